This is an optimization exercise on Yosys and OpenROAD, whose aim is small area, a short achievable clock period and few clock cycles per item, not a production implementation. RTL that was checked went through simulation tests only; none was proved equivalent to the original. Order is by start time. A run may have started before the one above it ended, and the first run may already hold edits. Some runs may be left out. An edit can pass the tests and still lose a function that they never use. Only the layout flow was run in runs 3 and 4; the RTL was not checked for function there. No activity file was given, so power comes from the tool's default toggle rates.

**flow/config.mk**
```make
export PLATFORM = sky130hd
export DESIGN_NAME = data_mem_ctrl
export DESIGN_NICKNAME = data_mem_ctrl
export VERILOG_FILES = /design/flow/design.v
export SDC_FILE = /design/flow/constraint.sdc
export NUM_CORES = 4
export LEC_CHECK = 0
export CAP_MARGIN = 20
export CORE_MARGIN = 2
export CORE_UTILIZATION = 40
export SLEW_MARGIN = 20
```
**flow/constraint.sdc**
```tcl
create_clock -name core_clock -period 5.0 [get_ports {clk}]
set_input_delay 1.0000 -clock core_clock [delete_from_list [all_inputs] [get_ports {clk}]]
set_output_delay 1.0000 -clock core_clock [all_outputs]
set_load 0.01 [all_outputs]
```
**flow/design.v**
```verilog
module data_mem_ctrl #(
   parameter int ADDR_WIDTH = 6
) (
   input  logic        clk,
   input  logic        reset_n,
   input  logic        req_valid,
   output logic        req_ready,
   input  logic        req_we,
   input  logic [2:0]  req_funct3,
   input  logic [31:0] req_addr,
   input  logic [31:0] req_wdata,
   output logic        rsp_valid,
   input  logic        rsp_ready,
   output logic [31:0] rsp_rdata,
   output logic        rsp_err
);
   localparam int DEPTH = 1 << ADDR_WIDTH;
   logic [31:0] mem [DEPTH];
   logic                  req_fire;
   logic                  f3_legal;
   logic                  misaligned;
   logic                  out_of_range;
   logic                  acc_err;
   logic [ADDR_WIDTH-1:0] word_idx;
   logic [31:0]           wr_data;
   logic [3:0]            wr_be;
   logic                  mem_we;
   assign req_fire = req_valid && req_ready;
   assign word_idx = req_addr[ADDR_WIDTH+1:2];
   always_comb begin
      out_of_range = |req_addr[31:ADDR_WIDTH+2];
      if (req_we) begin
         f3_legal = (req_funct3 == 3'b000) || (req_funct3 == 3'b001) ||
                    (req_funct3 == 3'b010);
      end else begin
         f3_legal = (req_funct3 == 3'b000) || (req_funct3 == 3'b001) ||
                    (req_funct3 == 3'b010) || (req_funct3 == 3'b100) ||
                    (req_funct3 == 3'b101);
      end
      case (req_funct3[1:0])
         2'b01:   misaligned = req_addr[0];
         2'b10:   misaligned = |req_addr[1:0];
         default: misaligned = 1'b0;
      endcase
      acc_err = !f3_legal || misaligned || out_of_range;
   end
   always_comb begin
      case (req_funct3[1:0])
         2'b00: begin
            wr_data = {4{req_wdata[7:0]}};
            wr_be   = 4'b0001 << req_addr[1:0];
         end
         2'b01: begin
            wr_data = {2{req_wdata[15:0]}};
            wr_be   = req_addr[1] ? 4'b1100 : 4'b0011;
         end
         default: begin
            wr_data = req_wdata;
            wr_be   = 4'b1111;
         end
      endcase
      mem_we = req_fire && req_we && !acc_err;
   end
   always_ff @(posedge clk) begin
      if (mem_we) begin
         for (int i = 0; i < 4; i++) begin
            if (wr_be[i]) begin
               mem[word_idx][8*i +: 8] <= wr_data[8*i +: 8];
            end
         end
      end
   end
   logic                  s1_v;
   logic                  s1_ld;       
   logic                  s1_err;
   logic [2:0]            s1_f3;
   logic [1:0]            s1_off;
   logic [ADDR_WIDTH-1:0] s1_idx;
   logic [31:0]           rd_word;
   logic [15:0]           ld_half;
   logic [31:0]           ld_data;
   logic [31:0]           s1_rdata;
   assign rd_word = mem[s1_idx];
   always_comb begin
      ld_half = 16'(rd_word >> {s1_off, 3'b000});
      case (s1_f3)
         3'b000:  ld_data = {{24{ld_half[7]}}, ld_half[7:0]};
         3'b001:  ld_data = {{16{ld_half[15]}}, ld_half};
         3'b010:  ld_data = rd_word;
         3'b100:  ld_data = {24'd0, ld_half[7:0]};
         3'b101:  ld_data = {16'd0, ld_half};
         default: ld_data = 32'd0;
      endcase
      s1_rdata = s1_ld ? ld_data : 32'd0;
   end
   logic        hd_v, sk_v;
   logic [31:0] hd_rdata, sk_rdata;
   logic        hd_err, sk_err;
   logic        rsp_fire;
   logic        hd_free;       
   logic        s1_go;         
   logic        s1_v_d, hd_v_d, sk_v_d;
   assign rsp_fire = hd_v && rsp_ready;
   assign hd_free  = !hd_v || rsp_ready;
   assign s1_go    = s1_v && (hd_free || !sk_v);
   always_comb begin
      s1_v_d = req_fire || (s1_v && !s1_go);
      if (hd_free) begin
         hd_v_d = sk_v || s1_v;
         sk_v_d = sk_v && s1_v;
      end else begin
         hd_v_d = 1'b1;
         sk_v_d = sk_v || s1_v;
      end
   end
   always_ff @(posedge clk or negedge reset_n) begin
      if (!reset_n) begin
         s1_v      <= 1'b0;
         hd_v      <= 1'b0;
         sk_v      <= 1'b0;
         req_ready <= 1'b0;
      end else begin
         s1_v      <= s1_v_d;
         hd_v      <= hd_v_d;
         sk_v      <= sk_v_d;
         req_ready <= !(s1_v_d && hd_v_d && sk_v_d);
      end
   end
   always_ff @(posedge clk) begin
      if (req_fire) begin
         s1_ld  <= !req_we && !acc_err;
         s1_err <= acc_err;
         s1_f3  <= req_funct3;
         s1_off <= req_addr[1:0];
         s1_idx <= word_idx;
      end
      if (hd_free) begin
         if (sk_v) begin
            hd_rdata <= sk_rdata;
            hd_err   <= sk_err;
         end else begin
            hd_rdata <= s1_rdata;
            hd_err   <= s1_err;
         end
      end
      if (hd_free ? sk_v : !sk_v) begin
         sk_rdata <= s1_rdata;
         sk_err   <= s1_err;
      end
   end
   assign rsp_valid = hd_v;
   assign rsp_rdata = hd_rdata;
   assign rsp_err   = hd_err;
endmodule
```
**flow/run.sh**
```bash
#!/bin/bash
# synth_recipe.tcl (not shown) runs the flow's synth.tcl, then flattens the netlist and writes it again
# the make line also repeats each setting of config.mk as NAME=value (left out here)
make -C /OpenROAD-flow-scripts/flow DESIGN_CONFIG=/design/flow/config.mk WORK_HOME=/design/flow/orfs CLKGATE_MAP_FILE= SYNTH_SCRIPT=/design/flow/synth_recipe.tcl finish
```
==> qor.tcl, run 1 <==
set qor(outcome) {finished clean}
set qor(unrepaired_setup_endpoints_after_global_routing) {false}
set qor(tightest_slew_ns) 1.14
set qor(comb_power_share) 0.140
set qor(drt-initial-drc-count) 6697
set qor(final_max_slew_viol_count) 0
set qor(synth-seq-cells) 2137
set qor(global_route.usage.met1) 0.329
set qor(timing.critical_path.to_type) {flip-flop}
set qor(netlist_instances) 3994
set qor(grt-ovfl-total) 0
set qor(ys_seq_area_frac) 0.766
set qor(gr-usage-met2) 0.354
set qor(hold_violations) 0
set qor(worst_slew_margin_rel) 0.230
set qor(detail_route.drc_violations) 0
set qor(p_leak_uw) 0.0308
set qor(ys_dominant_reg_cell) {edfxtp_1}
set qor(cp.buffers_inverters) 3
set qor(numClockSinks) 2137
set qor(die_w_microns) 461
set qor(synthesis.nets) 4070
set qor(slowest_delay_ns) 0.59
set qor(initial_utilization) 0.403
set qor(synthDistinctLibCells) 60
set qor(grt_start_max_net_pins) 65
set qor(route.detailed.wl_per_inst_microns) 33.2
set qor(placement_rows) 167
set qor(ios) 107
set qor(timing.critical_path.from_type) {flip-flop}
set qor(skew_ns) 0.0319
set qor(period_minus_slack_ns) 4.51
set qor(use_met3) 0.0503
set qor(hold_bufs_inserted_after_cts) 0
set qor(clockRootBuffer) {clkbuf_16}
set qor(netlist_area_sq_mm) 0.0837
set qor(drive_above_1_share) 0.283
set qor(finalWirelength_microns) 247000
set qor(largest_driver_fanout_on_the_critical_path) 27
set qor(async_set_or_reset_register_ratio_after_synthesis) 0.00187
set qor(grt_antenna_before_repair) 20
set qor(critical_path.slowest_cell) {mux4_2}
set qor(grt_pass1_wl_microns) 344000
set qor(crit_required_ns) 5.59
set qor(dpl.hpwl_microns) 167000
set qor(tritoncts) {built}
set qor(seq_power_share) 0.481
set qor(drt_pre_antenna_iters) 11
set qor(ir_drop_mv) 0.415
set qor(die_height_microns) 461
set qor(min_path_type) {in2async}
set qor(clock_pin_slew_on_the_worst_setup_and_hold_paths_ns) 0.07
set qor(pre_cts_ws_ns) 0.00790
set qor(vias) 43858
set qor(crit_path_cell_trace) {buf_12 > buf_12 > mux4_2 > mux4_2 > mux2_2 > a21oi_1 > o21ai_0 > a311oi_1 > buf_4 > o21ai_0}
set qor(numCtsBuffers) 202
set qor(clkLatencyLatePin_ns) 0.86
set qor(clockPowerShare) 0.379
set qor(grt_pass1_vias) 42395
set qor(achievable-frequency_mhz) 222
set qor(final_setup_viols) 0
set qor(setup_tns_ns) 0
set qor(final_nets) 4547
set qor(gp_congestion) 0.905
set qor(areaGrowthSynthToFinish_pct) 16.6
set qor(cts_setup_buffers) 0
set qor(p_sw_uw) 10500
set qor(synth-warning-count) 1
set qor(area_of_the_die_sq_mm) 0.213
set qor(postCtsResizedCells) 0
set qor(worst_hold_slack_ns) 0.336
set qor(number_of_enable_flip_flop_cells_after_synthesis) 2127
set qor(port_buffers) 106
set qor(route.antenna.remaining_nets) 0
set qor(critPathKind) {reg2reg}
set qor(cap_viol_max_count) 0
set qor(utilization) 0.470
set qor(route.detailed.vias_per_inst) 5.89
set qor(fin_ws_ns) 0.490
set qor(clock_tree.htree_level_count) 4
set qor(clock_tree.buffer_depth) 3
set qor(syn_area_per_cell_sq_um) 21.0
set qor(power.density_cell_area_mw_per_mm2) 433
set qor(gr_busiest_metal) {met2}
set qor(min_period_over_period) 0.902
set qor(power_switching_share) 0.250
set qor(core_ar_sq_mm) 0.207
set qor(cp_data_arrival_time_ns) 5.10
set qor(p_int_uw) 31700
set qor(critical-path-top-delay-family) {multiplexers}
set qor(gr_usage_total) 0.232
## synth_stat cells, types with 9 or more instances
| cell type | instances | area share |
|---|---|---|
| inv_1 | 15 | 0.00067 |
| nor2_1 | 317 | 0.014 |
| nand3_1 | 13 | 0.00078 |
| a221oi_1 | 10 | 0.0010 |
| mux4_2 | 548 | 0.15 |
| nor3_1 | 14 | 0.00084 |
| nor2b_1 | 13 | 0.00097 |
| nor4_1 | 15 | 0.0011 |
| nand2b_1 | 9 | 0.00067 |
| mux2i_1 | 125 | 0.015 |
| buf_1 | 20 | 0.00090 |
| edfxtp_1 | 2127 | 0.76 |
| o22ai_1 | 21 | 0.0016 |
| a211oi_1 | 10 | 0.00090 |
| a22o_1 | 11 | 0.0012 |
| o21ai_0 | 53 | 0.0032 |
| buf_2 | 70 | 0.0042 |
| buf_6 | 10 | 0.0013 |
| a22oi_1 | 62 | 0.0056 |
| a21oi_1 | 59 | 0.0035 |
| mux2_2 | 17 | 0.0023 |
| buf_4 | 32 | 0.0029 |
| nand2_1 | 194 | 0.0087 |
| a31oi_1 | 25 | 0.0019 |
| clkbuf_1 | 96 | 0.0043 |
| o221ai_1 | 9 | 0.00094 |
## per-stage QoR
step | power [uW] | area, sq um | instances
CTS | 42400 | 97600 | 7431
finish | 42300 | 97600 | 7441
detailed placement | 26600 | 90700 | 7055
global placement | 26600 | 90700 | 7055
global route | 43400 | 97600 | 7438
floorplan | 24000 | 83700 | 3994
## sequential cells by signal, indices dropped and copies added (netlist names), named ones only
name and flops:
s1_v 1, hd_err 1, sk_v 1, sk_rdata 32, s1_err 1, s1_f3 3
sk_err 1, mem 2048, hd_rdata 32, s1_idx 6, s1_ld 1, s1_off 2
hd_v 1, req_ready 1
## cells in the final DEF (no fill, tap or decap), types with 46 or more instances in the layout
cell type / count
clkbuf_16: 205
o21ai_0: 48
clkdlybuf4s50_1: 98
clkinv_1: 46
a22oi_1: 62
buf_4: 364
a21oi_1: 59
mux4_2: 548
nor2_1: 315
mux2i_1: 125
nand2_1: 186
edfxtp_1: 2127
## power groups by stage
stage | Clock (uW) | Sequential [uW] | Combinational (uW)
after floorplan | 0 | 20700 | 3340
after global placement | 0 | 20700 | 5870
after detailed placement | 0 | 20700 | 5890
after CTS | 16200 | 20300 | 5900
after global routing | 16900 | 20300 | 6130
final | 16000 | 20300 | 5910
## layer usage
metal | up-vias | share of wire
met5 | - | 0.00037
met4 | 16 | 0.040
met3 | 430 | 0.099
met2 | 2665 | 0.46
met1 | 23174 | 0.40
li1 | 17573 | -
## cells by family after synthesis
| group | synth area share |
|---|---|
| compound gates | 0.0245 |
| simple gates | 0.0301 |
| fa+ha+maj | 0.000717 |
| flops | 0.766 |
| mux | 0.165 |
| buf+inv | 0.0144 |
## layout make-up
class / count / area [sq um]
Antenna cell: 10 / 25.0
Clock buffer: 240 / 5260
Clock inverter: 136 / 1660
Fill cell: 16950 / 110000
Inverter: 18 / 75.1
Multi-Input combinational cell: 1611 / 18600
Sequential cell: 2137 / 64100
Tap cell: 2788 / 3490
Timing Repair Buffer: 501 / 4370
## final timing paths
kind | from | end | slack (ns) | cells past startpoint
setup / recovery | flip-flop | hd_rdata[2] | 0.49 | 10
min in group core_clock | s1_idx[1] | flip-flop | 0.48 | 1
setup reg to reg | flip-flop | hd_rdata[2] | 0.49 | 10
hold / removal | reset_n | req_ready | 0.34 | 1
hold reg to reg | s1_idx[1] | flip-flop | 0.48 | 1
max in group asynchronous | reset_n | s1_v | 4.50 | 1
Testbench counts, summed over its fixed seeds: cycles 12,016, items 12,000.
==> run 2: changes to the inputs <==
--- a/flow/config.mk
+++ b/flow/config.mk
@@ -7,5 +7,7 @@
 export LEC_CHECK = 0
+export ABC_CLOCK_PERIOD_IN_PS = 2400
 export CAP_MARGIN = 20
 export CORE_MARGIN = 2
-export CORE_UTILIZATION = 40
+export CORE_UTILIZATION = 55
+export SETUP_SLACK_MARGIN = 2.6
 export SLEW_MARGIN = 20
==> qor.tcl, run 2 <==
set qor(slowest_delay_ns) 0.43 ;# -0.16 ns
set qor(tightest_slew_ns) 1.05 ;# -0.0983 ns
set qor(largestRegisters) {mem (2048), hd_rdata (32), sk_rdata (32)}
set qor(grt_antenna_before_repair) 12 ;# -40%
set qor(min_period_over_period) 0.763 ;# -0.139
set qor(clkLatencyLatePin_ns) 0.85 ;# about the same
set qor(synthesis.nets) 4070 ;# unchanged
set qor(utilization) 0.703 ;# +0.232
set qor(largest_register) {mem}
set qor(final_nets) 4927 ;# +8.4%
set qor(layout.cell_area.non_filler_sq_mm) 0.107 ;# +9.1%
set qor(finalWirelength_microns) 275000 ;# +12%
set qor(largest_driver_fanout_on_the_critical_path) 6 ;# -78%
set qor(gp_congestion) 0.957 ;# +5.8%
set qor(clock_pin_slew_on_the_worst_setup_and_hold_paths_ns) 0.07 ;# about the same
set qor(numCtsBuffers) 205 ;# +1.5%
set qor(ys_seq_area_frac) 0.766 ;# unchanged
set qor(filler_cell_count) 9248 ;# -45%
set qor(cp.buffers_inverters) 7 ;# +4
set qor(drt_pre_antenna_iters) 7 ;# -4
set qor(route.detailed.wl_per_inst_microns) 39.0 ;# +18%
set qor(critical_path.slowest_cell) {nor4_2}
set qor(tritoncts) {built}
set qor(syn_area_per_cell_sq_um) 21.0 ;# unchanged
set qor(largest_reg_flops) 2048 ;# unchanged
set qor(register_area_sq_mm) 0.0641 ;# about the same
set qor(critical-path-top-delay-family) {simple AND/OR/NAND/NOR gates}
set qor(synth.top_cells.by_area) {edfxtp_1 76%, mux4_2 15%, mux2i_1 1.5%}
set qor(critPathKind) {reg2reg}
set qor(power.density_cell_area_mw_per_mm2) 402 ;# -7.1%
set qor(ys_top_cells_by_count) {2127 x edfxtp_1, 548 x mux4_2, 317 x nor2_1, 194 x nand2_1, 125 x mux2i_1}
set qor(drt-initial-drc-count) 7393 ;# +10%
set qor(numClockSinks) 2137 ;# unchanged
set qor(area_of_the_die_sq_mm) 0.155 ;# -27%
set qor(ir_drop_mv) 0.411 ;# -0.93%
set qor(crit_required_ns) 5.59 ;# about the same
set qor(grt_pass1_vias) 45753 ;# +7.9%
set qor(synth_top_cell_by_area) {edfxtp_1}
set qor(ys_dominant_reg_cell) {edfxtp_1}
set qor(hold_violations) 0 ;# unchanged
set qor(setup.reg_to_reg.worst_slack_ns) 1.19 ;# +0.70 ns
set qor(final_setup_viols) 0 ;# unchanged
set qor(netlist_area_sq_mm) 0.0837 ;# unchanged
set qor(route.antenna.remaining_nets) 0 ;# unchanged
set qor(cap_viol_max_count) 0 ;# unchanged
set qor(vias) 47340 ;# +7.9%
set qor(synth_largest_type_area_fraction) 0.763 ;# unchanged
set qor(post_dp_cell_area_sq_mm) 0.0901 ;# -0.67%
set qor(clockRootBuffer) {clkbuf_16}
set qor(die_height_microns) 394 ;# -15%
set qor(initial_utilization) 0.552 ;# +0.149
set qor(min_path_type) {in2async}
set qor(multi_input_area_sq_mm) 0.0223 ;# +20%
set qor(clock_tree.htree_level_count) 4 ;# unchanged
set qor(worst_r2r_endpoint) {hd_rdata[15]}
set qor(route.detailed.vias_per_inst) 6.71 ;# +14%
set qor(grt_pass1_wl_microns) 372000 ;# +8.1%
set qor(grt_start_max_net_pins) 67 ;# +3.1%
set qor(p_leak_uw) 0.0345 ;# +12%
set qor(unrepaired_setup_endpoints_after_global_routing) {true}
set qor(core_ar_sq_mm) 0.152 ;# -27%
set qor(period_minus_slack_ns) 3.81 ;# -0.695 ns
set qor(timing.critical_path.from_type) {flip-flop}
set qor(synthDistinctLibCells) 60 ;# unchanged
set qor(clock_tree.buffer_depth) 3 ;# unchanged
set qor(number_of_enable_flip_flop_cells_after_synthesis) 2127 ;# unchanged
set qor(synth-warning-count) 1 ;# unchanged
set qor(layout_common_cells) {2127 x edfxtp_1, 548 x mux4_2, 308 x buf_6}
set qor(ios) 107 ;# unchanged
set qor(mostFrequentLayoutCell) {edfxtp_1}
set qor(detail_route.drc_violations) 0 ;# unchanged
set qor(synth-seq-cells) 2137 ;# unchanged
set qor(crit_path_cell_trace) {buf_4 > buf_12 > buf_8 > and2_2 > buf_4 > a22oi_1 > nand2_1 > o22ai_1 > nor4_2 > nor4_1 > buf_4 > a311oi_2 > buf_4 > buf_8 > o211ai_1 > a22o_1}
set qor(timing.critical_path.to_type) {flip-flop}
set qor(placement_rows) 143 ;# -14%
set qor(drive_above_1_share) 0.441 ;# +0.158
set qor(cp_data_arrival_time_ns) 4.41 ;# -0.69 ns
set qor(gr_usage_total) 0.350 ;# +0.118
set qor(async_set_or_reset_register_ratio_after_synthesis) 0.00187 ;# unchanged
set qor(worst_hold_slack_ns) 0.364 ;# +0.0275 ns
set qor(die_w_microns) 394 ;# -15%
set qor(netlist_instances) 3994 ;# unchanged
set qor(port_buffers) 106 ;# unchanged
set qor(most_common_cell_on_crit_path) {buf_4}
set qor(skew_ns) 0.0219 ;# -0.0101 ns
set qor(grt-ovfl-total) 0 ;# unchanged
set qor(dpl.hpwl_microns) 163000 ;# -1.9%
set qor(synth_most_common_cell) {edfxtp_1}
set qor(worst_slew_margin_rel) 0.299 ;# +0.0688
set qor(final_max_slew_viol_count) 0 ;# unchanged
set qor(setup_tns_ns) 0 ;# unchanged
set qor(achievable-frequency_mhz) 262 ;# +18%
set qor(areaGrowthSynthToFinish_pct) 27.2
set qor(outcome) {finished clean}
set qor(design_power_total_uw) 42800 ;# +1.3%
set qor(timing.reg2reg.worst_path_depth) 16 ;# +6
-- run 2: how the worst max path moves through the flow --
stage	to	slack, ns	cells past startpoint
floorplan	hd_rdata[14]	1.71	12
detailed placement	mem[0][4]	0.19	12
global placement	mem[9][3]	0.27	12
global route	hd_rdata[19]	1.24	14
finish	hd_rdata[15]	1.19	16
CTS	hd_rdata[19]	1.41	13
-- run 2: what timing repair did --
action                                  4_1_cts  5_1_grt
endpoints found under the setup margin     3493     3138
setup buffers                               218       71
pin swaps                                   288       81
hold buffers                                  0        0
resized for setup                          1349      241
gates cloned                                 60       16
-- run 2: where the power goes --
part / leakage, uW / total (uW) / switching (uW) / internal, uW
sequential: 0.0193 / 20300 / 107 / 20100
combinational: 0.0121 / 7590 / 4450 / 3140
clock: 0.00311 / 15000 / 6670 / 8330
total: 0.0345 / 42800 / 11200 / 31600
-- run 2: layer usage --
| metal | share of wire | global-route usage |
|---|---|---|
| met5 | 0.00069 | 0 |
| met4 | 0.056 | 0.158 |
| met3 | 0.14 | 0.111 |
| met2 | 0.43 | 0.494 |
| met1 | 0.37 | 0.505 |
-- run 2: final cells by class --
class,instances,area share
antenna,6,0.000141
clock buffer,253,0.0505
timing repair buffer,859,0.103
clock inverter,122,0.00948
multi-input combinational,1630,0.210
tap,2030,0.0238
inverter,18,0.000787
sequential,2137,0.602
-- run 2: cell families (layout without fill, tap and decap cells) --
logic type      Yosys count  count (layout)  synth area share
mux                     690             690             0.165
compound gates          306             321            0.0245
flops                  2137            2137             0.766
fa+ha+maj                 5               5          0.000717
other cells               0               6                 0
simple gates            610             614            0.0301
buf+inv                 246            1252            0.0144
-- run 2: worst reg2reg max path, stage by stage (launching register included) --
cell	delay (ns)
dfxtp_4	0.40
buf_4	0.14
buf_12	0.11
buf_8	0.12
and2_2	0.36
buf_4	0.19
a22oi_1	0.07
nand2_1	0.22
o22ai_1	0.19
nor4_2	0.43
nor4_1	0.11
buf_4	0.18
a311oi_2	0.34
buf_4	0.19
buf_8	0.14
o211ai_1	0.16
a22o_1	0.23
-- run 2: through the flow --
step | setup WS, ns | std cells
CTS | 1.41 | 6962
global placement | 0.270 | 6306
global route | 1.24 | 7049
detailed placement | 0.189 | 6309
finish | 1.19 | 7055
floorplan | 1.71 | 3994
==> run 3: changes to the inputs <==
--- a/flow/design.v
+++ b/flow/design.v
@@ -82,3 +82,9 @@
    logic [31:0]           s1_rdata;
-   assign rd_word = mem[s1_idx];
+   logic [DEPTH-1:0] s1_sel;
+   always_comb begin
+      rd_word = 32'd0;
+      for (int w = 0; w < DEPTH; w++) begin
+         rd_word = rd_word | (mem[w] & {32{s1_sel[w]}});
+      end
+   end
    always_comb begin
@@ -135,2 +141,3 @@
          s1_idx <= word_idx;
+         for (int w = 0; w < DEPTH; w++) s1_sel[w] <= (word_idx == ADDR_WIDTH'(w));
       end
==> qor.tcl, run 3 <==
set qor(tightest_slew_ns) 0.999 ;# -0.0472 ns
set qor(hold_bufs_inserted_after_cts) 0 ;# unchanged
set qor(placement_rows) 140 ;# -2.1%
set qor(mostFrequentLayoutCell) {edfxtp_1}
set qor(power.density_cell_area_mw_per_mm2) 400 ;# -0.52%
set qor(min_period_over_period) 0.694 ;# -0.0689
set qor(numCtsBuffers) 213 ;# +3.9%
set qor(numClockSinks) 2189 ;# +2.4%
set qor(synth_top_cell_by_area) {edfxtp_1}
set qor(p_leak_uw) 0.0347 ;# +0.59%
set qor(netlist_instances) 4310 ;# +7.9%
set qor(dpl.hpwl_microns) 217000 ;# +32%
set qor(cp-startpoint) {s1_sel[49]}
set qor(synthDistinctLibCells) 50 ;# -17%
set qor(grt_antenna_before_repair) 16 ;# +4
set qor(synth.top_cells.by_area) {edfxtp_1 82%, a22o_1 5.6%, a221oi_1 5.4%}
set qor(drt-initial-drc-count) 11618 ;# +57%
set qor(die_w_microns) 386 ;# -2.0%
set qor(final_max_slew_viol_count) 0 ;# unchanged
set qor(area_of_the_die_sq_mm) 0.149 ;# -4.0%
set qor(layout.cell_area.non_filler_sq_mm) 0.104 ;# -2.3%
set qor(final_setup_viols) 0 ;# unchanged
set qor(synth-warning-count) 1 ;# unchanged
set qor(tritoncts) {built}
set qor(route.detailed.vias_per_inst) 7.58 ;# +13%
set qor(timing.critical_path.from_type) {flip-flop}
set qor(placed_cells_incl_taps) 6560 ;# +4.0%
set qor(hold_violations) 0 ;# unchanged
set qor(critical_r2r_launch) {s1_sel[49]}
set qor(layout_common_cells) {2185 x edfxtp_1, 486 x a22o_1, 309 x a221oi_1}
set qor(ys_seq_area_frac) 0.818 ;# +0.0520
set qor(synthesis.nets) 4386 ;# +7.8%
set qor(initial_utilization) 0.553 ;# about the same
set qor(drt_pre_antenna_iters) 9 ;# +2
set qor(largestRegisters) {mem (2048), s1_sel (64)}
set qor(setup_tns_ns) 0 ;# unchanged
set qor(number_of_enable_flip_flop_cells_after_synthesis) 2185 ;# +2.7%
set qor(ios) 107 ;# unchanged
set qor(skew_ns) 0.0263 ;# +0.00446 ns
set qor(period_minus_slack_ns) 3.47 ;# -0.344 ns
set qor(utilization) 0.716 ;# +0.0132
set qor(cp_data_arrival_time_ns) 4.07 ;# -0.34 ns
set qor(gp_congestion) 0.990 ;# +3.4%
set qor(setup.reg_to_reg.worst_slack_ns) 1.53 ;# +0.34 ns
set qor(ys_dominant_reg_cell) {edfxtp_1}
set qor(synth_largest_type_area_fraction) 0.816 ;# +0.0534
set qor(clockRootBuffer) {clkbuf_16}
set qor(synth_most_common_cell) {edfxtp_1}
set qor(grt-ovfl-total) 0 ;# unchanged
set qor(clock_tree.buffer_depth) 3 ;# unchanged
set qor(finalWirelength_microns) 352000 ;# +28%
set qor(grt_start_max_net_pins) 65 ;# -3.0%
set qor(core_ar_sq_mm) 0.145 ;# -4.1%
set qor(route.antenna.remaining_nets) 0 ;# unchanged
set qor(drive_above_1_share) 0.342 ;# -0.0988
set qor(port_buffers) 106 ;# unchanged
set qor(route.detailed.wl_per_inst_microns) 48.3 ;# +24%
set qor(clock_tree.htree_level_count) 4 ;# unchanged
set qor(final_nets) 5253 ;# +6.6%
set qor(worst_r2r_endpoint) {hd_rdata[6]}
set qor(detail_route.drc_violations) 0 ;# unchanged
set qor(die_height_microns) 386 ;# -2.0%
set qor(largest_register) {mem}
set qor(ir_drop_mv) 0.309 ;# -25%
set qor(gr_usage_total) 0.467 ;# +0.118
set qor(cap_viol_max_count) 0 ;# unchanged
set qor(timing.reg2reg.worst_path_depth) 9 ;# -7
set qor(critPathKind) {reg2reg}
set qor(post_dp_cell_area_sq_mm) 0.0866 ;# -3.8%
set qor(unrepaired_setup_endpoints_after_global_routing) {true}
set qor(worst_slew_margin_rel) 0.334 ;# +0.0353
set qor(syn_area_per_cell_sq_um) 18.6 ;# -11%
set qor(min_path_type) {in2reg}
set qor(async_set_or_reset_register_ratio_after_synthesis) 0.00183 ;# -0.0000445
set qor(timing.critical_path.to_type) {flip-flop}
set qor(areaGrowthSynthToFinish_pct) 29.5
set qor(achievable-frequency_mhz) 288 ;# +9.9%
set qor(grt_pass1_vias) 51008 ;# +11%
set qor(synth-seq-cells) 2189 ;# +2.4%
set qor(clkLatencyLatePin_ns) 0.87 ;# +0.02 ns
set qor(largest_driver_fanout_on_the_critical_path) 31 ;# +25
set qor(setup.worst_path.end) {hd_rdata[6]}
set qor(clock_pin_slew_on_the_worst_setup_and_hold_paths_ns) 0.07 ;# about the same
set qor(grt_pass1_wl_microns) 457000 ;# +23%
set qor(crit_required_ns) 5.60 ;# about the same
set qor(finish.cell_count_without_fillers) 7281 ;# +3.2%
set qor(netlist_area_sq_mm) 0.0804 ;# -4.0%
set qor(largest_reg_flops) 2048 ;# unchanged
set qor(ys_top_cells_by_count) {2185 x edfxtp_1, 512 x a22o_1, 494 x a221oi_1, 301 x nor2_1}
set qor(vias) 55188 ;# +17%
set qor(outcome) {finished clean}
[run 3: cell families (layout without fill, tap and decap cells)]
logic type / Yosys count / after routing / synth area share
AOI/OAI and AO/OA: 1129 / 1130 / 0.122
other: 0 / 6 / 0
DFF: 2189 / 2189 / 0.818
muxes: 20 / 20 / 0.00276
adders and majority gates: 5 / 5 / 0.000747
and+or+nand+nor: 647 / 648 / 0.0378
buffers and inverters: 320 / 1366 / 0.0192
[run 3: what timing repair did]
item                                    in CTS  in global routing
setup buffers                              212                 63
resized for setup                         1712                228
endpoints found under the hold margin        0                  0
gates cloned                                38                  5
pin swaps                                  320                 90
endpoints found under the setup margin    3688               2421
[run 3: worst min-delay path by stage]
stage / start / slack (ns) / endpoint / depth (start not counted)
2_1_floorplan: s1_err / 0.42 / sk_err / 0
3_5_place_dp: s1_v / 0.49 / hd_v / 1
3_3_place_gp: s1_v / 0.49 / hd_v / 1
5_1_grt: req_funct3[0] / 0.34 / s1_f3[0] / 1
6_report: req_funct3[0] / 0.34 / s1_f3[0] / 1
4_1_cts: req_funct3[0] / 0.32 / s1_f3[0] / 1
[run 3: area by class of cell]
cell class,instances,area (sq um)
sequential,2189,65700
inverter,75,305
clock buffer,248,5460
fill,8851,41300
antenna,6,15.0
tap,1917,2400
multi-input combinational,1803,17900
timing repair buffer,895,11000
clock inverter,148,1260
[run 3: per-layer routing]
layer,routed length (microns),vias to the layer above,track usage,part of all wire
met5,613,-,0,0.0017
met4,32700,22,0.328,0.093
met3,62600,1451,0.199,0.18
met2,143000,6107,0.637,0.41
met1,113000,27558,0.604,0.32
li1,-,20050,-,-
[run 3: report_power, final]
group	internal, uW	total [uW]	switching (uW)
combinational	1490	5020	3520
sequential	20700	20800	134
clock	8700	15800	7110
total	30900	41700	10800
[run 3: stage by stage]
stage          total power [uW]  setup slack, ns  hold WS (ns)
2_1_floorplan             22900             1.81         0.422
6_report                  41700             1.53         0.338
4_1_cts                   41000             1.71         0.319
5_1_grt                   42200             1.56         0.337
3_3_place_gp              25100            0.580         0.492
3_5_place_dp              25200            0.582         0.493
[run 3: worst max-delay path: stages (launching register included)]
cell and delay, ns:
edfxtp_1 0.42, buf_8 0.20, a22o_1 0.46, a221oi_2 0.31, nand4_1 0.18, or4_4 0.62, mux2_4 0.34, nand3_4 0.09
a31oi_4 0.10, mux2_4 0.28
==> run 4: changes to the inputs <==
--- a/flow/design.v
+++ b/flow/design.v
@@ -72,13 +72,12 @@
    end
-   logic                  s1_v;
-   logic                  s1_ld;       
-   logic                  s1_err;
-   logic [2:0]            s1_f3;
-   logic [1:0]            s1_off;
-   logic [ADDR_WIDTH-1:0] s1_idx;
-   logic [31:0]           rd_word;
-   logic [15:0]           ld_half;
-   logic [31:0]           ld_data;
-   logic [31:0]           s1_rdata;
+   logic        s1_v, s2_v, hd_v, sk_v;
+   logic        s1_go, s2_go, hd_free;
+   logic        s1_v_d, s2_v_d, hd_v_d, sk_v_d;
+   logic        rsp_fire;
+   logic             s1_ld;        
+   logic             s1_err;
+   logic [2:0]       s1_f3;
+   logic [1:0]       s1_off;
    logic [DEPTH-1:0] s1_sel;
+   logic [31:0]      rd_word;
    always_comb begin
@@ -89,8 +88,16 @@
    end
+   logic        s2_ld;
+   logic        s2_err;
+   logic [2:0]  s2_f3;
+   logic [1:0]  s2_off;
+   logic [31:0] s2_word;
+   logic [15:0] ld_half;
+   logic [31:0] ld_data;
+   logic [31:0] s2_rdata;
    always_comb begin
-      ld_half = 16'(rd_word >> {s1_off, 3'b000});
-      case (s1_f3)
+      ld_half = 16'(s2_word >> {s2_off, 3'b000});
+      case (s2_f3)
          3'b000:  ld_data = {{24{ld_half[7]}}, ld_half[7:0]};
          3'b001:  ld_data = {{16{ld_half[15]}}, ld_half};
-         3'b010:  ld_data = rd_word;
+         3'b010:  ld_data = s2_word;
          3'b100:  ld_data = {24'd0, ld_half[7:0]};
@@ -99,22 +106,19 @@
       endcase
-      s1_rdata = s1_ld ? ld_data : 32'd0;
+      s2_rdata = s2_ld ? ld_data : 32'd0;
    end
-   logic        hd_v, sk_v;
    logic [31:0] hd_rdata, sk_rdata;
    logic        hd_err, sk_err;
-   logic        rsp_fire;
-   logic        hd_free;       
-   logic        s1_go;         
-   logic        s1_v_d, hd_v_d, sk_v_d;
    assign rsp_fire = hd_v && rsp_ready;
    assign hd_free  = !hd_v || rsp_ready;
-   assign s1_go    = s1_v && (hd_free || !sk_v);
+   assign s2_go    = s2_v && (hd_free || !sk_v);
+   assign s1_go    = s1_v && (!s2_v || s2_go);
    always_comb begin
       s1_v_d = req_fire || (s1_v && !s1_go);
+      s2_v_d = s1_go || (s2_v && !s2_go);
       if (hd_free) begin
-         hd_v_d = sk_v || s1_v;
-         sk_v_d = sk_v && s1_v;
+         hd_v_d = sk_v || s2_v;
+         sk_v_d = sk_v && s2_v;
       end else begin
          hd_v_d = 1'b1;
-         sk_v_d = sk_v || s1_v;
+         sk_v_d = sk_v || s2_v;
       end
@@ -124,2 +128,3 @@
          s1_v      <= 1'b0;
+         s2_v      <= 1'b0;
          hd_v      <= 1'b0;
@@ -129,5 +134,6 @@
          s1_v      <= s1_v_d;
+         s2_v      <= s2_v_d;
          hd_v      <= hd_v_d;
          sk_v      <= sk_v_d;
-         req_ready <= !(s1_v_d && hd_v_d && sk_v_d);
+         req_ready <= !(s1_v_d && s2_v_d && hd_v_d && sk_v_d);
       end
@@ -140,4 +146,12 @@
          s1_off <= req_addr[1:0];
-         s1_idx <= word_idx;
-         for (int w = 0; w < DEPTH; w++) s1_sel[w] <= (word_idx == ADDR_WIDTH'(w));
+         for (int w = 0; w < DEPTH; w++) begin
+            s1_sel[w] <= (word_idx == ADDR_WIDTH'(w));
+         end
+      end
+      if (s1_go) begin
+         s2_ld   <= s1_ld;
+         s2_err  <= s1_err;
+         s2_f3   <= s1_f3;
+         s2_off  <= s1_off;
+         s2_word <= rd_word;
       end
@@ -148,4 +162,4 @@
          end else begin
-            hd_rdata <= s1_rdata;
-            hd_err   <= s1_err;
+            hd_rdata <= s2_rdata;
+            hd_err   <= s2_err;
          end
@@ -153,4 +167,4 @@
       if (hd_free ? sk_v : !sk_v) begin
-         sk_rdata <= s1_rdata;
-         sk_err   <= s1_err;
+         sk_rdata <= s2_rdata;
+         sk_err   <= s2_err;
       end
==> qor.tcl, run 4 <==
set qor(critPathKind) {in2reg}
set qor(mostFrequentLayoutCell) {edfxtp_1}
set qor(gr_usage_total) 0.473 ;# +0.00530
set qor(port_buffers) 106 ;# unchanged
set qor(skew_ns) 0.0310 ;# +0.00464 ns
set qor(hold_violations) 0 ;# unchanged
set qor(timing.reg2reg.worst_path_depth) 5 ;# -4
set qor(placed_cells_incl_taps) 6534 ;# -0.40%
set qor(cp_data_arrival_time_ns) 3.44 ;# -0.63 ns
set qor(ys_seq_area_frac) 0.814 ;# -0.00377
set qor(largestRegisters) {mem (2048), s1_sel (64)}
set qor(core_ar_sq_mm) 0.148 ;# +1.8%
set qor(grt_start_max_net_pins) 65 ;# unchanged
set qor(dpl.hpwl_microns) 225000 ;# +4.1%
set qor(synth-seq-cells) 2229 ;# +1.8%
set qor(clock_pin_slew_on_the_worst_setup_and_hold_paths_ns) 0.06 ;# about the same
set qor(route.detailed.wl_per_inst_microns) 49.6 ;# +2.7%
set qor(most_common_cell_on_crit_path) {buf_12}
set qor(critical_r2r_launch) {s1_sel[23]}
set qor(route.antenna.remaining_nets) 0 ;# unchanged
set qor(tightest_slew_ns) 1.02 ;# +0.0160 ns
set qor(register_area_sq_mm) 0.0669 ;# +1.8%
set qor(synth_top_cell_by_area) {edfxtp_1}
set qor(synth_largest_type_area_fraction) 0.812 ;# -0.00404
set qor(ios) 107 ;# unchanged
set qor(critical_path.slowest_cell) {or4_4}
set qor(largest_register) {mem}
set qor(grt-ovfl-total) 0 ;# unchanged
set qor(slowest_delay_ns) 0.56 ;# -0.06 ns
set qor(clockPowerShare) 0.375 ;# -0.005
set qor(numClockSinks) 2229 ;# +1.8%
set qor(utilization) 0.735 ;# +0.0190
set qor(min_path_type) {in2async}
set qor(ys_top_cells_by_count) {2224 x edfxtp_1, 520 x a221oi_1, 520 x a22o_1, 241 x clkbuf_1, 199 x nor3_1}
set qor(worst_r2r_endpoint) {s2_word[14]}
set qor(clock_tree.buffer_depth) 3 ;# unchanged
set qor(clkLatencyLatePin_ns) 0.88 ;# about the same
set qor(ys_dominant_reg_cell) {edfxtp_1}
set qor(filler_cell_count) 8425 ;# -4.8%
set qor(layout_common_cells) {2224 x edfxtp_1, 474 x a22o_1, 277 x buf_4}
set qor(gp_congestion) 1.02 ;# +3.5%
set qor(crit_required_ns) 5.58 ;# -0.02 ns
set qor(synthDistinctLibCells) 49 ;# -2.0%
set qor(initial_utilization) 0.555 ;# +0.00263
set qor(vias) 57902 ;# +4.9%
set qor(comb_power_share) 0.130 ;# +0.010
set qor(seq_power_share) 0.495 ;# -0.005
set qor(drt_pre_antenna_iters) 8 ;# -1
set qor(synth_most_common_cell) {edfxtp_1}
set qor(async_set_or_reset_register_ratio_after_synthesis) 0.00224 ;# +0.000416
set qor(drive_above_1_share) 0.355 ;# +0.0131
set qor(synth-warning-count) 1 ;# unchanged
set qor(ir_drop_mv) 0.400 ;# +30%
set qor(die_height_microns) 391 ;# +1.1%
set qor(finalWirelength_microns) 368000 ;# +4.7%
set qor(p_int_uw) 31800 ;# +2.9%
set qor(worst_slew_margin_rel) 0.322 ;# -0.0123
set qor(grt_pass1_vias) 52375 ;# +2.7%
set qor(min_period_over_period) 0.573 ;# -0.121
set qor(placement_rows) 141 ;# +0.71%
set qor(areaGrowthSynthToFinish_pct) 32.3
set qor(period_minus_slack_ns) 2.87 ;# -0.605 ns
set qor(grt_antenna_before_repair) 28 ;# +12
set qor(netlist_instances) 4399 ;# +2.1%
set qor(final_nets) 5376 ;# +2.3%
set qor(largest_reg_flops) 2048 ;# unchanged
set qor(achievable-frequency_mhz) 349 ;# +21%
set qor(clockRootBuffer) {clkbuf_16}
set qor(final_setup_viols) 0 ;# unchanged
set qor(multi_input_area_sq_mm) 0.0200 ;# +11%
set qor(cp.buffers_inverters) 7 ;# +6
set qor(p_leak_uw) 0.0367 ;# +5.7%
set qor(netlist_area_sq_mm) 0.0822 ;# +2.3%
set qor(outcome) {finished clean}
set qor(clock_tree.htree_level_count) 4 ;# unchanged
set qor(numCtsBuffers) 215 ;# +0.94%
set qor(cap_viol_max_count) 0 ;# unchanged
set qor(power_switching_share) 0.262 ;# +0.00381
set qor(timing.critical_path.to_type) {flip-flop}
set qor(die_w_microns) 391 ;# +1.1%
set qor(power.density_cell_area_mw_per_mm2) 396 ;# -0.98%
set qor(area_of_the_die_sq_mm) 0.153 ;# +2.3%
set qor(syn_area_per_cell_sq_um) 18.7 ;# +0.22%
set qor(synth.top_cells.by_area) {edfxtp_1 81%, a221oi_1 5.5%, a22o_1 5.5%}
set qor(tritoncts) {built}
set qor(unrepaired_setup_endpoints_after_global_routing) {true}
set qor(grt_pass1_wl_microns) 474000 ;# +3.6%
set qor(drt-initial-drc-count) 12307 ;# +5.9%
set qor(detail_route.drc_violations) 0 ;# unchanged
set qor(number_of_enable_flip_flop_cells_after_synthesis) 2224 ;# +1.8%
set qor(timing.critical_path.from_type) {primary input}
set qor(setup_tns_ns) 0 ;# unchanged
set qor(finish.cell_count_without_fillers) 7423 ;# +2.0%
set qor(synthesis.nets) 4475 ;# +2.0%
set qor(largest_driver_fanout_on_the_critical_path) 8 ;# -74%
set qor(critical-path-top-delay-family) {buffers and inverters}
set qor(setup.reg_to_reg.worst_slack_ns) 2.22 ;# +0.69 ns
set qor(crit_path_cell_trace) {buf_6 > or4_4 > a2111oi_4 > nand4_4 > buf_12 > buf_12 > buf_16 > buf_12 > buf_12 > nor3_4 > buf_6}
set qor(route.detailed.vias_per_inst) 7.80 ;# +2.9%
set qor(final_max_slew_viol_count) 0 ;# unchanged
set qor(p_sw_uw) 11300 ;# +5.0%
-- run 4: cell count changes after synthesis, moves of 22 or more --
cell      previous run  this run
buf_2              102         2
a221oi_1           494       520
nor3_1              12       199
buf_4               26         3
edfxtp_1          2185      2224
a22oi_1             39        16
nor2_1             301        21
o21ai_1             23         1
buf_1               38        12
nor3_2               1        64
clkbuf_1            63       241
a21oi_1              2        62
-- run 4: final cells by class --
type	count	area share
sequential	2229	0.615
clock buffer	268	0.0515
antenna	12	0.000276
tap	1930	0.0222
clock inverter	130	0.0111
multi-input combinational	1811	0.183
timing repair buffer	965	0.114
inverter	78	0.00289
-- run 4: stage by stage --
step	total power, uW	hold slack [ns]	worst slack (ns)	instance area, sq um
6_report	43100	0.368	2.13	109000
5_1_grt	43700	0.392	2.10	109000
4_1_cts	42200	0.358	2.21	106000
3_5_place_dp	26000	0.406	0.327	88800
3_3_place_gp	26000	0.414	0.284	88700
2_1_floorplan	23600	0.400	1.55	82700
-- run 4: kinds of logic after synthesis --
| kind of cell | count (synthesis) | synth area share |
|---|---|---|
| flip-flops | 2229 | 0.814 |
| multiplexers | 18 | 0.00338 |
| AND/OR/NAND/NOR | 650 | 0.0453 |
| AO/OA/AOI/OAI | 1138 | 0.118 |
| buffers and inverters | 359 | 0.0187 |
| adder cells (fa/ha/maj) | 5 | 0.000731 |
-- run 4: metal layers --
layer  track usage  vias to the layer above  wire [microns]
li1              -                    20713               -
met1         0.611                    28722          115000
met2         0.646                     6733          149000
met3         0.212                     1703           70500
met4         0.308                       31           32800
met5        0.0121                        -             510
-- run 4: power groups by stage --
| stage | logic (uW) | clock network [uW] | registers, uW |
|---|---|---|---|
| after detailed placement | 4180 | 0 | 21800 |
| after global routing | 5510 | 16800 | 21400 |
| after global placement | 4150 | 0 | 21800 |
| after CTS | 4830 | 16000 | 21300 |
| after floorplan | 1820 | 0 | 21800 |
| final | 5590 | 16200 | 21300 |
-- run 4: worst max-delay path by stage --
| stage | from | endpoint | cells after the start |
|---|---|---|---|
| finish | req_addr[9] | mem[0][8] | 11 |
| global route | req_addr[9] | mem[0][15] | 11 |
| CTS | req_addr[9] | mem[0][12] | 11 |
| detailed placement | req_funct3[1] | mem[16][12] | 8 |
| global placement | req_funct3[1] | mem[58][0] | 7 |
| floorplan | req_addr[8] | mem[37][16] | 6 |
-- run 4: repair_timing --
action / 4_1_cts / 5_1_grt
pin swaps: 325 / 186
setup endpoints to repair: 3658 / 2190
hold buffers: 0 / 0
setup buffers: 347 / 95
resized for setup: 1288 / 325
cloned: 28 / 9
==> run 5: changes to the inputs <==
--- a/flow/design.v
+++ b/flow/design.v
@@ -61,9 +61,15 @@
       endcase
-      mem_we = req_fire && req_we && !acc_err;
+      mem_we = req_we && !acc_err;
    end
+   logic             s1_we;        
+   logic [3:0]       s1_be;
+   logic [31:0]      s1_wdata;
+   logic [DEPTH-1:0] s1_sel;
    always_ff @(posedge clk) begin
-      if (mem_we) begin
-         for (int i = 0; i < 4; i++) begin
-            if (wr_be[i]) begin
-               mem[word_idx][8*i +: 8] <= wr_data[8*i +: 8];
+      for (int w = 0; w < DEPTH; w++) begin
+         if (s1_v && s1_we && s1_sel[w]) begin
+            for (int i = 0; i < 4; i++) begin
+               if (s1_be[i]) begin
+                  mem[w][8*i +: 8] <= s1_wdata[8*i +: 8];
+               end
             end
@@ -80,3 +86,2 @@
    logic [1:0]       s1_off;
-   logic [DEPTH-1:0] s1_sel;
    logic [31:0]      rd_word;
@@ -146,2 +151,5 @@
          s1_off <= req_addr[1:0];
+         s1_we  <= mem_we;
+         s1_be  <= wr_be;
+         s1_wdata <= wr_data;
          for (int w = 0; w < DEPTH; w++) begin
--- a/flow/config.mk
+++ b/flow/config.mk
@@ -7,3 +7,2 @@
 export LEC_CHECK = 0
-export ABC_CLOCK_PERIOD_IN_PS = 2400
 export CAP_MARGIN = 20
@@ -11,2 +10,4 @@
 export CORE_UTILIZATION = 55
+export CTS_CLUSTER_DIAMETER = 80
+export CTS_CLUSTER_SIZE = 25
 export SETUP_SLACK_MARGIN = 2.6
==> qor.tcl, run 5 <==
set qor(outcome) {finished clean}
set qor(achievable-frequency_mhz) 378 ;# +8.2%
set qor(seq_power_share) 0.567 ;# +0.072
set qor(ys_top_cells_by_count) {2261 x edfxtp_1, 527 x a22o_1, 514 x a221oi_1, 264 x and2_1, 130 x nand4_1}
set qor(clkLatencyLatePin_ns) 0.79 ;# -0.09 ns
set qor(async_set_or_reset_register_ratio_after_synthesis) 0.00221 ;# -0.0000366
set qor(slowest_delay_ns) 0.57 ;# about the same
set qor(p_sw_uw) 11000 ;# -2.8%
set qor(crit_required_ns) 5.52 ;# -0.06 ns
set qor(clockPowerShare) 0.273 ;# -0.102
set qor(period_minus_slack_ns) 2.65 ;# -0.217 ns
set qor(number_of_enable_flip_flop_cells_after_synthesis) 2261 ;# +1.7%
set qor(drive_above_1_share) 0.229 ;# -0.126
set qor(finalWirelength_microns) 323000 ;# -12%
set qor(drt-initial-drc-count) 9572 ;# -22%
set qor(final_nets) 4800 ;# -11%
set qor(utilization) 0.635 ;# -0.0995
set qor(synthSimpleGateAreaFrac) 0.0437 ;# -0.00164
set qor(timing.critical_path.to_type) {flip-flop}
set qor(largest_driver_fanout_on_the_critical_path) 7 ;# -1
set qor(die_height_microns) 394 ;# +0.97%
set qor(route.detailed.vias_per_inst) 7.53 ;# -3.4%
set qor(critPathKind) {reg2reg}
set qor(port_buffers) 106 ;# unchanged
set qor(cap_viol_max_count) 0 ;# unchanged
set qor(tightest_slew_ns) 1.04 ;# +0.0269 ns
set qor(synth_top_cell_by_area) {edfxtp_1}
set qor(min_path_type) {in2async}
set qor(synth_largest_type_area_fraction) 0.810 ;# -0.00251
set qor(clock_tree.htree_level_count) 3 ;# -1
set qor(hold_bufs_inserted_after_cts) 0 ;# unchanged
set qor(synth_mux_area_frac) 0.00454 ;# +0.00116
set qor(route.detailed.wl_per_inst_microns) 47.3 ;# -4.5%
set qor(placement_rows) 143 ;# +1.4%
set qor(p_int_uw) 28900 ;# -9.1%
set qor(synth-seq-cells) 2266 ;# +1.7%
set qor(final_max_slew_viol_count) 0 ;# unchanged
set qor(finish.cell_count_without_fillers) 6833 ;# -7.9%
set qor(core_ar_sq_mm) 0.152 ;# +2.5%
set qor(synth-warning-count) 2 ;# +1
set qor(layout_common_cells) {2261 x edfxtp_1, 511 x a22o_1, 256 x buf_4}
set qor(area_of_the_die_sq_mm) 0.156 ;# +2.0%
set qor(cp_data_arrival_time_ns) 3.17 ;# -0.27 ns
set qor(fraction_of_the_mapped_netlist_area_in_compound_gates) 0.115 ;# -0.00265
set qor(synth_xor_xnor_area_share) 0 ;# unchanged
set qor(netlist_instances) 4388 ;# -0.25%
set qor(grt_pass1_vias) 46451 ;# -11%
set qor(post_dp_cell_area_sq_mm) 0.0873 ;# -1.7%
set qor(worst_slew_margin_rel) 0.305 ;# -0.0163
set qor(detail_route.drc_violations) 0 ;# unchanged
set qor(clockRootBuffer) {clkbuf_16}
set qor(clock_pin_slew_on_the_worst_setup_and_hold_paths_ns) 0.09 ;# +0.03 ns
set qor(layout.cell_area.non_filler_sq_mm) 0.0964 ;# -11%
set qor(ys_dominant_reg_cell) {edfxtp_1}
set qor(yosys.area_share.adder) 0.000716 ;# -0.0000142
set qor(largest_register) {mem}
set qor(syn_area_per_cell_sq_um) 19.1 ;# +2.2%
set qor(largest_reg_flops) 2048 ;# unchanged
set qor(areaGrowthSynthToFinish_pct) 15.0
set qor(timing.critical_path.from_type) {flip-flop}
set qor(critical_r2r_launch) {s1_sel[47]}
set qor(synth_most_common_cell) {edfxtp_1}
set qor(cp-startpoint) {s1_sel[47]}
set qor(power.density_cell_area_mw_per_mm2) 414 ;# +4.4%
set qor(fin_ws_ns) 2.35 ;# +0.217 ns
set qor(clock_tree.buffer_depth) 3 ;# unchanged
set qor(gp_congestion) 0.932 ;# -9.1%
set qor(die_w_microns) 394 ;# +0.97%
set qor(unrepaired_setup_endpoints_after_global_routing) {true}
set qor(grt_antenna_before_repair) 20 ;# -29%
set qor(p_leak_uw) 0.0309 ;# -16%
set qor(comb_power_share) 0.160 ;# +0.030
set qor(crit_path_cell_trace) {buf_12 > buf_16 > buf_6 > a221oi_2 > nand4_1 > or4_1}
set qor(drt_pre_antenna_iters) 6 ;# -2
set qor(critical_path.slowest_cell) {or4_1}
set qor(numClockSinks) 2266 ;# +1.7%
set qor(route.antenna.remaining_nets) 0 ;# unchanged
set qor(mostFrequentLayoutCell) {edfxtp_1}
set qor(ios) 107 ;# unchanged
set qor(hold_violations) 0 ;# unchanged
set qor(synthesis.nets) 4464 ;# -0.25%
set qor(numCtsBuffers) 112 ;# -48%
set qor(min_period_over_period) 0.530 ;# -0.0434
set qor(initial_utilization) 0.553 ;# -0.00286
set qor(ys_seq_area_frac) 0.811 ;# -0.00254
set qor(tritoncts) {built}
set qor(placed_cells_incl_taps) 6402 ;# -2.0%
set qor(grt-ovfl-total) 0 ;# unchanged
set qor(largestRegisters) {mem (2048), s1_sel (64)}
set qor(final_setup_viols) 0 ;# unchanged
set qor(gr_usage_total) 0.406 ;# -0.0665
set qor(pre_cts_ws_ns) 1.35 ;# +1.02 ns
set qor(ir_drop_mv) 0.372 ;# -7.1%
set qor(netlist_area_sq_mm) 0.0838 ;# +2.0%
set qor(power_switching_share) 0.276 ;# +0.0133
set qor(grt_pass1_wl_microns) 421000 ;# -11%
set qor(vias) 51486 ;# -11%
set qor(skew_ns) 0.0383 ;# +0.00736 ns
set qor(synth.top_cells.by_area) {edfxtp_1 81%, a22o_1 5.5%, a221oi_1 5.4%}
set qor(synthDistinctLibCells) 45 ;# -8.2%
set qor(synth_comb_area_leader) {compound AO/OA/AOI/OAI gates}
set qor(setup_tns_ns) 0 ;# unchanged
set qor(grt_start_max_net_pins) 97 ;# +49%
set qor(dpl.hpwl_microns) 191000 ;# -15%
run 5: cell count changes after synthesis, moves of 65 or more:
cell	before	now
and2_1	2	264
buf_2	2	83
nand2_1	142	66
clkbuf_1	241	123
buf_6	23	88
nor3_1	199	1
run 5: area by class of cell:
class                      count  area (sq um)
timing repair buffer         541          5980
sequential                  2266         68000
antenna                       15          37.5
clock buffer                 118          2860
multi-input combinational   1790         16200
tap                         2030          2540
fill                       10686         55300
clock inverter                60           689
inverter                      13          48.8
run 5: worst paths after layout:
path | to | slack, ns | depth (start not counted)
max | s2_word[3] | 2.35 | 6
min | hd_v | 0.42 | 1
max reg2reg | s2_word[3] | 2.35 | 6
min reg2reg | s2_off[0] | 0.43 | 0
max in group asynchronous | s1_v | 4.39 | 1
min in group core_clock | s2_off[0] | 0.43 | 0
run 5: cell families (layout without fill, tap and decap cells):
| kind of cell | after synthesis | count (layout) |
|---|---|---|
| AOI/OAI and AO/OA | 1128 | 1128 |
| adders and majority gates | 5 | 5 |
| buffers and inverters | 332 | 732 |
| DFF | 2266 | 2266 |
| muxes | 26 | 26 |
| other | 0 | 15 |
| and+or+nand+nor | 631 | 631 |
run 5: routing by layer:
metal  wire length (microns)  part of all wire  GRT usage
met1                  111000              0.34      0.562
met2                  141000              0.44      0.592
met3                   50900              0.16      0.118
met4                   20000             0.062      0.207
met5                      57           0.00018          0
run 5: critical path, delay by kind of cell (launching register included):
kind | cells | cell delay [ns]
and+or+nand+nor | 2 | 1.00
buffers and inverters | 3 | 0.56
DFF | 1 | 0.51
AOI/OAI and AO/OA | 1 | 0.25
run 5: timing repair:
action / in CTS / in global routing
setup endpoints to repair: 1648 / 285
pin swaps: 78 / 74
resized for setup: 568 / 221
cloned: 11 / 6
setup buffers: 156 / 65
run 5: per-stage QoR:
step | hold WS (ns) | total power, uW
floorplan | 0.400 | 25500
global placement | 0.402 | 28100
detailed placement | 0.405 | 28200
CTS | 0.393 | 39200
global route | 0.430 | 40500
finish | 0.422 | 39900
run 5: power groups by stage:
stage	combinational, uW	clock [uW]	sequential (uW)
final	6380	10900	22600
after global routing	6380	11400	22700
after CTS	5790	10800	22600
after detailed placement	4940	0	23200
after global placement	4900	0	23200
after floorplan	2210	0	23300
Testbench counts for the RTL of run 5, summed over its fixed seeds: cycles 12,024, items 12,000.
==> run 6: changes to the inputs <==
--- a/flow/design.v
+++ b/flow/design.v
@@ -63,4 +63,3 @@
    end
-   logic             s1_we;        
-   logic [3:0]       s1_be;
+   logic [3:0]       s1_lane;
    logic [31:0]      s1_wdata;
@@ -69,7 +68,5 @@
       for (int w = 0; w < DEPTH; w++) begin
-         if (s1_v && s1_we && s1_sel[w]) begin
-            for (int i = 0; i < 4; i++) begin
-               if (s1_be[i]) begin
-                  mem[w][8*i +: 8] <= s1_wdata[8*i +: 8];
-               end
+         for (int i = 0; i < 4; i++) begin
+            if (s1_sel[w] && s1_lane[i]) begin
+               mem[w][8*i +: 8] <= s1_wdata[8*i +: 8];
             end
@@ -86,7 +83,9 @@
    logic [1:0]       s1_off;
-   logic [31:0]      rd_word;
+   logic [31:0]      rd_lo, rd_hi;
    always_comb begin
-      rd_word = 32'd0;
-      for (int w = 0; w < DEPTH; w++) begin
-         rd_word = rd_word | (mem[w] & {32{s1_sel[w]}});
+      rd_lo = 32'd0;
+      rd_hi = 32'd0;
+      for (int w = 0; w < DEPTH/2; w++) begin
+         rd_lo = rd_lo | (mem[w] & {32{s1_sel[w]}});
+         rd_hi = rd_hi | (mem[w+DEPTH/2] & {32{s1_sel[w+DEPTH/2]}});
       end
@@ -97,2 +96,3 @@
    logic [1:0]  s2_off;
+   logic [31:0] s2_lo, s2_hi;
    logic [31:0] s2_word;
@@ -102,2 +102,3 @@
    always_comb begin
+      s2_word = s2_lo | s2_hi;
       ld_half = 16'(s2_word >> {s2_off, 3'b000});
@@ -133,2 +134,3 @@
          s1_v      <= 1'b0;
+         s1_lane   <= 4'd0;
          s2_v      <= 1'b0;
@@ -139,2 +141,7 @@
          s1_v      <= s1_v_d;
+         if (req_fire) begin
+            s1_lane <= mem_we ? wr_be : 4'd0;
+         end else if (s1_go || !s1_v) begin
+            s1_lane <= 4'd0;
+         end
          s2_v      <= s2_v_d;
@@ -151,4 +158,2 @@
          s1_off <= req_addr[1:0];
-         s1_we  <= mem_we;
-         s1_be  <= wr_be;
          s1_wdata <= wr_data;
@@ -163,13 +168,11 @@
          s2_off  <= s1_off;
-         s2_word <= rd_word;
+         s2_lo   <= rd_lo;
+         s2_hi   <= rd_hi;
       end
-      if (hd_free) begin
-         if (sk_v) begin
-            hd_rdata <= sk_rdata;
-            hd_err   <= sk_err;
-         end else begin
-            hd_rdata <= s2_rdata;
-            hd_err   <= s2_err;
-         end
-      end
+      hd_rdata <= ({32{hd_free &&  sk_v}} & sk_rdata) |
+                  ({32{hd_free && !sk_v}} & s2_rdata) |
+                  ({32{!hd_free}}         & hd_rdata);
+      hd_err   <= (hd_free &&  sk_v && sk_err) ||
+                  (hd_free && !sk_v && s2_err) ||
+                  (!hd_free && hd_err);
       if (hd_free ? sk_v : !sk_v) begin
--- a/flow/config.mk
+++ b/flow/config.mk
@@ -12,3 +12,3 @@
 export CTS_CLUSTER_SIZE = 25
-export SETUP_SLACK_MARGIN = 2.6
+export SETUP_SLACK_MARGIN = 2.8
 export SLEW_MARGIN = 20
==> qor.tcl, run 6 <==
set qor(outcome) {finished clean}
set qor(die_height_microns) 394 ;# about the same
set qor(ios) 107 ;# unchanged
set qor(filler_cell_count) 10952 ;# +2.5%
set qor(power.density_cell_area_mw_per_mm2) 401 ;# -3.1%
set qor(synthesis.nets) 4702 ;# +5.3%
set qor(critical_path.slowest_cell) {dfrtp_1}
set qor(tritoncts) {built}
set qor(largest_driver_fanout_on_the_critical_path) 2 ;# -5
set qor(setup_tns_ns) 0 ;# unchanged
set qor(layout_common_cells) {2255 x edfxtp_1, 1014 x a22oi_1, 258 x nand4_1}
set qor(timing.critical_path.from_type) {flip-flop}
set qor(die_w_microns) 394 ;# about the same
set qor(skew_ns) 0.0369 ;# -0.00147 ns
set qor(largest_register) {mem}
set qor(synth_most_common_cell) {edfxtp_1}
set qor(largestRegisters) {mem (2048), s1_sel (64)}
set qor(gr_usage_total) 0.330 ;# -0.0766
set qor(synth.top_cells.by_area) {edfxtp_1 81%, a22oi_1 9.5%, and2_1 1.9%}
set qor(worst_hold_slack_ns) 0.486 ;# +0.0638 ns
set qor(ys_top_cells_by_count) {2255 x edfxtp_1, 1064 x a22oi_1, 298 x clkbuf_1, 258 x and2_1, 258 x nand4_1}
set qor(route.detailed.vias_per_inst) 7.05 ;# -6.4%
set qor(ir_drop_mv) 0.331 ;# -11%
set qor(largest_reg_flops) 2048 ;# unchanged
set qor(worst_r2r_endpoint) {s2_hi[23]}
set qor(synthDistinctLibCells) 48 ;# +6.7%
set qor(min_path_type) {reg2reg}
set qor(cp_data_arrival_time_ns) 1.31 ;# -1.86 ns
set qor(gp_congestion) 0.888 ;# -4.7%
set qor(slowest_delay_ns) 0.40 ;# -0.17 ns
set qor(drive_above_1_share) 0.144 ;# -0.0842
set qor(synth_largest_type_area_fraction) 0.809 ;# -0.00130
set qor(clkLatencyLatePin_ns) 0.77 ;# -0.02 ns
set qor(grt_pass1_vias) 45259 ;# -2.6%
set qor(period_minus_slack_ns) 2.31 ;# -0.335 ns
set qor(clock_tree.buffer_depth) 3 ;# unchanged
set qor(final_max_slew_viol_count) 0 ;# unchanged
set qor(final_setup_viols) 0 ;# unchanged
set qor(mostFrequentLayoutCell) {edfxtp_1}
set qor(grt_pass1_wl_microns) 359000 ;# -15%
set qor(initial_utilization) 0.553 ;# about the same
set qor(worst_slew_margin_rel) 0.383 ;# +0.0774
set qor(drt-initial-drc-count) 6855 ;# -28%
set qor(areaGrowthSynthToFinish_pct) 11.0
set qor(crit_required_ns) 4.00 ;# -1.52 ns
set qor(clock_tree.htree_level_count) 3 ;# unchanged
set qor(numClockSinks) 2297 ;# +1.4%
set qor(route.detailed.wl_per_inst_microns) 38.2 ;# -19%
set qor(grt-ovfl-total) 0 ;# unchanged
set qor(grt_antenna_before_repair) 15 ;# -25%
set qor(port_buffers) 106 ;# unchanged
set qor(route.antenna.remaining_nets) 0 ;# unchanged
set qor(number_of_enable_flip_flop_cells_after_synthesis) 2255 ;# -0.27%
set qor(min_period_over_period) 0.463 ;# -0.0670
set qor(critical_r2r_launch) {s1_sel[35]}
set qor(core_ar_sq_mm) 0.152 ;# -0.12%
set qor(ys_dominant_reg_cell) {edfxtp_1}
set qor(critical-path-top-delay-family) {flip-flops}
set qor(dpl.hpwl_microns) 155000 ;# -19%
set qor(achievable-frequency_mhz) 432 ;# +14%
set qor(vias) 48453 ;# -5.9%
set qor(synth_top_cell_by_area) {edfxtp_1}
set qor(critPathKind) {reg2out}
set qor(final_nets) 4859 ;# +1.2%
set qor(finalWirelength_microns) 263000 ;# -19%
set qor(hold_violations) 0 ;# unchanged
set qor(timing.critical_path.to_type) {output port}
set qor(clock_pin_slew_on_the_worst_setup_and_hold_paths_ns) 0.10 ;# about the same
set qor(timing.hold.worst.start) {s2_err}
set qor(netlist_instances) 4624 ;# +5.4%
set qor(synth-warning-count) 2 ;# unchanged
set qor(timing.hold.worst_endpoint) {sk_err}
set qor(grt_start_max_net_pins) 84 ;# -13%
set qor(tightest_slew_ns) 0.926 ;# -0.116 ns
set qor(async_set_or_reset_register_ratio_after_synthesis) 0.00392 ;# +0.00171
set qor(netlist_area_sq_mm) 0.0838 ;# -0.10%
set qor(detail_route.drc_violations) 0 ;# unchanged
set qor(area_of_the_die_sq_mm) 0.155 ;# -0.10%
set qor(timing.reg2reg.worst_path_depth) 4 ;# -2
set qor(numCtsBuffers) 108 ;# -3.6%
set qor(cp.buffers_inverters) 1 ;# -2
set qor(placement_rows) 143 ;# unchanged
set qor(p_leak_uw) 0.0286 ;# -7.4%
set qor(timing.hold.worst_path_depth) 0
set qor(synth-seq-cells) 2297 ;# +1.4%
set qor(clockRootBuffer) {clkbuf_16}
set qor(unrepaired_setup_endpoints_after_global_routing) {true}
set qor(setup.reg_to_reg.worst_slack_ns) 2.75 ;# +0.40 ns
set qor(syn_area_per_cell_sq_um) 18.1 ;# -5.2%
set qor(crit_path_cell_trace) {buf_2}
set qor(drt_pre_antenna_iters) 7 ;# +1
set qor(ys_seq_area_frac) 0.819 ;# +0.00778
set qor(cap_viol_max_count) 0 ;# unchanged
## run 6: cell count changes after synthesis, sizes merged, moves of 128 or more
cell and change:
a22o -519, clkbuf +175, buf -174, nand4 +128
a221oi -519, a22oi +1054
## run 6: report_power, final
part / internal, uW / switching (uW) / total, uW
logic: 1410 / 3180 / 4600
clock network: 4420 / 5980 / 10400
registers: 22000 / 296 / 22300
## run 6: final cells by class
cell class              count  area [sq um]  area share
well taps                2030          2540      0.0273
clock buffers             124          2870      0.0309
repair buffers            366          3820      0.0411
clock inverters            37           418     0.00450
flip-flops and latches   2297         68700       0.739
diodes                      7          17.5    0.000188
inverters                  10          48.8    0.000525
repair inverters            1          5.00   0.0000539
multi-input cells        1997         14500       0.157
## run 6: worst max-delay path by stage
stage | startpoint | to | slack, ns | cells past startpoint
6_report | hd_v | rsp_valid | 2.69 | 1
4_1_cts | hd_v | rsp_valid | 2.64 | 1
3_3_place_gp | req_funct3[0] | s1_wdata[17] | 1.60 | 6
2_1_floorplan | req_valid | req_ready | 1.80 | 4
3_5_place_dp | req_funct3[0] | s1_wdata[20] | 1.57 | 6
5_1_grt | hd_v | rsp_valid | 2.65 | 1
## run 6: cell families after synthesis
family / Yosys count / share of synthesized area
flops: 2297 / 0.819
fa+ha+maj: 8 / 0.00114
simple gates: 799 / 0.0561
mux: 15 / 0.00296
buf+inv: 330 / 0.0152
compound gates: 1175 / 0.106
## run 6: timing repair
action,4_1_cts,5_1_grt
pin swaps,25,32
setup buffers,104,18
gates resized for setup,367,100
hold buffers,0,0
gates cloned,2,6
setup endpoints to repair,1281,445
## run 6: metrics by stage
stage	cells	power [uW]	area [sq um]	worst slack [ns]	util
2_1_floorplan	4624	24600	84100	1.80	-
3_3_place_gp	6571	26600	87400	1.60	0.577
3_5_place_dp	6571	26600	87400	1.57	0.577
4_1_cts	6838	37000	92400	2.64	0.609
5_1_grt	6862	38100	92900	2.65	0.613
6_report	6869	37300	92900	2.69	0.613
## run 6: per-layer routing
layer	global-route usage	part of all wire	up-vias	routed length, microns
li1	-	-	19367	-
met1	0.482	0.39	25395	102000
met2	0.513	0.46	3203	122000
met3	0.0597	0.11	470	29700
met4	0.0974	0.034	18	8880
met5	0	0.00046	-	121
Testbench counts for the RTL of run 6, summed over its fixed seeds: cycles 12,024, items 12,000.
==> run 7: changes to the inputs <==
--- a/flow/design.v
+++ b/flow/design.v
@@ -66,2 +66,19 @@
    logic [DEPTH-1:0] s1_sel;
+   logic [7:0] mem_d [DEPTH][4];
+   for (genvar w = 0; w < DEPTH; w++) begin : g_word
+      for (genvar i = 0; i < 4; i++) begin : g_lane
+         logic we, we_n;
+         assign we   = s1_sel[w] && s1_lane[i];
+         assign we_n = !we;
+         for (genvar b = 0; b < 8; b++) begin : g_bit
+            dmem_bit_next u_next (
+               .we   (we),
+               .we_n (we_n),
+               .wd   (s1_wdata[8*i+b]),
+               .q    (mem[w][8*i+b]),
+               .d    (mem_d[w][i][b])
+            );
+         end
+      end
+   end
    always_ff @(posedge clk) begin
@@ -69,5 +86,3 @@
          for (int i = 0; i < 4; i++) begin
-            if (s1_sel[w] && s1_lane[i]) begin
-               mem[w][8*i +: 8] <= s1_wdata[8*i +: 8];
-            end
+            mem[w][8*i +: 8] <= mem_d[w][i];
          end
@@ -186 +201,10 @@
 endmodule
+module dmem_bit_next (
+   input  logic we,
+   input  logic we_n,
+   input  logic wd,
+   input  logic q,
+   output logic d
+);
+   assign d = (we & wd) | (we_n & q);
+endmodule
--- a/flow/config.mk
+++ b/flow/config.mk
@@ -14 +14,3 @@
 export SLEW_MARGIN = 20
+export SYNTH_HIERARCHICAL = 1
+export SYNTH_MINIMUM_KEEP_SIZE = 0
==> qor.tcl, run 7 <==
set qor(synth_top_cell_by_area) {dfxtp_1}
set qor(ys_seq_area_frac) 0.592 ;# -0.227
set qor(timing.critical_path.from_type) {flip-flop}
set qor(port_buffers) 106 ;# unchanged
set qor(final_nets) 7156 ;# +47%
set qor(tightest_slew_ns) 1.17 ;# +0.243 ns
set qor(drt_pre_antenna_iters) 8 ;# +1
set qor(grt_antenna_before_repair) 14 ;# -1
set qor(grt-ovfl-total) 0 ;# unchanged
set qor(clock_tree.buffer_depth) 3 ;# unchanged
set qor(netlist_area_sq_mm) 0.0813 ;# -3.0%
set qor(synth_most_common_cell) {dfxtp_1}
set qor(ir_drop_mv) 0.272 ;# -18%
set qor(numClockSinks) 2297 ;# unchanged
set qor(core_ar_sq_mm) 0.147 ;# -2.8%
set qor(power.density_cell_area_mw_per_mm2) 381 ;# -5.0%
set qor(multi_input_area_sq_mm) 0.0322 ;# +120%
set qor(p_leak_uw) 0.0352 ;# +23%
set qor(period_minus_slack_ns) 2.37 ;# +0.0599 ns
set qor(route.antenna.remaining_nets) 0 ;# unchanged
set qor(synth_largest_type_area_fraction) 0.513 ;# -0.296
set qor(finalWirelength_microns) 312000 ;# +19%
set qor(clockPowerShare) 0.316 ;# +0.037
set qor(p_int_uw) 24900 ;# -10%
set qor(dr_wl_met3_microns) 37000 ;# +25%
set qor(ys_top_cells_by_count) {2081 x dfxtp_1, 2061 x a22o_1, 1064 x a22oi_1, 293 x nand2_1, 285 x clkbuf_1}
set qor(synth-seq-cells) 2297 ;# unchanged
set qor(p_sw_uw) 9650 ;# +2.0%
set qor(synth.top_cells.by_area) {dfxtp_1 51%, a22o_1 22%, a22oi_1 9.8%}
set qor(largest_register) {mem}
set qor(async_set_or_reset_register_ratio_after_synthesis) 0.00392 ;# unchanged
set qor(filler_cell_count) 12005 ;# +9.6%
set qor(synthesis.nets) 7033 ;# +50%
set qor(numCtsBuffers) 111 ;# +2.8%
set qor(outcome) {finished clean}
set qor(drt-initial-drc-count) 9217 ;# +34%
set qor(cap_viol_max_count) 0 ;# unchanged
set qor(power_switching_share) 0.279 ;# +0.0253
set qor(ios) 107 ;# unchanged
set qor(tritoncts) {built}
set qor(layout_common_cells) {2061 x a22o_1, 2048 x dfxtp_1, 921 x a22oi_1}
set qor(crit_path_cell_trace) {or2_4 > a222oi_1 > o22ai_4 > clkbuf_16 > a31oi_4 > nor2_1}
set qor(finish.cell_count_without_fillers) 9088 ;# +32%
set qor(layout.cell_area.non_filler_sq_mm) 0.0907 ;# -2.4%
set qor(syn_area_per_cell_sq_um) 11.7 ;# -35%
set qor(largest_driver_fanout_on_the_critical_path) 8 ;# +6
set qor(worst_hold_slack_ns) 0.479 ;# -0.00622 ns
set qor(seq_power_share) 0.567 ;# -0.031
set qor(crit_required_ns) 5.50 ;# +1.50 ns
set qor(comb_power_share) 0.117 ;# -0.006
set qor(placement_rows) 141 ;# -1.4%
set qor(min_period_over_period) 0.475 ;# +0.0120
set qor(clkLatencyLatePin_ns) 0.79 ;# +0.02 ns
set qor(netlist_instances) 6955 ;# +50%
set qor(final_max_slew_viol_count) 0 ;# unchanged
set qor(number_of_enable_flip_flop_cells_after_synthesis) 207 ;# -91%
set qor(cp_data_arrival_time_ns) 2.87 ;# +1.56 ns
set qor(timing.critical_path.to_type) {flip-flop}
set qor(hold_violations) 0 ;# unchanged
set qor(clockRootBuffer) {clkbuf_16}
set qor(critical_path.slowest_cell) {edfxtp_1}
set qor(clock_tree.htree_level_count) 3 ;# unchanged
set qor(initial_utilization) 0.552 ;# -0.000881
set qor(post_dp_cell_area_sq_mm) 0.0847 ;# -3.1%
set qor(worst_slew_margin_rel) 0.221 ;# -0.162
set qor(unrepaired_setup_endpoints_after_global_routing) {true}
set qor(gr_usage_total) 0.393 ;# +0.0634
set qor(placed_cells_incl_taps) 8803 ;# +34%
set qor(die_height_microns) 388 ;# -1.5%
set qor(m1_wire_length_microns) 130000 ;# +27%
set qor(synthDistinctLibCells) 40 ;# -17%
set qor(final_setup_viols) 0 ;# unchanged
set qor(largest_reg_flops) 2048 ;# unchanged
set qor(grt_pass1_vias) 61382 ;# +36%
set qor(detail_route.drc_violations) 0 ;# unchanged
set qor(skew_ns) 0.0338 ;# -0.00305 ns
set qor(synth-warning-count) 10 ;# +8
set qor(setup_tns_ns) 0 ;# unchanged
set qor(vias) 66877 ;# +38%
set qor(drive_above_1_share) 0.102 ;# -0.0428
set qor(areaGrowthSynthToFinish_pct) 11.6
set qor(area_of_the_die_sq_mm) 0.151 ;# -2.9%
set qor(mostFrequentLayoutCell) {a22o_1}
set qor(uppermost_routed_layer) {met5}
set qor(achievable-frequency_mhz) 421 ;# -2.5%
set qor(gp_congestion) 0.948 ;# +6.8%
set qor(critPathKind) {reg2reg}
set qor(utilization) 0.616 ;# +0.00265
set qor(slowest_delay_ns) 0.57 ;# +0.17 ns
set qor(register_area_sq_mm) 0.0482 ;# -30%
set qor(grt_start_max_net_pins) 86 ;# +2.4%
set qor(dpl.hpwl_microns) 200000 ;# +29%
set qor(min_path_type) {reg2reg}
set qor(ys_dominant_reg_cell) {dfxtp_1}
set qor(clock_pin_slew_on_the_worst_setup_and_hold_paths_ns) 0.10 ;# about the same
set qor(largestRegisters) {mem (2048), s1_sel (64)}
set qor(route.detailed.vias_per_inst) 7.36 ;# +4.3%
set qor(die_w_microns) 388 ;# -1.5%
set qor(grt_pass1_wl_microns) 445000 ;# +24%
set qor(route.detailed.wl_per_inst_microns) 34.3 ;# -10%
set qor(wl_met2_microns) 132000 ;# +8.8%
[run 7: cell count changes after synthesis, moves of 252 or more]
cell | previous run | this run
a22o_1 | 8 | 2061
dfxtp_1 | 33 | 2081
edfxtp_1 | 2255 | 207
and2_1 | 258 | 2
inv_1 | 10 | 263
nand2_1 | 41 | 293
[run 7: worst paths after layout]
kind	startpoint	to	slack, ns	depth (start not counted)
min	mem[1][22]	mem[1][22]	0.48	1
max	s2_lo[31]	sk_rdata[23]	2.63	6
max reg2reg	s2_lo[31]	sk_rdata[23]	2.63	6
min in group asynchronous	reset_n	s1_lane[2]	0.70	1
max in group asynchronous	reset_n	s1_lane[1]	3.68	1
min reg2reg	mem[1][22]	mem[1][22]	0.48	1
[run 7: modules after synthesis (local to each module, per instance)]
module         copies in the design  area, sq um
dmem_bit_next                  2048         8.76
data_mem_ctrl                     1        63300
[run 7: final cells by class]
cell class                 instances  area share
sequential                      2297       0.531
multi-input combinational       4074       0.355
timing repair buffer             331      0.0376
clock buffer                     146      0.0334
tap                             1930      0.0266
inverter                         263      0.0113
clock inverter                    39     0.00541
antenna                            8    0.000221
[run 7: timing repair]
item | in CTS | in global routing
endpoints found under the setup margin | 739 | 219
pin swaps | 12 | 65
cloned | 1 | 4
gates resized for setup | 378 | 177
setup buffers | 66 | 21
hold buffers | 0 | 0
[run 7: logic make-up after synthesis]
family	synth area share
buffers and inverters	0.0271
flip-flops	0.592
AND/OR/NAND/NOR	0.0514
AO/OA/AOI/OAI	0.327
adder cells (fa/ha/maj)	0.00117
multiplexers	0.00139
[run 7: worst max-delay path, delay by kind of cell, from the launching register on]
family	cells	cell delay, ns
buf+inv	1	0.24
flops	1	0.57
simple gates	2	0.38
compound gates	3	0.91
[run 7: power by group through the flow]
stage / sequential (uW) / combinational (uW) / clock [uW]
after floorplan: 20200 / 1270 / 0
after global placement: 20000 / 3340 / 0
after detailed placement: 20000 / 3350 / 0
after CTS: 19600 / 3730 / 11000
after global routing: 19600 / 4070 / 11600
final: 19600 / 4040 / 10900
[run 7: routing by layer]
layer | vias up | track usage
met5 | - | 0
met3 | 606 | 0.0855
met2 | 4476 | 0.566
met1 | 33572 | 0.576
met4 | 12 | 0.147
li1 | 28211 | -
[run 7: metrics by stage]
stage,total power (uW),worst slack (ns)
2_1_floorplan,21400,1.89
3_3_place_gp,23400,1.60
3_5_place_dp,23400,1.57
4_1_cts,34300,2.60
5_1_grt,35300,2.60
6_report,34600,2.63
Testbench counts for the RTL of run 7, summed over its fixed seeds: cycles 12,024, items 12,000.
==> run 8: changes to the inputs <==
--- a/flow/config.mk
+++ b/flow/config.mk
@@ -9,6 +9,6 @@
 export CORE_MARGIN = 2
-export CORE_UTILIZATION = 55
+export CORE_UTILIZATION = 70
 export CTS_CLUSTER_DIAMETER = 80
 export CTS_CLUSTER_SIZE = 25
-export SETUP_SLACK_MARGIN = 2.8
+export SETUP_SLACK_MARGIN = 3.0
 export SLEW_MARGIN = 20
==> qor.tcl, run 8 <==
set qor(crit_required_ns) 5.47 ;# -0.03 ns
set qor(areaGrowthSynthToFinish_pct) 14.5
set qor(route.detailed.wl_per_inst_microns) 35.6 ;# +3.7%
set qor(fraction_of_the_mapped_netlist_area_in_compound_gates) 0.327 ;# unchanged
set qor(clockRootBuffer) {clkbuf_16}
set qor(min_path_type) {reg2reg}
set qor(skew_ns) 0.0272 ;# -0.00666 ns
set qor(grt_antenna_before_repair) 17 ;# +3
set qor(ys_dominant_reg_cell) {dfxtp_1}
set qor(ir_drop_mv) 0.330 ;# +21%
set qor(synth_comb_area_leader) {compound AO/OA/AOI/OAI gates}
set qor(dr_wl_met3_microns) 48800 ;# +32%
set qor(synth_largest_type_area_fraction) 0.513 ;# unchanged
set qor(largestRegisters) {mem (2048), s1_sel (64)}
set qor(numCtsBuffers) 102 ;# -8.1%
set qor(cp_data_arrival_time_ns) 2.87 ;# about the same
set qor(drt_pre_antenna_iters) 9 ;# +1
set qor(post_dp_cell_area_sq_mm) 0.0841 ;# -0.69%
set qor(synth_mux_area_frac) 0.00139 ;# unchanged
set qor(comb_power_share) 0.145 ;# +0.028
set qor(synth_xor_xnor_area_share) 0 ;# unchanged
set qor(netlist_area_sq_mm) 0.0813 ;# unchanged
set qor(period_minus_slack_ns) 2.39 ;# +0.0197 ns
set qor(setup_tns_ns) 0 ;# unchanged
set qor(power.density_cell_area_mw_per_mm2) 368 ;# -3.3%
set qor(initial_utilization) 0.702 ;# +0.151
set qor(timing.critical_path.to_type) {flip-flop}
set qor(gp_congestion) 0.984 ;# +3.8%
set qor(synth-warning-count) 10 ;# unchanged
set qor(cap_viol_max_count) 0 ;# unchanged
set qor(syn_area_per_cell_sq_um) 11.7 ;# unchanged
set qor(clock_tree.buffer_depth) 3 ;# unchanged
set qor(clock_pin_slew_on_the_worst_setup_and_hold_paths_ns) 0.09 ;# about the same
set qor(grt_pass1_vias) 64731 ;# +5.5%
set qor(grt_pass1_wl_microns) 435000 ;# -2.1%
set qor(mostFrequentLayoutCell) {a22o_1}
set qor(gr_usage_total) 0.490 ;# +0.0968
set qor(async_set_or_reset_register_ratio_after_synthesis) 0.00392 ;# unchanged
set qor(ios) 107 ;# unchanged
set qor(ys_seq_area_frac) 0.592 ;# unchanged
set qor(final_nets) 7281 ;# +1.7%
set qor(largest_driver_fanout_on_the_critical_path) 7 ;# -1
set qor(finish.cell_count_without_fillers) 8786 ;# -3.3%
set qor(pre_cts_ws_ns) 1.15 ;# -0.424 ns
set qor(outcome) {finished clean}
set qor(achievable-frequency_mhz) 418 ;# -0.82%
set qor(worst_hold_slack_ns) 0.477 ;# -0.00282 ns
set qor(dpl.hpwl_microns) 183000 ;# -8.2%
set qor(number_of_enable_flip_flop_cells_after_synthesis) 207 ;# unchanged
set qor(area_of_the_die_sq_mm) 0.119 ;# -21%
set qor(clock_tree.htree_level_count) 3 ;# unchanged
set qor(synth_most_common_cell) {dfxtp_1}
set qor(drive_above_1_share) 0.144 ;# +0.0428
set qor(critical_r2r_launch) {s1_sel[58]}
set qor(largest_register) {mem}
set qor(synthDistinctLibCells) 40 ;# unchanged
set qor(netlist_instances) 6955 ;# unchanged
set qor(grt-ovfl-total) 0 ;# unchanged
set qor(min_period_over_period) 0.479 ;# +0.00394
set qor(p_sw_uw) 9580 ;# -0.73%
set qor(numClockSinks) 2297 ;# unchanged
set qor(unrepaired_setup_endpoints_after_global_routing) {true}
set qor(vias) 70400 ;# +5.3%
set qor(p_leak_uw) 0.0361 ;# +2.6%
set qor(wl_met2_microns) 127000 ;# -4.0%
set qor(tritoncts) {built}
set qor(die_w_microns) 345 ;# -11%
set qor(m1_wire_length_microns) 107000 ;# -17%
set qor(fin_ws_ns) 2.61 ;# -0.0197 ns
set qor(route.detailed.vias_per_inst) 8.01 ;# +8.9%
set qor(placement_rows) 125 ;# -11%
set qor(synth.top_cells.by_area) {dfxtp_1 51%, a22o_1 22%, a22oi_1 9.8%}
set qor(placed_cells_incl_taps) 8380 ;# -4.8%
set qor(timing.critical_path.from_type) {flip-flop}
set qor(ys_top_cells_by_count) {2081 x dfxtp_1, 2061 x a22o_1, 1064 x a22oi_1, 293 x nand2_1, 285 x clkbuf_1}
set qor(hold_violations) 0 ;# unchanged
set qor(tightest_slew_ns) 1.16 ;# -0.0137 ns
set qor(grt_start_max_net_pins) 68 ;# -21%
set qor(worst_slew_margin_rel) 0.230 ;# +0.00912
set qor(finalWirelength_microns) 313000 ;# +0.22%
set qor(final_setup_viols) 0 ;# unchanged
set qor(synthSimpleGateAreaFrac) 0.0514 ;# unchanged
set qor(seq_power_share) 0.570 ;# +0.003
set qor(power_switching_share) 0.279 ;# about the same
set qor(layout.cell_area.non_filler_sq_mm) 0.0931 ;# +2.6%
set qor(timing.hold.worst.start) {mem[46][4]}
set qor(detail_route.drc_violations) 0 ;# unchanged
set qor(critPathKind) {reg2reg}
set qor(yosys.area_share.adder) 0.00117 ;# unchanged
set qor(final_max_slew_viol_count) 0 ;# unchanged
set qor(core_ar_sq_mm) 0.116 ;# -21%
set qor(synth-seq-cells) 2297 ;# unchanged
set qor(port_buffers) 106 ;# unchanged
set qor(largest_reg_flops) 2048 ;# unchanged
set qor(clockPowerShare) 0.285 ;# -0.031
set qor(uppermost_routed_layer) {met5}
set qor(layout_common_cells) {2061 x a22o_1, 2048 x dfxtp_1, 729 x a22oi_1}
set qor(die_height_microns) 345 ;# -11%
set qor(cp-startpoint) {s1_sel[58]}
set qor(hold_bufs_inserted_after_cts) 0 ;# unchanged
set qor(route.antenna.remaining_nets) 0 ;# unchanged
set qor(p_int_uw) 24700 ;# -0.85%
set qor(synthesis.nets) 7033 ;# unchanged
set qor(drt-initial-drc-count) 12210 ;# +32%
set qor(clkLatencyLatePin_ns) 0.75 ;# -0.04 ns
set qor(synth_top_cell_by_area) {dfxtp_1}
-- run 8: changes by cell type in the layout (fill, tap and decap cells not counted), sizes merged, moves of 4 or more --
cell,change
inv,-13
clkbuf,+10
buf,+124
clkinvlp,-6
bufinv,-4
diode,+5
clkinv,-12
-- run 8: worst max-delay path, stage by stage (launching register included) --
cell      delay [ns]
edfxtp_1        0.50
buf_6           0.18
buf_12          0.15
buf_4           0.14
a22oi_2         0.16
nand4_1         0.34
or4_4           0.66
-- run 8: power groups by stage --
stage	combinational [uW]	sequential [uW]	clock, uW
floorplan	1270	20200	0
global placement	3160	20000	0
detailed placement	3190	20000	0
CTS	4230	19500	9660
global route	4890	19600	10300
finish	4970	19600	9770
-- run 8: kinds of logic (layout without fill, tap and decap cells) --
| group | after synthesis | count (layout) |
|---|---|---|
| buffers and inverters | 584 | 877 |
| and+or+nand+nor | 842 | 843 |
| AOI/OAI and AO/OA | 3215 | 3215 |
| other | 0 | 13 |
| DFF | 2297 | 2297 |
| adders and majority gates | 8 | 8 |
| muxes | 9 | 9 |
-- run 8: modules after synthesis (local to each module, per instance) --
module / copies in the design / cells inside
data_mem_ctrl: 1 / 4907
dmem_bit_next: 2048 / 1
-- run 8: routing by layer --
| metal | up-vias | global-route usage |
|---|---|---|
| li1 | 28453 | - |
| met1 | 33873 | 0.641 |
| met2 | 6388 | 0.699 |
| met3 | 1672 | 0.144 |
| met4 | 14 | 0.339 |
| met5 | - | 0 |
-- run 8: worst paths after layout --
kind | endpoint | slack [ns] | cells after the start
setup / recovery | s2_hi[19] | 2.61 | 6
hold / removal | mem[46][4] | 0.48 | 1
setup reg to reg | s2_hi[19] | 2.61 | 6
hold reg to reg | mem[46][4] | 0.48 | 1
max in group asynchronous | s1_lane[1] | 3.65 | 1
min in group asynchronous | req_ready | 0.72 | 1
-- run 8: final cells by class --
| cell class | count | area [sq um] |
|---|---|---|
| inverter | 263 | 1030 |
| timing repair buffer | 464 | 5700 |
| sequential | 2297 | 48200 |
| clock inverter | 4 | 83.8 |
| multi-input combinational | 4075 | 33400 |
| antenna | 13 | 32.5 |
| clock buffer | 146 | 2790 |
| tap | 1524 | 1910 |
| fill | 6906 | 22700 |
-- run 8: stage by stage --
stage / util / power (uW)
CTS: 0.790 / 33400
global placement: 0.727 / 23200
detailed placement: 0.727 / 23200
finish: 0.804 / 34300
global route: 0.804 / 34800
floorplan: - / 21400
-- run 8: what timing repair did --
item,CTS,global route
endpoints found under the setup margin,1408,534
resized for setup,791,212
setup buffers,147,65
gates cloned,18,13
pin swaps,191,140
==> run 9: changes to the inputs <==
--- a/flow/config.mk
+++ b/flow/config.mk
@@ -9,6 +9,6 @@
 export CORE_MARGIN = 2
-export CORE_UTILIZATION = 70
+export CORE_UTILIZATION = 65
 export CTS_CLUSTER_DIAMETER = 80
 export CTS_CLUSTER_SIZE = 25
-export SETUP_SLACK_MARGIN = 3.0
+export SETUP_SLACK_MARGIN = 2.8
 export SLEW_MARGIN = 20
==> qor.tcl, run 9 <==
set qor(critPathKind) {reg2reg}
set qor(numClockSinks) 2297 ;# unchanged
set qor(synth-warning-count) 10 ;# unchanged
set qor(skew_ns) 0.0403 ;# +0.0132 ns
set qor(clkLatencyLatePin_ns) 0.77 ;# +0.02 ns
set qor(ios) 107 ;# unchanged
set qor(period_minus_slack_ns) 2.35 ;# -0.0429 ns
set qor(synthesis.nets) 7033 ;# unchanged
set qor(timing.critical_path.from_type) {flip-flop}
set qor(timing.reg2reg.worst_path_depth) 6 ;# unchanged
set qor(fraction_of_the_mapped_netlist_area_in_compound_gates) 0.327 ;# unchanged
set qor(ir_drop_mv) 0.376 ;# +14%
set qor(numCtsBuffers) 103 ;# +0.98%
set qor(grt_pass1_wl_microns) 427000 ;# -1.9%
set qor(synth_most_common_cell) {dfxtp_1}
set qor(pre_cts_ws_ns) 1.78 ;# +0.638 ns
set qor(synth_largest_type_area_fraction) 0.513 ;# unchanged
set qor(die_height_microns) 358 ;# +3.7%
set qor(mostFrequentLayoutCell) {a22o_1}
set qor(setup.reg_to_reg.worst_slack_ns) 2.65 ;# +0.04 ns
set qor(synth_top_cell_by_area) {dfxtp_1}
set qor(tritoncts) {built}
set qor(design_power_total_uw) 33100 ;# -3.4%
set qor(achievable-frequency_mhz) 426 ;# +1.8%
set qor(cp_data_arrival_time_ns) 2.85 ;# -0.02 ns
set qor(placement_rows) 129 ;# +3.2%
set qor(grt_start_max_net_pins) 72 ;# +5.9%
set qor(async_set_or_reset_register_ratio_after_synthesis) 0.00392 ;# unchanged
set qor(tightest_slew_ns) 1.16 ;# +0.00484 ns
set qor(vias) 67630 ;# -3.9%
set qor(synth_xor_xnor_area_share) 0 ;# unchanged
set qor(synth_mux_area_frac) 0.00139 ;# unchanged
set qor(outcome) {finished clean}
set qor(synth-seq-cells) 2297 ;# unchanged
set qor(p_leak_uw) 0.0347 ;# -3.9%
set qor(route.antenna.remaining_nets) 0 ;# unchanged
set qor(core_ar_sq_mm) 0.124 ;# +7.1%
set qor(clockRootBuffer) {clkbuf_16}
set qor(drt-initial-drc-count) 10686 ;# -12%
set qor(timing.critical_path.to_type) {flip-flop}
set qor(grt-ovfl-total) 0 ;# unchanged
set qor(timing.hold.worst_endpoint) {mem[6][24]}
set qor(netlist_instances) 6955 ;# unchanged
set qor(timing.hold.worst.start) {mem[6][24]}
set qor(final_setup_viols) 0 ;# unchanged
set qor(syn_area_per_cell_sq_um) 11.7 ;# unchanged
set qor(detail_route.drc_violations) 0 ;# unchanged
set qor(yosys.area_share.adder) 0.00117 ;# unchanged
set qor(drive_above_1_share) 0.0855 ;# -0.0589
set qor(hold_violations) 0 ;# unchanged
set qor(route.detailed.vias_per_inst) 7.74 ;# -3.4%
set qor(fin_ws_ns) 2.65 ;# +0.0429 ns
set qor(crit_required_ns) 5.50 ;# +0.03 ns
set qor(clock_tree.htree_level_count) 3 ;# unchanged
set qor(synth_comb_area_leader) {compound AO/OA/AOI/OAI gates}
set qor(ys_seq_area_frac) 0.592 ;# unchanged
set qor(areaGrowthSynthToFinish_pct) 9.53
set qor(clock_pin_slew_on_the_worst_setup_and_hold_paths_ns) 0.10 ;# about the same
set qor(synthSimpleGateAreaFrac) 0.0514 ;# unchanged
set qor(power.density_cell_area_mw_per_mm2) 372 ;# +0.99%
set qor(number_of_enable_flip_flop_cells_after_synthesis) 207 ;# unchanged
set qor(netlist_area_sq_mm) 0.0813 ;# unchanged
set qor(cap_viol_max_count) 0 ;# unchanged
set qor(initial_utilization) 0.656 ;# -0.0466
set qor(layout_common_cells) {2061 x a22o_1, 2048 x dfxtp_1, 958 x a22oi_1}
set qor(hold_bufs_inserted_after_cts) 0 ;# unchanged
set qor(synth.top_cells.by_area) {dfxtp_1 51%, a22o_1 22%, a22oi_1 9.8%}
set qor(synthDistinctLibCells) 40 ;# unchanged
set qor(die_w_microns) 358 ;# +3.7%
set qor(ys_dominant_reg_cell) {dfxtp_1}
set qor(route.detailed.wl_per_inst_microns) 33.7 ;# -5.2%
set qor(grt_pass1_vias) 62734 ;# -3.1%
set qor(critical_r2r_launch) {s1_sel[41]}
set qor(grt_antenna_before_repair) 14 ;# -3
set qor(min_path_type) {reg2reg}
set qor(worst_hold_slack_ns) 0.477 ;# +0.000123 ns
set qor(largest_driver_fanout_on_the_critical_path) 3 ;# -4
set qor(clock_tree.buffer_depth) 3 ;# unchanged
set qor(dpl.hpwl_microns) 188000 ;# +2.3%
set qor(timing.hold.worst_path_depth) 1 ;# unchanged
set qor(min_period_over_period) 0.470 ;# -0.00859
set qor(largestRegisters) {mem (2048), s1_sel (64)}
set qor(finalWirelength_microns) 295000 ;# -5.7%
set qor(worst_r2r_endpoint) {s2_hi[18]}
set qor(final_nets) 7131 ;# -2.1%
set qor(setup_tns_ns) 0 ;# unchanged
set qor(ys_top_cells_by_count) {2081 x dfxtp_1, 2061 x a22o_1, 1064 x a22oi_1, 293 x nand2_1, 285 x clkbuf_1}
set qor(largest_register) {mem}
set qor(gp_congestion) 0.974 ;# -1.0%
set qor(gr_usage_total) 0.445 ;# -0.0452
set qor(worst_slew_margin_rel) 0.227 ;# -0.00323
set qor(drt_pre_antenna_iters) 6 ;# -3
set qor(port_buffers) 106 ;# unchanged
set qor(final_max_slew_viol_count) 0 ;# unchanged
set qor(largest_reg_flops) 2048 ;# unchanged
set qor(area_of_the_die_sq_mm) 0.128 ;# +7.6%
set qor(utilization) 0.718 ;# -0.0860
set qor(unrepaired_setup_endpoints_after_global_routing) {true}
==> run 9: cell count changes in the layout (fill, tap and decap cells not counted), moves of 11 or more <==
cell / before / now
buf_4: 153 / 138
or4_1: 1 / 24
inv_2: 18 / 1
nor2_4: 17 / 3
inv_1: 237 / 253
a22oi_2: 335 / 106
nor2_2: 1 / 14
a22oi_1: 729 / 958
buf_6: 116 / 82
buf_8: 25 / 3
or4_4: 63 / 40
buf_16: 19 / 2
buf_12: 66 / 15
clkbuf_16: 116 / 105
==> run 9: how the worst max path moves through the flow <==
stage / start / end / cells past startpoint
after floorplan: rsp_ready / s2_err / 6
final: s1_sel[41] / s2_hi[18] / 6
after detailed placement: rsp_ready / hd_rdata[4] / 6
after global placement: rsp_ready / hd_err / 6
after CTS: req_ready / req_ready / 1
after global routing: req_ready / req_ready / 1
==> run 9: final cells by class <==
| cell class | count | area (sq um) |
|---|---|---|
| diodes | 5 | 12.5 |
| clock buffers | 141 | 2780 |
| clock inverters | 7 | 61.3 |
| fillers | 8844 | 34900 |
| inverters | 263 | 1020 |
| multi-input cells | 4074 | 31900 |
| flip-flops and latches | 2297 | 48200 |
| well taps | 1637 | 2050 |
| repair buffers | 314 | 3090 |
==> run 9: where the power goes <==
part	total, uW	switching, uW	internal, uW	leakage [uW]
clock network	9710	5790	3920	0.00138
logic	3840	2900	944	0.0144
registers	19600	379	19200	0.0189
==> run 9: routing by layer <==
| metal | wire length [microns] | track usage |
|---|---|---|
| met1 | 109000 | 0.600 |
| met2 | 125000 | 0.649 |
| met5 | 116 | 0 |
| met4 | 20500 | 0.264 |
| met3 | 39700 | 0.111 |
==> run 9: critical path, stage by stage (launching register included) <==
cell and delay [ns]:
edfxtp_1 0.52, buf_6 0.18, buf_6 0.11, buf_6 0.11, a22oi_2 0.16, nand4_1 0.40, or4_4 0.60
==> run 9: what timing repair did <==
item,CTS,global route
setup buffers,77,11
pin swaps,13,43
endpoints found under the setup margin,907,248
gates resized for setup,337,123
==> run 9: logic make-up after synthesis <==
family                     count (synthesis)
buffers and inverters                    584
DFF                                     2297
and+or+nand+nor                          842
muxes                                      9
AOI/OAI and AO/OA                       3215
adders and majority gates                  8
==> run 9: per-module statistics from Yosys (local to each module, per instance) <==
module         copies in the design  cell area (sq um)
dmem_bit_next                  2048               8.76
data_mem_ctrl                     1              63300
==> run 9: metrics by stage <==
stage	cell area (sq um)	cells
after floorplan	81400	6955
after global placement	84200	8497
after detailed placement	84200	8497
after CTS	88400	8722
after global routing	89000	8733
final	89000	8738
==> run 10: changes to the inputs <==
--- a/flow/design.v
+++ b/flow/design.v
@@ -66,19 +66,2 @@
    logic [DEPTH-1:0] s1_sel;
-   logic [7:0] mem_d [DEPTH][4];
-   for (genvar w = 0; w < DEPTH; w++) begin : g_word
-      for (genvar i = 0; i < 4; i++) begin : g_lane
-         logic we, we_n;
-         assign we   = s1_sel[w] && s1_lane[i];
-         assign we_n = !we;
-         for (genvar b = 0; b < 8; b++) begin : g_bit
-            dmem_bit_next u_next (
-               .we   (we),
-               .we_n (we_n),
-               .wd   (s1_wdata[8*i+b]),
-               .q    (mem[w][8*i+b]),
-               .d    (mem_d[w][i][b])
-            );
-         end
-      end
-   end
    always_ff @(posedge clk) begin
@@ -86,3 +69,5 @@
          for (int i = 0; i < 4; i++) begin
-            mem[w][8*i +: 8] <= mem_d[w][i];
+            if (s1_sel[w] && s1_lane[i]) begin
+               mem[w][8*i +: 8] <= s1_wdata[8*i +: 8];
+            end
          end
@@ -201,10 +186 @@
 endmodule
-module dmem_bit_next (
-   input  logic we,
-   input  logic we_n,
-   input  logic wd,
-   input  logic q,
-   output logic d
-);
-   assign d = (we & wd) | (we_n & q);
-endmodule
--- a/flow/config.mk
+++ b/flow/config.mk
@@ -14,3 +14 @@
 export SLEW_MARGIN = 20
-export SYNTH_HIERARCHICAL = 1
-export SYNTH_MINIMUM_KEEP_SIZE = 0
==> qor.tcl, run 10 <==
set qor(outcome) {finished clean}
set qor(detail_route.drc_violations) 0 ;# unchanged
set qor(ir_drop_mv) 0.382 ;# +1.5%
set qor(gr-usage-met2) 0.584 ;# -0.0646
set qor(die_w_microns) 363 ;# +1.5%
set qor(synth-warning-count) 2 ;# -8
set qor(unrepaired_setup_endpoints_after_global_routing) {true}
set qor(final_nets) 4863 ;# -32%
set qor(drt_pre_antenna_iters) 6 ;# unchanged
set qor(use_met3) 0.0824 ;# -0.0283
set qor(tightest_slew_ns) 0.886 ;# -0.274 ns
set qor(initial_utilization) 0.656 ;# about the same
set qor(synthDistinctLibCells) 48 ;# +20%
set qor(cp.buffers_inverters) 2 ;# -1
set qor(synth_most_common_cell) {edfxtp_1}
set qor(number_of_enable_flip_flop_cells_after_synthesis) 2255 ;# +990%
set qor(vias) 48986 ;# -28%
set qor(grt_start_max_net_pins) 72 ;# unchanged
set qor(timing.critical_path.from_type) {flip-flop}
set qor(gr_busiest_metal) {met2}
set qor(synth.top_cells.by_area) {edfxtp_1 81%, a22oi_1 9.5%, and2_1 1.9%}
set qor(drt-initial-drc-count) 8742 ;# -18%
set qor(numCtsBuffers) 104 ;# +0.97%
set qor(clock_pin_slew_on_the_worst_setup_and_hold_paths_ns) 0.10 ;# about the same
set qor(largestRegisters) {mem (2048), s1_sel (64)}
set qor(critPathKind) {reg2reg}
set qor(slowest_delay_ns) 0.70 ;# +0.10 ns
set qor(critical_path.slowest_cell) {or4_4}
set qor(area_of_the_die_sq_mm) 0.132 ;# +3.0%
set qor(timing.critical_path.to_type) {flip-flop}
set qor(synthesis.nets) 4702 ;# -33%
set qor(setup_tns_ns) 0 ;# unchanged
set qor(numClockSinks) 2297 ;# unchanged
set qor(syn_area_per_cell_sq_um) 18.1 ;# +55%
set qor(netlist_instances) 4624 ;# -34%
set qor(ys_top_cells_by_count) {2255 x edfxtp_1, 1064 x a22oi_1, 298 x clkbuf_1, 258 x and2_1, 258 x nand4_1}
set qor(netlist_area_sq_mm) 0.0838 ;# +3.0%
set qor(hold_violations) 0 ;# unchanged
set qor(ys_seq_area_frac) 0.819 ;# +0.227
set qor(clock_tree.buffer_depth) 3 ;# unchanged
set qor(port_buffers) 106 ;# unchanged
set qor(min_path_type) {reg2reg}
set qor(synth_top_cell_by_area) {edfxtp_1}
set qor(final_setup_viols) 0 ;# unchanged
set qor(power.density_cell_area_mw_per_mm2) 396 ;# +6.5%
set qor(worst_slew_margin_rel) 0.409 ;# +0.182
set qor(power_switching_share) 0.254 ;# -0.0197
set qor(p_sw_uw) 9320 ;# +2.8%
set qor(ios) 107 ;# unchanged
set qor(post_dp_cell_area_sq_mm) 0.0869 ;# +3.2%
set qor(synth-seq-cells) 2297 ;# unchanged
set qor(critical-path-top-delay-family) {simple AND/OR/NAND/NOR gates}
set qor(seq_power_share) 0.607 ;# +0.016
set qor(final_max_slew_viol_count) 0 ;# unchanged
set qor(achievable-frequency_mhz) 426 ;# about the same
set qor(clockRootBuffer) {clkbuf_16}
set qor(placement_rows) 131 ;# +1.6%
set qor(clkLatencyLatePin_ns) 0.77 ;# about the same
set qor(comb_power_share) 0.129 ;# +0.013
set qor(finalWirelength_microns) 259000 ;# -12%
set qor(period_minus_slack_ns) 2.35 ;# +0.000220 ns
set qor(synth_largest_type_area_fraction) 0.809 ;# +0.296
set qor(route.detailed.wl_per_inst_microns) 39.8 ;# +18%
set qor(areaGrowthSynthToFinish_pct) 10.6
set qor(tritoncts) {built}
set qor(cap_viol_max_count) 0 ;# unchanged
set qor(grt-ovfl-total) 0 ;# unchanged
set qor(core_ar_sq_mm) 0.128 ;# +3.0%
set qor(clockPowerShare) 0.264 ;# -0.029
set qor(grt_pass1_vias) 45146 ;# -28%
set qor(drive_above_1_share) 0.150 ;# +0.0645
set qor(design_power_total_uw) 36700 ;# +11%
set qor(layout.cell_area.non_filler_sq_mm) 0.0926 ;# +4.0%
set qor(gp_congestion) 0.903 ;# -7.3%
set qor(skew_ns) 0.0313 ;# -0.00908 ns
set qor(crit_required_ns) 5.48 ;# -0.02 ns
set qor(async_set_or_reset_register_ratio_after_synthesis) 0.00392 ;# unchanged
set qor(clock_tree.htree_level_count) 3 ;# unchanged
set qor(largest_register) {mem}
set qor(route.antenna.remaining_nets) 0 ;# unchanged
set qor(grt_antenna_before_repair) 14 ;# unchanged
set qor(ys_dominant_reg_cell) {edfxtp_1}
set qor(grt_pass1_wl_microns) 353000 ;# -17%
set qor(layout_common_cells) {2255 x edfxtp_1, 975 x a22oi_1, 258 x nand4_1}
set qor(p_leak_uw) 0.0286 ;# -18%
set qor(cp_data_arrival_time_ns) 2.83 ;# -0.02 ns
set qor(global_route.usage.met1) 0.571 ;# -0.0286
set qor(p_int_uw) 27400 ;# +14%
set qor(mostFrequentLayoutCell) {edfxtp_1}
set qor(die_height_microns) 363 ;# +1.5%
set qor(largest_reg_flops) 2048 ;# unchanged
set qor(gr_usage_total) 0.388 ;# -0.0564
set qor(min_period_over_period) 0.470 ;# about the same
set qor(dpl.hpwl_microns) 149000 ;# -21%
set qor(crit_path_cell_trace) {buf_6 > buf_12 > a22oi_2 > nand4_1 > or4_4}
set qor(route.detailed.vias_per_inst) 7.54 ;# -2.6%
set qor(largest_driver_fanout_on_the_critical_path) 10 ;# +7
[run 10: cell count changes in the layout (fill, tap and decap cells not counted), moves of 18 or more]
cell / delta
nor2_1: -25
edfxtp_1: +2048
buf_4: +18
a22o_1: -2053
dfxtp_1: -2048
nand2_1: -245
and2_1: +196
and2_2: +60
inv_1: -246
[run 10: per-layer routing]
metal	wire length, microns	up-vias
met4	11300	12
met1	93500	25048
met2	117000	4002
li1	-	19372
met5	85	-
met3	36700	552
[run 10: final timing paths]
check                           startpoint         end  slack [ns]  depth (start not counted)
worst max-delay path            s1_sel[23]    s2_lo[1]        2.65                          5
worst min-delay path                s2_err      sk_err        0.46                          0
worst max register to register  s1_sel[23]    s2_lo[1]        2.65                          5
worst min register to register      s2_err      sk_err        0.46                          0
max in group asynchronous          reset_n  s1_lane[3]        4.16                          1
min in group asynchronous          reset_n  s1_lane[2]        0.53                          1
[run 10: cell families after synthesis]
family,share of synthesized area
AO/OA/AOI/OAI,0.106
adder cells (fa/ha/maj),0.00114
buffers and inverters,0.0152
flip-flops,0.819
multiplexers,0.00296
AND/OR/NAND/NOR,0.0561
[run 10: power groups by stage]
stage	logic, uW	clock network [uW]	registers [uW]
after floorplan	1770	0	22900
after global placement	3760	0	22700
after detailed placement	3840	0	22700
after CTS	4390	9650	22200
after global routing	4840	10300	22300
final	4740	9690	22300
[run 10: final cells by class]
| class | count | area [sq um] |
|---|---|---|
| timing repair buffer | 373 | 4080 |
| tap | 1662 | 2080 |
| antenna | 11 | 27.5 |
| timing repair inverter | 1 | 7.51 |
| fill | 7782 | 35100 |
| multi-input combinational | 1998 | 14800 |
| clock inverter | 21 | 213 |
| inverter | 10 | 48.8 |
| sequential | 2297 | 68700 |
| clock buffer | 124 | 2680 |
[run 10: metrics by stage]
stage                      util  instances  setup slack, ns  hold slack (ns)
final                     0.725       6497             2.65            0.464
after global routing      0.725       6486             2.67            0.473
after CTS                 0.717       6440             2.60            0.468
after detailed placement  0.680       6193             1.63            0.443
after global placement    0.680       6191             1.67            0.444
after floorplan               -       4624             1.80            0.400
[run 10: timing repair]
action | in CTS | in global routing
hold buffers | 0 | 0
pin swaps | 21 | 63
setup endpoints to repair | 1105 | 530
resized for setup | 385 | 161
setup buffers | 92 | 38
cloned | 10 | 8
Testbench counts for the RTL of run 10, summed over its fixed seeds: cycles 12,024, items 12,000.
==> run 11: changes to the inputs <==
--- a/flow/design.v
+++ b/flow/design.v
@@ -66,2 +66,19 @@
    logic [DEPTH-1:0] s1_sel;
+   logic [7:0] mem_d [DEPTH][4];
+   for (genvar w = 0; w < DEPTH; w++) begin : g_word
+      for (genvar i = 0; i < 4; i++) begin : g_lane
+         logic we, we_n;
+         assign we   = s1_sel[w] && s1_lane[i];
+         assign we_n = !we;
+         for (genvar b = 0; b < 8; b++) begin : g_bit
+            dmem_bit_next u_next (
+               .we   (we),
+               .we_n (we_n),
+               .wd   (s1_wdata[8*i+b]),
+               .q    (mem[w][8*i+b]),
+               .d    (mem_d[w][i][b])
+            );
+         end
+      end
+   end
    always_ff @(posedge clk) begin
@@ -69,5 +86,3 @@
          for (int i = 0; i < 4; i++) begin
-            if (s1_sel[w] && s1_lane[i]) begin
-               mem[w][8*i +: 8] <= s1_wdata[8*i +: 8];
-            end
+            mem[w][8*i +: 8] <= mem_d[w][i];
          end
@@ -83,11 +98,19 @@
    logic [1:0]       s1_off;
+   localparam int EIGHTH = DEPTH / 8;
+   logic [31:0]      rd_part [8];
+   logic [31:0]      rd_pair_n [4];
    logic [31:0]      rd_lo, rd_hi;
    always_comb begin
-      rd_lo = 32'd0;
-      rd_hi = 32'd0;
-      for (int w = 0; w < DEPTH/2; w++) begin
-         rd_lo = rd_lo | (mem[w] & {32{s1_sel[w]}});
-         rd_hi = rd_hi | (mem[w+DEPTH/2] & {32{s1_sel[w+DEPTH/2]}});
-      end
-   end
+      for (int k = 0; k < 8; k++) begin
+         rd_part[k] = 32'd0;
+         for (int w = 0; w < EIGHTH; w++) begin
+            rd_part[k] = rd_part[k] | (mem[k*EIGHTH+w] & {32{s1_sel[k*EIGHTH+w]}});
+         end
+      end
+   end
+   for (genvar k = 0; k < 4; k++) begin : g_pair
+      dmem_nor2 u_nor (.a(rd_part[2*k]), .b(rd_part[2*k+1]), .y(rd_pair_n[k]));
+   end
+   dmem_nand2 u_lo (.a(rd_pair_n[0]), .b(rd_pair_n[1]), .y(rd_lo));
+   dmem_nand2 u_hi (.a(rd_pair_n[2]), .b(rd_pair_n[3]), .y(rd_hi));
    logic        s2_ld;
@@ -186 +209,24 @@
 endmodule
+module dmem_bit_next (
+   input  logic we,
+   input  logic we_n,
+   input  logic wd,
+   input  logic q,
+   output logic d
+);
+   assign d = (we & wd) | (we_n & q);
+endmodule
+module dmem_nor2 (
+   input  logic [31:0] a,
+   input  logic [31:0] b,
+   output logic [31:0] y
+);
+   assign y = ~(a | b);
+endmodule
+module dmem_nand2 (
+   input  logic [31:0] a,
+   input  logic [31:0] b,
+   output logic [31:0] y
+);
+   assign y = ~(a & b);
+endmodule
--- a/flow/config.mk
+++ b/flow/config.mk
@@ -9,3 +9,3 @@
 export CORE_MARGIN = 2
-export CORE_UTILIZATION = 65
+export CORE_UTILIZATION = 55
 export CTS_CLUSTER_DIAMETER = 80
@@ -14 +14,3 @@
 export SLEW_MARGIN = 20
+export SYNTH_HIERARCHICAL = 1
+export SYNTH_MINIMUM_KEEP_SIZE = 0
==> qor.tcl, run 11 <==
set qor(mostFrequentLayoutCell) {a22o_1}
set qor(grt-ovfl-total) 0 ;# unchanged
set qor(clock_tree.htree_level_count) 3 ;# unchanged
set qor(unrepaired_setup_endpoints_after_global_routing) {true}
set qor(p_int_uw) 24600 ;# -9.9%
set qor(die_w_microns) 389 ;# +7.3%
set qor(largest_reg_flops) 2048 ;# unchanged
set qor(gp_congestion) 0.922 ;# +2.1%
set qor(port_buffers) 106 ;# unchanged
set qor(seq_power_share) 0.581 ;# -0.026
set qor(route.antenna.remaining_nets) 0 ;# unchanged
set qor(core_ar_sq_mm) 0.148 ;# +16%
set qor(placement_rows) 141 ;# +7.6%
set qor(synth_largest_type_area_fraction) 0.510 ;# -0.299
set qor(initial_utilization) 0.553 ;# -0.103
set qor(cp-startpoint) {hd_v}
set qor(grt_pass1_wl_microns) 409000 ;# +16%
set qor(cp.buffers_inverters) 1 ;# -1
set qor(largestRegisters) {mem (2048), s1_sel (64)}
set qor(timing.critical_path.to_type) {output port}
set qor(route.detailed.vias_per_inst) 7.05 ;# -6.5%
set qor(p_sw_uw) 9660 ;# +3.6%
set qor(synthesis.nets) 7165 ;# +52%
set qor(critPathKind) {reg2out}
set qor(power_switching_share) 0.282 ;# +0.0275
set qor(critical_r2r_launch) {s1_sel[34]}
set qor(netlist_instances) 7087 ;# +53%
set qor(clock_pin_slew_on_the_worst_setup_and_hold_paths_ns) 0.10 ;# about the same
set qor(drt-initial-drc-count) 8346 ;# -4.5%
set qor(crit_path_cell_trace) {buf_2}
set qor(worst_slew_margin_rel) 0.249 ;# -0.160
set qor(syn_area_per_cell_sq_um) 11.5 ;# -36%
set qor(largest_register) {mem}
set qor(grt_start_max_net_pins) 65 ;# -9.7%
set qor(final_nets) 7319 ;# +51%
set qor(clockRootBuffer) {clkbuf_16}
set qor(dpl.hpwl_microns) 179000 ;# +21%
set qor(clockPowerShare) 0.306 ;# +0.042
set qor(min_path_type) {reg2reg}
set qor(synth-warning-count) 13 ;# +11
set qor(tightest_slew_ns) 1.13 ;# +0.241 ns
set qor(synth.top_cells.by_area) {dfxtp_1 51%, a22o_1 22%, a22oi_1 9.8%}
set qor(finalWirelength_microns) 280000 ;# +8.3%
set qor(netlist_area_sq_mm) 0.0817 ;# -2.5%
set qor(design_power_total_uw) 34300 ;# -6.5%
set qor(timing.hold.worst.start) {s1_ld}
set qor(slowest_delay_ns) 0.42 ;# -0.28 ns
set qor(min_period_over_period) 0.470 ;# about the same
set qor(cp_data_arrival_time_ns) 1.35 ;# -1.48 ns
set qor(hold_violations) 0 ;# unchanged
set qor(achievable-frequency_mhz) 425 ;# about the same
set qor(synth-seq-cells) 2297 ;# unchanged
set qor(outcome) {finished clean}
set qor(timing.hold.worst_path_depth) 0 ;# unchanged
set qor(synthDistinctLibCells) 48 ;# unchanged
set qor(clock_tree.buffer_depth) 3 ;# unchanged
set qor(ys_seq_area_frac) 0.589 ;# -0.230
set qor(crit_required_ns) 4.00 ;# -1.48 ns
set qor(ys_dominant_reg_cell) {dfxtp_1}
set qor(drt_pre_antenna_iters) 6 ;# unchanged
set qor(p_leak_uw) 0.0354 ;# +24%
set qor(setup_tns_ns) 0 ;# unchanged
set qor(number_of_enable_flip_flop_cells_after_synthesis) 207 ;# -91%
set qor(period_minus_slack_ns) 2.35 ;# +0.000380 ns
set qor(area_of_the_die_sq_mm) 0.152 ;# +15%
set qor(areaGrowthSynthToFinish_pct) 10.3
set qor(grt_pass1_vias) 60188 ;# +33%
set qor(setup.reg_to_reg.worst_slack_ns) 2.72 ;# +0.07 ns
set qor(die_height_microns) 389 ;# +7.3%
set qor(route.detailed.wl_per_inst_microns) 30.3 ;# -24%
set qor(ys_top_cells_by_count) {2081 x dfxtp_1, 2057 x a22o_1, 1061 x a22oi_1, 365 x nand2_1, 283 x clkbuf_1}
set qor(ir_drop_mv) 0.301 ;# -21%
set qor(skew_ns) 0.0377 ;# +0.00646 ns
set qor(tritoncts) {built}
set qor(async_set_or_reset_register_ratio_after_synthesis) 0.00392 ;# unchanged
set qor(final_setup_viols) 0 ;# unchanged
set qor(gr_usage_total) 0.355 ;# -0.0332
set qor(drive_above_1_share) 0.0790 ;# -0.0711
set qor(detail_route.drc_violations) 0 ;# unchanged
set qor(vias) 65175 ;# +33%
set qor(timing.critical_path.depth) 1 ;# -4
set qor(clkLatencyLatePin_ns) 0.78 ;# about the same
set qor(hold_bufs_inserted_after_cts) 0 ;# unchanged
set qor(synth_top_cell_by_area) {dfxtp_1}
set qor(comb_power_share) 0.113 ;# -0.016
set qor(numCtsBuffers) 110 ;# +5.8%
set qor(synth_most_common_cell) {dfxtp_1}
set qor(numClockSinks) 2297 ;# unchanged
set qor(final_max_slew_viol_count) 0 ;# unchanged
set qor(layout_common_cells) {2057 x a22o_1, 2048 x dfxtp_1, 1034 x a22oi_1}
set qor(largest_driver_fanout_on_the_critical_path) 2 ;# -8
set qor(timing.critical_path.from_type) {flip-flop}
set qor(cap_viol_max_count) 0 ;# unchanged
set qor(ios) 107 ;# unchanged
set qor(timing.reg2reg.worst_path_depth) 6 ;# +1
set qor(critical_path.slowest_cell) {dfrtp_1}
set qor(grt_antenna_before_repair) 11 ;# -3
set qor(power.density_cell_area_mw_per_mm2) 381 ;# -3.9%
set qor(critical-path-top-delay-family) {flip-flops}
set qor(filler_cell_count) 12122 ;# +56%
-- run 11: changes by cell type in the layout (fill, tap and decap cells not counted), sizes merged, moves of 20 or more --
cell	change
a22o	+2049
and2	-249
dfxtp	+2048
edfxtp	-2048
inv	+264
nand2	+324
nor2	+123
o21ai	+20
or4	-64
-- run 11: power by group through the flow --
| stage | clock network [uW] | logic (uW) | registers (uW) |
|---|---|---|---|
| 4_1_cts | 10600 | 3720 | 19900 |
| 3_5_place_dp | 0 | 3260 | 20400 |
| 6_report | 10500 | 3890 | 19900 |
| 3_3_place_gp | 0 | 3210 | 20400 |
| 2_1_floorplan | 0 | 1340 | 20200 |
| 5_1_grt | 11300 | 3980 | 19900 |
-- run 11: per-layer routing --
layer,vias to the layer above,track usage,wire (microns)
li1,28576,-,-
met1,32651,0.539,124000
met2,3516,0.502,116000
met3,428,0.0671,29500
met4,4,0.120,10100
met5,-,0,22
-- run 11: stage by stage --
stage	setup slack [ns]	util	hold WS [ns]	instance area, sq um	cells
2_1_floorplan	1.80	-	0.400	82000	7087
3_3_place_gp	1.57	0.577	0.450	85200	8944
3_5_place_dp	1.53	0.578	0.453	85300	8948
4_1_cts	2.61	0.608	0.473	89800	9218
5_1_grt	2.61	0.610	0.454	90100	9238
6_report	2.65	0.610	0.459	90100	9242
-- run 11: layout make-up --
cell class                 count  area (sq um)  area share
tap                         1930          2410      0.0268
inverter                     266          1000      0.0111
clock buffer                 137          2920      0.0324
clock inverter                42           385     0.00428
timing repair inverter         1          7.51   0.0000833
sequential                  2297         48200       0.535
antenna                        4          10.0    0.000111
timing repair buffer         362          3480      0.0386
multi-input combinational   4203         31700       0.351
-- run 11: modules after synthesis (local to each module, per instance) --
module,cell area (sq um),flops+latches
data_mem_ctrl,63000,2297
dmem_nand2,120,0
dmem_nor2,120,0
dmem_bit_next,8.76,0
-- run 11: worst paths after layout --
path,end
worst min-delay path,s2_ld
max in group asynchronous,s1_lane[0]
worst max register to register,s2_hi[21]
worst min register to register,s2_ld
worst max-delay path,rsp_valid
min in group asynchronous,s1_v
-- run 11: kinds of logic (layout without fill, tap and decap cells) --
logic type	after synthesis	in the layout	synth area share
fa+ha+maj	8	8	0.00116
buf+inv	588	808	0.0275
compound gates	3246	3246	0.328
other cells	0	4	0
flops	2297	2297	0.589
mux	8	8	0.00110
simple gates	940	941	0.0531
-- run 11: what timing repair did --
action	4_1_cts	5_1_grt
pin swaps	3	12
endpoints found under the setup margin	1290	418
resized for setup	263	27
setup buffers	88	20
cloned	3	0
Testbench counts for the RTL of run 11, summed over its fixed seeds: cycles 12,024, items 12,000.
==> run 12: changes to the inputs <==
--- a/flow/config.mk
+++ b/flow/config.mk
@@ -9,3 +9,3 @@
 export CORE_MARGIN = 2
-export CORE_UTILIZATION = 55
+export CORE_UTILIZATION = 65
 export CTS_CLUSTER_DIAMETER = 80
==> qor.tcl, run 12 <==
set qor(ios) 107 ;# unchanged
set qor(final_max_slew_viol_count) 0 ;# unchanged
set qor(critical-path-top-delay-family) {flip-flops}
set qor(placement_rows) 130 ;# -7.8%
set qor(die_height_microns) 359 ;# -7.9%
set qor(clock_tree.buffer_depth) 3 ;# unchanged
set qor(synth-warning-count) 13 ;# unchanged
set qor(netlist_area_sq_mm) 0.0817 ;# unchanged
set qor(syn_area_per_cell_sq_um) 11.5 ;# unchanged
set qor(cp_data_arrival_time_ns) 1.35 ;# about the same
set qor(timing.critical_path.depth) 1 ;# unchanged
set qor(hold_violations) 0 ;# unchanged
set qor(critical_path.slowest_cell) {dfxtp_4}
set qor(p_int_uw) 24500 ;# -0.70%
set qor(largest_reg_flops) 2048 ;# unchanged
set qor(setup.worst_path.end) {rsp_rdata[16]}
set qor(skew_ns) 0.0233 ;# -0.0144 ns
set qor(number_of_enable_flip_flop_cells_after_synthesis) 207 ;# unchanged
set qor(tritoncts) {built}
set qor(timing.critical_path.from_type) {flip-flop}
set qor(clock_tree.htree_level_count) 3 ;# unchanged
set qor(min_period_over_period) 0.470 ;# about the same
set qor(design_power_total_uw) 33700 ;# -1.9%
set qor(synth-seq-cells) 2297 ;# unchanged
set qor(gr_usage_total) 0.397 ;# +0.0425
set qor(layout_common_cells) {2057 x a22o_1, 2048 x dfxtp_1, 1042 x a22oi_1}
set qor(min_path_type) {reg2reg}
set qor(dpl.hpwl_microns) 168000 ;# -6.3%
set qor(clock_pin_slew_on_the_worst_setup_and_hold_paths_ns) 0.10 ;# about the same
set qor(power_switching_share) 0.273 ;# -0.00879
set qor(largestRegisters) {mem (2048), s1_sel (64)}
set qor(filler_cell_count) 9050 ;# -25%
set qor(layout.cell_area.non_filler_sq_mm) 0.0893 ;# -0.88%
set qor(mostFrequentLayoutCell) {a22o_1}
set qor(drive_above_1_share) 0.0763 ;# -0.00261
set qor(outcome) {finished clean}
set qor(comb_power_share) 0.115 ;# +0.002
set qor(route.detailed.vias_per_inst) 7.36 ;# +4.4%
set qor(critical_r2r_launch) {s1_sel[34]}
set qor(core_ar_sq_mm) 0.125 ;# -15%
set qor(areaGrowthSynthToFinish_pct) 9.35
set qor(drt_pre_antenna_iters) 9 ;# +3
set qor(post_dp_cell_area_sq_mm) 0.0848 ;# -0.61%
set qor(worst_slew_margin_rel) 0.196 ;# -0.0528
set qor(pre_cts_ws_ns) 1.58 ;# +0.0551 ns
set qor(largest_register) {mem}
set qor(cp.buffers_inverters) 1 ;# unchanged
set qor(p_leak_uw) 0.0352 ;# -0.53%
set qor(slowest_delay_ns) 0.45 ;# +0.03 ns
set qor(ys_top_cells_by_count) {2081 x dfxtp_1, 2057 x a22o_1, 1061 x a22oi_1, 365 x nand2_1, 283 x clkbuf_1}
set qor(p_sw_uw) 9180 ;# -5.0%
set qor(crit_path_cell_trace) {buf_6}
set qor(route.detailed.wl_per_inst_microns) 30.0 ;# -1.0%
set qor(numClockSinks) 2297 ;# unchanged
set qor(setup.reg_to_reg.worst_slack_ns) 2.69 ;# -0.03 ns
set qor(finalWirelength_microns) 268000 ;# -4.4%
set qor(seq_power_share) 0.587 ;# +0.006
set qor(timing.critical_path.to_type) {output port}
set qor(detail_route.drc_violations) 0 ;# unchanged
set qor(synthesis.nets) 7165 ;# unchanged
set qor(gp_congestion) 0.963 ;# +4.5%
set qor(worst_r2r_endpoint) {s2_hi[22]}
set qor(synth_most_common_cell) {dfxtp_1}
set qor(initial_utilization) 0.652 ;# +0.0990
set qor(synth_top_cell_by_area) {dfxtp_1}
set qor(clockPowerShare) 0.298 ;# -0.008
set qor(die_w_microns) 359 ;# -7.9%
set qor(largest_driver_fanout_on_the_critical_path) 2 ;# unchanged
set qor(tightest_slew_ns) 1.21 ;# +0.0793 ns
set qor(area_of_the_die_sq_mm) 0.129 ;# -15%
set qor(netlist_instances) 7087 ;# unchanged
set qor(hold_bufs_inserted_after_cts) 0 ;# unchanged
set qor(route.antenna.remaining_nets) 0 ;# unchanged
set qor(grt_pass1_wl_microns) 387000 ;# -5.3%
set qor(crit_required_ns) 4.00 ;# about the same
set qor(timing.reg2reg.worst_path_depth) 6 ;# unchanged
set qor(power.density_cell_area_mw_per_mm2) 377 ;# -1.0%
set qor(period_minus_slack_ns) 2.35 ;# -0.00128 ns
set qor(synthDistinctLibCells) 48 ;# unchanged
set qor(drt-initial-drc-count) 9341 ;# +12%
set qor(synth_largest_type_area_fraction) 0.510 ;# unchanged
set qor(clockRootBuffer) {clkbuf_16}
set qor(final_nets) 7308 ;# -0.15%
set qor(numCtsBuffers) 106 ;# -3.6%
set qor(fin_ws_ns) 2.65 ;# +0.00128 ns
set qor(clkLatencyLatePin_ns) 0.76 ;# -0.02 ns
set qor(worst_hold_slack_ns) 0.454 ;# -0.00515 ns
set qor(setup_tns_ns) 0 ;# unchanged
set qor(grt_start_max_net_pins) 72 ;# +11%
set qor(cp-startpoint) {hd_rdata[16]}
set qor(vias) 65715 ;# +0.83%
set qor(critPathKind) {reg2out}
set qor(ys_dominant_reg_cell) {dfxtp_1}
set qor(grt_antenna_before_repair) 15 ;# +4
set qor(cap_viol_max_count) 0 ;# unchanged
set qor(grt-ovfl-total) 0 ;# unchanged
set qor(achievable-frequency_mhz) 426 ;# about the same
set qor(synth.top_cells.by_area) {dfxtp_1 51%, a22o_1 22%, a22oi_1 9.8%}
set qor(ys_seq_area_frac) 0.589 ;# unchanged
set qor(ir_drop_mv) 0.308 ;# +2.3%
set qor(port_buffers) 106 ;# unchanged
set qor(final_setup_viols) 0 ;# unchanged
set qor(async_set_or_reset_register_ratio_after_synthesis) 0.00392 ;# unchanged
set qor(unrepaired_setup_endpoints_after_global_routing) {true}
set qor(grt_pass1_vias) 60483 ;# +0.49%
-- run 12: through the flow --
stage               cells  utilization
finish               8927        0.713
detailed placement   8654        0.677
global route         8924        0.713
global placement     8654        0.677
CTS                  8900        0.711
floorplan            7087            -
-- run 12: cell families (layout without fill, tap and decap cells) --
| family | Yosys count | in the layout | share of synthesized area |
|---|---|---|---|
| compound gates | 3246 | 3246 | 0.328 |
| flops | 2297 | 2297 | 0.589 |
| simple gates | 940 | 941 | 0.0531 |
| buf+inv | 588 | 770 | 0.0275 |
| fa+ha+maj | 8 | 8 | 0.00116 |
| mux | 8 | 8 | 0.00110 |
| other cells | 0 | 7 | 0 |
-- run 12: how the worst min path moves through the flow --
stage,from,end,slack (ns),cells past startpoint
6_report,s1_ld,s2_ld,0.45,0
2_1_floorplan,s1_err,s2_err,0.40,0
5_1_grt,s1_ld,s2_ld,0.48,0
3_3_place_gp,s1_err,s2_err,0.43,0
3_5_place_dp,s1_ld,s2_ld,0.43,0
4_1_cts,s1_ld,s2_ld,0.45,0
-- run 12: area by class of cell --
| class | instances | area [sq um] | share of cell area |
|---|---|---|---|
| inverter | 266 | 1000 | 0.0112 |
| clock buffer | 130 | 2860 | 0.0320 |
| tap | 1650 | 2060 | 0.0231 |
| antenna | 7 | 17.5 | 0.000196 |
| sequential | 2297 | 48200 | 0.539 |
| timing repair buffer | 355 | 3290 | 0.0369 |
| clock inverter | 18 | 224 | 0.00251 |
| timing repair inverter | 1 | 5.00 | 0.0000560 |
| multi-input combinational | 4203 | 31700 | 0.355 |
-- run 12: timing repair --
item | 4_1_cts | 5_1_grt
setup buffers | 97 | 18
gates resized for setup | 282 | 26
gates cloned | 1 | 1
pin swaps | 2 | 3
setup endpoints to repair | 1303 | 619
-- run 12: power by group through the flow --
stage | clock (uW) | combinational [uW] | sequential [uW]
floorplan | 0 | 1340 | 20200
finish | 10000 | 3880 | 19800
global route | 10700 | 3940 | 19800
CTS | 10100 | 3630 | 19700
detailed placement | 0 | 3120 | 20300
global placement | 0 | 3090 | 20300
-- run 12: modules after synthesis, one instance, submodules excluded --
module	copies in the design	flops+latches
dmem_nor2	4	0
data_mem_ctrl	1	2297
dmem_nand2	2	0
dmem_bit_next	2048	0
-- run 12: routing by layer --
| layer | track usage | up-vias | share of wire |
|---|---|---|---|
| met5 | 0 | - | 0.00028 |
| met2 | 0.564 | 4209 | 0.41 |
| met3 | 0.0981 | 726 | 0.13 |
| li1 | - | 28518 | - |
| met4 | 0.181 | 10 | 0.051 |
| met1 | 0.572 | 32252 | 0.40 |
==> run 13: changes to the inputs <==
--- a/flow/design.v
+++ b/flow/design.v
@@ -64,4 +64,10 @@
    logic [3:0]       s1_lane;
-   logic [31:0]      s1_wdata;
+   logic [31:0]      s1_gdata;
    logic [DEPTH-1:0] s1_sel;
+   logic [31:0]      lane_mask;
+   always_comb begin
+      for (int i = 0; i < 4; i++) begin
+         lane_mask[8*i +: 8] = {8{wr_be[i]}};
+      end
+   end
    logic [7:0] mem_d [DEPTH][4];
@@ -69,10 +75,9 @@
       for (genvar i = 0; i < 4; i++) begin : g_lane
-         logic we, we_n;
-         assign we   = s1_sel[w] && s1_lane[i];
-         assign we_n = !we;
+         logic hold;
+         assign hold = !(s1_sel[w] && s1_lane[i]);
          for (genvar b = 0; b < 8; b++) begin : g_bit
             dmem_bit_next u_next (
-               .we   (we),
-               .we_n (we_n),
-               .wd   (s1_wdata[8*i+b]),
+               .sel  (s1_sel[w]),
+               .hold (hold),
+               .gd   (s1_gdata[8*i+b]),
                .q    (mem[w][8*i+b]),
@@ -102,2 +107,3 @@
    logic [31:0]      rd_lo, rd_hi;
+   logic [31:0]      rd_word_n;
    always_comb begin
@@ -115,2 +121,3 @@
    dmem_nand2 u_hi (.a(rd_pair_n[2]), .b(rd_pair_n[3]), .y(rd_hi));
+   dmem_nor2  u_wd (.a(rd_lo), .b(rd_hi), .y(rd_word_n));
    logic        s2_ld;
@@ -119,3 +126,3 @@
    logic [1:0]  s2_off;
-   logic [31:0] s2_lo, s2_hi;
+   logic [31:0] s2_word_n;
    logic [31:0] s2_word;
@@ -125,3 +132,3 @@
    always_comb begin
-      s2_word = s2_lo | s2_hi;
+      s2_word = ~s2_word_n;
       ld_half = 16'(s2_word >> {s2_off, 3'b000});
@@ -158,2 +165,3 @@
          s1_lane   <= 4'd0;
+         s1_gdata  <= 32'd0;
          s2_v      <= 1'b0;
@@ -165,5 +173,7 @@
          if (req_fire) begin
-            s1_lane <= mem_we ? wr_be : 4'd0;
+            s1_lane  <= mem_we ? wr_be : 4'd0;
+            s1_gdata <= mem_we ? (wr_data & lane_mask) : 32'd0;
          end else if (s1_go || !s1_v) begin
-            s1_lane <= 4'd0;
+            s1_lane  <= 4'd0;
+            s1_gdata <= 32'd0;
          end
@@ -181,3 +191,2 @@
          s1_off <= req_addr[1:0];
-         s1_wdata <= wr_data;
          for (int w = 0; w < DEPTH; w++) begin
@@ -191,4 +200,3 @@
          s2_off  <= s1_off;
-         s2_lo   <= rd_lo;
-         s2_hi   <= rd_hi;
+         s2_word_n <= rd_word_n;
       end
@@ -210,5 +218,5 @@
 module dmem_bit_next (
-   input  logic we,
-   input  logic we_n,
-   input  logic wd,
+   input  logic sel,
+   input  logic hold,
+   input  logic gd,
    input  logic q,
@@ -216,3 +224,3 @@
 );
-   assign d = (we & wd) | (we_n & q);
+   assign d = (sel & gd) | (hold & q);
 endmodule
--- a/flow/config.mk
+++ b/flow/config.mk
@@ -9,3 +9,3 @@
 export CORE_MARGIN = 2
-export CORE_UTILIZATION = 65
+export CORE_UTILIZATION = 55
 export CTS_CLUSTER_DIAMETER = 80
==> qor.tcl, run 13 <==
set qor(netlist_area_sq_mm) 0.0801 ;# -1.9%
set qor(cap_viol_max_count) 0 ;# unchanged
set qor(largestRegisters) {mem (2048), s1_sel (64)}
set qor(detail_route.drc_violations) 0 ;# unchanged
set qor(clockRootBuffer) {clkbuf_16}
set qor(synth_most_common_cell) {dfxtp_1}
set qor(route.detailed.vias_per_inst) 6.99 ;# -5.0%
set qor(crit_required_ns) 4.00 ;# about the same
set qor(timing.critical_path.from_type) {flip-flop}
set qor(clock_tree.htree_level_count) 3 ;# unchanged
set qor(grt_pass1_wl_microns) 377000 ;# -2.7%
set qor(synth.top_cells.by_area) {dfxtp_1 52%, a22o_1 23%, a22oi_1 10%}
set qor(drt-initial-drc-count) 6779 ;# -27%
set qor(min_period_over_period) 0.462 ;# -0.00821
set qor(ys_top_cells_by_count) {2081 x dfxtp_1, 2067 x a22o_1, 1064 x a22oi_1, 375 x nand2_1, 286 x clkbuf_1}
set qor(critical_path.slowest_cell) {dfrtp_1}
set qor(gr_usage_total) 0.330 ;# -0.0672
set qor(ir_drop_mv) 0.367 ;# +19%
set qor(vias) 62826 ;# -4.4%
set qor(drt_pre_antenna_iters) 6 ;# -3
set qor(mostFrequentLayoutCell) {a22o_1}
set qor(synth-warning-count) 13 ;# unchanged
set qor(placement_rows) 140 ;# +7.7%
set qor(timing.critical_path.depth) 1 ;# unchanged
set qor(setup.reg_to_reg.worst_slack_ns) 2.73 ;# +0.04 ns
set qor(synthDistinctLibCells) 49 ;# +2.1%
set qor(tritoncts) {built}
set qor(finalWirelength_microns) 257000 ;# -4.2%
set qor(timing.reg2reg.worst_path_depth) 6 ;# unchanged
set qor(min_path_type) {in2async}
set qor(grt_start_max_net_pins) 69 ;# -4.2%
set qor(final_max_slew_viol_count) 0 ;# unchanged
set qor(synth_largest_type_area_fraction) 0.520 ;# +0.0100
set qor(syn_area_per_cell_sq_um) 11.7 ;# +1.9%
set qor(final_setup_viols) 0 ;# unchanged
set qor(layout_common_cells) {2067 x a22o_1, 2048 x dfxtp_1, 1048 x a22oi_1}
set qor(worst_r2r_endpoint) {s2_word_n[10]}
set qor(die_w_microns) 386 ;# +7.6%
set qor(drive_above_1_share) 0.0994 ;# +0.0231
set qor(tightest_slew_ns) 1.10 ;# -0.104 ns
set qor(clock_pin_slew_on_the_worst_setup_and_hold_paths_ns) 0.11 ;# about the same
set qor(outcome) {finished clean}
set qor(power.density_cell_area_mw_per_mm2) 366 ;# -2.7%
set qor(largest_register) {mem}
set qor(setup_tns_ns) 0 ;# unchanged
set qor(setup.worst_path.end) {req_ready}
set qor(numClockSinks) 2265 ;# -1.4%
set qor(async_set_or_reset_register_ratio_after_synthesis) 0.0181 ;# +0.0142
set qor(areaGrowthSynthToFinish_pct) 11.2
set qor(numCtsBuffers) 112 ;# +5.7%
set qor(initial_utilization) 0.552 ;# -0.101
set qor(critPathKind) {reg2out}
set qor(utilization) 0.613 ;# -0.0998
set qor(route.antenna.remaining_nets) 0 ;# unchanged
set qor(synth-seq-cells) 2265 ;# -1.4%
set qor(cp.buffers_inverters) 1 ;# unchanged
set qor(achievable-frequency_mhz) 433 ;# +1.8%
set qor(area_of_the_die_sq_mm) 0.149 ;# +16%
set qor(critical-path-top-delay-family) {flip-flops}
set qor(period_minus_slack_ns) 2.31 ;# -0.0410 ns
set qor(largest_reg_flops) 2048 ;# unchanged
set qor(core_ar_sq_mm) 0.145 ;# +16%
set qor(timing.critical_path.to_type) {output port}
set qor(largest_driver_fanout_on_the_critical_path) 2 ;# unchanged
set qor(crit_path_cell_trace) {buf_2}
set qor(netlist_instances) 6821 ;# -3.8%
set qor(critical_r2r_launch) {s1_sel[9]}
set qor(grt-ovfl-total) 0 ;# unchanged
set qor(ys_dominant_reg_cell) {dfxtp_1}
set qor(clock_tree.buffer_depth) 3 ;# unchanged
set qor(skew_ns) 0.0395 ;# +0.0161 ns
set qor(ys_seq_area_frac) 0.586 ;# -0.00241
set qor(synthesis.nets) 6899 ;# -3.7%
set qor(die_height_microns) 386 ;# +7.6%
set qor(synth_top_cell_by_area) {dfxtp_1}
set qor(grt_pass1_vias) 57131 ;# -5.5%
set qor(port_buffers) 106 ;# unchanged
set qor(dpl.hpwl_microns) 158000 ;# -5.9%
set qor(cp_data_arrival_time_ns) 1.31 ;# -0.04 ns
set qor(worst_slew_margin_rel) 0.265 ;# +0.0695
set qor(p_leak_uw) 0.0327 ;# -7.3%
set qor(grt_antenna_before_repair) 9 ;# -6
set qor(hold_violations) 0 ;# unchanged
set qor(route.detailed.wl_per_inst_microns) 28.6 ;# -4.9%
set qor(final_nets) 7065 ;# -3.3%
set qor(clkLatencyLatePin_ns) 0.78 ;# +0.02 ns
set qor(ios) 107 ;# unchanged
set qor(filler_cell_count) 11772 ;# +30%
set qor(unrepaired_setup_endpoints_after_global_routing) {true}
set qor(cp-startpoint) {req_ready}
set qor(number_of_enable_flip_flop_cells_after_synthesis) 143 ;# -31%
set qor(gp_congestion) 0.892 ;# -7.4%
set qor(slowest_delay_ns) 0.40 ;# -0.05 ns
## run 13: cell types whose count changed after synthesis, sizes merged, moves of 11 or more
cell and delta:
a32o +24, inv -258, nor3 -22, nand2 +11, dfrtp +32, or3 +16, edfxtp -64, o21ai -33
## run 13: timing repair
| item | 4_1_cts | 5_1_grt |
|---|---|---|
| gates cloned | 0 | 0 |
| gates resized for setup | 294 | 48 |
| hold buffers | 0 | 0 |
| setup buffers | 118 | 9 |
| setup endpoints to repair | 592 | 219 |
| pin swaps | 4 | 15 |
## run 13: cell type report
class,count,area (sq um),area share
clock buffer,139,3070,0.0345
antenna,6,15.0,0.000169
inverter,9,61.3,0.000688
clock inverter,50,644,0.00723
tap,1917,2400,0.0269
timing repair buffer,384,3510,0.0394
sequential,2265,47100,0.529
multi-input combinational,4215,32300,0.362
## run 13: worst register-to-register path, stage by stage (launching register included)
cell      delay, ns
edfxtp_1       0.43
buf_6          0.26
a22oi_1        0.36
nand4_1        0.26
nor2_4         0.28
nand2_1        0.28
nor2_1         0.25
## run 13: worst min path at each step
stage | start | slack, ns | cells past startpoint | endpoint
after floorplan | s1_err | 0.40 | 0 | s2_err
after global placement | s1_off[0] | 0.41 | 0 | s2_off[0]
after detailed placement | s1_off[1] | 0.41 | 0 | s2_off[1]
after CTS | reset_n | 0.35 | 1 | hd_v
after global routing | reset_n | 0.40 | 1 | hd_v
final | reset_n | 0.36 | 1 | s1_gdata[3]
## run 13: logic make-up after synthesis
logic type / synth area share
compound gates: 0.338
flops: 0.586
simple gates: 0.0548
buf+inv: 0.0167
mux: 0.00337
fa+ha+maj: 0.00106
## run 13: routing by layer
layer	track usage	wire length [microns]
met1	0.485	115000
met2	0.502	114000
met3	0.0399	18300
met4	0.115	9560
met5	0	13
## run 13: per-module statistics from Yosys, one instance, submodules excluded
module	area (sq um)	flip-flops and latches	copies in the design	cells inside
dmem_nand2	120	0	2	32
dmem_bit_next	8.76	0	2048	1
dmem_nor2	120	0	5	32
data_mem_ctrl	61300	2265	1	4549
## run 13: through the flow
| stage | area [sq um] | cells | setup WS, ns | total power (uW) | hold slack (ns) |
|---|---|---|---|---|---|
| after CTS | 88800 | 8970 | 2.65 | 32700 | 0.351 |
| after floorplan | 80400 | 6821 | 2.30 | 20500 | 0.400 |
| after detailed placement | 83700 | 8663 | 1.22 | 21500 | 0.406 |
| after global routing | 89100 | 8981 | 2.63 | 33600 | 0.399 |
| after global placement | 83700 | 8663 | 1.29 | 21500 | 0.406 |
| final | 89100 | 8985 | 2.69 | 32600 | 0.363 |
## run 13: report_power, final
part	switching, uW	internal, uW	total [uW]
sequential	233	18600	18800
combinational	1870	812	2690
clock	6120	4990	11100
total	8230	24400	32600
Testbench counts for the RTL of run 13, summed over its fixed seeds: cycles 12,024, items 12,000.
==> run 14: changes to the inputs <==
--- a/flow/config.mk
+++ b/flow/config.mk
@@ -9,3 +9,3 @@
 export CORE_MARGIN = 2
-export CORE_UTILIZATION = 55
+export CORE_UTILIZATION = 65
 export CTS_CLUSTER_DIAMETER = 80
==> qor.tcl, run 14 <==
set qor(outcome) {finished clean}
set qor(largestRegisters) {mem (2048), s1_sel (64)}
set qor(p_sw_uw) 7700 ;# -6.4%
set qor(synth.top_cells.by_area) {dfxtp_1 52%, a22o_1 23%, a22oi_1 10%}
set qor(tritoncts) {built}
set qor(unrepaired_setup_endpoints_after_global_routing) {true}
set qor(grt_pass1_vias) 58793 ;# +2.9%
set qor(area_of_the_die_sq_mm) 0.126 ;# -15%
set qor(hold_violations) 0 ;# unchanged
set qor(dpl.hpwl_microns) 150000 ;# -5.4%
set qor(synth_top_cell_by_area) {dfxtp_1}
set qor(largest_reg_flops) 2048 ;# unchanged
set qor(ir_drop_mv) 0.353 ;# -3.8%
set qor(cap_viol_max_count) 0 ;# unchanged
set qor(gr_usage_total) 0.363 ;# +0.0327
set qor(p_leak_uw) 0.0323 ;# -1.1%
set qor(async_set_or_reset_register_ratio_after_synthesis) 0.0181 ;# unchanged
set qor(register_area_sq_mm) 0.0471 ;# about the same
set qor(comb_power_share) 0.088 ;# +0.006
set qor(worst_hold_slack_ns) 0.397 ;# +0.0345 ns
set qor(power.density_cell_area_mw_per_mm2) 354 ;# -3.4%
set qor(power_switching_share) 0.247 ;# -0.00473
set qor(synthDistinctLibCells) 49 ;# unchanged
set qor(crit_required_ns) 5.54 ;# +1.54 ns
set qor(initial_utilization) 0.656 ;# +0.105
set qor(min_path_type) {in2async}
set qor(timing.critical_path.from_type) {flip-flop}
set qor(placed_cells_incl_taps) 8343 ;# -3.7%
set qor(route.detailed.wl_per_inst_microns) 27.5 ;# -3.6%
set qor(gp_congestion) 0.884 ;# -0.93%
set qor(synth_largest_type_area_fraction) 0.520 ;# unchanged
set qor(mostFrequentLayoutCell) {a22o_1}
set qor(ys_top_cells_by_count) {2081 x dfxtp_1, 2067 x a22o_1, 1064 x a22oi_1, 375 x nand2_1, 286 x clkbuf_1}
set qor(cp_data_arrival_time_ns) 2.79 ;# +1.48 ns
set qor(grt-ovfl-total) 0 ;# unchanged
set qor(seq_power_share) 0.606 ;# +0.029
set qor(ys_dominant_reg_cell) {dfxtp_1}
set qor(finalWirelength_microns) 238000 ;# -7.3%
set qor(clkLatencyLatePin_ns) 0.74 ;# -0.04 ns
set qor(fin_ws_ns) 2.75 ;# +0.0606 ns
set qor(worst_slew_margin_rel) 0.302 ;# +0.0368
set qor(drt-initial-drc-count) 8141 ;# +20%
set qor(number_of_enable_flip_flop_cells_after_synthesis) 143 ;# unchanged
set qor(layout_common_cells) {2067 x a22o_1, 2048 x dfxtp_1, 1050 x a22oi_1}
set qor(largest_driver_fanout_on_the_critical_path) 34 ;# +32
set qor(die_w_microns) 355 ;# -7.9%
set qor(clockPowerShare) 0.306 ;# -0.035
set qor(netlist_instances) 6821 ;# unchanged
set qor(vias) 63436 ;# +0.97%
set qor(clock_tree.htree_level_count) 3 ;# unchanged
set qor(synth-warning-count) 13 ;# unchanged
set qor(drt_pre_antenna_iters) 6 ;# unchanged
set qor(route.antenna.remaining_nets) 0 ;# unchanged
set qor(finish.cell_count_without_fillers) 8641 ;# -3.8%
set qor(ios) 107 ;# unchanged
set qor(design_power_total_uw) 31100 ;# -4.7%
set qor(grt_start_max_net_pins) 74 ;# +7.2%
set qor(numClockSinks) 2265 ;# unchanged
set qor(numCtsBuffers) 101 ;# -9.8%
set qor(core_ar_sq_mm) 0.122 ;# -16%
set qor(p_int_uw) 23400 ;# -4.1%
set qor(multi_input_area_sq_mm) 0.0322 ;# -0.25%
set qor(tightest_slew_ns) 1.05 ;# -0.0552 ns
set qor(drive_above_1_share) 0.0871 ;# -0.0123
set qor(filler_cell_count) 8749 ;# -26%
set qor(syn_area_per_cell_sq_um) 11.7 ;# unchanged
set qor(period_minus_slack_ns) 2.25 ;# -0.0606 ns
set qor(hold_bufs_inserted_after_cts) 0 ;# unchanged
set qor(synthesis.nets) 6899 ;# unchanged
set qor(placement_rows) 128 ;# -8.6%
set qor(achievable-frequency_mhz) 445 ;# +2.7%
set qor(critPathKind) {reg2reg}
set qor(netlist_area_sq_mm) 0.0801 ;# unchanged
set qor(setup_tns_ns) 0 ;# unchanged
set qor(synth_most_common_cell) {dfxtp_1}
set qor(areaGrowthSynthToFinish_pct) 9.71
set qor(port_buffers) 106 ;# unchanged
set qor(largest_register) {mem}
set qor(pre_cts_ws_ns) 0.907 ;# -0.317 ns
set qor(final_setup_viols) 0 ;# unchanged
set qor(clockRootBuffer) {clkbuf_16}
set qor(clock_pin_slew_on_the_worst_setup_and_hold_paths_ns) 0.10 ;# about the same
set qor(detail_route.drc_violations) 0 ;# unchanged
set qor(timing.critical_path.to_type) {flip-flop}
set qor(min_period_over_period) 0.449 ;# -0.0121
set qor(final_max_slew_viol_count) 0 ;# unchanged
set qor(synth-seq-cells) 2265 ;# unchanged
set qor(grt_antenna_before_repair) 3 ;# -6
set qor(final_nets) 7056 ;# -0.13%
set qor(die_height_microns) 355 ;# -7.9%
set qor(route.detailed.vias_per_inst) 7.34 ;# +5.0%
set qor(ys_seq_area_frac) 0.586 ;# unchanged
set qor(skew_ns) 0.0250 ;# -0.0145 ns
set qor(grt_pass1_wl_microns) 361000 ;# -4.2%
set qor(clock_tree.buffer_depth) 3 ;# unchanged
run 14: cell counts after synthesis:
Identical to the previous run, type by type.
run 14: critical path, cell delays in order, from the launching register on:
cell and delay (ns):
edfxtp_1 0.50, buf_4 0.31, a22oi_1 0.29, nand4_1 0.17, nor2_1 0.24, nand2_1 0.24, nor2_4 0.27
run 14: Yosys stat by module, one instance, submodules excluded:
module,area (sq um),cells,flip-flops and latches,copies in the design
data_mem_ctrl,61300,4549,2265,1
dmem_bit_next,8.76,1,0,2048
dmem_nand2,120,32,0,2
dmem_nor2,120,32,0,5
run 14: kinds of logic (layout without fill, tap and decap cells):
logic type               Yosys count  after routing  synth area share
AO/OA/AOI/OAI                   3249           3249             0.338
flip-flops                      2265           2265             0.586
AND/OR/NAND/NOR                  943            944            0.0548
buffers and inverters            341            531            0.0167
multiplexers                      16             16           0.00337
adder cells (fa/ha/maj)            7              7           0.00106
other                              0              4                 0
run 14: area by class of cell:
class                   count  share of cell area
well taps                1625              0.0231
inverters                   9            0.000698
repair buffers            385              0.0417
flip-flops and latches   2265               0.536
multi-input cells        4216               0.366
diodes                      4            0.000114
clock buffers             126              0.0307
clock inverters            11             0.00171
run 14: per-layer routing:
metal / vias up / share of wire / GRT usage
met5: - / 0 / 0
met4: 0 / 0.043 / 0.144
met3: 505 / 0.098 / 0.0659
met2: 3185 / 0.44 / 0.545
met1: 31805 / 0.42 / 0.520
li1: 27941 / - / -
run 14: power groups by stage:
stage | sequential, uW | combinational (uW) | clock [uW]
floorplan | 19500 | 1040 | 0
global placement | 19400 | 2060 | 0
detailed placement | 19400 | 2090 | 0
CTS | 18900 | 2560 | 9620
global route | 18900 | 2870 | 10200
finish | 18900 | 2740 | 9540
run 14: metrics by stage:
step	instance area (sq um)	util
global route	87900	0.720
finish	87900	0.720
CTS	87400	0.716
floorplan	80400	-
global placement	83200	0.682
detailed placement	83200	0.682
run 14: final timing paths:
path	endpoint	start	slack, ns	depth (start not counted)
worst max register to register	s2_word_n[2]	s1_sel[8]	2.75	6
worst min register to register	s2_off[1]	s1_off[1]	0.42	0
max in group asynchronous	s1_lane[1]	reset_n	3.91	1
worst max-delay path	s2_word_n[2]	s1_sel[8]	2.75	6
worst min-delay path	hd_v	reset_n	0.40	1
min in group core_clock	s2_off[1]	s1_off[1]	0.42	0
run 14: timing repair:
action	4_1_cts	5_1_grt
resized for setup	270	48
pin swaps	5	3
setup buffers	124	31
endpoints found under the setup margin	498	190
cloned	1	1
==> run 15: changes to the inputs <==
--- a/flow/config.mk
+++ b/flow/config.mk
@@ -9,6 +9,6 @@
 export CORE_MARGIN = 2
-export CORE_UTILIZATION = 65
+export CORE_UTILIZATION = 72
 export CTS_CLUSTER_DIAMETER = 80
 export CTS_CLUSTER_SIZE = 25
-export SETUP_SLACK_MARGIN = 2.8
+export SETUP_SLACK_MARGIN = 2.9
 export SLEW_MARGIN = 20
==> qor.tcl, run 15 <==
set qor(core_ar_sq_mm) 0.111 ;# -9.4%
set qor(numClockSinks) 2265 ;# unchanged
set qor(skew_ns) 0.0246 ;# -0.000406 ns
set qor(route.detailed.wl_per_inst_microns) 28.8 ;# +4.6%
set qor(placement_rows) 122 ;# -4.7%
set qor(p_leak_uw) 0.0322 ;# -0.18%
set qor(final_setup_viols) 0 ;# unchanged
set qor(route.detailed.vias_per_inst) 7.62 ;# +3.8%
set qor(clock_pin_slew_on_the_worst_setup_and_hold_paths_ns) 0.10 ;# about the same
set qor(unrepaired_setup_endpoints_after_global_routing) {true}
set qor(largest_reg_flops) 2048 ;# unchanged
set qor(areaGrowthSynthToFinish_pct) 9.65 ;# about the same
set qor(number_of_enable_flip_flop_cells_after_synthesis) 143 ;# unchanged
set qor(drt_pre_antenna_iters) 10 ;# +4
set qor(detail_route.drc_violations) 0 ;# unchanged
set qor(crit_required_ns) 4.00 ;# -1.54 ns
set qor(slowest_delay_ns) 0.39 ;# -0.11 ns
set qor(synth.top_cells.by_area) {dfxtp_1 52%, a22o_1 23%, a22oi_1 10%}
set qor(drt-initial-drc-count) 8951 ;# +9.9%
set qor(grt_pass1_vias) 60956 ;# +3.7%
set qor(largest_driver_fanout_on_the_critical_path) 2 ;# -94%
set qor(ys_seq_area_frac) 0.586 ;# unchanged
set qor(synth_mux_area_frac) 0.00337 ;# unchanged
set qor(pre_cts_ws_ns) 0.894 ;# -0.0128 ns
set qor(die_height_microns) 338 ;# -4.9%
set qor(area_of_the_die_sq_mm) 0.114 ;# -9.6%
set qor(design_power_total_uw) 30800 ;# -0.90%
set qor(final_nets) 7023 ;# -0.47%
set qor(clockRootBuffer) {clkbuf_16}
set qor(ys_dominant_reg_cell) {dfxtp_1}
set qor(largestRegisters) {mem (2048), s1_sel (64)}
set qor(placed_cells_incl_taps) 8210 ;# -1.6%
set qor(finish.cell_count_without_fillers) 8465 ;# -2.0%
set qor(synth_xor_xnor_area_share) 0 ;# unchanged
set qor(outcome) {finished clean}
set qor(clock_tree.buffer_depth) 3 ;# unchanged
set qor(synth_comb_area_leader) {compound AO/OA/AOI/OAI gates}
set qor(cp_data_arrival_time_ns) 1.27 ;# -1.52 ns
set qor(clock_tree.htree_level_count) 3 ;# unchanged
set qor(async_set_or_reset_register_ratio_after_synthesis) 0.0181 ;# unchanged
set qor(timing.critical_path.from_type) {flip-flop}
set qor(power.density_cell_area_mw_per_mm2) 351 ;# -0.85%
set qor(tightest_slew_ns) 1.05 ;# -0.000852 ns
set qor(syn_area_per_cell_sq_um) 11.7 ;# unchanged
set qor(clkLatencyLatePin_ns) 0.74 ;# about the same
set qor(drive_above_1_share) 0.0952 ;# +0.00809
set qor(synth_top_cell_by_area) {dfxtp_1}
set qor(period_minus_slack_ns) 2.27 ;# +0.0225 ns
set qor(layout_common_cells) {2067 x a22o_1, 2048 x dfxtp_1, 1032 x a22oi_1}
set qor(synth-warning-count) 13 ;# unchanged
set qor(port_buffers) 106 ;# unchanged
set qor(worst_hold_slack_ns) 0.385 ;# -0.0120 ns
set qor(route.antenna.remaining_nets) 0 ;# unchanged
set qor(largest_register) {mem}
set qor(fin_ws_ns) 2.73 ;# -0.0225 ns
set qor(crit_path_cell_trace) {buf_2}
set qor(final_max_slew_viol_count) 0 ;# unchanged
set qor(worst_slew_margin_rel) 0.303 ;# +0.000569
set qor(achievable-frequency_mhz) 441 ;# -0.99%
set qor(min_period_over_period) 0.454 ;# +0.00450
set qor(timing.critical_path.depth) 1 ;# -5
set qor(ios) 107 ;# unchanged
set qor(fraction_of_the_mapped_netlist_area_in_compound_gates) 0.338 ;# unchanged
set qor(numCtsBuffers) 100 ;# -0.99%
set qor(synth_largest_type_area_fraction) 0.520 ;# unchanged
set qor(die_w_microns) 338 ;# -4.9%
set qor(tritoncts) {built}
set qor(cap_viol_max_count) 0 ;# unchanged
set qor(synth-seq-cells) 2265 ;# unchanged
set qor(ir_drop_mv) 0.314 ;# -11%
set qor(grt_start_max_net_pins) 74 ;# unchanged
set qor(netlist_instances) 6821 ;# unchanged
set qor(critical_r2r_launch) {s1_sel[34]}
set qor(setup_tns_ns) 0 ;# unchanged
set qor(ys_top_cells_by_count) {2081 x dfxtp_1, 2067 x a22o_1, 1064 x a22oi_1, 375 x nand2_1, 286 x clkbuf_1}
set qor(mostFrequentLayoutCell) {a22o_1}
set qor(hold_bufs_inserted_after_cts) 0 ;# unchanged
set qor(cp.buffers_inverters) 1 ;# unchanged
set qor(yosys.area_share.adder) 0.00106 ;# unchanged
set qor(synthDistinctLibCells) 49 ;# unchanged
set qor(timing.reg2reg.worst_path_depth) 6 ;# unchanged
set qor(min_path_type) {in2async}
set qor(vias) 64514 ;# +1.7%
set qor(critical_path.slowest_cell) {dfrtp_1}
set qor(grt-ovfl-total) 0 ;# unchanged
set qor(hold_violations) 0 ;# unchanged
set qor(timing.critical_path.to_type) {output port}
set qor(gr_usage_total) 0.411 ;# +0.0482
set qor(critPathKind) {reg2out}
set qor(critical-path-top-delay-family) {flip-flops}
set qor(grt_antenna_before_repair) 7 ;# +4
set qor(finalWirelength_microns) 244000 ;# +2.5%
set qor(dpl.hpwl_microns) 145000 ;# -2.9%
set qor(synthSimpleGateAreaFrac) 0.0548 ;# unchanged
set qor(synth_most_common_cell) {dfxtp_1}
set qor(netlist_area_sq_mm) 0.0801 ;# unchanged
set qor(initial_utilization) 0.725 ;# +0.0684
set qor(gp_congestion) 0.916 ;# +3.6%
set qor(grt_pass1_wl_microns) 365000 ;# +1.3%
set qor(synthesis.nets) 6899 ;# unchanged
set qor(setup.reg_to_reg.worst_slack_ns) 2.82 ;# +0.07 ns
set qor(worst_r2r_endpoint) {s2_word_n[8]}
run 15: cell counts after synthesis:
Identical to the previous run, type by type.
run 15: where the power goes:
part	total, uW	switching (uW)	internal (uW)	leakage [uW]
logic	2720	1900	820	0.0123
clock network	9270	5490	3780	0.00133
registers	18800	240	18600	0.0186
total	30800	7640	23200	0.0322
run 15: timing repair:
item	CTS	global route
setup buffers	89	25
gates resized for setup	350	114
pin swaps	11	34
endpoints found under the setup margin	843	471
gates cloned	3	4
run 15: cells by family after synthesis:
family | Yosys count
AO/OA/AOI/OAI | 3249
adder cells (fa/ha/maj) | 7
buffers and inverters | 341
flip-flops | 2265
multiplexers | 16
AND/OR/NAND/NOR | 943
run 15: per-layer routing:
metal,track usage,vias to the layer above,wire (microns)
li1,-,27878,-
met1,0.551,31886,93900
met2,0.612,4022,107000
met3,0.0933,726,27600
met4,0.243,2,15400
met5,0,-,13
run 15: stage by stage:
stage	instance area, sq um	utilization
global route	87800	0.795
CTS	87100	0.788
global placement	83000	0.751
finish	87800	0.795
floorplan	80400	-
detailed placement	83000	0.751
run 15: cell type report:
type / count / area, sq um
inverter: 9 / 61.3
tap: 1488 / 1860
multi-input combinational: 4218 / 32600
antenna: 4 / 10.0
sequential: 2265 / 47100
clock inverter: 6 / 62.6
fill: 6987 / 22700
timing repair buffer: 351 / 3450
clock buffer: 124 / 2670
run 15: worst max path at each step:
stage,endpoint,slack [ns],from
2_1_floorplan,s1_gdata[16],2.30,req_valid
3_3_place_gp,s1_gdata[19],0.96,req_funct3[1]
3_5_place_dp,s1_gdata[10],0.89,req_funct3[1]
4_1_cts,rsp_valid,2.71,hd_v
5_1_grt,rsp_valid,2.69,hd_v
6_report,req_ready,2.73,req_ready
run 15: per-module statistics from Yosys (local to each module, per instance):
| module | flops+latches | copies in the design |
|---|---|---|
| data_mem_ctrl | 2265 | 1 |
| dmem_bit_next | 0 | 2048 |
| dmem_nor2 | 0 | 5 |
| dmem_nand2 | 0 | 2 |
run 15: worst register-to-register path, cell delays in order, from the launching register on:
cell	delay, ns
edfxtp_1	0.54
buf_4	0.21
a22oi_1	0.32
nand4_1	0.24
nor2_2	0.37
nand2_1	0.12
nor2_2	0.21
==> run 16: changes to the inputs <==
--- a/flow/config.mk
+++ b/flow/config.mk
@@ -9,3 +9,3 @@
 export CORE_MARGIN = 2
-export CORE_UTILIZATION = 72
+export CORE_UTILIZATION = 65
 export CTS_CLUSTER_DIAMETER = 80
==> qor.tcl, run 16 <==
set qor(outcome) {finished clean}
set qor(clock_tree.htree_level_count) 3 ;# unchanged
set qor(final_setup_viols) 0 ;# unchanged
set qor(ys_top_cells_by_count) {2081 x dfxtp_1, 2067 x a22o_1, 1064 x a22oi_1, 375 x nand2_1, 286 x clkbuf_1}
set qor(initial_utilization) 0.656 ;# -0.0684
set qor(p_sw_uw) 7820 ;# +2.4%
set qor(drive_above_1_share) 0.0868 ;# -0.00847
set qor(cap_viol_max_count) 0 ;# unchanged
set qor(min_period_over_period) 0.454 ;# about the same
set qor(largest_driver_fanout_on_the_critical_path) 2 ;# unchanged
set qor(ys_dominant_reg_cell) {dfxtp_1}
set qor(gp_congestion) 0.892 ;# -2.6%
set qor(number_of_enable_flip_flop_cells_after_synthesis) 143 ;# unchanged
set qor(ios) 107 ;# unchanged
set qor(largestRegisters) {mem (2048), s1_sel (64)}
set qor(crit_required_ns) 4.00 ;# about the same
set qor(mostFrequentLayoutCell) {a22o_1}
set qor(syn_area_per_cell_sq_um) 11.7 ;# unchanged
set qor(synth_largest_type_area_fraction) 0.520 ;# unchanged
set qor(comb_power_share) 0.086 ;# -0.002
set qor(detail_route.drc_violations) 0 ;# unchanged
set qor(critical-path-top-delay-family) {flip-flops}
set qor(power.density_cell_area_mw_per_mm2) 357 ;# +1.6%
set qor(power_switching_share) 0.250 ;# +0.00265
set qor(cp.buffers_inverters) 1 ;# unchanged
set qor(clock_tree.buffer_depth) 3 ;# unchanged
set qor(ir_drop_mv) 0.485 ;# +55%
set qor(grt-ovfl-total) 0 ;# unchanged
set qor(finalWirelength_microns) 237000 ;# -2.6%
set qor(netlist_area_sq_mm) 0.0801 ;# unchanged
set qor(critPathKind) {reg2out}
set qor(p_leak_uw) 0.0321 ;# -0.46%
set qor(timing.critical_path.to_type) {output port}
set qor(synth-seq-cells) 2265 ;# unchanged
set qor(hold_violations) 0 ;# unchanged
set qor(filler_cell_count) 8769 ;# +26%
set qor(clockRootBuffer) {clkbuf_16}
set qor(drt_pre_antenna_iters) 11 ;# +1
set qor(worst_hold_slack_ns) 0.377 ;# -0.00870 ns
set qor(synth.top_cells.by_area) {dfxtp_1 52%, a22o_1 23%, a22oi_1 10%}
set qor(grt_pass1_vias) 59054 ;# -3.1%
set qor(p_int_uw) 23400 ;# +0.93%
set qor(crit_path_cell_trace) {buf_2}
set qor(synthesis.nets) 6899 ;# unchanged
set qor(clock_pin_slew_on_the_worst_setup_and_hold_paths_ns) 0.09 ;# about the same
set qor(placement_rows) 128 ;# +4.9%
set qor(skew_ns) 0.0266 ;# +0.00204 ns
set qor(period_minus_slack_ns) 2.27 ;# +0.000670 ns
set qor(unrepaired_setup_endpoints_after_global_routing) {true}
set qor(route.detailed.wl_per_inst_microns) 27.6 ;# -4.3%
set qor(die_w_microns) 355 ;# +5.2%
set qor(critical_path.slowest_cell) {dfrtp_1}
set qor(grt_antenna_before_repair) 7 ;# unchanged
set qor(utilization) 0.718 ;# -0.0771
set qor(grt_pass1_wl_microns) 358000 ;# -1.9%
set qor(largest_reg_flops) 2048 ;# unchanged
set qor(slowest_delay_ns) 0.39 ;# about the same
set qor(route.antenna.remaining_nets) 0 ;# unchanged
set qor(numClockSinks) 2265 ;# unchanged
set qor(achievable-frequency_mhz) 440 ;# about the same
set qor(die_height_microns) 355 ;# +5.2%
set qor(ys_seq_area_frac) 0.586 ;# unchanged
set qor(clkLatencyLatePin_ns) 0.76 ;# +0.02 ns
set qor(setup_tns_ns) 0 ;# unchanged
set qor(synth_top_cell_by_area) {dfxtp_1}
set qor(final_max_slew_viol_count) 0 ;# unchanged
set qor(drt-initial-drc-count) 7880 ;# -12%
set qor(core_ar_sq_mm) 0.122 ;# +10%
set qor(clockPowerShare) 0.311 ;# +0.010
set qor(route.detailed.vias_per_inst) 7.31 ;# -4.1%
set qor(cp_data_arrival_time_ns) 1.27 ;# about the same
set qor(netlist_instances) 6821 ;# unchanged
set qor(hold_bufs_inserted_after_cts) 0 ;# unchanged
set qor(layout_common_cells) {2067 x a22o_1, 2048 x dfxtp_1, 1048 x a22oi_1}
set qor(grt_start_max_net_pins) 69 ;# -6.8%
set qor(areaGrowthSynthToFinish_pct) 9.33
set qor(tritoncts) {built}
set qor(synthDistinctLibCells) 49 ;# unchanged
set qor(port_buffers) 106 ;# unchanged
set qor(tightest_slew_ns) 1.05 ;# +0.00590 ns
set qor(synth-warning-count) 13 ;# unchanged
set qor(vias) 62942 ;# -2.4%
set qor(numCtsBuffers) 103 ;# +3.0%
set qor(gr_usage_total) 0.361 ;# -0.0503
set qor(seq_power_share) 0.603 ;# -0.008
set qor(final_nets) 7019 ;# -0.057%
set qor(dpl.hpwl_microns) 146000 ;# +0.46%
set qor(min_path_type) {in2async}
set qor(synth_most_common_cell) {dfxtp_1}
set qor(worst_slew_margin_rel) 0.299 ;# -0.00393
set qor(design_power_total_uw) 31200 ;# +1.3%
set qor(async_set_or_reset_register_ratio_after_synthesis) 0.0181 ;# unchanged
set qor(area_of_the_die_sq_mm) 0.126 ;# +11%
set qor(timing.critical_path.from_type) {flip-flop}
set qor(largest_register) {mem}
## run 16: path summary, 6_finish.rpt
check / from / end / slack (ns) / cells after the start
max: req_ready / req_ready / 2.73 / 1
min: reset_n / req_ready / 0.38 / 1
max reg2reg: s1_sel[10] / s2_word_n[23] / 2.88 / 7
min reg2reg: s1_f3[0] / s2_f3[0] / 0.43 / 0
max in group asynchronous: reset_n / s1_lane[1] / 3.94 / 1
min in group core_clock: s1_f3[0] / s2_f3[0] / 0.43 / 0
## run 16: layer usage
metal	up-vias	share of wire	track usage
met4	12	0.042	0.139
met5	-	0.00029	0
li1	27884	-	-
met3	451	0.096	0.0643
met2	3081	0.44	0.551
met1	31514	0.42	0.512
## run 16: final cells by class
class                           count  area, sq um  area share
Timing Repair Buffer              345         3270      0.0374
Clock buffer                      133         2800      0.0319
Tap cell                         1625         2030      0.0232
Antenna cell                        3         7.51   0.0000857
Multi-Input combinational cell   4217        32200       0.367
Inverter                            9         61.3    0.000700
Clock inverter                     16          161     0.00184
Sequential cell                  2265        47100       0.537
## run 16: kinds of logic (layout without fill, tap and decap cells)
| kind of cell | after synthesis | in the layout | synth area share |
|---|---|---|---|
| flops | 2265 | 2265 | 0.586 |
| fa+ha+maj | 7 | 7 | 0.00106 |
| compound gates | 3249 | 3250 | 0.338 |
| buf+inv | 341 | 503 | 0.0167 |
| simple gates | 943 | 944 | 0.0548 |
| other cells | 0 | 3 | 0 |
| mux | 16 | 16 | 0.00337 |
## run 16: per-stage QoR
step,area [sq um],setup slack (ns),std cells
after detailed placement,83300,1.17,8359
after global routing,87600,2.67,8610
after CTS,87200,2.69,8588
after global placement,83300,1.24,8359
after floorplan,80400,2.30,6821
final,87600,2.73,8613
## run 16: repair_timing
| action | in CTS | in global routing |
|---|---|---|
| gates resized for setup | 265 | 72 |
| setup buffers | 79 | 21 |
| setup endpoints to repair | 739 | 262 |
| gates cloned | 1 | 1 |
| pin swaps | 6 | 22 |
## run 16: power groups by stage
stage / registers, uW / clock network [uW] / logic, uW
6_report: 18800 / 9720 / 2690
5_1_grt: 18900 / 10400 / 2820
4_1_cts: 18800 / 9790 / 2570
3_5_place_dp: 19300 / 0 / 2200
3_3_place_gp: 19300 / 0 / 2170
2_1_floorplan: 19500 / 0 / 1040
## run 16: modules after synthesis (local to each module, per instance)
module	cell area, sq um	copies in the design	flops+latches	cells
dmem_nor2	120	5	0	32
data_mem_ctrl	61300	1	2265	4549
dmem_nand2	120	2	0	32
dmem_bit_next	8.76	2048	0	1

==> static timing again, ports no longer ideal <==
No port has a modelled driver above. Below, the same layouts with a new extraction and two added sets of constraints.
Step 1 sets driving cells, clkbuf_16 on the clock port and buf_2 on the other inputs (assumed; they add their load-dependent delay and slew).
Step 2 moves the port delays by t, midway between the first and last clock arrival at a register: inputs arrive t later, outputs are due t later. That takes back most of the time a late clock gives input paths.
a / b / c = no drivers / after step 1 / after step 2; a / b = the first two.
run | t (ns) | setup WS [ns] | worst setup path at the end | slew at the worst register clock pin (ns)
run 1 | 0.941 | 0.490 / 0.490 / 0.036 | input to register | 0.07 / 0.07
run 2 | 0.925 | 1.185 / 1.185 / 0.898 | input to register | 0.07 / 0.07
run 3 | 0.945 | 1.529 / 1.529 / 1.341 | input to register | 0.07 / 0.07
run 4 | 0.945 | 2.135 / 2.181 / 1.236 | input to register | 0.07 / 0.07
run 5 | 0.859 | 2.352 / 2.352 / 1.848 | input to register | 0.11 / 0.11
run 6 | 0.849 | 2.687 / 2.596 / 2.076 | input to register | 0.11 / 0.11
run 7 | 0.861 | 2.627 / 2.534 / 2.039 | input to register | 0.11 / 0.11
run 8 | 0.823 | 2.607 / 2.579 / 1.941 | input to register | 0.11 / 0.11
run 9 | 0.831 | 2.650 / 2.594 / 2.090 | input to register | 0.10 / 0.10
run 10 | 0.833 | 2.650 / 2.633 / 2.091 | input to register | 0.10 / 0.10
run 11 | 0.847 | 2.650 / 2.565 / 2.074 | input to register | 0.11 / 0.11
run 12 | 0.839 | 2.651 / 2.562 / 2.088 | input to register | 0.10 / 0.10
run 13 | 0.841 | 2.692 / 2.609 / 1.975 | input to register | 0.11 / 0.11
run 14 | 0.812 | 2.753 / 2.675 / 2.069 | input to register | 0.10 / 0.10
run 15 | 0.802 | 2.730 / 2.655 / 2.162 | input to register | 0.10 / 0.10
run 16 | 0.835 | 2.729 / 2.640 / 2.188 | input to register | 0.10 / 0.10
After both steps setup and hold are still met in every run listed. For run 4, which loses most, drivers alone change the setup slack by +0.046 ns; drivers and shift together by -0.899 ns.
